What follows belongs to an exercise in optimizing a design on an open flow for small area; a production flow would make more cautious choices. Where RTL was checked, it was by simulation tests only, not by an equivalence proof against the original. Order is by start time. A run may have started before the one above it ended, and the first run may already hold edits. The series may have gaps, and a smaller design here may also do less where the tests do not look. For runs 1 and 10, only the layout was checked, not whether the RTL still works. Power figures rest on the tool's default switching activity, not on a simulated workload.

===== flow/design.v =====
package datapathPkg;
   typedef logic [31:0] word_t;    
   typedef logic [3:0]  regIdx_t;  
   typedef logic [18:0] const_t;   
   typedef enum logic [3:0] {
      opAdd = 4'd0,
      opSub = 4'd1,
      opAnd = 4'd2,
      opOr  = 4'd3,
      opShl = 4'd4,
      opShr = 4'd5,
      opNeg = 4'd6,
      opNot = 4'd7
   } aluOp_t;
   localparam int raLsb      = 23;  
   localparam int rbLsb      = 19;  
   localparam int rcLsb      = 15;  
   localparam int constWidth = 19;  
endpackage
`timescale 1ns/1ns
module datapath #(
   parameter int                 numRegs = 16,
   parameter datapathPkg::word_t resetPc = '0
) (
   input  logic                clk,
   input  logic                arstN,
   input  logic                pcOut,
   input  logic                mdrOut,
   input  logic                zOut,
   input  logic                rOut,
   input  logic                cOut,
   input  logic                baOut,
   input  logic                pcIn,
   input  logic                irIn,
   input  logic                marIn,
   input  logic                mdrIn,
   input  logic                yIn,
   input  logic                zIn,
   input  logic                rIn,
   input  logic                gra,
   input  logic                grb,
   input  logic                grc,
   input  logic                incPc,
   input  logic                read,
   input  logic                write,
   input  datapathPkg::aluOp_t aluOp,
   input  datapathPkg::word_t  memRdData,
   output datapathPkg::word_t  memAddr,
   output datapathPkg::word_t  memWrData,
   output datapathPkg::word_t  busOut,
   output logic                memRead,
   output logic                memWrite
);
   logic [31:0] bus;
   logic [31:0] pcQ;   logic pcV;
   logic [26:0] irQ;   logic irV;    
   logic [31:0] yQ;    logic yV;
   logic [31:0] zQ;    logic zV;
   logic [31:0] marQ;
   logic [31:0] mdrQ;
   logic [31:0] rQ [16];
   logic [15:0] rV;
   logic [3:0]  idx;
   logic [15:0] idxHot;
   assign idx = ({4{gra & irV}} & irQ[26:23]) |
                ({4{grb & irV}} & irQ[22:19]) |
                ({4{grc & irV}} & irQ[18:15]);
   always_comb begin
      for (int i = 0; i < 16; i++) idxHot[i] = (idx == i[3:0]);
   end
   logic [15:0] rSel;
   logic [31:0] regBus;
   logic [31:0] cWord;
   always_comb begin
      rSel[0] = rOut & idxHot[0] & rV[0];
      for (int i = 1; i < 16; i++) rSel[i] = (rOut | baOut) & idxHot[i] & rV[i];
      regBus = '0;
      for (int i = 0; i < 16; i++) regBus = regBus | ({32{rSel[i]}} & rQ[i]);
   end
   assign cWord = {{13{irQ[18]}}, irQ[18:0]};
   assign bus = ({32{pcOut  & pcV}} & pcQ)  |
                ({32{mdrOut}}       & mdrQ) |
                ({32{zOut   & zV}}  & zQ)   |
                ({32{cOut   & irV}} & cWord) |
                regBus;
   logic        opArith, opLogic, opShl, opShr;
   logic        aZero, invB, cin;
   logic [31:0] a, b, g, p, sum, lg;
   logic [32:0] c;
   logic [31:0] shIn, shT, shRes, alu;
   logic [4:0]  sh;
   assign aZero   = aluOp[2] & aluOp[1];                     
   assign invB    = (aluOp[2:0] == 3'd1) | aZero;            
   assign cin     = (aluOp[2:0] == 3'd1) | (aluOp[2:0] == 3'd6);
   assign opArith = ~aluOp[1] & ~aluOp[2] | aZero;           
   assign opLogic = ~aluOp[2] & aluOp[1];                    
   assign opShl   = (aluOp[2:0] == 3'd4);
   assign opShr   = (aluOp[2:0] == 3'd5);
   assign a = yQ & {32{yV & ~aZero}};
   assign b = bus ^ {32{invB}};
   assign g = a & b;
   assign p = a ^ b;
   assign c[0] = cin;
   genvar gi;
   generate
      for (gi = 0; gi < 8; gi++) begin : g_blk
         logic [4:0] rc;
         assign rc[0] = c[4*gi];
         for (genvar gj = 0; gj < 4; gj++) begin : g_bit
            assign rc[gj+1] = g[4*gi+gj] | (p[4*gi+gj] & rc[gj]);
         end
         assign c[4*gi+1] = rc[1];
         assign c[4*gi+2] = rc[2];
         assign c[4*gi+3] = rc[3];
         assign c[4*gi+4] = (&p[4*gi +: 4]) ? c[4*gi] : rc[4];
      end
   endgenerate
   assign sum = p ^ c[31:0];
   assign lg = g | ({32{aluOp[0]}} & p);                     
   assign sh = bus[4:0];
   always_comb begin
      for (int i = 0; i < 32; i++) shIn[i] = aluOp[2:0] == 3'd4 ? a[31-i] : a[i];
   end
   assign shT = shIn >> sh;
   always_comb begin
      for (int i = 0; i < 32; i++) shRes[i] = (opShl & shT[31-i]) | (opShr & shT[i]);
   end
   assign alu = ({32{opArith}} & sum) | ({32{opLogic}} & lg) | shRes;
   always_ff @(posedge clk or negedge arstN) begin
      if (!arstN) begin
         pcV <= 1'b0;
         irV <= 1'b0;
         yV  <= 1'b0;
         zV  <= 1'b0;
         rV  <= '0;
      end else begin
         if (pcIn | incPc) pcV <= 1'b1;
         if (irIn) irV <= 1'b1;
         if (yIn)  yV  <= 1'b1;
         if (zIn)  zV  <= 1'b1;
         for (int i = 0; i < 16; i++) if (rIn & idxHot[i]) rV[i] <= 1'b1;
      end
   end
   logic [31:0] pcM, pcInc;
   assign pcM   = pcQ & {32{pcV}};
   assign pcInc = {pcM[31:2] + 30'd1, pcM[1:0]};
   always_ff @(posedge clk) begin
      if (pcIn) pcQ <= bus;
      else if (incPc) pcQ <= pcInc;
      if (irIn) irQ <= bus[26:0];
      if (yIn)  yQ  <= bus;
      if (zIn)  zQ  <= alu;
      for (int i = 0; i < 16; i++) if (rIn & idxHot[i]) rQ[i] <= bus;
   end
   always_ff @(posedge clk or negedge arstN) begin
      if (!arstN) begin
         marQ <= '0;
         mdrQ <= '0;
      end else begin
         if (marIn) marQ <= bus;
         if (mdrIn) mdrQ <= read ? memRdData : bus;
      end
   end
   assign memAddr   = marQ;
   assign memWrData = mdrQ;
   assign busOut    = bus;
   assign memRead   = read;
   assign memWrite  = write;
endmodule

===== flow/run.sh =====
#!/bin/bash
# synth_recipe.tcl (not shown) runs the flow's synth.tcl, then flattens the netlist and writes it again
# the make line also repeats each setting of config.mk as NAME=value (left out here)
make -C /OpenROAD-flow-scripts/flow DESIGN_CONFIG=/design/flow/config.mk WORK_HOME=/design/flow/orfs CLKGATE_MAP_FILE= SYNTH_SCRIPT=/design/flow/synth_recipe.tcl finish

===== flow/config.mk =====
export PLATFORM = sky130hd
export DESIGN_NAME = datapath
export DESIGN_NICKNAME = datapath
export VERILOG_FILES = /design/flow/design.v
export SDC_FILE = /design/flow/constraint.sdc
export NUM_CORES = 4
export LEC_CHECK = 0
export CAP_MARGIN = 20
export CORE_MARGIN = 2
export CORE_UTILIZATION = 40
export SLEW_MARGIN = 20

===== flow/constraint.sdc =====
create_clock -name core_clock -period 10.0 [get_ports {clk}]
set_input_delay 2.0000 -clock core_clock [delete_from_list [all_inputs] [get_ports {clk}]]
set_output_delay 2.0000 -clock core_clock [all_outputs]
set_load 0.01 [all_outputs]

==> metrics.md, run 1 <==
| Metric | Value |
|---|---|
| Dpl cells | 3726 |
| DRT iter0 DRCs | 3639 |
| Unrepaired setup endpoints after global routing | yes |
| Die H | 288.1 um |
| Synth area leaders | edfxtp_1 59%, dfrtp_1 6.5%, a22oi_1 3.8% |
| Clock Skew | 39.05 ps |
| Clock-pin slew on the worst setup and hold paths | 60 ps |
| Req. time, crit path | 10330 ps |
| CTS tree | done |
| Layout Cells excl Fill | 3892 |
| Combinational fraction of design power | 30.9% |
| # IOs | 155 |
| Critical path's most frequent cell | fa_2 |
| Cell count after synthesis | 2355 |
| Final WL | 133.3 mm |
| CP Data Arrival Time | 17080 ps |
| Global Route Usage Sum | 31.85% |
| Final Hold Viols | 0 |
| Finished Cell Area | 0.04032 mm2 |
| Post-synthesis sequential area ratio | 65.58% |
| Finished Core Util | 50.30% |
| Final-layout fill cell count | 7062 |
| Fail Reasons | setup timing |
| Pre-CTS setup slack | -7913 ps |
| Max Slew Vio Count | 0 |
| Status | finished with violations |
| Area Growth Syn to Fin | 24.90% |
| Top FF cell, synth | edfxtp_1 |
| Startpoint types | input pin |
| Detail Placement HPWL | 88.83 mm |
| Worst Max-Slew Pin Slew | 1192 ps |
| Worst-Skew Late Latency | 650 ps |
| Final period util | 167.5% |
| Area fraction of the dominant cell type after synthesis | 59.07% |
| PortBufs | 151 |
| Synth unique cells | 78 |
| Final Worst Setup Slack | -6749 ps |
| Crit path kind | input pin to register |
| Worst Path Max Fanout | 2 |
| F_max | 0.05970 GHz |
| Total grt overflow | 0 |
| First-pass GRT wire length | 185.1 mm |
| VDD IR max | 172.4 uV |
| CP Capture Type | register |
| Routability congestion estimate | 0.9752 |
| Part of the power in registers | 39.4% |
| Max-cap violation count | 0 |
| Static leakage | 0.01364 uW |
| Initial antenna violation count | 5 |
| Slowest stage cell, crit path | clkdlybuf4s50_1 |
| Synth warn | 2 |
| Switch Pwr | 3327 uW |
| Die area | 0.08299 mm2 |
| Number of buffers created by CTS | 77 |
| Final Critical Period | 16750 ps |
| Std cell rows | 104 |
| Hold Path Class | register to register |
| Syn Std Cell Area | 0.03228 mm2 |
| Largest net degree at the start of global routing | 63 |
| Syn nets | 2478 |
| Power Dens Cells | 243.0 mW/mm2 |
| Core Box Area | 0.08016 mm2 |
| Routed Antenna Nets | 0 |
| Internal Power | 6472 uW |
| Final setup fails | 18 |
| CTS H-tree depth | 3 |
| # clock sinks | 719 |
| Vias in the first global route | 23850 |
| Post-synth EDFFs | 635 |
| Initial Util | 40.27% |
| Maximum buffer depth of the clock tree | 3 |
| Switching Fraction | 33.96% |
| Post-synth ARST share | 11.68% |
| Clock power share | 29.7% |
| DRT Pass-1 Iters | 7 |
| Nets@finish | 2890 |
| Largest stage delay, worst path | 450 ps |
| Share of cells above drive strength 1 | 24.83% |
| Post-synth top area cell | edfxtp_1 |
| Syn Area/Cell | 13.71 um2 |
| DR vias | 24670 |
| Root Buffer | clkbuf_16 |
| WL/cell | 34.24 um |
| Avg Vias per Cell | 6.338 |
| Final routed DRC violation total | 0 |
| Slew headroom | 20.55% |
| Die span in x | 288.1 um |
| DP Area | 0.03715 mm2 |
| Number of synthesized register bits | 719 |
[synth_stat cells (all sizes together), types with 16 or more instances]
master / instances
a21oi: 80
and3: 18
nor3: 37
a32oi: 17
clkbuf: 122
xnor2: 21
buf: 26
mux2i: 42
a211oi: 16
or2: 19
inv: 36
o21ai: 88
mux2: 85
a221oi: 76
dfrtp: 84
ha: 35
a222oi: 27
nand2: 173
fa: 31
and2: 42
xor2: 37
a31oi: 45
nor2: 93
nand3: 103
a22o: 29
a22oi: 162
nand4: 44
edfxtp: 635
[power groups by stage]
stage,Combinational (uW),Clock (uW),Sequential (uW)
6_report,3030,2910,3860
5_1_grt,3160,3060,3880
4_1_cts,2890,2950,3860
3_5_place_dp,2810,0,3910
3_3_place_gp,2800,0,3910
2_1_floorplan,1290,0,3880
[state kept, by name, summed over array words and instances, names as in the netlist, 16 cells and up]
signal,count
irQ,27
marQ,32
mdrQ,32
pcQ,32
rQ,512
rV,16
yQ,32
zQ,32
[layout by cell type (no fill, tap or decap), types with 8 or more instances in the layout]
cell | synthesis | routed
clkdlybuf4s50_1 | 0 | 140
a221oi_1 | 75 | 68
o211ai_1 | 12 | 12
clkinvlp_4 | 0 | 8
nand4_1 | 44 | 44
mux2i_1 | 41 | 41
a21oi_1 | 80 | 77
a22o_1 | 29 | 29
nor3_2 | 0 | 9
inv_1 | 31 | 29
dfrtp_1 | 84 | 84
o21ai_0 | 85 | 71
clkinv_1 | 0 | 12
clkinv_2 | 0 | 13
nor2_1 | 93 | 76
nand3_1 | 103 | 102
a222oi_1 | 27 | 27
and2_1 | 41 | 42
o21ai_2 | 0 | 9
edfxtp_1 | 635 | 635
and3_1 | 18 | 17
a32oi_1 | 16 | 16
nand2_1 | 173 | 166
a22oi_1 | 162 | 161
nor3_1 | 37 | 27
mux2_2 | 85 | 79
clkbuf_1 | 122 | 11
ha_1 | 35 | 35
xor2_1 | 37 | 37
a211oi_2 | 0 | 10
clkbuf_16 | 0 | 78
fa_2 | 0 | 31
or2_2 | 18 | 17
buf_4 | 2 | 324
a31oi_1 | 44 | 43
nor2_4 | 0 | 13
xnor2_1 | 21 | 19
o22ai_1 | 9 | 9
[critical path: cells and delay by family]
kind,cells,cell delay [ps]
multiplexers,6,1690
AND/OR/NAND/NOR,5,540
adder cells (fa/ha/maj),31,10530
XOR/XNOR,1,90
AO/OA/AOI/OAI,7,1420
buffers and inverters,5,810
[metal layers]
| layer | up-vias | part of all wire (%) | global-route usage, % |
|---|---|---|---|
| met1 | 12690 | 41 | 44.08 |
| met5 | - | 0.0083 | 0 |
| li1 | 10250 | - | - |
| met3 | 213 | 9.7 | 6.894 |
| met4 | 2 | 3.6 | 10.88 |
| met2 | 1509 | 46 | 49.80 |
[metrics by stage]
step,TNS [ps],power (uW),hold slack [ps]
after global routing,-73450,10100,484.5
after floorplan,-70280,5172,427.5
final,-67630,9799,458.3
after detailed placement,-91600,6726,448.0
after global placement,-89600,6711,444.2
after CTS,-67030,9696,462.7
[final timing paths]
kind / start / endpoint / slack (ps) / depth (start not counted)
worst max-delay path: pcOut / zQ[31]$_DFFE_PP_ / -6750 / 55
worst min-delay path: zV$_DFFE_PN0P_ / zV$_DFFE_PN0P_ / 460 / 1
worst max register to register: irQ[18]$_DFFE_PP_ / zQ[31]$_DFFE_PP_ / -5970 / 55
worst min register to register: zV$_DFFE_PN0P_ / zV$_DFFE_PN0P_ / 460 / 1
max in group asynchronous: arstN / mdrQ[28]$_DFFE_PN0P_ / 7390 / 2
min in group asynchronous: arstN / rV[5]$_DFFE_PN0P_ / 1320 / 1
[final cells by class]
| cell class | instances | area (um2) | area share [%] |
|---|---|---|---|
| diodes | 1 | 2.502 | 0.006207 |
| clock buffers | 96 | 2090 | 5.182 |
| clock inverters | 47 | 513.0 | 1.272 |
| inverters | 36 | 135.1 | 0.3352 |
| multi-input cells | 1452 | 11070 | 27.45 |
| flip-flops and latches | 719 | 21170 | 52.51 |
| well taps | 1060 | 1326 | 3.289 |
| repair buffers | 481 | 4013 | 9.952 |
[cell families (layout without fill, tap and decap cells)]
group | Yosys count | count (layout) | share of synthesized area [%]
other cells | 0 | 1 | 0
buf+inv | 184 | 660 | 2.209
xor+xnor | 58 | 58 | 1.574
mux | 128 | 128 | 4.376
simple gates | 569 | 569 | 8.706
flops | 719 | 719 | 65.58
compound gates | 631 | 631 | 14.27
fa+ha+maj | 66 | 66 | 3.279
[timing repair]
| item | 4_1_cts | 5_1_grt |
|---|---|---|
| hold buffers | 0 | 0 |
| setup buffers | 17 | 7 |
| setup endpoints to repair | 20 | 20 |
| resized for setup | 50 | 45 |
| cloned | 0 | 0 |
| hold endpoints to repair | 0 | 0 |
| pin swaps | 15 | 16 |
==> inputs of run 2 (changes only) <==
--- a/flow/design.v
+++ b/flow/design.v
@@ -100,21 +100,25 @@
    assign b = bus ^ {32{invB}};
    assign g = a & b;
    assign p = a ^ b;
-   assign c[0] = cin;
-   genvar gi;
-   generate
-      for (gi = 0; gi < 8; gi++) begin : g_blk
-         logic [4:0] rc;
-         assign rc[0] = c[4*gi];
-         for (genvar gj = 0; gj < 4; gj++) begin : g_bit
-            assign rc[gj+1] = g[4*gi+gj] | (p[4*gi+gj] & rc[gj]);
+   logic [31:0] pg, pp;
+   always_comb begin
+      pg = g;
+      pp = p;
+      pg[0] = g[0] | (p[0] & cin);
+      for (int d = 1; d < 32; d = d * 2) begin
+         for (int i = 2 * d - 1; i < 32; i = i + 2 * d) begin
+            pg[i] = pg[i] | (pp[i] & pg[i-d]);
+            pp[i] = pp[i] & pp[i-d];
          end
-         assign c[4*gi+1] = rc[1];
-         assign c[4*gi+2] = rc[2];
-         assign c[4*gi+3] = rc[3];
-         assign c[4*gi+4] = (&p[4*gi +: 4]) ? c[4*gi] : rc[4];
       end
-   endgenerate
+      for (int d = 8; d >= 1; d = d / 2) begin
+         for (int i = 3 * d - 1; i < 32; i = i + 2 * d) begin
+            pg[i] = pg[i] | (pp[i] & pg[i-d]);
+            pp[i] = pp[i] & pp[i-d];
+         end
+      end
+   end
+   assign c = {pg, cin};
    assign sum = p ^ c[31:0];
    assign lg = g | ({32{aluOp[0]}} & p);                     
    assign sh = bus[4:0];
==> run 2 against run 1 <==
Now clean on timing, DRC and antenna. Clock power rose by 1%. Power is 2.9% lower. Critical path depth down 24. Hold slack gained 0.98 ps. Die area up 1.9%. First-iteration DRC count rose by 4.3%. Count of clock-buffer cells in the layout is 3 higher. Highest routed layer unchanged.
==> metrics.md, run 2 <==
| Metric | Value |
|---|---|
| Status | finished clean |
| Final period util | 96.95% (-71 points) |
| Final routed DRC violation total | 0 (unchanged) |
| Routability congestion estimate | 0.9715 (-0.38%) |
| Initial Util | 40.25% (about the same) |
| Switching Fraction | 33.62% (-0.34 points) |
| Area Growth Syn to Fin | 19.33% |
| Top FF cell, synth | edfxtp_1 |
| PortBufs | 151 (unchanged) |
| CP Capture Type | register |
| Post-synthesis sequential area ratio | 64.37% (-1.2 points) |
| Avg Vias per Cell | 6.428 (+1.4%) |
| Worst hold slack | 459.3 ps (+0.9790 ps) |
| Post-synth EDFFs | 635 (unchanged) |
| Post-CTS sizing | 0 (-100%) |
| Count leader, synth | edfxtp_1 |
| Worst Path Max Fanout | 15 (+13) |
| Power Dens Cells | 242.4 mW/mm2 (-0.25%) |
| Critical path's most frequent cell | buf_4 |
| F_max | 0.1032 GHz (+73%) |
| Synth unique cells | 81 (+3.8%) |
| Std cell rows | 105 (+0.96%) |
| Combinational fraction of design power | 28.4% (-2.5 points) |
| Static leakage | 0.01331 uW (-2.4%) |
| Number of synthesized register bits | 719 (unchanged) |
| # IOs | 155 (unchanged) |
| CTS H-tree depth | 3 (unchanged) |
| Syn Area/Cell | 13.20 um2 (-3.7%) |
| Post-synth ARST share | 11.68% (unchanged) |
| Max FFs per register | 512 (unchanged) |
| Detail Placement HPWL | 89.77 mm (+1.1%) |
| Max-cap violation count | 0 (unchanged) |
| Slowest stage cell, crit path | clkdlybuf4s50_1 |
| Largest net degree at the start of global routing | 64 (+1.6%) |
| Die span in x | 290.8 um (+0.93%) |
| Root Buffer | clkbuf_16 |
| Clock Skew | 32.37 ps (-6.679 ps) |
| Post-CTS Setup Repair Bufs | 0 (-17) |
| Total grt overflow | 0 (unchanged) |
| Clock-pin slew on the worst setup and hold paths | 60 ps (about the same) |
| Maximum buffer depth of the clock tree | 3 (unchanged) |
| Req. time, crit path | 10340 ps (about the same) |
| Worst Max-Slew Pin Slew | 1162 ps (-29.42 ps) |
| Die area | 0.08454 mm2 (+1.9%) |
| Switch Pwr | 3198 uW (-3.9%) |
| CTS tree | done |
| Internal Power | 6316 uW (-2.4%) |
| Final Hold Viols | 0 (unchanged) |
| Max Slew Vio Count | 0 (unchanged) |
| Nets@finish | 2845 (-1.6%) |
| Synth area leaders | edfxtp_1 58%, dfrtp_1 6.4%, mux2_2 3.6% |
| Startpoint types | input pin |
| Number of buffers created by CTS | 79 (+2.6%) |
| Syn Std Cell Area | 0.03289 mm2 (+1.9%) |
| WL/cell | 34.16 um (-0.23%) |
| Syn nets | 2600 (+4.9%) |
| CP Data Arrival Time | 10040 ps (-7040 ps) |
| Global Route Usage Sum | 30.70% (-1.1 points) |
| Setup TNS | 0 ps (+67630 ps) |
| Worst path bufs/invs | 5 (unchanged) |
| VDD IR max | 121.7 uV (-29%) |
| Largest stage delay, worst path | 530 ps (+80 ps) |
| DRT iter0 DRCs | 3794 (+4.3%) |
| Final WL | 132.3 mm (-0.72%) |
| Synth warn | 2 (unchanged) |
| Commonest non-fill, non-tap cell in the layout | edfxtp_1 |
| Family with the most delay on the worst path | compound AO/OA/AOI/OAI gates |
| Largest Register | rQ |
| Area fraction of the dominant cell type after synthesis | 57.98% (-1.1 points) |
| Clock power share | 31.1% (+1.4 points) |
| Share of cells above drive strength 1 | 16.71% (-8.1 points) |
| Final Critical Period | 9695 ps (-7055 ps) |
| Cts hold-fix bufs | 0 (unchanged) |
| # clock sinks | 719 (unchanged) |
| Core Box Area | 0.08172 mm2 (+1.9%) |
| Unrepaired setup endpoints after global routing | no |
| Worst-Skew Late Latency | 650 ps (about the same) |
| Post-synth top area cell | edfxtp_1 |
| DRT Pass-1 Iters | 8 (+1) |
| Final setup fails | 0 (-18) |
| Cell count after synthesis | 2491 (+5.8%) |
| Hold Path Class | register to register |
| Vias in the first global route | 23720 (-0.52%) |
| Slew headroom | 22.42% (+1.9 points) |
| Routed Antenna Nets | 0 (unchanged) |
| Commonest cells after routing, fill and taps aside | 635 x edfxtp_1, 241 x nand2_1, 156 x buf_4 |
| Die H | 290.8 um (+0.93%) |
| Crit path kind | input pin to register |
| First-pass GRT wire length | 183.4 mm (-0.94%) |
| Commonest cells post-synth | 635 x edfxtp_1, 242 x nand2_1, 114 x a22oi_1 |
| Part of the power in registers | 40.5% (+1.1 points) |
| Initial antenna violation count | 10 (+5) |
| DR vias | 24900 (+0.92%) |
[run 2: cell count changes after synthesis, moves of 13 or more]
cell	delta
nand3_1	-15
a21oi_1	+14
a31oi_1	-27
a222oi_1	+25
a22oi_1	-48
o21ai_0	+13
a221oi_1	-20
mux2_2	+21
o22ai_1	+31
inv_1	+21
fa_1	-14
nand2_1	+69
nor2_1	+16
[run 2: area by class of cell]
type                    count  area [um2]
well taps                1070        1339
inverters                  57       216.5
diodes                      3       7.507
multi-input cells        1564       11050
fillers                  7219       42470
repair buffers            315        2818
flip-flops and latches    719       21170
clock inverters            46       530.5
clock buffers              99        2112
[run 2: per-layer routing]
layer  part of all wire [%]  global-route usage (%)  up-vias
met4                    4.7                   13.33        2
li1                       -                       -    10350
met2                     45                   47.07     1639
met3                     11                   7.556      246
met1                     39                   41.56    12660
met5                 0.0068                       0        -
[run 2: logic make-up (layout without fill, tap and decap cells)]
logic type / count (synthesis) / count (layout) / share of synthesized area (%)
AO/OA/AOI/OAI: 640 / 640 / 14.11
XOR/XNOR: 63 / 63 / 1.678
adder cells (fa/ha/maj): 52 / 52 / 2.366
buffers and inverters: 208 / 517 / 2.541
flip-flops: 719 / 719 / 64.37
multiplexers: 151 / 151 / 5.117
other: 0 / 3 / 0
AND/OR/NAND/NOR: 658 / 658 / 9.818
[run 2: final timing paths]
check                                startpoint             endpoint  slack [ps]  cells after the start
worst max-delay path                        grc     zQ[31]$_DFFE_PP_         310                     31
worst min-delay path             yV$_DFFE_PN0P_       yV$_DFFE_PN0P_         460                      1
worst max register to register  irV$_DFFE_PN0P_     zQ[31]$_DFFE_PP_        1410                     25
worst min register to register   yV$_DFFE_PN0P_       yV$_DFFE_PN0P_         460                      1
max in group asynchronous                 arstN  mdrQ[8]$_DFFE_PN0P_        7310                      2
min in group asynchronous                 arstN   rV[10]$_DFFE_PN0P_        1330                      1
[run 2: power by group through the flow]
stage | clock network [uW] | registers [uW] | logic [uW]
6_report | 2950 | 3850 | 2710
5_1_grt | 3100 | 3870 | 2830
4_1_cts | 2980 | 3850 | 2650
3_5_place_dp | 0 | 3910 | 2630
3_3_place_gp | 0 | 3900 | 2620
2_1_floorplan | 0 | 3870 | 1300
[run 2: through the flow]
stage | area, um2 | worst slack [ps] | std cells | util [%] | power, uW
after floorplan | 32890 | 1278 | 2491 | - | 5173
final | 39250 | 305.4 | 3873 | 48.03 | 9515
after detailed placement | 36590 | -377.6 | 3725 | 44.78 | 6541
after global routing | 39240 | 77.45 | 3870 | 48.02 | 9801
after global placement | 36590 | -408.4 | 3724 | 44.77 | 6520
after CTS | 39230 | 235.9 | 3870 | 48.01 | 9475
==> inputs of run 3 (changes only) <==
--- a/flow/config.mk
+++ b/flow/config.mk
@@ -7,5 +7,6 @@
 export LEC_CHECK = 0
 export CAP_MARGIN = 20
 export CORE_MARGIN = 2
-export CORE_UTILIZATION = 40
+export CORE_UTILIZATION = 55
+export CTS_BUF_LIST = sky130_fd_sc_hd__clkbuf_8
 export SLEW_MARGIN = 20
==> run 3 against run 2 <==
Critical path depth down 2. Highest routed layer unchanged. Die area down 27%. Sequential share of layout area up 1.1 points. Still clean.
==> metrics.md, run 3 <==
| Metric | Value |
|---|---|
| Synth unique cells | 81 (unchanged) |
| Worst hold slack | 469.7 ps (+10.37 ps) |
| Die span in x | 248.5 um (-15%) |
| Unrepaired setup endpoints after global routing | no |
| Final Worst Setup Slack | 510.9 ps (+205.5 ps) |
| Std cell rows | 89 (-15%) |
| # clock sinks | 719 (unchanged) |
| Area fraction of the dominant cell type after synthesis | 57.98% (unchanged) |
| Hold Path Class | register to register |
| Top FF cell, synth | edfxtp_1 |
| Post-synthesis simple-gate area fraction | 9.819% (unchanged) |
| Finished Cell Area | 0.03845 mm2 (-2.0%) |
| Worst Max-Slew Pin Slew | 1081 ps (-81.62 ps) |
| Mux cell area share after synthesis | 5.117% (unchanged) |
| Post-CTS sizing | 0 (unchanged) |
| Core Box Area | 0.05902 mm2 (-28%) |
| CTS tree | done |
| Post-synth ARST share | 11.68% (unchanged) |
| Largest net degree at the start of global routing | 58 (-9.4%) |
| Largest Register | rQ |
| Post-CTS Setup Repair Bufs | 0 (unchanged) |
| Setup TNS | 0 ps (unchanged) |
| Syn Area/Cell | 13.20 um2 (unchanged) |
| Final period util | 94.89% (-2.1 points) |
| Number of synthesized register bits | 719 (unchanged) |
| Post-synth EDFFs | 635 (unchanged) |
| Count leader, synth | edfxtp_1 |
| Maximum buffer depth of the clock tree | 3 (unchanged) |
| Commonest cells post-synth | 635 x edfxtp_1, 242 x nand2_1, 114 x a22oi_1 |
| Routability congestion estimate | 1.017 (+4.7%) |
| Share of cells above drive strength 1 | 17.17% (+0.45 points) |
| Synth area leaders | edfxtp_1 58%, dfrtp_1 6.4%, mux2_2 3.6% |
| Max-cap violation count | 0 (unchanged) |
| Cts hold-fix bufs | 0 (unchanged) |
| CTS H-tree depth | 3 (unchanged) |
| WL/cell | 33.98 um (-0.54%) |
| Dpl cells | 3423 (-8.1%) |
| Worst-Skew Late Latency | 770 ps (+120 ps) |
| Post-synthesis xor/xnor area fraction | 1.678% (unchanged) |
| Routed Antenna Nets | 0 (unchanged) |
| Vias in the first global route | 24550 (+3.5%) |
| F_max | 0.1054 GHz (+2.2%) |
| Final setup fails | 0 (unchanged) |
| Req. time, crit path | 10420 ps (+80 ps) |
| DRT Pass-1 Iters | 6 (-2) |
| Slew headroom | 25.89% (+3.5 points) |
| Static leakage | 0.01327 uW (-0.32%) |
| Final Hold Viols | 0 (unchanged) |
| Detail Placement HPWL | 84.56 mm (-5.8%) |
| Initial antenna violation count | 7 (-3) |
| Clock Skew | 80.01 ps (+47.64 ps) |
| CP Data Arrival Time | 9910 ps (-130 ps) |
| First-pass GRT wire length | 176.0 mm (-4.0%) |
| DRT iter0 DRCs | 4056 (+6.9%) |
| Largest family of logic cells by synthesized area | compound AO/OA/AOI/OAI gates |
| Post-synthesis sequential area ratio | 64.37% (unchanged) |
| Power Dens Cells | 232.3 mW/mm2 (-4.2%) |
| Adder-Cell Fraction of Synth Area | 2.366% (unchanged) |
| Pre-CTS setup slack | 65.90 ps (+443.5 ps) |
| Status | finished clean |
| Commonest non-fill, non-tap cell in the layout | edfxtp_1 |
| Largest stage delay, worst path | 580 ps (+50 ps) |
| Area Growth Syn to Fin | 16.89% |
| Clock-pin slew on the worst setup and hold paths | 60 ps (about the same) |
| Synth warn | 2 (unchanged) |
| # IOs | 155 (unchanged) |
| Avg Vias per Cell | 6.917 (+7.6%) |
| Compound-Gate Fraction of Synth Area | 14.11% (unchanged) |
| DR vias | 25100 (+0.82%) |
| Global Route Usage Sum | 39.57% (+8.9 points) |
| Commonest cells after routing, fill and taps aside | 635 x edfxtp_1, 241 x nand2_1, 148 x buf_4 |
| Syn nets | 2600 (unchanged) |
| DP Area | 0.03624 mm2 (-0.96%) |
| Final WL | 123.3 mm (-6.8%) |
| Final routed DRC violation total | 0 (unchanged) |
| Slowest stage cell, crit path | a222oi_1 |
| Cell count after synthesis | 2491 (unchanged) |
| Post-synth top area cell | edfxtp_1 |
| Startpoint types | input pin |
| Max FFs per register | 512 (unchanged) |
| Worst Path Max Fanout | 16 (+1) |
| VDD IR max | 179.2 uV (+47%) |
| Die H | 248.5 um (-15%) |
| Crit path kind | input pin to register |
| Root Buffer | clkbuf_8 |
| Max Slew Vio Count | 0 (unchanged) |
| CP Capture Type | register |
| Number of buffers created by CTS | 111 (+41%) |
| Die area | 0.06177 mm2 (-27%) |
| Syn Std Cell Area | 0.03289 mm2 (unchanged) |
| Nets@finish | 2872 (+0.95%) |
| Initial Util | 55.73% (+15 points) |
| Final Critical Period | 9489 ps (-205.5 ps) |
| PortBufs | 151 (unchanged) |
| Total grt overflow | 0 (unchanged) |
| Layout Cells excl Fill | 3629 (-6.3%) |
| Final-layout fill cell count | 4359 (-40%) |
-- run 3: cell count changes in the layout (fill, tap and decap cells not counted), sizes merged --
cell / delta
inv: +39
buf: -4
clkinv: +2
bufinv: -1
diode: -1
clkinvlp: +2
clkbuf: +16
-- run 3: logic make-up (layout without fill, tap and decap cells) --
family                   after synthesis  count (layout)
AND/OR/NAND/NOR                      658             658
XOR/XNOR                              63              63
adder cells (fa/ha/maj)               52              52
other                                  0               2
AO/OA/AOI/OAI                        640             640
multiplexers                         151             151
buffers and inverters                208             571
flip-flops                           719             719
-- run 3: per-stage QoR --
step,util [%],power (uW)
2_1_floorplan,-,5173
3_3_place_gp,61.39,6414
3_5_place_dp,61.40,6447
4_1_cts,65.13,8862
5_1_grt,65.14,9217
6_report,65.14,8930
-- run 3: layer usage --
metal,vias up,GRT usage [%],wire length [um]
met4,2,20.44,7242
met1,12390,52.98,44540
li1,10420,-,-
met2,1952,60.56,56000
met3,338,9.442,15520
met5,-,0,13
-- run 3: power by group --
part | internal [uW] | switching, uW | total [uW]
combinational | 914 | 1730 | 2640
sequential | 3690 | 154 | 3840
clock | 1270 | 1180 | 2450
total | 5870 | 3060 | 8930
-- run 3: final cells by class --
class | count | area (um2) | area share [%]
Timing Repair Buffer | 310 | 2833 | 7.368
Tap cell | 773 | 967.2 | 2.516
Clock buffer | 116 | 1597 | 4.153
Antenna cell | 2 | 5.005 | 0.01302
Clock inverter | 88 | 606.8 | 1.578
Inverter | 57 | 216.5 | 0.5630
Multi-Input combinational cell | 1564 | 11050 | 28.75
Sequential cell | 719 | 21170 | 55.06
-- run 3: final timing paths --
check                                     start                    to  slack (ps)  cells past startpoint
worst max-delay path                        gra      zQ[31]$_DFFE_PP_         510                     29
worst min-delay path             yV$_DFFE_PN0P_        yV$_DFFE_PN0P_         470                      1
worst max register to register  irV$_DFFE_PN0P_      zQ[31]$_DFFE_PP_        1680                     30
worst min register to register   yV$_DFFE_PN0P_        yV$_DFFE_PN0P_         470                      1
max in group asynchronous                 arstN  marQ[26]$_DFFE_PN0P_        7550                      2
min in group asynchronous                 arstN       irV$_DFFE_PN0P_        1210                      1
-- run 3: worst max-delay path, delay by kind of cell --
kind	cells	cell delay, ps
compound gates	17	4700
xor+xnor	1	240
fa+ha+maj	2	470
buf+inv	3	990
simple gates	6	1470
==> inputs of run 4 (changes only) <==
--- a/flow/config.mk
+++ b/flow/config.mk
@@ -8,5 +8,7 @@
 export CAP_MARGIN = 20
 export CORE_MARGIN = 2
 export CORE_UTILIZATION = 55
-export CTS_BUF_LIST = sky130_fd_sc_hd__clkbuf_8
+export CTS_BUF_LIST = sky130_fd_sc_hd__clkbuf_16
+export CTS_CLUSTER_DIAMETER = 80
+export CTS_CLUSTER_SIZE = 30
 export SLEW_MARGIN = 20
==> run 4 against run 3 <==
Routed wire length fell by 1.2%. Critical path depth fell by 1. Sequential cell count did not move. Sequential power barely moved. Clock skew fell by 51 ps. Synthesized cell count did not move. Critical endpoint unchanged. Largest cell class unchanged.
==> metrics.md, run 4 <==
| Metric | Value |
|---|---|
| Slowest stage cell, crit path | a222oi_1 |
| Synth area leaders | edfxtp_1 58%, dfrtp_1 6.4%, mux2_2 3.6% |
| Switching Fraction | 35.32% (+1.1 points) |
| Root Buffer | clkbuf_16 |
| Largest family of logic cells by synthesized area | compound AO/OA/AOI/OAI gates |
| Final Hold Viols | 0 (unchanged) |
| # clock sinks | 719 (unchanged) |
| Global Route Usage Sum | 38.73% (-0.84 points) |
| Crit path kind | input pin to register |
| Max Slew Vio Count | 0 (unchanged) |
| Routed Antenna Nets | 0 (unchanged) |
| Setup TNS | 0 ps (unchanged) |
| Number of buffers created by CTS | 31 (-72%) |
| Final-layout fill cell count | 4504 (+3.3%) |
| Post-synthesis sequential area ratio | 64.37% (unchanged) |
| Cts hold-fix bufs | 0 (unchanged) |
| DRT Pass-1 Iters | 6 (unchanged) |
| Die span in x | 248.5 um (unchanged) |
| Final period util | 95.19% (+0.30 points) |
| Avg Vias per Cell | 7.067 (+2.2%) |
| Part of the power in registers | 47.7% (+4.7 points) |
| Die H | 248.5 um (unchanged) |
| Final setup fails | 0 (unchanged) |
| Unrepaired setup endpoints after global routing | no |
| Final WL | 121.8 mm (-1.2%) |
| Switch Pwr | 2837 uW (-7.3%) |
| Largest net degree at the start of global routing | 58 (unchanged) |
| Syn Std Cell Area | 0.03289 mm2 (unchanged) |
| Count leader, synth | edfxtp_1 |
| Min-Delay Path Depth | 1 (unchanged) |
| Total grt overflow | 0 (unchanged) |
| CTS H-tree depth | 1 (-2) |
| Top FF cell, synth | edfxtp_1 |
| Synth unique cells | 81 (unchanged) |
| Maximum buffer depth of the clock tree | 3 (unchanged) |
| Internal Power | 5195 uW (-12%) |
| Multi-input gate area | 0.01105 mm2 (unchanged) |
| Compound-Gate Fraction of Synth Area | 14.11% (unchanged) |
| Area Growth Syn to Fin | 13.21% |
| Post-synth top area cell | edfxtp_1 |
| First-pass GRT wire length | 173.0 mm (-1.7%) |
| Post-synthesis xor/xnor area fraction | 1.678% (unchanged) |
| Static leakage | 0.01254 uW (-5.5%) |
| PortBufs | 151 (unchanged) |
| R2r worst-path depth | 27 (-10%) |
| Critical path's most frequent cell | o21ai_0 |
| Post-CTS sizing | 0 (unchanged) |
| Worst Path Max Fanout | 18 (+2) |
| Post-synthesis simple-gate area fraction | 9.819% (unchanged) |
| CTS tree | done |
| Detail Placement HPWL | 84.56 mm (unchanged) |
| Std cell rows | 89 (unchanged) |
| Core Box Area | 0.05902 mm2 (unchanged) |
| Family with the most delay on the worst path | compound AO/OA/AOI/OAI gates |
| Post-CTS Setup Repair Bufs | 0 (unchanged) |
| WL/cell | 34.94 um (+2.8%) |
| Commonest cells after routing, fill and taps aside | 635 x edfxtp_1, 241 x nand2_1, 148 x buf_4 |
| Req. time, crit path | 10370 ps (-50 ps) |
| F_max | 0.1051 GHz (-0.32%) |
| Worst path bufs/invs | 4 (+1) |
| Routability congestion estimate | 1.017 (unchanged) |
| Worst Max-Slew Pin Slew | 1098 ps (+16.83 ps) |
| Hold Path Class | register to register |
| Area fraction of the dominant cell type after synthesis | 57.98% (unchanged) |
| Cell count after synthesis | 2491 (unchanged) |
| Slew headroom | 24.73% (-1.2 points) |
| Initial Util | 55.73% (unchanged) |
| Worst hold slack | 486.2 ps (+16.49 ps) |
| CP Capture Type | register |
| Largest Register | rQ |
| Startpoint types | input pin |
| Vias in the first global route | 23680 (-3.6%) |
| Storage cell area | 0.02117 mm2 (unchanged) |
| Combinational fraction of design power | 32.9% (+3.3 points) |
| Mux cell area share after synthesis | 5.117% (unchanged) |
| VDD IR max | 187.7 uV (+4.7%) |
| Adder-Cell Fraction of Synth Area | 2.366% (unchanged) |
| Initial antenna violation count | 4 (-3) |
| Final Critical Period | 9519 ps (+30.05 ps) |
| Clock Skew | 28.98 ps (-51.02 ps) |
| Post-synth EDFFs | 635 (unchanged) |
| Largest stage delay, worst path | 610 ps (+30 ps) |
| # IOs | 155 (unchanged) |
| DRT iter0 DRCs | 4053 (-0.074%) |
| Die area | 0.06177 mm2 (unchanged) |
| Worst-Skew Late Latency | 650 ps (-120 ps) |
| Max-cap violation count | 0 (unchanged) |
| DR vias | 24630 (-1.9%) |
| Syn Area/Cell | 13.20 um2 (unchanged) |
| Number of synthesized register bits | 719 (unchanged) |
| Power Dens Cells | 215.7 mW/mm2 (-7.1%) |
| Synth warn | 2 (unchanged) |
| Post-synth ARST share | 11.68% (unchanged) |
| Max FFs per register | 512 (unchanged) |
| Commonest cells post-synth | 635 x edfxtp_1, 242 x nand2_1, 114 x a22oi_1 |
| Share of cells above drive strength 1 | 14.25% (-2.9 points) |
| Final routed DRC violation total | 0 (unchanged) |
| Instance count on the critical path | 28 (-3.4%) |
| Clock-pin slew on the worst setup and hold paths | 90 ps (+30 ps) |
| Clock power share | 19.4% (-8.0 points) |
| Nets@finish | 2792 (-2.8%) |
| Commonest non-fill, non-tap cell in the layout | edfxtp_1 |
| Status | finished clean |
| CP Data Arrival Time | 9890 ps (-20 ps) |
| Syn nets | 2600 (unchanged) |
-- run 4: cell counts after synthesis --
No cell type changed its count.
-- run 4: routing by layer --
metal / vias up / wire length, um / track usage (%)
li1: 10200 / - / -
met1: 12280 / 45370 / 53.72
met2: 1846 / 55730 / 60.52
met3: 301 / 13880 / 6.228
met4: 4 / 6774 / 17.84
met5: - / 23 / 0
-- run 4: worst paths after layout --
kind                                        endpoint               from  slack, ps
worst max-delay path                zQ[31]$_DFFE_PP_                gra        480
worst min-delay path                  yV$_DFFE_PN0P_     yV$_DFFE_PN0P_        490
worst max register to register      zQ[31]$_DFFE_PP_  irQ[18]$_DFFE_PP_       1760
worst min register to register        yV$_DFFE_PN0P_     yV$_DFFE_PN0P_        490
max in group asynchronous        marQ[5]$_DFFE_PN0P_              arstN       7500
min in group asynchronous       marQ[29]$_DFFE_PN0P_              arstN       1330
-- run 4: layout make-up --
| type | count | area share [%] |
|---|---|---|
| flip-flops and latches | 719 | 56.86 |
| repair buffers | 310 | 7.608 |
| inverters | 57 | 0.5813 |
| clock buffers | 31 | 2.083 |
| multi-input cells | 1564 | 29.68 |
| clock inverters | 27 | 0.5645 |
| diodes | 4 | 0.02688 |
| well taps | 773 | 2.598 |
-- run 4: cell families (layout without fill, tap and decap cells) --
kind of cell             after synthesis  after routing
buffers and inverters                208            425
XOR/XNOR                              63             63
flip-flops                           719            719
AND/OR/NAND/NOR                      658            658
adder cells (fa/ha/maj)               52             52
other                                  0              4
multiplexers                         151            151
AO/OA/AOI/OAI                        640            640
-- run 4: power by group through the flow --
stage          combinational, uW  sequential (uW)  clock, uW
2_1_floorplan               1300             3870          0
6_report                    2640             3830       1560
3_5_place_dp                2550             3890          0
4_1_cts                     2570             3830       1550
5_1_grt                     2760             3860       1650
3_3_place_gp                2530             3880          0
-- run 4: through the flow --
step / instances / instance area, um2 / util, % / power [uW] / setup slack [ps]
final: 3485 / 37230 / 63.09 / 8032 / 480.9
after global routing: 3481 / 37220 / 63.07 / 8261 / 208.2
after CTS: 3481 / 37220 / 63.07 / 7946 / 705.9
after detailed placement: 3423 / 36240 / 61.40 / 6447 / 65.90
after global placement: 3423 / 36230 / 61.39 / 6414 / 108.6
after floorplan: 2491 / 32890 / - / 5173 / 1278
==> inputs of run 5 (changes only) <==
--- a/flow/design.v
+++ b/flow/design.v
@@ -94,8 +94,8 @@
    assign cin     = (aluOp[2:0] == 3'd1) | (aluOp[2:0] == 3'd6);
    assign opArith = ~aluOp[1] & ~aluOp[2] | aZero;           
    assign opLogic = ~aluOp[2] & aluOp[1];                    
-   assign opShl   = (aluOp[2:0] == 3'd4);
-   assign opShr   = (aluOp[2:0] == 3'd5);
+   assign opShl   = (aluOp[2:0] == 3'd4) & yV;
+   assign opShr   = (aluOp[2:0] == 3'd5) & yV;
    assign a = yQ & {32{yV & ~aZero}};
    assign b = bus ^ {32{invB}};
    assign g = a & b;
@@ -123,7 +123,7 @@
    assign lg = g | ({32{aluOp[0]}} & p);                     
    assign sh = bus[4:0];
    always_comb begin
-      for (int i = 0; i < 32; i++) shIn[i] = aluOp[2:0] == 3'd4 ? a[31-i] : a[i];
+      for (int i = 0; i < 32; i++) shIn[i] = aluOp[2:0] == 3'd4 ? yQ[31-i] : yQ[i];
    end
    assign shT = shIn >> sh;
    always_comb begin
@@ -145,9 +145,8 @@
          for (int i = 0; i < 16; i++) if (rIn & idxHot[i]) rV[i] <= 1'b1;
       end
    end
-   logic [31:0] pcM, pcInc;
-   assign pcM   = pcQ & {32{pcV}};
-   assign pcInc = {pcM[31:2] + 30'd1, pcM[1:0]};
+   logic [31:0] pcInc;
+   assign pcInc = pcV ? {pcQ[31:2] + 30'd1, pcQ[1:0]} : 32'd4;
    always_ff @(posedge clk) begin
       if (pcIn) pcQ <= bus;
       else if (incPc) pcQ <= pcInc;
==> flow/flow/run.sh (new file) <==
#!/bin/bash
# Own layout flow: the standard synthesis and ORFS steps, with two changes:
#  - ports are buffered with sky130_fd_sc_hd__buf_2 instead of the default delay buffer
#  - clock tree synthesis without dummy loads
# Each tool's full output goes to a log file in the work folder.
set -euo pipefail
export BUFFER_PORTS_ARGS="-buffer_cell sky130_fd_sc_hd__buf_2"
export CTS_ARGS="-sink_clustering_enable -repair_clock_nets -dont_use_dummy_load -buf_list sky130_fd_sc_hd__clkbuf_8 -sink_clustering_size 16 -sink_clustering_max_diameter 45"
bash standard.sh synth > synth.log 2>&1
bash standard.sh > layout.log 2>&1
==> flow/standard.sh (new file) <==
#!/bin/bash
# synth_recipe.tcl (not shown) runs the flow's synth.tcl, then flattens the netlist and writes it again
# the make line also repeats each setting of config.mk as NAME=value (left out here)
make -C /OpenROAD-flow-scripts/flow DESIGN_CONFIG=/design/flow/config.mk WORK_HOME=/design/flow/orfs CLKGATE_MAP_FILE= SYNTH_SCRIPT=/design/flow/synth_recipe.tcl "${@:-finish}"
--- a/flow/config.mk
+++ b/flow/config.mk
@@ -8,7 +8,4 @@
 export CAP_MARGIN = 20
 export CORE_MARGIN = 2
 export CORE_UTILIZATION = 55
-export CTS_BUF_LIST = sky130_fd_sc_hd__clkbuf_16
-export CTS_CLUSTER_DIAMETER = 80
-export CTS_CLUSTER_SIZE = 30
 export SLEW_MARGIN = 20
removed: flow/run.sh
==> run 5 against run 4 <==
Still clean on timing, DRC and antenna. Cell area down 4.3%. Register-to-register slack got worse by 670 ps. Sequential power hardly changed. Non-clock buffer count down 36. Synthesized cell count fell by 7.8%. Critical path depth stayed put. Clock power grew about 10%. Clock skew is 67 ps higher. Global-route usage shrank 0.27 points. Utilization shrank 1.3 points. Via count fell by 5.3%. Fmax increased by 3.7%. Highest routed layer is now met4.
==> metrics.md, run 5 <==
| Metric | Value |
|---|---|
| Max-cap violation count | 0 (unchanged) |
| Maximum buffer depth of the clock tree | 3 (unchanged) |
| Cts hold-fix bufs | 0 (unchanged) |
| GRT busiest layer | met2 |
| Critical Path Start | gra |
| DR vias | 23340 (-5.3%) |
| Nets@finish | 2636 (-5.6%) |
| CTS tree | done |
| Critical path's most frequent cell | o21ai_0 |
| Req. time, crit path | 10340 ps (-30 ps) |
| Met1 usage | 53.67% (about the same) |
| Adder-Cell Fraction of Synth Area | 2.426% (+0.060 points) |
| Count leader, synth | edfxtp_1 |
| Largest net degree at the start of global routing | 64 (+10%) |
| Mux cell area share after synthesis | 5.901% (+0.78 points) |
| GR Layer Usage met3 | 8.141% (+1.9 points) |
| Detail Placement HPWL | 77.00 mm (-8.9%) |
| DP Area | 0.03448 mm2 (-4.9%) |
| Total grt overflow | 0 (unchanged) |
| Storage cell area | 0.02117 mm2 (unchanged) |
| Initial antenna violation count | 6 (+2) |
| Commonest non-fill, non-tap cell in the layout | edfxtp_1 |
| First-pass GRT wire length | 162.8 mm (-5.9%) |
| Routed Antenna Nets | 0 (unchanged) |
| F_max | 0.1090 GHz (+3.7%) |
| Synth area leaders | edfxtp_1 59%, dfrtp_1 6.6%, mux2_2 3.5% |
| Share of cells above drive strength 1 | 20.51% (+6.3 points) |
| R2r startpoint | irV$_DFFE_PN0P_ |
| Slew headroom | 19.99% (-4.7 points) |
| Finished Cell Area | 0.03564 mm2 (-4.3%) |
| Commonest cells after routing, fill and taps aside | 635 x edfxtp_1, 176 x nand2_1, 150 x buf_2 |
| Die span in x | 245.5 um (-1.2%) |
| Syn Std Cell Area | 0.03208 mm2 (-2.5%) |
| Final Hold Viols | 0 (unchanged) |
| Final period util | 91.79% (-3.4 points) |
| DRT Pass-1 Iters | 6 (unchanged) |
| Cell count after synthesis | 2296 (-7.8%) |
| Syn nets | 2405 (-7.5%) |
| CP Capture Type | register |
| Slowest stage cell, crit path | and3_1 |
| Avg Vias per Cell | 7.084 (+0.24%) |
| Instance count on the critical path | 28 (unchanged) |
| Clock Skew | 95.60 ps (+66.61 ps) |
| Hold Path Class | register to register |
| Final Critical Period | 9179 ps (-340.6 ps) |
| Max FFs per register | 512 (unchanged) |
| Final setup fails | 0 (unchanged) |
| Number of buffers created by CTS | 84 (+170%) |
| Post-synth ARST share | 11.68% (unchanged) |
| R2r setup slk | 1090 ps (-670 ps) |
| Std cell rows | 88 (-1.1%) |
| Final routed DRC violation total | 0 (unchanged) |
| Post-CTS Setup Repair Bufs | 0 (unchanged) |
| Final WL | 115.4 mm (-5.2%) |
| Post-synth top area cell | edfxtp_1 |
| Static leakage | 0.01206 uW (-3.8%) |
| Syn Area/Cell | 13.97 um2 (+5.8%) |
| VDD IR max | 161.9 uV (-14%) |
| Compound-Gate Fraction of Synth Area | 13.70% (-0.41 points) |
| Core Box Area | 0.05770 mm2 (-2.2%) |
| Setup TNS | 0 ps (unchanged) |
| Number of synthesized register bits | 719 (unchanged) |
| Largest Register | rQ |
| WL/cell | 35.03 um (+0.25%) |
| Post-synthesis sequential area ratio | 66.00% (+1.6 points) |
| Synth unique cells | 83 (+2.5%) |
| Root Buffer | clkbuf_8 |
| CP Data Arrival Time | 9520 ps (-370 ps) |
| Startpoint types | input pin |
| Post-CTS sizing | 0 (unchanged) |
| Worst Max-Slew Pin Slew | 1194 ps (+96.13 ps) |
| Worst-Skew Late Latency | 740 ps (+90 ps) |
| Top FF cell, synth | edfxtp_1 |
| Area fraction of the dominant cell type after synthesis | 59.44% (+1.5 points) |
| R2r worst-path depth | 27 (unchanged) |
| Area Growth Syn to Fin | 11.11% |
| GR met2 Demand/Resource | 59.16% (-1.4 points) |
| CTS H-tree depth | 3 (+2) |
| Unrepaired setup endpoints after global routing | no |
| Power Dens Cells | 218.8 mW/mm2 (+1.4%) |
| # clock sinks | 719 (unchanged) |
| Die H | 245.5 um (-1.2%) |
| Final-layout fill cell count | 4518 (+0.31%) |
| Clock-pin slew on the worst setup and hold paths | 50 ps (-40 ps) |
| Commonest cells post-synth | 635 x edfxtp_1, 177 x nand2_1, 116 x a22oi_1 |
| Crit path kind | input pin to register |
| Reg2reg end | zQ[29]$_DFFE_PP_ |
| Largest stage delay, worst path | 810 ps (+200 ps) |
| Multi-input gate area | 0.01041 mm2 (-5.9%) |
| Worst Path Max Fanout | 10 (-8) |
| Vias in the first global route | 22170 (-6.4%) |
| Family with the most delay on the worst path | simple AND/OR/NAND/NOR gates |
| Die area | 0.06027 mm2 (-2.4%) |
| Global Route Usage Sum | 38.46% (-0.27 points) |
| Routability congestion estimate | 1.008 (-0.93%) |
| Initial Util | 55.60% (-0.13 points) |
| Worst path bufs/invs | 3 (-1) |
| Max Slew Vio Count | 0 (unchanged) |
| Post-synthesis xor/xnor area fraction | 1.747% (+0.070 points) |
| Largest family of logic cells by synthesized area | compound AO/OA/AOI/OAI gates |
| Post-synth EDFFs | 635 (unchanged) |
| # IOs | 155 (unchanged) |
| DRT iter0 DRCs | 3505 (-14%) |
| PortBufs | 151 (unchanged) |
| Post-synthesis simple-gate area fraction | 8.117% (-1.7 points) |
| Worst Setup EP | zQ[29]$_DFFE_PP_ |
| Status | finished clean |
| Synth warn | 2 (unchanged) |
[run 5: area by class of cell]
type | count | share of cell area [%]
inverter | 42 | 0.4563
timing repair buffer | 274 | 4.999
tap | 765 | 2.685
sequential | 719 | 59.40
clock buffer | 84 | 3.244
multi-input combinational | 1406 | 29.19
antenna | 4 | 0.02808
[run 5: cell families after synthesis]
group | Yosys count
xor+xnor | 64
mux | 176
compound gates | 592
fa+ha+maj | 52
flops | 719
buf+inv | 171
simple gates | 522
[run 5: power by group]
group	total [uW]	internal, uW	switching (uW)
sequential	3820	3660	157
clock	1720	742	977
combinational	2260	740	1520
total	7800	5150	2650
[run 5: through the flow]
step           total power (uW)  util, %  instances  hold WS, ps  worst slack [ps]
2_1_floorplan              5058        -       2296        427.3              1547
3_3_place_gp               6036    59.76       3206        453.7             422.8
3_5_place_dp               6065    59.76       3206        453.9             401.4
4_1_cts                    7748    61.76       3290        465.1              1021
5_1_grt                    8051    61.76       3291        493.0             475.4
6_report                   7798    61.78       3294        465.5             821.5
[run 5: how the worst min path moves through the flow]
stage                           start                end  slack [ps]  cells past startpoint
CTS                 rV[0]$_DFFE_PN0P_  rV[0]$_DFFE_PN0P_         470                      1
floorplan           rV[3]$_DFFE_PN0P_  rV[3]$_DFFE_PN0P_         430                      2
detailed placement  rV[0]$_DFFE_PN0P_  rV[0]$_DFFE_PN0P_         450                      1
global route        rV[0]$_DFFE_PN0P_  rV[0]$_DFFE_PN0P_         490                      1
finish              rV[0]$_DFFE_PN0P_  rV[0]$_DFFE_PN0P_         470                      1
global placement    rV[0]$_DFFE_PN0P_  rV[0]$_DFFE_PN0P_         450                      1
[run 5: routing by layer]
metal	vias up	part of all wire, %
met5	-	0
met4	0	4.6
met3	253	11
met2	1686	46
met1	11840	38
li1	9558	-
==> inputs of run 6 (changes only) <==
==> flow/flow/run.sh (replaced) <==
#!/bin/bash
# Own layout flow: the standard synthesis and ORFS steps, with two changes:
#  - ports are buffered with sky130_fd_sc_hd__buf_2 instead of the default delay buffer
#  - clock tree synthesis without dummy loads
# Each tool's full output goes to a log file in the work folder.
set -euo pipefail
export BUFFER_PORTS_ARGS="-buffer_cell sky130_fd_sc_hd__buf_2"
export CTS_ARGS="-sink_clustering_enable -repair_clock_nets -dont_use_dummy_load -buf_list sky130_fd_sc_hd__clkbuf_4 -sink_clustering_size 8 -sink_clustering_max_diameter 30"
bash standard.sh synth > synth.log 2>&1
bash standard.sh > layout.log 2>&1
==> run 6 against run 5 <==
Cell area fell by 0.19%. Global-route usage up 0.33 points. Sequential power barely moved. Critical path depth shrank 1. Register-to-register slack barely moved. Critical path type is now register to register. Sequential share of layout area up 0.11 points. Still clean on timing, DRC and antenna. Routed wire length up 0.22%. Count of clock-buffer cells in the layout grew 61.
==> metrics.md, run 6 <==
| Metric | Value |
|---|---|
| Status | finished clean |
| Synth warn | 2 (unchanged) |
| Req. time, crit path | 10630 ps (+290 ps) |
| Final WL | 115.7 mm (+0.22%) |
| Max FFs per register | 512 (unchanged) |
| Clock power share | 21.4% (-0.6 points) |
| Metal-1 WL | 43.49 mm (-1.8%) |
| Internal Power | 5062 uW (-1.6%) |
| CP Capture Type | register |
| Core Box Area | 0.05770 mm2 (unchanged) |
| DRT Pass-1 Iters | 9 (+3) |
| Max-cap violation count | 0 (unchanged) |
| Die H | 245.5 um (unchanged) |
| Clock Skew | 138.5 ps (+42.93 ps) |
| Part of the power in registers | 49.4% (+0.4 points) |
| Worst Max-Slew Pin Slew | 1155 ps (-38.55 ps) |
| Die area | 0.06027 mm2 (unchanged) |
| Root Buffer | clkbuf_4 |
| Number of buffers created by CTS | 145 (+73%) |
| Post-synth ARST share | 11.68% (unchanged) |
| CP Data Arrival Time | 9540 ps (+20 ps) |
| Overall Power | 7730 uW (-0.88%) |
| Syn nets | 2405 (unchanged) |
| Slowest stage cell, crit path | nor4_1 |
| Cell count after synthesis | 2296 (unchanged) |
| Hold Path Class | register to register |
| Syn Area/Cell | 13.97 um2 (unchanged) |
| Commonest cells after routing, fill and taps aside | 635 x edfxtp_1, 176 x nand2_1, 150 x buf_2 |
| Metal3 WL | 14.18 mm (+8.7%) |
| Final Worst Setup Slack | 1088 ps (+266.7 ps) |
| Pre-CTS setup slack | 401.4 ps (unchanged) |
| Area fraction of the dominant cell type after synthesis | 59.44% (unchanged) |
| Static leakage | 0.01212 uW (+0.52%) |
| Layout Cells excl Fill | 3355 (+1.9%) |
| Routed Antenna Nets | 0 (unchanged) |
| Clock-pin slew on the worst setup and hold paths | 70 ps (+20 ps) |
| Final-layout fill cell count | 4598 (+1.8%) |
| Synth unique cells | 83 (unchanged) |
| Worst Path Max Fanout | 16 (+6) |
| R2r startpoint | irV$_DFFE_PN0P_ |
| Area Growth Syn to Fin | 10.90% |
| Detail Placement HPWL | 77.00 mm (unchanged) |
| Unrepaired setup endpoints after global routing | no |
| Critical path's most frequent cell | o21ai_0 |
| Highest metal used | met5 |
| Std cell rows | 88 (unchanged) |
| Global Route Usage Sum | 38.79% (+0.33 points) |
| Largest stage delay, worst path | 910 ps (+100 ps) |
| Setup TNS | 0 ps (unchanged) |
| Commonest non-fill, non-tap cell in the layout | edfxtp_1 |
| F_max | 0.1122 GHz (+3.0%) |
| Number of synthesized register bits | 719 (unchanged) |
| PortBufs | 151 (unchanged) |
| Startpoint types | register |
| Die span in x | 245.5 um (unchanged) |
| Final setup fails | 0 (unchanged) |
| Nets@finish | 2697 (+2.3%) |
| Syn Std Cell Area | 0.03208 mm2 (unchanged) |
| Maximum buffer depth of the clock tree | 3 (unchanged) |
| Initial Util | 55.60% (unchanged) |
| # clock sinks | 719 (unchanged) |
| Hold Startpoint | rV[3]$_DFFE_PN0P_ |
| Routability congestion estimate | 1.008 (unchanged) |
| Largest net degree at the start of global routing | 64 (unchanged) |
| Avg Vias per Cell | 7.064 (-0.28%) |
| Switching Fraction | 34.51% (+0.49 points) |
| Total grt overflow | 0 (unchanged) |
| Hold EP | rV[3]$_DFFE_PN0P_ |
| # IOs | 155 (unchanged) |
| Post-CTS sizing | 0 (unchanged) |
| CTS tree | done |
| Final Critical Period | 8912 ps (-266.7 ps) |
| Crit path kind | register to register |
| Min-Delay Path Depth | 2 (+1) |
| Post-synth EDFFs | 635 (unchanged) |
| VDD IR max | 129.5 uV (-20%) |
| R2r setup slk | 1090 ps (about the same) |
| Combinational fraction of design power | 29.1% (about the same) |
| Synth area leaders | edfxtp_1 59%, dfrtp_1 6.6%, mux2_2 3.5% |
| Count leader, synth | edfxtp_1 |
| Cts hold-fix bufs | 0 (unchanged) |
| DR vias | 23700 (+1.6%) |
| Post-CTS Setup Repair Bufs | 0 (unchanged) |
| Vias in the first global route | 22620 (+2.0%) |
| Family with the most delay on the worst path | simple AND/OR/NAND/NOR gates |
| Largest Register | rQ |
| First-pass GRT wire length | 163.8 mm (+0.57%) |
| Initial antenna violation count | 8 (+2) |
| Reg2reg end | zQ[29]$_DFFE_PP_ |
| Worst-Skew Late Latency | 1050 ps (+310 ps) |
| CTS H-tree depth | 4 (+1) |
| Max Slew Vio Count | 0 (unchanged) |
| Worst path bufs/invs | 3 (unchanged) |
| Top FF cell, synth | edfxtp_1 |
| DRT iter0 DRCs | 3363 (-4.1%) |
| Final Hold Viols | 0 (unchanged) |
| Commonest cells post-synth | 635 x edfxtp_1, 177 x nand2_1, 116 x a22oi_1 |
| Final routed DRC violation total | 0 (unchanged) |
| Slew headroom | 22.57% (+2.6 points) |
| Switch Pwr | 2668 uW (+0.57%) |
| Post-synth top area cell | edfxtp_1 |
| Power Dens Cells | 217.3 mW/mm2 (-0.69%) |
| WL/cell | 34.47 um (-1.6%) |
| Met2 routed WL | 52.04 mm (-1.3%) |
| Dpl cells | 3206 (unchanged) |
| R2r worst-path depth | 27 (unchanged) |
| Final period util | 89.12% (-2.7 points) |
| Share of cells above drive strength 1 | 22.39% (+1.9 points) |
| Post-synthesis sequential area ratio | 66.00% (unchanged) |
[run 6: worst max-delay path by stage]
stage	startpoint	endpoint	slack [ps]	cells after the start
5_1_grt	irV$_DFFE_PN0P_	zQ[29]$_DFFE_PP_	740	27
6_report	irV$_DFFE_PN0P_	zQ[29]$_DFFE_PP_	1090	27
3_5_place_dp	gra	zQ[29]$_DFFE_PP_	400	29
4_1_cts	gra	zQ[29]$_DFFE_PP_	1340	29
2_1_floorplan	gra	zQ[31]$_DFFE_PP_	1550	28
3_3_place_gp	gra	zQ[29]$_DFFE_PP_	420	29
[run 6: stage by stage]
step / hold WS [ps] / area (um2) / utilization, %
floorplan: 427.3 / 32080 / -
detailed placement: 453.9 / 34480 / 59.76
global placement: 453.7 / 34480 / 59.76
global route: 496.3 / 35580 / 61.66
finish: 467.6 / 35580 / 61.66
CTS: 470.1 / 35570 / 61.64
[run 6: area by class of cell]
class                      count  area (um2)  area share, %
sequential                   719       21170          59.51
multi-input combinational   1406       10410          29.25
timing repair buffer         274        1782          5.008
clock buffer                 145        1089          3.060
tap                          765       957.2          2.691
inverter                      42       162.7         0.4572
antenna                        4       10.01        0.02814
[run 6: cells by family (layout without fill, tap and decap cells)]
| group | Yosys count | count (layout) | share of synthesized area [%] |
|---|---|---|---|
| flops | 719 | 719 | 66.00 |
| compound gates | 592 | 592 | 13.70 |
| simple gates | 522 | 522 | 8.117 |
| mux | 176 | 176 | 5.901 |
| buf+inv | 171 | 461 | 2.110 |
| xor+xnor | 64 | 64 | 1.747 |
| fa+ha+maj | 52 | 52 | 2.426 |
| other cells | 0 | 4 | 0 |
[run 6: worst register-to-register path: stages, from the launching register on]
cell,delay [ps]
dfrtp_1,660
clkinv_1,600
nor4_1,910
and3_1,800
buf_4,360
a22o_1,170
nand4b_1,220
nor2_2,80
xnor2_1,410
fa_1,360
a21o_1,170
nand4_1,270
and3_1,310
nor4_1,300
buf_4,170
nor2_1,60
o2111ai_1,210
a31oi_1,150
nor2b_1,120
o21ai_0,110
a211o_1,370
fa_1,480
nand2_1,80
nand2_1,50
a221oi_1,450
o21ai_0,200
a221oi_1,220
o21ai_0,230
[run 6: routing by layer]
metal,GRT usage [%],vias up
li1,-,9728
met1,53.69,11820
met2,58.78,1859
met3,8.556,295
met4,18.25,2
met5,0,-
[run 6: power groups by stage]
stage          registers, uW  logic, uW  clock network, uW
3_3_place_gp            3870       2170                  0
5_1_grt                 3840       2370               1800
6_report                3820       2250               1660
2_1_floorplan           3840       1210                  0
3_5_place_dp            3880       2190                  0
4_1_cts                 3810       2200               1680
==> inputs of run 7 (changes only) <==
--- a/flow/flow/run.sh
+++ b/flow/flow/run.sh
@@ -4,7 +4,7 @@
 #  - clock tree synthesis without dummy loads
 # Each tool's full output goes to a log file in the work folder.
 set -euo pipefail
-export BUFFER_PORTS_ARGS="-buffer_cell sky130_fd_sc_hd__buf_2"
+export BUFFER_PORTS_ARGS="-buffer_cell sky130_fd_sc_hd__buf_1"
 export CTS_ARGS="-sink_clustering_enable -repair_clock_nets -dont_use_dummy_load -buf_list sky130_fd_sc_hd__clkbuf_4 -sink_clustering_size 8 -sink_clustering_max_diameter 30"
 bash standard.sh synth > synth.log 2>&1
 bash standard.sh > layout.log 2>&1
==> run 7 against run 6 <==
Cell area shrank 0.78%. Via count shrank 1.5%. Combinational power about the same. Critical path type is now input pin to register. Highest routed layer unchanged.
==> metrics.md, run 7 <==
| Metric | Value |
|---|---|
| DRT iter0 DRCs | 3623 (+7.7%) |
| Final Critical Period | 8718 ps (-193.5 ps) |
| Syn Std Cell Area | 0.03208 mm2 (unchanged) |
| Synth unique cells | 83 (unchanged) |
| Cell count after synthesis | 2296 (unchanged) |
| Final period util | 87.18% (-1.9 points) |
| Initial antenna violation count | 4 (-4) |
| Setup TNS | 0 ps (unchanged) |
| Post-synthesis sequential area ratio | 66.00% (unchanged) |
| First-pass GRT wire length | 163.1 mm (-0.38%) |
| Nets@finish | 2695 (-0.074%) |
| Post-synth ARST share | 11.68% (unchanged) |
| Max-cap violation count | 0 (unchanged) |
| Final Hold Viols | 0 (unchanged) |
| Number of synthesized register bits | 719 (unchanged) |
| Die H | 245.5 um (unchanged) |
| Die area | 0.06027 mm2 (unchanged) |
| Largest stage delay, worst path | 750 ps (-160 ps) |
| F_max | 0.1147 GHz (+2.2%) |
| Hold Path Class | register to register |
| Worst path bufs/invs | 2 (-1) |
| Area fraction of the dominant cell type after synthesis | 59.44% (unchanged) |
| Family with the most delay on the worst path | compound AO/OA/AOI/OAI gates |
| PortBufs | 151 (unchanged) |
| CP Capture Type | register |
| Post-synth top area cell | edfxtp_1 |
| Startpoint types | input pin |
| Area Growth Syn to Fin | 10.04% |
| Static leakage | 0.01178 uW (-2.8%) |
| Total grt overflow | 0 (unchanged) |
| Crit path kind | input pin to register |
| Power Dens Cells | 217.5 mW/mm2 (+0.10%) |
| Share of cells above drive strength 1 | 16.80% (-5.6 points) |
| Avg Vias per Cell | 6.968 (-1.4%) |
| Die span in x | 245.5 um (unchanged) |
| Instance count on the critical path | 28 (+3.7%) |
| Max FFs per register | 512 (unchanged) |
| Final-layout fill cell count | 4516 (-1.8%) |
| Number of buffers created by CTS | 137 (-5.5%) |
| Post-CTS Setup Repair Bufs | 0 (unchanged) |
| Top FF cell, synth | edfxtp_1 |
| Initial Util | 55.60% (unchanged) |
| Synth area leaders | edfxtp_1 59%, dfrtp_1 6.6%, mux2_2 3.5% |
| Req. time, crit path | 10670 ps (+40 ps) |
| Final setup fails | 0 (unchanged) |
| Min-Delay Path Depth | 2 (unchanged) |
| Worst Path Max Fanout | 9 (-7) |
| CP Data Arrival Time | 9390 ps (-150 ps) |
| Final routed DRC violation total | 0 (unchanged) |
| CTS tree | done |
| Commonest cells post-synth | 635 x edfxtp_1, 177 x nand2_1, 116 x a22oi_1 |
| VDD IR max | 139.4 uV (+7.7%) |
| Unrepaired setup endpoints after global routing | no |
| Root Buffer | clkbuf_4 |
| Syn nets | 2405 (unchanged) |
| WL/cell | 34.42 um (-0.17%) |
| Commonest non-fill, non-tap cell in the layout | edfxtp_1 |
| Synth warn | 2 (unchanged) |
| Vias in the first global route | 22500 (-0.56%) |
| Count leader, synth | edfxtp_1 |
| Largest net degree at the start of global routing | 62 (-3.1%) |
| Syn Area/Cell | 13.97 um2 (unchanged) |
| Commonest cells after routing, fill and taps aside | 635 x edfxtp_1, 176 x nand2_1, 143 x buf_1 |
| CTS H-tree depth | 4 (unchanged) |
| Cts hold-fix bufs | 0 (unchanged) |
| Worst-Skew Late Latency | 1010 ps (-40 ps) |
| # IOs | 155 (unchanged) |
| DRT Pass-1 Iters | 6 (-3) |
| Maximum buffer depth of the clock tree | 3 (unchanged) |
| Finished Core Util | 61.18% (-0.48 points) |
| R2r worst-path depth | 27 (unchanged) |
| Detail Placement HPWL | 78.12 mm (+1.5%) |
| Clock-pin slew on the worst setup and hold paths | 50 ps (-20 ps) |
| # clock sinks | 719 (unchanged) |
| Largest Register | rQ |
| Post-CTS sizing | 0 (unchanged) |
| Core Box Area | 0.05770 mm2 (unchanged) |
| DR vias | 23340 (-1.5%) |
| Global Route Usage Sum | 38.73% (-0.066 points) |
| Routability congestion estimate | 1.022 (+1.5%) |
| Slew headroom | 19.44% (-3.1 points) |
| Post-synth EDFFs | 635 (unchanged) |
| Max Slew Vio Count | 0 (unchanged) |
| Slowest stage cell, crit path | or4b_1 |
| Worst Max-Slew Pin Slew | 1208 ps (+53.25 ps) |
| Clock Skew | 114.4 ps (-24.13 ps) |
| Final WL | 115.3 mm (-0.32%) |
| Routed Antenna Nets | 0 (unchanged) |
| Status | finished clean |
| Std cell rows | 88 (unchanged) |
==> run 7: metrics by stage <==
stage	instances	setup WS, ps	hold WS (ps)	area, um2	power [uW]
final	3350	1282	461.5	35300	7677
after global routing	3350	986.8	482.8	35300	7960
after CTS	3349	1478	466.5	35300	7629
after detailed placement	3212	486.7	455.0	34270	6062
after global placement	3211	555.8	443.2	34250	6035
after floorplan	2296	1547	427.3	32080	5058
==> run 7: cell type report <==
| type | count | area [um2] | area share (%) |
|---|---|---|---|
| Tap cell | 765 | 957.2 | 2.712 |
| Timing Repair Buffer | 280 | 1573 | 4.456 |
| Clock buffer | 137 | 1028 | 2.914 |
| Sequential cell | 719 | 21170 | 59.97 |
| Multi-Input combinational cell | 1406 | 10410 | 29.48 |
| Antenna cell | 1 | 2.502 | 0.007089 |
| Inverter | 42 | 162.7 | 0.4608 |
==> run 7: cells by family after synthesis <==
group	after synthesis	synth area share, %
buffers and inverters	171	2.110
XOR/XNOR	64	1.747
flip-flops	719	66.00
AND/OR/NAND/NOR	522	8.117
AO/OA/AOI/OAI	592	13.70
multiplexers	176	5.901
adder cells (fa/ha/maj)	52	2.426
==> run 7: final timing paths <==
kind,from,to,slack [ps]
worst max-delay path,gra,zQ[29]$_DFFE_PP_,1280
worst min-delay path,rV[3]$_DFFE_PN0P_,rV[3]$_DFFE_PN0P_,460
worst max register to register,irV$_DFFE_PN0P_,zQ[31]$_DFFE_PP_,1760
worst min register to register,rV[3]$_DFFE_PN0P_,rV[3]$_DFFE_PN0P_,460
max in group asynchronous,arstN,mdrQ[9]$_DFFE_PN0P_,7780
min in group asynchronous,arstN,zV$_DFFE_PN0P_,1010
==> run 7: layer usage <==
layer	vias up	share of wire, %	track usage, %
li1	9725	-	-
met1	11680	39	54.34
met2	1681	46	59.44
met3	255	12	9.015
met4	4	3.8	14.08
met5	-	0.023	0
==> run 7: tightest hold or removal path: cells and delay by family (launching register included) <==
kind            cells  cell delay (ps)
buf+inv             1               40
compound gates      1               60
flops               1              320
==> run 7: power by group <==
part / leakage (uW) / internal (uW) / switching [uW] / total, uW
Sequential: 0.00650 / 3660 / 160 / 3820
Clock: 0.000630 / 625 / 978 / 1600
Combinational: 0.00465 / 714 / 1540 / 2250
Total: 0.0118 / 5000 / 2680 / 7680
==> inputs of run 8 (changes only) <==
--- a/flow/flow/run.sh
+++ b/flow/flow/run.sh
@@ -4,7 +4,7 @@
 #  - clock tree synthesis without dummy loads
 # Each tool's full output goes to a log file in the work folder.
 set -euo pipefail
-export BUFFER_PORTS_ARGS="-buffer_cell sky130_fd_sc_hd__buf_1"
+export BUFFER_PORTS_ARGS="-buffer_cell sky130_fd_sc_hd__buf_2"
 export CTS_ARGS="-sink_clustering_enable -repair_clock_nets -dont_use_dummy_load -buf_list sky130_fd_sc_hd__clkbuf_4 -sink_clustering_size 8 -sink_clustering_max_diameter 30"
 bash standard.sh synth > synth.log 2>&1
 bash standard.sh > layout.log 2>&1
--- a/flow/config.mk
+++ b/flow/config.mk
@@ -7,5 +7,5 @@
 export LEC_CHECK = 0
 export CAP_MARGIN = 20
 export CORE_MARGIN = 2
-export CORE_UTILIZATION = 55
+export CORE_UTILIZATION = 65
 export SLEW_MARGIN = 20
==> run 8 against run 7 <==
Still clean. Hold slack improved by 11 ps. Combinational power decreased by 2%. Sequential power about the same. Critical path type unchanged. Critical endpoint is now zQ[31]$_DFFE_PP_. Largest cell class unchanged. Largest power group unchanged.
==> metrics.md, run 8 <==
| Metric | Value |
|---|---|
| Status | finished clean |
| Min-Delay Path Depth | 1 (-1) |
| Hold Path Class | register to register |
| Syn Std Cell Area | 0.03208 mm2 (unchanged) |
| Syn nets | 2405 (unchanged) |
| Post-synth ARST share | 11.68% (unchanged) |
| Final-layout fill cell count | 3249 (-28%) |
| Clock-pin slew on the worst setup and hold paths | 60 ps (about the same) |
| Final Hold Viols | 0 (unchanged) |
| Number of buffers created by CTS | 121 (-12%) |
| Power Dens Cells | 214.5 mW/mm2 (-1.4%) |
| Count leader, synth | edfxtp_1 |
| VDD IR max | 133.8 uV (-4.0%) |
| Top FF cell, synth | edfxtp_1 |
| Initial Util | 65.67% (+10 points) |
| Root Buffer | clkbuf_4 |
| Final period util | 84.56% (-2.6 points) |
| Max-cap violation count | 0 (unchanged) |
| Final setup fails | 0 (unchanged) |
| Startpoint types | input pin |
| Storage cell area | 0.02117 mm2 (unchanged) |
| Max Slew Vio Count | 0 (unchanged) |
| Compound-Gate Fraction of Synth Area | 13.70% (unchanged) |
| Pre-CTS setup slack | 757.4 ps (+270.7 ps) |
| Die area | 0.05114 mm2 (-15%) |
| Largest Register | rQ |
| Routed Antenna Nets | 0 (unchanged) |
| Post-synth top area cell | edfxtp_1 |
| Crit path kind | input pin to register |
| Commonest cells post-synth | 635 x edfxtp_1, 177 x nand2_1, 116 x a22oi_1 |
| Final Critical Period | 8456 ps (-262.6 ps) |
| # clock sinks | 719 (unchanged) |
| Post-CTS sizing | 0 (unchanged) |
| Post-synthesis xor/xnor area fraction | 1.747% (unchanged) |
| R2r setup slk | 1850 ps (+90 ps) |
| Worst-Skew Late Latency | 950 ps (-60 ps) |
| Commonest non-fill, non-tap cell in the layout | edfxtp_1 |
| Multi-input gate area | 0.01041 mm2 (about the same) |
| Unrepaired setup endpoints after global routing | no |
| Post-synthesis sequential area ratio | 66.00% (unchanged) |
| Commonest cells after routing, fill and taps aside | 635 x edfxtp_1, 176 x nand2_1, 150 x buf_2 |
| F_max | 0.1183 GHz (+3.1%) |
| Static leakage | 0.01189 uW (+0.91%) |
| DR vias | 23760 (+1.8%) |
| Nets@finish | 2650 (-1.7%) |
| Routability congestion estimate | 1.054 (+3.1%) |
| Slew headroom | 29.18% (+9.7 points) |
| Final Worst Setup Slack | 1544 ps (+262.6 ps) |
| PortBufs | 151 (unchanged) |
| Detail Placement HPWL | 71.70 mm (-8.2%) |
| DRT iter0 DRCs | 4311 (+19%) |
| Maximum buffer depth of the clock tree | 3 (unchanged) |
| Setup TNS | 0 ps (unchanged) |
| Global Route Usage Sum | 42.56% (+3.8 points) |
| Core Box Area | 0.04885 mm2 (-15%) |
| DRT Pass-1 Iters | 8 (+2) |
| Adder-Cell Fraction of Synth Area | 2.426% (unchanged) |
| CTS tree | done |
| Area Growth Syn to Fin | 9.334% |
| Number of synthesized register bits | 719 (unchanged) |
| Synth area leaders | edfxtp_1 59%, dfrtp_1 6.6%, mux2_2 3.5% |
| Die H | 226.2 um (-7.9%) |
| Post-CTS Setup Repair Bufs | 0 (unchanged) |
| Post-synth EDFFs | 635 (unchanged) |
| Avg Vias per Cell | 7.407 (+6.3%) |
| Share of cells above drive strength 1 | 20.99% (+4.2 points) |
| Worst Max-Slew Pin Slew | 1057 ps (-151.8 ps) |
| CP Data Arrival Time | 9050 ps (-340 ps) |
| Final WL | 108.6 mm (-5.8%) |
| WL/cell | 33.85 um (-1.6%) |
| Worst Path Max Fanout | 13 (+4) |
| Cell count after synthesis | 2296 (unchanged) |
| Syn Area/Cell | 13.97 um2 (unchanged) |
| Std cell rows | 81 (-8.0%) |
| Largest family of logic cells by synthesized area | compound AO/OA/AOI/OAI gates |
| Synth warn | 2 (unchanged) |
| R2r worst-path depth | 26 (-3.7%) |
| Die span in x | 226.2 um (-7.9%) |
| Initial antenna violation count | 6 (+2) |
| First-pass GRT wire length | 152.7 mm (-6.4%) |
| Area fraction of the dominant cell type after synthesis | 59.44% (unchanged) |
| # IOs | 155 (unchanged) |
| Synth unique cells | 83 (unchanged) |
| Max FFs per register | 512 (unchanged) |
| Req. time, crit path | 10590 ps (-80 ps) |
| Largest net degree at the start of global routing | 64 (+3.2%) |
| Total grt overflow | 0 (unchanged) |
| Post-synthesis simple-gate area fraction | 8.117% (unchanged) |
| Cts hold-fix bufs | 0 (unchanged) |
| CTS H-tree depth | 3 (-1) |
| CP Capture Type | register |
| Mux cell area share after synthesis | 5.901% (unchanged) |
| Final routed DRC violation total | 0 (unchanged) |
| Vias in the first global route | 22200 (-1.3%) |
| Clock Skew | 130.7 ps (+16.35 ps) |
==> run 8: power breakdown <==
group          total, uW  switching [uW]  internal, uW
sequential          3820             161          3660
combinational       2210            1480           725
clock               1490             944           546
total               7520            2590          4930
==> run 8: metal layers <==
| layer | part of all wire [%] | wire length [um] | track usage, % |
|---|---|---|---|
| met2 | 45 | 48930 | 64.14 |
| met4 | 5.3 | 5761 | 20.50 |
| met3 | 14 | 15560 | 11.37 |
| met5 | 0.038 | 41 | 0 |
| met1 | 35 | 38280 | 58.06 |
==> run 8: path summary, 6_finish.rpt <==
kind	start	to
setup / recovery	grc	zQ[31]$_DFFE_PP_
min in group asynchronous	arstN	rV[15]$_DFFE_PN0P_
max in group asynchronous	arstN	marQ[9]$_DFFE_PN0P_
setup reg to reg	irV$_DFFE_PN0P_	zQ[31]$_DFFE_PP_
hold / removal	rV[0]$_DFFE_PN0P_	rV[0]$_DFFE_PN0P_
hold reg to reg	rV[0]$_DFFE_PN0P_	rV[0]$_DFFE_PN0P_
==> run 8: cell families (layout without fill, tap and decap cells) <==
family                     count (synthesis)  in the layout
AOI/OAI and AO/OA                        592            592
xor gates and xnor gates                  64             64
adders and majority gates                 52             52
buffers and inverters                    171            414
DFF                                      719            719
muxes                                    176            176
other                                      0              4
and+or+nand+nor                          522            522
==> run 8: critical path: stages <==
cell       delay [ps]
buf_2             140
a222oi_1          370
buf_4             230
nor4b_1           630
and3_1            630
buf_4             360
a22o_1            190
a221oi_1           50
and3_1            260
nand3_1           260
xor2_1            130
ha_1              390
and4_1            270
nand4_1           130
nor4_1            330
nor2_1            160
o2111ai_1         250
a31oi_1           170
nor2b_1           130
o21ai_0           110
a211o_1           400
o21a_1            250
fa_1              430
xor2_1            150
o22ai_1           100
a21oi_1           210
o221a_2           200
o21ai_0            70
==> run 8: area by class of cell <==
class,instances,share of cell area [%]
repair buffers,251,4.516
well taps,664,2.369
diodes,4,0.02854
clock buffers,121,2.590
flip-flops and latches,719,60.36
multi-input cells,1406,29.67
inverters,42,0.4638
==> run 8: stage by stage <==
step	utilization [%]	std cells	total power, uW	hold slack (ps)	instance area [um2]
2_1_floorplan	-	2296	5058	427.3	32080
3_3_place_gp	69.91	3082	5952	442.7	34150
3_5_place_dp	69.91	3082	6001	456.8	34150
4_1_cts	71.77	3203	7435	470.2	35060
5_1_grt	71.78	3204	7738	484.4	35060
6_report	71.80	3207	7522	472.1	35070
==> inputs of run 9 (changes only) <==
--- a/flow/flow/run.sh
+++ b/flow/flow/run.sh
@@ -4,7 +4,8 @@
 #  - clock tree synthesis without dummy loads
 # Each tool's full output goes to a log file in the work folder.
 set -euo pipefail
-export BUFFER_PORTS_ARGS="-buffer_cell sky130_fd_sc_hd__buf_2"
+export BUFFER_PORTS_ARGS="-buffer_cell sky130_fd_sc_hd__buf_1"
+export RECOVER_POWER=100
 export CTS_ARGS="-sink_clustering_enable -repair_clock_nets -dont_use_dummy_load -buf_list sky130_fd_sc_hd__clkbuf_4 -sink_clustering_size 8 -sink_clustering_max_diameter 30"
 bash standard.sh synth > synth.log 2>&1
 bash standard.sh > layout.log 2>&1
--- a/flow/config.mk
+++ b/flow/config.mk
@@ -7,5 +7,5 @@
 export LEC_CHECK = 0
 export CAP_MARGIN = 20
 export CORE_MARGIN = 2
-export CORE_UTILIZATION = 65
+export CORE_UTILIZATION = 55
 export SLEW_MARGIN = 20
==> run 9 against run 8 <==
Now fails the layout checks on capacitance limit, slew limit. Fmax is 9.6% lower. Routed wire length increased by 6.2%. Non-clock buffer count grew 29. Cell area down 0.40%. Sequential power about the same. Via count down 1.7%. Critical path depth decreased by 12. Sequential share of layout area rose by 0.24 points. Synthesized cell count stayed put. Count of clock-buffer cells in the layout rose by 16. Sequential cell count unchanged. Critical endpoint is now zQ[5]$_DFFE_PP_.
==> metrics.md, run 9 <==
| Metric | Value |
|---|---|
| CP Capture Type | register |
| Storage cell area | 0.02117 mm2 (unchanged) |
| Unrepaired setup endpoints after global routing | no |
| Slowest stage cell, crit path | clkbuf_1 |
| Synth warn | 2 (unchanged) |
| Hold Path Class | register to register |
| Status | finished with violations |
| Cell count after synthesis | 2296 (unchanged) |
| Worst hold slack | 464.0 ps (-8.054 ps) |
| Max-cap violation count | 39 (+39) |
| Final Hold Viols | 0 (unchanged) |
| Initial antenna violation count | 5 (-1) |
| Overall Power | 7650 uW (+1.7%) |
| Detail Placement HPWL | 78.12 mm (+8.9%) |
| Final WL | 115.3 mm (+6.2%) |
| Clock Skew | 121.3 ps (-9.397 ps) |
| Core Box Area | 0.05770 mm2 (+18%) |
| Nets@finish | 2695 (+1.7%) |
| Compound-Gate Fraction of Synth Area | 13.70% (unchanged) |
| DRT iter0 DRCs | 3721 (-14%) |
| Critical Path Start | gra |
| VDD IR max | 140.6 uV (+5.1%) |
| Post-synth ARST share | 11.68% (unchanged) |
| Die H | 245.5 um (+8.6%) |
| Final-layout fill cell count | 4605 (+42%) |
| R2r setup slk | 1210 ps (-640 ps) |
| Largest net degree at the start of global routing | 62 (-3.1%) |
| Number of synthesized register bits | 719 (unchanged) |
| Mux cell area share after synthesis | 5.901% (unchanged) |
| Req. time, crit path | 10730 ps (+140 ps) |
| R2r worst-path depth | 12 (-54%) |
| Largest Register | rQ |
| Routed Antenna Nets | 0 (unchanged) |
| Synth area leaders | edfxtp_1 59%, dfrtp_1 6.6%, mux2_2 3.5% |
| Post-synthesis sequential area ratio | 66.00% (unchanged) |
| CTS tree | done |
| First-pass GRT wire length | 163.1 mm (+6.8%) |
| Commonest cells after routing, fill and taps aside | 635 x edfxtp_1, 176 x nand2_1, 140 x buf_1 |
| Share of cells above drive strength 1 | 13.31% (-7.7 points) |
| Post-CTS sizing | 0 (unchanged) |
| Count leader, synth | edfxtp_1 |
| Largest family of logic cells by synthesized area | compound AO/OA/AOI/OAI gates |
| DRT Pass-1 Iters | 8 (unchanged) |
| Post-synthesis simple-gate area fraction | 8.117% (unchanged) |
| # clock sinks | 719 (unchanged) |
| Final Critical Period | 9350 ps (+893.8 ps) |
| Cts hold-fix bufs | 0 (unchanged) |
| Power Dens Cells | 219.0 mW/mm2 (+2.1%) |
| Total grt overflow | 0 (unchanged) |
| Adder-Cell Fraction of Synth Area | 2.426% (unchanged) |
| Global Route Usage Sum | 38.73% (-3.8 points) |
| Worst-Skew Late Latency | 1020 ps (+70 ps) |
| Post-synthesis xor/xnor area fraction | 1.747% (unchanged) |
| Fail Reasons | capacitance limit, slew limit |
| R2r startpoint | irV$_DFFE_PN0P_ |
| Post-synth EDFFs | 635 (unchanged) |
| CP Data Arrival Time | 10080 ps (+1030 ps) |
| Commonest cells post-synth | 635 x edfxtp_1, 177 x nand2_1, 116 x a22oi_1 |
| Vias in the first global route | 22500 (+1.3%) |
| F_max | 0.1070 GHz (-9.6%) |
| Multi-input gate area | 0.01030 mm2 (-1.0%) |
| Syn Area/Cell | 13.97 um2 (unchanged) |
| Die area | 0.06027 mm2 (+18%) |
| Commonest non-fill, non-tap cell in the layout | edfxtp_1 |
| Final setup fails | 0 (unchanged) |
| PortBufs | 151 (unchanged) |
| Std cell rows | 88 (+8.6%) |
| Area fraction of the dominant cell type after synthesis | 59.44% (unchanged) |
| Number of buffers created by CTS | 137 (+13%) |
| WL/cell | 34.39 um (+1.6%) |
| Syn Std Cell Area | 0.03208 mm2 (unchanged) |
| Clock-pin slew on the worst setup and hold paths | 70 ps (about the same) |
| Root Buffer | clkbuf_4 |
| Max Slew Vio Count | 1007 (+1007) |
| CTS H-tree depth | 4 (+1) |
| Maximum buffer depth of the clock tree | 3 (unchanged) |
| Initial Util | 55.60% (-10 points) |
| Area Growth Syn to Fin | 8.901% |
| Top FF cell, synth | edfxtp_1 |
| Reg2reg end | zQ[5]$_DFFE_PP_ |
| Worst Max-Slew Pin Slew | 3390 ps (+2333 ps) |
| Max FFs per register | 512 (unchanged) |
| Crit path kind | input pin to register |
| Final routed DRC violation total | 0 (unchanged) |
| Synth unique cells | 83 (unchanged) |
| Slew headroom | -126.0% (-160 points) |
| Setup TNS | 0 ps (unchanged) |
| Final period util | 93.50% (+8.9 points) |
| Die span in x | 245.5 um (+8.6%) |
| Post-synth top area cell | edfxtp_1 |
| Startpoint types | input pin |
| Critical path's most frequent cell | clkbuf_1 |
| Worst Path Max Fanout | 44 (+31) |
| Worst Setup EP | zQ[5]$_DFFE_PP_ |
| DR vias | 23360 (-1.7%) |
| # IOs | 155 (unchanged) |
| Routability congestion estimate | 1.022 (-3.0%) |
| Static leakage | 0.01151 uW (-3.2%) |
| Largest stage delay, worst path | 1720 ps (+1090 ps) |
| Post-CTS Setup Repair Bufs | 0 (unchanged) |
| Syn nets | 2405 (unchanged) |
| Avg Vias per Cell | 6.968 (-5.9%) |
| Critical path, cell by cell | clkbuf_1, a222oi_1, clkbuf_1, nor3b_1, clkbuf_1, and3_1, buf_4, a22o_1, nor3_1, and2_1, clkbuf_1, inv_1, clkbuf_1, a21oi_1, o21a_1, o31ai_1 |
-- run 9: cell counts after synthesis --
No cell type changed its count.
-- run 9: through the flow --
| stage | area (um2) | utilization [%] | instances | setup WS (ps) |
|---|---|---|---|---|
| after floorplan | 32080 | - | 2296 | 1547 |
| after global placement | 34250 | 59.36 | 3211 | 555.8 |
| after detailed placement | 34270 | 59.39 | 3212 | 486.7 |
| after CTS | 35300 | 61.18 | 3349 | 1478 |
| after global routing | 34930 | 60.54 | 3350 | 546.8 |
| final | 34930 | 60.55 | 3353 | 650.4 |
-- run 9: cells by family (layout without fill, tap and decap cells) --
family	after synthesis	count (layout)
xor gates and xnor gates	64	64
adders and majority gates	52	52
muxes	176	176
DFF	719	719
and+or+nand+nor	522	522
AOI/OAI and AO/OA	592	592
other	0	4
buffers and inverters	171	459
-- run 9: routing by layer --
layer	part of all wire [%]	wire length [um]	track usage [%]	up-vias
met5	0.023	27	0	-
met4	3.8	4348	14.08	4
met3	11	13130	9.015	234
met2	46	52910	59.44	1617
met1	39	44910	54.34	11780
li1	-	-	-	9731
-- run 9: power by group --
| group | switching [uW] | leakage, uW | internal (uW) | total, uW |
|---|---|---|---|---|
| sequential | 160 | 0.00650 | 3680 | 3840 |
| combinational | 1530 | 0.00438 | 681 | 2210 |
| clock | 975 | 0.000630 | 625 | 1600 |
-- run 9: how the worst min path moves through the flow --
stage,startpoint,end,slack (ps),depth (start not counted)
6_report,rV[3]$_DFFE_PN0P_,rV[3]$_DFFE_PN0P_,460,2
5_1_grt,rV[0]$_DFFE_PN0P_,rV[0]$_DFFE_PN0P_,480,1
4_1_cts,rV[3]$_DFFE_PN0P_,rV[3]$_DFFE_PN0P_,470,2
3_5_place_dp,rV[3]$_DFFE_PN0P_,rV[3]$_DFFE_PN0P_,460,2
3_3_place_gp,rV[3]$_DFFE_PN0P_,rV[3]$_DFFE_PN0P_,440,2
2_1_floorplan,rV[3]$_DFFE_PN0P_,rV[3]$_DFFE_PN0P_,430,2
-- run 9: final cells by class --
cell class / instances / share of cell area, %
Sequential cell: 719 / 60.60
Tap cell: 765 / 2.740
Inverter: 42 / 0.4656
Clock buffer: 137 / 2.944
Timing Repair Buffer: 280 / 3.743
Antenna cell: 4 / 0.02865
Multi-Input combinational cell: 1406 / 29.48
-- run 9: critical path, delay by kind of cell --
family	cells	cell delay [ps]
AOI/OAI and AO/OA	5	2150
buffers and inverters	7	4790
and+or+nand+nor	4	1070
==> inputs of run 10 (changes only) <==
--- a/flow/design.v
+++ b/flow/design.v
@@ -71,12 +71,9 @@
    logic [15:0] rSel;
    logic [31:0] regBus;
    logic [31:0] cWord;
-   always_comb begin
-      rSel[0] = rOut & idxHot[0] & rV[0];
-      for (int i = 1; i < 16; i++) rSel[i] = (rOut | baOut) & idxHot[i] & rV[i];
-      regBus = '0;
-      for (int i = 0; i < 16; i++) regBus = regBus | ({32{rSel[i]}} & rQ[i]);
-   end
+   logic rAny;
+   assign rAny = (rOut | (baOut & (idx != 4'd0))) & rV[idx];
+   assign regBus = {32{rAny}} & rQ[idx];
    assign cWord = {{13{irQ[18]}}, irQ[18:0]};
    assign bus = ({32{pcOut  & pcV}} & pcQ)  |
                 ({32{mdrOut}}       & mdrQ) |
--- a/flow/flow/run.sh
+++ b/flow/flow/run.sh
@@ -5,7 +5,6 @@
 # Each tool's full output goes to a log file in the work folder.
 set -euo pipefail
 export BUFFER_PORTS_ARGS="-buffer_cell sky130_fd_sc_hd__buf_1"
-export RECOVER_POWER=100
 export CTS_ARGS="-sink_clustering_enable -repair_clock_nets -dont_use_dummy_load -buf_list sky130_fd_sc_hd__clkbuf_4 -sink_clustering_size 8 -sink_clustering_max_diameter 30"
 bash standard.sh synth > synth.log 2>&1
 bash standard.sh > layout.log 2>&1
==> run 10 against run 9 <==
Count of clock-buffer cells in the layout grew 8. Highest routed layer unchanged. Now clean on timing, DRC and antenna. Synthesized area grew 2.9%. Power grew 6.7%. Fmax grew 9.5%. Largest cell class unchanged. Via count grew 4.8%. Routed wire length shrank 0.13%. Critical path depth grew 13. Clock power grew 3%. Global-route usage shrank 1.7 points.
==> metrics.md, run 10 <==
| Metric | Value |
|---|---|
| DR vias | 24480 (+4.8%) |
| DRT iter0 DRCs | 2817 (-24%) |
| Worst Max-Slew Pin Slew | 1088 ps (-2302 ps) |
| Worst-Skew Late Latency | 1020 ps (about the same) |
| Worst Path Max Fanout | 27 (-39%) |
| Final Hold Viols | 0 (unchanged) |
| Reg2reg end | zQ[31]$_DFFE_PP_ |
| F_max | 0.1171 GHz (+9.5%) |
| Nets@finish | 2831 (+5.0%) |
| Status | finished clean |
| Area Growth Syn to Fin | 9.862% |
| Commonest non-fill, non-tap cell in the layout | edfxtp_1 |
| Die area | 0.06198 mm2 (+2.8%) |
| Max FFs per register | 512 (unchanged) |
| Routed Antenna Nets | 0 (unchanged) |
| Slew headroom | 27.21% (+150 points) |
| CTS H-tree depth | 4 (unchanged) |
| Initial Util | 55.81% (+0.21 points) |
| Overall Power | 8164 uW (+6.7%) |
| Min-Delay Path Depth | 1 (-1) |
| R2r setup slk | 2190 ps (+980 ps) |
| # IOs | 155 (unchanged) |
| Share of cells above drive strength 1 | 16.88% (+3.6 points) |
| Vias in the first global route | 23910 (+6.3%) |
| Global Route Usage Sum | 37.02% (-1.7 points) |
| Synth unique cells | 89 (+7.2%) |
| Post-CTS sizing | 0 (unchanged) |
| Final setup fails | 0 (unchanged) |
| Number of buffers created by CTS | 145 (+5.8%) |
| PortBufs | 151 (unchanged) |
| CP Capture Type | register |
| Syn Area/Cell | 13.43 um2 (-3.9%) |
| Final period util | 85.37% (-8.1 points) |
| Largest stage delay, worst path | 490 ps (-1230 ps) |
| Final Critical Period | 8537 ps (-812.7 ps) |
| Post-CTS Setup Repair Bufs | 0 (unchanged) |
| Count leader, synth | edfxtp_1 |
| Final WL | 115.2 mm (-0.13%) |
| Hold EP | rV[3]$_DFFE_PN0P_ |
| Post-synth top area cell | edfxtp_1 |
| Max-cap violation count | 0 (-100%) |
| Slowest stage cell, crit path | a222oi_1 |
| Syn nets | 2567 (+6.7%) |
| Avg Vias per Cell | 6.994 (+0.38%) |
| Cell count after synthesis | 2458 (+7.1%) |
| Syn Std Cell Area | 0.03300 mm2 (+2.9%) |
| Maximum buffer depth of the clock tree | 3 (unchanged) |
| R2r startpoint | irV$_DFFE_PN0P_ |
| Synth area leaders | edfxtp_1 58%, dfrtp_1 6.4%, a22oi_1 4.0% |
| Crit path kind | input pin to register |
| Static leakage | 0.01225 uW (+6.4%) |
| WL/cell | 32.90 um (-4.3%) |
| First-pass GRT wire length | 164.7 mm (+0.97%) |
| VDD IR max | 154.6 uV (+10%) |
| Hold Path Class | register to register |
| Final routed DRC violation total | 0 (unchanged) |
| R2r worst-path depth | 28 (+16) |
| Power Dens Cells | 225.2 mW/mm2 (+2.8%) |
| Post-synth ARST share | 11.68% (unchanged) |
| Post-synth EDFFs | 635 (unchanged) |
| Die span in x | 249.0 um (+1.4%) |
| Core Box Area | 0.05913 mm2 (+2.5%) |
| Max Slew Vio Count | 0 (-100%) |
| CP Data Arrival Time | 9230 ps (-850 ps) |
| Number of synthesized register bits | 719 (unchanged) |
| Clock Skew | 123.1 ps (+1.735 ps) |
| Area fraction of the dominant cell type after synthesis | 57.78% (-1.7 points) |
| Routability congestion estimate | 0.9981 (-2.4%) |
| Root Buffer | clkbuf_4 |
| Setup TNS | 0 ps (unchanged) |
| Startpoint types | input pin |
| # clock sinks | 719 (unchanged) |
| Worst hold slack | 467.6 ps (+3.589 ps) |
| Total grt overflow | 0 (unchanged) |
| Detail Placement HPWL | 74.96 mm (-4.0%) |
| Top FF cell, synth | edfxtp_1 |
| Post-synthesis sequential area ratio | 64.15% (-1.8 points) |
| CTS tree | done |
| Largest net degree at the start of global routing | 51 (-18%) |
| Std cell rows | 89 (+1.1%) |
| Req. time, crit path | 10690 ps (-40 ps) |
| Commonest cells post-synth | 635 x edfxtp_1, 174 x a22oi_1, 170 x nand2_1 |
| Commonest cells after routing, fill and taps aside | 635 x edfxtp_1, 174 x a22oi_1, 169 x nand2_1 |
| Die H | 249.0 um (+1.4%) |
| Clock-pin slew on the worst setup and hold paths | 80 ps (about the same) |
| Hold Startpoint | rV[3]$_DFFE_PN0P_ |
| Initial antenna violation count | 5 (unchanged) |
| DRT Pass-1 Iters | 6 (-2) |
| Cts hold-fix bufs | 0 (unchanged) |
| Largest Register | rQ |
| Unrepaired setup endpoints after global routing | no |
| Synth warn | 2 (unchanged) |
run 10: cell types whose count changed after synthesis, sizes merged, moves of 20 or more:
cell | previous run | this run
a22oi | 116 | 176
a21oi | 85 | 115
clkbuf | 95 | 119
a21o | 11 | 34
a221oi | 71 | 48
o211ai | 7 | 27
run 10: power breakdown:
part / switching, uW / total [uW] / leakage [uW] / internal (uW)
registers: 177 / 3890 / 0.00650 / 3720
logic: 1760 / 2620 / 0.00508 / 858
clock network: 992 / 1650 / 0.000667 / 660
run 10: cell families after synthesis:
group | Yosys count | share of synthesized area (%)
flip-flops | 719 | 64.15
AND/OR/NAND/NOR | 535 | 8.023
multiplexers | 166 | 5.452
buffers and inverters | 205 | 2.552
AO/OA/AOI/OAI | 717 | 15.76
adder cells (fa/ha/maj) | 52 | 2.358
XOR/XNOR | 64 | 1.699
run 10: cell type report:
type	count	area (um2)
Fill cell	4669	22880
Sequential cell	719	21170
Multi-Input combinational cell	1534	11160
Timing Repair Buffer	272	1662
Clock buffer	145	1089
Tap cell	773	967.2
Inverter	50	190.2
Antenna cell	7	17.52
run 10: worst max-delay path by stage:
stage               startpoint          endpoint  slack [ps]  cells after the start
global placement           grb  zQ[31]$_DFFE_PP_         680                     28
detailed placement         grb  zQ[31]$_DFFE_PP_         620                     29
finish                     grb  zQ[31]$_DFFE_PP_        1460                     29
global route               grb  zQ[31]$_DFFE_PP_        1140                     29
CTS                        grb  zQ[31]$_DFFE_PP_        1630                     29
floorplan                  gra  zQ[31]$_DFFE_PP_        1230                     30
run 10: worst max-delay path: cells and delay by family:
kind,cells,cell delay (ps)
AO/OA/AOI/OAI,15,3830
XOR/XNOR,2,460
adder cells (fa/ha/maj),3,960
buffers and inverters,2,420
AND/OR/NAND/NOR,7,1540
run 10: routing by layer:
layer | vias to the layer above | wire length, um | part of all wire, % | GRT usage, %
met5 | - | 38 | 0.033 | 0
met3 | 329 | 10930 | 9.5 | 7.032
li1 | 10260 | - | - | -
met4 | 2 | 6809 | 5.9 | 20.62
met1 | 12270 | 44090 | 38 | 48.72
met2 | 1615 | 53300 | 46 | 58.37
run 10: through the flow:
step / util [%] / instance area (um2) / setup slack, ps / cells
after floorplan: - / 33000 / 1233 / 2458
after global placement: 59.43 / 35140 / 679.8 / 3348
after detailed placement: 59.43 / 35140 / 621.7 / 3348
after CTS: 61.27 / 36230 / 1627 / 3493
after global routing: 61.30 / 36250 / 1136 / 3497
final: 61.31 / 36250 / 1463 / 3500
==> inputs of run 11 (changes only) <==
--- a/flow/design.v
+++ b/flow/design.v
@@ -71,9 +71,12 @@
    logic [15:0] rSel;
    logic [31:0] regBus;
    logic [31:0] cWord;
-   logic rAny;
-   assign rAny = (rOut | (baOut & (idx != 4'd0))) & rV[idx];
-   assign regBus = {32{rAny}} & rQ[idx];
+   always_comb begin
+      rSel[0] = rOut & idxHot[0] & rV[0];
+      for (int i = 1; i < 16; i++) rSel[i] = (rOut | baOut) & idxHot[i] & rV[i];
+      regBus = '0;
+      for (int i = 0; i < 16; i++) regBus = regBus | ({32{rSel[i]}} & rQ[i]);
+   end
    assign cWord = {{13{irQ[18]}}, irQ[18:0]};
    assign bus = ({32{pcOut  & pcV}} & pcQ)  |
                 ({32{mdrOut}}       & mdrQ) |
--- a/flow/config.mk
+++ b/flow/config.mk
@@ -7,5 +7,5 @@
 export LEC_CHECK = 0
 export CAP_MARGIN = 20
 export CORE_MARGIN = 2
-export CORE_UTILIZATION = 55
+export CORE_UTILIZATION = 65
 export SLEW_MARGIN = 20
==> run 11 against run 10 <==
Combinational power fell by 15%. Non-clock buffer count shrank 8. Clock power fell by 9.7%. Worst setup slack worse by 380 ps. Via count shrank 1.6%. Critical endpoint unchanged. Sequential cell count is the same. Synthesized area down 2.8%. Utilization grew 10 points. Sequential share of layout area is 2.2 points higher. Critical path depth is 1 lower. Largest cell class unchanged. Highest routed layer unchanged.
==> metrics.md, run 11 <==
| Metric | Value |
|---|---|
| Synth warn | 2 (unchanged) |
| GR met2 Demand/Resource | 65.92% (+7.5 points) |
| Initial Util | 65.67% (+9.9 points) |
| Total grt overflow | 0 (unchanged) |
| Adder-Cell Fraction of Synth Area | 2.426% (+0.068 points) |
| Cts hold-fix bufs | 0 (unchanged) |
| Final WL | 112.8 mm (-2.1%) |
| # clock sinks | 719 (unchanged) |
| Area Growth Syn to Fin | 8.959% |
| Cell count after synthesis | 2296 (-6.6%) |
| Routability congestion estimate | 1.022 (+2.4%) |
| CTS H-tree depth | 3 (-1) |
| Root Buffer | clkbuf_4 |
| Final Hold Viols | 0 (unchanged) |
| Area fraction of the dominant cell type after synthesis | 59.44% (+1.7 points) |
| Largest net degree at the start of global routing | 63 (+24%) |
| Detail Placement HPWL | 75.60 mm (+0.86%) |
| Synth area leaders | edfxtp_1 59%, dfrtp_1 6.6%, mux2_2 3.5% |
| R2r worst-path depth | 26 (-7.1%) |
| Mux cell area share after synthesis | 5.901% (+0.45 points) |
| WL/cell | 35.06 um (+6.6%) |
| Hold EP | rV[0]$_DFFE_PN0P_ |
| Clock-pin slew on the worst setup and hold paths | 50 ps (-30 ps) |
| Post-synthesis xor/xnor area fraction | 1.747% (+0.049 points) |
| Worst hold slack | 474.2 ps (+6.625 ps) |
| Max-cap violation count | 0 (unchanged) |
| Final Worst Setup Slack | 1081 ps (-382.5 ps) |
| Final setup fails | 0 (unchanged) |
| Post-synthesis sequential area ratio | 66.00% (+1.8 points) |
| Min-Delay Path Depth | 1 (unchanged) |
| GR Layer Usage met3 | 12.63% (+5.6 points) |
| Worst Path Max Fanout | 18 (-33%) |
| Largest family of logic cells by synthesized area | compound AO/OA/AOI/OAI gates |
| Hold Startpoint | rV[0]$_DFFE_PN0P_ |
| Post-synth ARST share | 11.68% (unchanged) |
| Final period util | 89.19% (+3.8 points) |
| Vias in the first global route | 22980 (-3.9%) |
| Number of synthesized register bits | 719 (unchanged) |
| Clock Skew | 100.4 ps (-22.66 ps) |
| Die H | 226.2 um (-9.2%) |
| Syn nets | 2405 (-6.3%) |
| # IOs | 155 (unchanged) |
| Post-synth EDFFs | 635 (unchanged) |
| Final-layout fill cell count | 3194 (-32%) |
| R2r startpoint | irV$_DFFE_PN0P_ |
| Crit path kind | input pin to register |
| Max FFs per register | 512 (unchanged) |
| Post-synthesis simple-gate area fraction | 8.117% (+0.094 points) |
| R2r setup slk | 1620 ps (-570 ps) |
| Global Route Usage Sum | 44.45% (+7.4 points) |
| Power Dens Cells | 216.2 mW/mm2 (-4.0%) |
| PortBufs | 151 (unchanged) |
| Compound-Gate Fraction of Synth Area | 13.70% (-2.1 points) |
| Initial antenna violation count | 7 (+2) |
| Status | finished clean |
| Pre-CTS setup slack | 517.7 ps (-104.1 ps) |
| Req. time, crit path | 10640 ps (-50 ps) |
| Syn Std Cell Area | 0.03208 mm2 (-2.8%) |
| Number of buffers created by CTS | 120 (-17%) |
| VDD IR max | 163.5 uV (+5.8%) |
| Worst Max-Slew Pin Slew | 1185 ps (+96.83 ps) |
| Static leakage | 0.01163 uW (-5.0%) |
| Nets@finish | 2662 (-6.0%) |
| Routed Antenna Nets | 0 (unchanged) |
| Top FF cell, synth | edfxtp_1 |
| Worst-Skew Late Latency | 940 ps (-80 ps) |
| Hold Path Class | register to register |
| Commonest non-fill, non-tap cell in the layout | edfxtp_1 |
| Die span in x | 226.2 um (-9.2%) |
| Final routed DRC violation total | 0 (unchanged) |
| DR vias | 24090 (-1.6%) |
| Slew headroom | 20.59% (-6.6 points) |
| DRT Pass-1 Iters | 8 (+2) |
| CP Data Arrival Time | 9560 ps (+330 ps) |
| Std cell rows | 81 (-9.0%) |
| Syn Area/Cell | 13.97 um2 (+4.1%) |
| Synth unique cells | 83 (-6.7%) |
| Post-CTS Setup Repair Bufs | 0 (unchanged) |
| CP Capture Type | register |
| CTS tree | done |
| Core Box Area | 0.04885 mm2 (-17%) |
| Storage cell area | 0.02117 mm2 (unchanged) |
| Share of cells above drive strength 1 | 15.72% (-1.2 points) |
| Post-CTS sizing | 0 (unchanged) |
| Final Critical Period | 8919 ps (+382.5 ps) |
| Startpoint types | input pin |
| Setup TNS | 0 ps (unchanged) |
| Commonest cells post-synth | 635 x edfxtp_1, 177 x nand2_1, 116 x a22oi_1 |
| DRT iter0 DRCs | 4483 (+59%) |
| Reg2reg end | zQ[31]$_DFFE_PP_ |
| Avg Vias per Cell | 7.488 (+7.1%) |
| First-pass GRT wire length | 159.3 mm (-3.3%) |
| GRT busiest layer | met2 |
| F_max | 0.1121 GHz (-4.3%) |
| Multi-input gate area | 0.01041 mm2 (-6.8%) |
| Largest Register | rQ |
| Count leader, synth | edfxtp_1 |
| Post-synth top area cell | edfxtp_1 |
| Die area | 0.05114 mm2 (-17%) |
| Maximum buffer depth of the clock tree | 3 (unchanged) |
| Unrepaired setup endpoints after global routing | no |
| Max Slew Vio Count | 0 (unchanged) |
| Commonest cells after routing, fill and taps aside | 635 x edfxtp_1, 176 x nand2_1, 143 x buf_1 |
| Met1 usage | 59.10% (+10 points) |
run 11: cell count changes in the layout (fill, tap and decap cells not counted), sizes merged, moves of 14 or more:
cell / delta
a22oi: -60
a21oi: -30
clkbuf: -24
a21o: -23
a221oi: +23
o211ai: -20
o21ai: -15
o22ai: -15
a2111oi: -14
a32oi: +14
run 11: per-layer routing:
metal,routed length (um),up-vias,part of all wire [%]
li1,-,9650,-
met1,38940,11680,35
met2,49460,2324,44
met3,16610,431,15
met4,7768,4,6.9
met5,27,-,0.024
run 11: worst max-delay path by stage:
stage          cells after the start  start  slack, ps                to
3_3_place_gp                      28    grc        780  zQ[29]$_DFFE_PP_
5_1_grt                           28    grc        800  zQ[29]$_DFFE_PP_
4_1_cts                           27    grc       1440  zQ[31]$_DFFE_PP_
6_report                          28    grc       1080  zQ[31]$_DFFE_PP_
3_5_place_dp                      27    grc        520  zQ[31]$_DFFE_PP_
2_1_floorplan                     28    gra       1550  zQ[31]$_DFFE_PP_
run 11: logic make-up after synthesis:
kind of cell	count (synthesis)
DFF	719
AOI/OAI and AO/OA	592
and+or+nand+nor	522
muxes	176
buffers and inverters	171
xor gates and xnor gates	64
adders and majority gates	52
run 11: per-stage QoR:
step | area [um2] | utilization [%] | std cells | total power [uW]
2_1_floorplan | 32080 | - | 2296 | 5058
3_3_place_gp | 34050 | 69.70 | 3095 | 5978
3_5_place_dp | 34050 | 69.70 | 3095 | 6026
4_1_cts | 34950 | 71.54 | 3215 | 7465
5_1_grt | 34950 | 71.55 | 3216 | 7766
6_report | 34950 | 71.55 | 3217 | 7557
run 11: area by class of cell:
class,count,area share (%)
antenna,2,0.01432
multi-input combinational,1406,29.77
sequential,719,60.57
clock buffer,120,2.577
tap,664,2.377
timing repair buffer,264,4.228
inverter,42,0.4654
run 11: critical path, cell delays in order:
cell and delay (ps):
buf_1 150, a222oi_1 440, buf_4 250, nor4b_1 680
and3_1 970, buf_4 480, a22oi_1 130, nand4_1 130
a211o_1 150, xor2_1 280, ha_1 250, a211o_1 160
nor2_1 60, and3_1 210, nor4_1 460, nor2_1 180
o2111ai_1 250, a31oi_1 180, nor2b_1 170, o21ai_0 130
a211o_1 330, o21a_1 230, fa_1 440, xor2_1 190
o22ai_1 130, a21oi_1 210, o221a_2 200, o21ai_0 70
run 11: where the power goes:
part | internal (uW) | switching [uW] | total [uW]
registers | 3660 | 170 | 3830
clock network | 542 | 948 | 1490
logic | 705 | 1530 | 2230
==> inputs of run 12 (changes only) <==
--- a/flow/flow/run.sh
+++ b/flow/flow/run.sh
@@ -1,6 +1,6 @@
 #!/bin/bash
 # Own layout flow: the standard synthesis and ORFS steps, with two changes:
-#  - ports are buffered with sky130_fd_sc_hd__buf_2 instead of the default delay buffer
+#  - ports are buffered with sky130_fd_sc_hd__buf_1 instead of the default delay buffer
 #  - clock tree synthesis without dummy loads
 # Each tool's full output goes to a log file in the work folder.
 set -euo pipefail
==> run 12 against run 11 <==
Cell count is the same. Non-clock buffer count did not move. Fmax unchanged. Critical path type unchanged. Register-to-register slack about the same. Sequential share of layout area unchanged. Clock skew is the same. Synthesized area is the same. Still clean. Cell area unchanged. Sequential cell count unchanged. Worst setup slack unchanged.
==> metrics.md, run 12 <==
| Metric | Value |
|---|---|
| Critical path's most frequent cell | a211o_1 |
| Area fraction of the dominant cell type after synthesis | 59.44% (unchanged) |
| Worst Max-Slew Pin Slew | 1185 ps (unchanged) |
| DRT iter0 DRCs | 4483 (unchanged) |
| Mux cell area share after synthesis | 5.901% (unchanged) |
| CP Capture Type | register |
| Count leader, synth | edfxtp_1 |
| Worst Path Max Fanout | 18 (unchanged) |
| Slew headroom | 20.59% (unchanged) |
| Largest Register | rQ |
| Largest net degree at the start of global routing | 63 (unchanged) |
| Routed Antenna Nets | 0 (unchanged) |
| Std cell rows | 81 (unchanged) |
| CP Data Arrival Time | 9560 ps (about the same) |
| Root Buffer | clkbuf_4 |
| Final Hold Viols | 0 (unchanged) |
| Worst path bufs/invs | 3 (unchanged) |
| Initial antenna violation count | 7 (unchanged) |
| Die span in x | 226.2 um (unchanged) |
| Cts hold-fix bufs | 0 (unchanged) |
| Die area | 0.05114 mm2 (unchanged) |
| Status | finished clean |
| Hold Path Class | register to register |
| Maximum buffer depth of the clock tree | 3 (unchanged) |
| Post-CTS sizing | 0 (unchanged) |
| Req. time, crit path | 10640 ps (about the same) |
| Detail Placement HPWL | 75.60 mm (unchanged) |
| Metal-1 WL | 38.94 mm (unchanged) |
| Adder-Cell Fraction of Synth Area | 2.426% (unchanged) |
| Synth warn | 2 (unchanged) |
| Global Route Usage Sum | 44.45% (unchanged) |
| Number of synthesized register bits | 719 (unchanged) |
| Final Critical Period | 8919 ps (unchanged) |
| # clock sinks | 719 (unchanged) |
| Initial Util | 65.67% (unchanged) |
| Setup TNS | 0 ps (unchanged) |
| Core Box Area | 0.04885 mm2 (unchanged) |
| CTS H-tree depth | 3 (unchanged) |
| # IOs | 155 (unchanged) |
| Top FF cell, synth | edfxtp_1 |
| Final setup fails | 0 (unchanged) |
| Post-synth EDFFs | 635 (unchanged) |
| Unrepaired setup endpoints after global routing | no |
| Area Growth Syn to Fin | 8.959% (unchanged) |
| Startpoint types | input pin |
| Family with the most delay on the worst path | simple AND/OR/NAND/NOR gates |
| Clock Skew | 100.4 ps (unchanged) |
| Final Worst Setup Slack | 1081 ps (unchanged) |
| VDD IR max | 163.5 uV (unchanged) |
| Highest metal used | met5 |
| Max Slew Vio Count | 0 (unchanged) |
| Nets@finish | 2662 (unchanged) |
| Post-synth top area cell | edfxtp_1 |
| Max-cap violation count | 0 (unchanged) |
| Worst-Skew Late Latency | 940 ps (about the same) |
| Static leakage | 0.01163 uW (unchanged) |
| PortBufs | 151 (unchanged) |
| R2r setup slk | 1620 ps (about the same) |
| Total grt overflow | 0 (unchanged) |
| Avg Vias per Cell | 7.488 (unchanged) |
| Final WL | 112.8 mm (unchanged) |
| Synth unique cells | 83 (unchanged) |
| Syn Area/Cell | 13.97 um2 (unchanged) |
| Crit path kind | input pin to register |
| Die H | 226.2 um (unchanged) |
| Final period util | 89.19% (unchanged) |
| DRT Pass-1 Iters | 8 (unchanged) |
| Metal3 WL | 16.61 mm (unchanged) |
| Met2 routed WL | 49.46 mm (unchanged) |
| Power Dens Cells | 216.2 mW/mm2 (unchanged) |
| Pre-CTS setup slack | 517.7 ps (unchanged) |
| Post-synth ARST share | 11.68% (unchanged) |
| F_max | 0.1121 GHz (unchanged) |
| DR vias | 24090 (unchanged) |
| Clock-pin slew on the worst setup and hold paths | 50 ps (about the same) |
| WL/cell | 35.06 um (unchanged) |
| Max FFs per register | 512 (unchanged) |
| Commonest non-fill, non-tap cell in the layout | edfxtp_1 |
| Syn Std Cell Area | 0.03208 mm2 (unchanged) |
| Post-CTS Setup Repair Bufs | 0 (unchanged) |
| Post-synthesis simple-gate area fraction | 8.117% (unchanged) |
| Cell count after synthesis | 2296 (unchanged) |
| Routability congestion estimate | 1.022 (unchanged) |
| Slowest stage cell, crit path | and3_1 |
| Share of cells above drive strength 1 | 15.72% (unchanged) |
| Post-synthesis xor/xnor area fraction | 1.747% (unchanged) |
| Commonest cells post-synth | 635 x edfxtp_1, 177 x nand2_1, 116 x a22oi_1 |
| Syn nets | 2405 (unchanged) |
| CTS tree | done |
| Compound-Gate Fraction of Synth Area | 13.70% (unchanged) |
| Largest stage delay, worst path | 970 ps (about the same) |
| Commonest cells after routing, fill and taps aside | 635 x edfxtp_1, 176 x nand2_1, 143 x buf_1 |
| First-pass GRT wire length | 159.3 mm (unchanged) |
| Synth area leaders | edfxtp_1 59%, dfrtp_1 6.6%, mux2_2 3.5% |
| Post-synthesis sequential area ratio | 66.00% (unchanged) |
| Largest family of logic cells by synthesized area | compound AO/OA/AOI/OAI gates |
| Number of buffers created by CTS | 120 (unchanged) |
| Vias in the first global route | 22980 (unchanged) |
| Final routed DRC violation total | 0 (unchanged) |
-- run 12: cell counts after synthesis --
No cell type changed its count.
-- run 12: report_power, final --
part	switching (uW)	total (uW)	internal, uW
combinational	1530	2230	705
sequential	170	3830	3660
clock	948	1490	542
total	2650	7560	4910
-- run 12: cells by family (layout without fill, tap and decap cells) --
group	count (synthesis)	count (layout)
flip-flops	719	719
AO/OA/AOI/OAI	592	592
AND/OR/NAND/NOR	522	522
multiplexers	176	176
adder cells (fa/ha/maj)	52	52
buffers and inverters	171	426
other	0	2
XOR/XNOR	64	64
-- run 12: final timing paths --
check / cells past startpoint / end / startpoint
setup / recovery: 28 / zQ[31]$_DFFE_PP_ / grc
hold / removal: 1 / rV[0]$_DFFE_PN0P_ / rV[0]$_DFFE_PN0P_
setup reg to reg: 26 / zQ[31]$_DFFE_PP_ / irV$_DFFE_PN0P_
hold reg to reg: 1 / rV[0]$_DFFE_PN0P_ / rV[0]$_DFFE_PN0P_
max in group asynchronous: 2 / mdrQ[10]$_DFFE_PN0P_ / arstN
min in group asynchronous: 1 / rV[12]$_DFFE_PN0P_ / arstN
-- run 12: area by class of cell --
| class | instances | area [um2] |
|---|---|---|
| Sequential cell | 719 | 21170 |
| Fill cell | 3194 | 13900 |
| Multi-Input combinational cell | 1406 | 10410 |
| Timing Repair Buffer | 264 | 1478 |
| Clock buffer | 120 | 900.9 |
| Tap cell | 664 | 830.8 |
| Inverter | 42 | 162.7 |
| Antenna cell | 2 | 5.005 |
-- run 12: per-stage QoR --
stage	std cells	instance area, um2	hold WS [ps]	power, uW	util [%]
after detailed placement	3095	34050	459.8	6026	69.70
final	3217	34950	474.2	7557	71.55
after floorplan	2296	32080	427.3	5058	-
after global routing	3216	34950	485.7	7766	71.55
after CTS	3215	34950	473.1	7465	71.54
after global placement	3095	34050	439.5	5978	69.70
-- run 12: worst register-to-register path, cell delays in order, from the launching register on --
cell and delay (ps):
dfrtp_1 630, clkinv_1 580, nor4b_1 880, and3_1 980
buf_4 480, a22oi_1 150, nand4_1 130, a211o_1 150
xor2_1 280, ha_1 250, a211o_1 160, nor2_1 60
and3_1 210, nor4_1 460, nor2_1 180, o2111ai_1 250
a31oi_1 180, nor2b_1 170, o21ai_0 130, a211o_1 330
o21a_1 230, fa_1 440, xor2_1 190, o22ai_1 130
a21oi_1 210, o221a_2 200, o21ai_0 70
-- run 12: per-layer routing --
layer  vias up  GRT usage (%)
met2      2324          65.92
met4         4          26.04
met1     11680          59.10
met3       431          12.63
met5         -              0
li1       9650              -
==> inputs of run 13 (changes only) <==
--- a/flow/design.v
+++ b/flow/design.v
@@ -52,11 +52,11 @@
    output logic                memWrite
 );
    logic [31:0] bus;
-   logic [31:0] pcQ;   logic pcV;
+   logic [31:0] pcQ;
    logic [26:0] irQ;   logic irV;    
    logic [31:0] yQ;    logic yV;
    logic [31:0] zQ;    logic zV;
-   logic [31:0] marQ;
+   logic [31:0] marQ;  logic marV;
    logic [31:0] mdrQ;
    logic [31:0] rQ [16];
    logic [15:0] rV;
@@ -78,7 +78,7 @@
       for (int i = 0; i < 16; i++) regBus = regBus | ({32{rSel[i]}} & rQ[i]);
    end
    assign cWord = {{13{irQ[18]}}, irQ[18:0]};
-   assign bus = ({32{pcOut  & pcV}} & pcQ)  |
+   assign bus = ({32{pcOut}} & pcQ)  |
                 ({32{mdrOut}}       & mdrQ) |
                 ({32{zOut   & zV}}  & zQ)   |
                 ({32{cOut   & irV}} & cWord) |
@@ -132,39 +132,39 @@
    assign alu = ({32{opArith}} & sum) | ({32{opLogic}} & lg) | shRes;
    always_ff @(posedge clk or negedge arstN) begin
       if (!arstN) begin
-         pcV <= 1'b0;
          irV <= 1'b0;
          yV  <= 1'b0;
          zV  <= 1'b0;
+         marV <= 1'b0;
          rV  <= '0;
       end else begin
-         if (pcIn | incPc) pcV <= 1'b1;
          if (irIn) irV <= 1'b1;
          if (yIn)  yV  <= 1'b1;
          if (zIn)  zV  <= 1'b1;
+         if (marIn) marV <= 1'b1;
          for (int i = 0; i < 16; i++) if (rIn & idxHot[i]) rV[i] <= 1'b1;
       end
    end
    logic [31:0] pcInc;
-   assign pcInc = pcV ? {pcQ[31:2] + 30'd1, pcQ[1:0]} : 32'd4;
+   assign pcInc = {pcQ[31:2] + 30'd1, pcQ[1:0]};
    always_ff @(posedge clk) begin
-      if (pcIn) pcQ <= bus;
-      else if (incPc) pcQ <= pcInc;
       if (irIn) irQ <= bus[26:0];
       if (yIn)  yQ  <= bus;
       if (zIn)  zQ  <= alu;
+      if (marIn) marQ <= bus;
       for (int i = 0; i < 16; i++) if (rIn & idxHot[i]) rQ[i] <= bus;
    end
    always_ff @(posedge clk or negedge arstN) begin
       if (!arstN) begin
-         marQ <= '0;
+         pcQ  <= '0;
          mdrQ <= '0;
       end else begin
-         if (marIn) marQ <= bus;
+         if (pcIn) pcQ <= bus;
+         else if (incPc) pcQ <= pcInc;
          if (mdrIn) mdrQ <= read ? memRdData : bus;
       end
    end
-   assign memAddr   = marQ;
+   assign memAddr   = marQ & {32{marV}};
    assign memWrData = mdrQ;
    assign busOut    = bus;
    assign memRead   = read;
==> run 13 against run 12 <==
Via count is 3.5% lower. Routed wire length is 5.1% lower. Sequential share of layout area hardly changed. Die area is 1.3% lower. Utilization is 1.3 points higher. Fmax is 7.1% higher. Worst setup slack better by 590 ps. Cell count is 1.3% lower. Synthesized cell count is 1.8% lower. Count of clock-buffer cells in the layout is 16 higher. Clock skew is 11 ps higher. Largest cell class unchanged. Synthesized area is 1.3% lower.
==> metrics.md, run 13 <==
| Metric | Value |
|---|---|
| Hold Path Class | register to register |
| Internal Power | 4978 uW (+1.4%) |
| Unrepaired setup endpoints after global routing | no |
| Setup TNS | 0 ps (unchanged) |
| Top FF cell, synth | edfxtp_1 |
| R2r setup slk | 2360 ps (+740 ps) |
| Slowest stage cell, crit path | a222oi_1 |
| Final setup fails | 0 (unchanged) |
| Area fraction of the dominant cell type after synthesis | 60.22% (+0.77 points) |
| Root Buffer | clkbuf_4 |
| Slew headroom | 18.85% (-1.7 points) |
| Largest stage delay, worst path | 770 ps (-200 ps) |
| Cell count after synthesis | 2255 (-1.8%) |
| Routability congestion estimate | 0.9579 (-6.3%) |
| PortBufs | 151 (unchanged) |
| Worst Max-Slew Pin Slew | 1183 ps (-1.284 ps) |
| Final routed DRC violation total | 0 (unchanged) |
| Die area | 0.05050 mm2 (-1.3%) |
| Part of the power in registers | 51.0% (+0.3 points) |
| Initial antenna violation count | 3 (-4) |
| Avg Vias per Cell | 7.326 (-2.2%) |
| Switch Pwr | 2505 uW (-5.4%) |
| Clock power share | 21.3% (+1.6 points) |
| Largest Register | rQ |
| Share of cells above drive strength 1 | 15.43% (-0.29 points) |
| DRT Pass-1 Iters | 10 (+2) |
| Reg2reg end | zQ[31]$_DFFE_PP_ |
| First-pass GRT wire length | 151.3 mm (-5.1%) |
| Post-CTS Setup Repair Bufs | 0 (unchanged) |
| Post-synthesis sequential area ratio | 66.85% (+0.86 points) |
| R2r worst-path depth | 27 (+3.8%) |
| Core Box Area | 0.04795 mm2 (-1.8%) |
| Final period util | 83.32% (-5.9 points) |
| Initial Util | 66.05% (+0.38 points) |
| Req. time, crit path | 10680 ps (+40 ps) |
| Die H | 224.7 um (-0.63%) |
| Max-cap violation count | 0 (unchanged) |
| Post-synth EDFFs | 635 (unchanged) |
| Total grt overflow | 0 (unchanged) |
| Max FFs per register | 512 (unchanged) |
| Clock Skew | 111.2 ps (+10.80 ps) |
| Nets@finish | 2664 (+0.075%) |
| Synth area leaders | edfxtp_1 60%, dfrtp_1 6.6%, a22oi_1 3.5% |
| Worst-Skew Late Latency | 1050 ps (+110 ps) |
| Global Route Usage Sum | 43.04% (-1.4 points) |
| Power Dens Cells | 214.2 mW/mm2 (-0.91%) |
| Min-Delay Path Depth | 1 (unchanged) |
| Static leakage | 0.01154 uW (-0.77%) |
| Commonest cells post-synth | 635 x edfxtp_1, 161 x nand2_1, 149 x a22oi_1 |
| CTS tree | done |
| Overall Power | 7483 uW (-0.98%) |
| # IOs | 155 (unchanged) |
| Synth warn | 2 (unchanged) |
| Commonest non-fill, non-tap cell in the layout | edfxtp_1 |
| Detail Placement HPWL | 70.64 mm (-6.6%) |
| Hold EP | zV$_DFFE_PN0P_ |
| Multi-input gate area | 0.009926 mm2 (-4.6%) |
| Dpl cells | 3031 (-2.1%) |
| # clock sinks | 719 (unchanged) |
| CP Capture Type | register |
| F_max | 0.1200 GHz (+7.1%) |
| VDD IR max | 162.8 uV (-0.46%) |
| Vias in the first global route | 22260 (-3.1%) |
| Storage cell area | 0.02117 mm2 (about the same) |
| WL/cell | 33.73 um (-3.8%) |
| Final Critical Period | 8332 ps (-587.6 ps) |
| Clock-pin slew on the worst setup and hold paths | 50 ps (about the same) |
| Max Slew Vio Count | 0 (unchanged) |
| Number of synthesized register bits | 719 (unchanged) |
| Final Hold Viols | 0 (unchanged) |
| Startpoint types | input pin |
| Commonest cells after routing, fill and taps aside | 635 x edfxtp_1, 160 x nand2_1, 149 x a22oi_1 |
| Count leader, synth | edfxtp_1 |
| Combinational fraction of design power | 27.7% (-1.9 points) |
| Cts hold-fix bufs | 0 (unchanged) |
| Largest net degree at the start of global routing | 65 (+3.2%) |
| Number of buffers created by CTS | 136 (+13%) |
| Synth unique cells | 76 (-8.4%) |
| Worst Path Max Fanout | 18 (unchanged) |
| CP Data Arrival Time | 9010 ps (-550 ps) |
| Std cell rows | 80 (-1.2%) |
| Switching Fraction | 33.47% (-1.6 points) |
| CTS H-tree depth | 4 (+1) |
| Layout Cells excl Fill | 3174 (-1.3%) |
| Status | finished clean |
| Maximum buffer depth of the clock tree | 3 (unchanged) |
| DRT iter0 DRCs | 4292 (-4.3%) |
| Die span in x | 224.7 um (-0.63%) |
| Post-synth top area cell | edfxtp_1 |
| Syn Area/Cell | 14.04 um2 (+0.51%) |
| R2r startpoint | irQ[18]$_DFFE_PP_ |
| Crit path kind | input pin to register |
| Hold Startpoint | zV$_DFFE_PN0P_ |
| Worst hold slack | 463.3 ps (-10.89 ps) |
| Syn Std Cell Area | 0.03167 mm2 (-1.3%) |
| Routed Antenna Nets | 0 (unchanged) |
| Post-synth ARST share | 11.68% (unchanged) |
| Area Growth Syn to Fin | 10.30% |
| Post-CTS sizing | 0 (unchanged) |
| Final-layout fill cell count | 3140 (-1.7%) |
| DR vias | 23250 (-3.5%) |
| Final WL | 107.1 mm (-5.1%) |
| Syn nets | 2364 (-1.7%) |
-- run 13: critical path, delay by kind of cell --
family | cells | cell delay, ps
xor+xnor | 2 | 370
compound gates | 15 | 3990
simple gates | 6 | 1440
fa+ha+maj | 2 | 560
buf+inv | 3 | 620
-- run 13: area by class of cell --
type / instances / share of cell area (%)
timing repair buffer: 297 / 5.309
sequential: 719 / 60.61
multi-input combinational: 1355 / 28.42
inverter: 46 / 0.4943
clock buffer: 136 / 2.923
antenna: 6 / 0.04298
tap: 615 / 2.203
-- run 13: worst max path at each step --
stage               startpoint                to  slack, ps
finish                     grc  zQ[31]$_DFFE_PP_       1670
global route               grc  zQ[29]$_DFFE_PP_       1480
CTS                        grc  zQ[31]$_DFFE_PP_       1980
detailed placement         grc  zQ[31]$_DFFE_PP_        980
global placement           grc  zQ[31]$_DFFE_PP_       1080
floorplan                  gra  zQ[31]$_DFFE_PP_       1830
-- run 13: power by group through the flow --
stage	clock (uW)	combinational (uW)	sequential [uW]
after floorplan	0	1160	3820
after global placement	0	1960	3850
after detailed placement	0	2000	3870
after CTS	1600	2010	3800
after global routing	1720	2200	3830
final	1600	2070	3810
-- run 13: cell families after synthesis --
group	after synthesis	share of synthesized area, %
simple gates	548	8.906
xor+xnor	65	1.798
mux	153	5.034
compound gates	537	12.62
fa+ha+maj	52	2.458
flops	719	66.85
buf+inv	181	2.331
-- run 13: layer usage --
| metal | share of wire, % | wire (um) | GRT usage, % | vias to the layer above |
|---|---|---|---|---|
| li1 | - | - | - | 9534 |
| met1 | 36 | 38610 | 59.04 | 11330 |
| met2 | 44 | 47450 | 63.35 | 2044 |
| met3 | 14 | 14580 | 11.29 | 345 |
| met4 | 6.0 | 6423 | 23.95 | 2 |
| met5 | 0.011 | 12 | 0 | - |
-- run 13: through the flow --
stage	setup slack, ps	cell area, um2	utilization, %
final	1668	34930	72.85
after floorplan	1831	31670	-
after global routing	1483	34920	72.84
after global placement	1075	33880	70.66
after CTS	1982	34900	72.79
after detailed placement	979.6	33880	70.67
==> inputs of run 14 (changes only) <==
--- a/flow/design.v
+++ b/flow/design.v
@@ -52,11 +52,11 @@
    output logic                memWrite
 );
    logic [31:0] bus;
-   logic [31:0] pcQ;
+   logic [31:0] pcQ;   logic pcV;
    logic [26:0] irQ;   logic irV;    
    logic [31:0] yQ;    logic yV;
    logic [31:0] zQ;    logic zV;
-   logic [31:0] marQ;  logic marV;
+   logic [31:0] marQ;
    logic [31:0] mdrQ;
    logic [31:0] rQ [16];
    logic [15:0] rV;
@@ -78,7 +78,7 @@
       for (int i = 0; i < 16; i++) regBus = regBus | ({32{rSel[i]}} & rQ[i]);
    end
    assign cWord = {{13{irQ[18]}}, irQ[18:0]};
-   assign bus = ({32{pcOut}} & pcQ)  |
+   assign bus = ({32{pcOut  & pcV}} & pcQ)  |
                 ({32{mdrOut}}       & mdrQ) |
                 ({32{zOut   & zV}}  & zQ)   |
                 ({32{cOut   & irV}} & cWord) |
@@ -132,39 +132,39 @@
    assign alu = ({32{opArith}} & sum) | ({32{opLogic}} & lg) | shRes;
    always_ff @(posedge clk or negedge arstN) begin
       if (!arstN) begin
+         pcV <= 1'b0;
          irV <= 1'b0;
          yV  <= 1'b0;
          zV  <= 1'b0;
-         marV <= 1'b0;
          rV  <= '0;
       end else begin
+         if (pcIn | incPc) pcV <= 1'b1;
          if (irIn) irV <= 1'b1;
          if (yIn)  yV  <= 1'b1;
          if (zIn)  zV  <= 1'b1;
-         if (marIn) marV <= 1'b1;
          for (int i = 0; i < 16; i++) if (rIn & idxHot[i]) rV[i] <= 1'b1;
       end
    end
    logic [31:0] pcInc;
-   assign pcInc = {pcQ[31:2] + 30'd1, pcQ[1:0]};
+   assign pcInc = pcV ? {pcQ[31:2] + 30'd1, pcQ[1:0]} : 32'd4;
    always_ff @(posedge clk) begin
+      if (pcIn) pcQ <= bus;
+      else if (incPc) pcQ <= pcInc;
       if (irIn) irQ <= bus[26:0];
       if (yIn)  yQ  <= bus;
       if (zIn)  zQ  <= alu;
-      if (marIn) marQ <= bus;
       for (int i = 0; i < 16; i++) if (rIn & idxHot[i]) rQ[i] <= bus;
    end
    always_ff @(posedge clk or negedge arstN) begin
       if (!arstN) begin
-         pcQ  <= '0;
+         marQ <= '0;
          mdrQ <= '0;
       end else begin
-         if (pcIn) pcQ <= bus;
-         else if (incPc) pcQ <= pcInc;
+         if (marIn) marQ <= bus;
          if (mdrIn) mdrQ <= read ? memRdData : bus;
       end
    end
-   assign memAddr   = marQ & {32{marV}};
+   assign memAddr   = marQ;
    assign memWrData = mdrQ;
    assign busOut    = bus;
    assign memRead   = read;
==> flow/flow/run.sh (replaced) <==
#!/bin/bash
# Own layout flow: the standard synthesis and ORFS steps, with two changes:
#  - ports are buffered with sky130_fd_sc_hd__buf_1 instead of the default delay buffer
#  - clock tree synthesis without dummy loads
# Each tool's full output goes to a log file in the work folder.
set -euo pipefail
export BUFFER_PORTS_ARGS="-buffer_cell sky130_fd_sc_hd__buf_1"
export CTS_ARGS="-sink_clustering_enable -repair_clock_nets -dont_use_dummy_load -buf_list sky130_fd_sc_hd__clkbuf_4 -sink_clustering_size 8 -sink_clustering_max_diameter 40"
bash standard.sh synth > synth.log 2>&1
bash standard.sh > layout.log 2>&1
==> run 14 against run 13 <==
First-iteration DRC count rose by 0.84%. Sequential share of layout area rose by 0.096 points. Critical path type unchanged. Still clean on timing, DRC and antenna. Largest cell class unchanged. Routed wire length rose by 5.7%.
==> metrics.md, run 14 <==
| Metric | Value |
|---|---|
| Status | finished clean |
| Routed Antenna Nets | 0 (unchanged) |
| Req. time, crit path | 10560 ps (-120 ps) |
| DP Area | 0.03405 mm2 (+0.49%) |
| CTS H-tree depth | 3 (-1) |
| Final Worst Setup Slack | 954.3 ps (-713.9 ps) |
| Clock-pin slew on the worst setup and hold paths | 60 ps (about the same) |
| DR vias | 24100 (+3.6%) |
| Commonest cells after routing, fill and taps aside | 635 x edfxtp_1, 176 x nand2_1, 143 x buf_1 |
| CTS tree | done |
| Detail Placement HPWL | 75.60 mm (+7.0%) |
| Number of buffers created by CTS | 109 (-20%) |
| Area fraction of the dominant cell type after synthesis | 59.44% (-0.77 points) |
| Max Slew Vio Count | 0 (unchanged) |
| Area Growth Syn to Fin | 8.710% |
| Slew headroom | 17.00% (-1.8 points) |
| Number of synthesized register bits | 719 (unchanged) |
| Post-synthesis simple-gate area fraction | 8.117% (-0.79 points) |
| Die span in x | 226.2 um (+0.64%) |
| Unrepaired setup endpoints after global routing | no |
| Root Buffer | clkbuf_4 |
| Post-synthesis xor/xnor area fraction | 1.747% (-0.050 points) |
| Final routed DRC violation total | 0 (unchanged) |
| Max-cap violation count | 0 (unchanged) |
| Post-synth ARST share | 11.68% (unchanged) |
| Worst-Skew Late Latency | 920 ps (-130 ps) |
| CP Capture Type | register |
| Hold Startpoint | rV[0]$_DFFE_PN0P_ |
| Largest net degree at the start of global routing | 63 (-3.1%) |
| Routability congestion estimate | 1.022 (+6.7%) |
| Post-synth EDFFs | 635 (unchanged) |
| Largest Register | rQ |
| Final WL | 113.2 mm (+5.7%) |
| First-pass GRT wire length | 159.8 mm (+5.6%) |
| Syn Area/Cell | 13.97 um2 (-0.51%) |
| F_max | 0.1105 GHz (-7.9%) |
| Hold Path Class | register to register |
| Initial Util | 65.67% (-0.38 points) |
| Final period util | 90.46% (+7.1 points) |
| Mux cell area share after synthesis | 5.901% (+0.87 points) |
| Post-synth top area cell | edfxtp_1 |
| DRT Pass-1 Iters | 6 (-4) |
| Setup TNS | 0 ps (unchanged) |
| Std cell rows | 81 (+1.3%) |
| Worst hold slack | 473.7 ps (+10.39 ps) |
| Layout Cells excl Fill | 3207 (+1.0%) |
| Avg Vias per Cell | 7.515 (+2.6%) |
| GR Layer Usage met3 | 12.52% (+1.2 points) |
| Worst Path Max Fanout | 12 (-6) |
| Max FFs per register | 512 (unchanged) |
| Initial antenna violation count | 11 (+8) |
| WL/cell | 35.29 um (+4.6%) |
| Pre-CTS setup slack | 517.7 ps (-462.0 ps) |
| # IOs | 155 (unchanged) |
| Post-CTS sizing | 0 (unchanged) |
| # clock sinks | 719 (unchanged) |
| Final Critical Period | 9046 ps (+713.9 ps) |
| Synth area leaders | edfxtp_1 59%, dfrtp_1 6.6%, mux2_2 3.5% |
| Commonest non-fill, non-tap cell in the layout | edfxtp_1 |
| Synth unique cells | 83 (+9.2%) |
| Power Dens Cells | 215.5 mW/mm2 (+0.62%) |
| Dpl cells | 3095 (+2.1%) |
| Finished Cell Area | 0.03487 mm2 (-0.16%) |
| Die area | 0.05114 mm2 (+1.3%) |
| DRT iter0 DRCs | 4328 (+0.84%) |
| Total grt overflow | 0 (unchanged) |
| Syn Std Cell Area | 0.03208 mm2 (+1.3%) |
| CP Data Arrival Time | 9610 ps (+600 ps) |
| Crit path kind | input pin to register |
| R2r setup slk | 1470 ps (-890 ps) |
| Vias in the first global route | 22930 (+3.0%) |
| Compound-Gate Fraction of Synth Area | 13.70% (+1.1 points) |
| Static leakage | 0.01158 uW (+0.34%) |
| Post-CTS Setup Repair Bufs | 0 (unchanged) |
| Global Route Usage Sum | 44.65% (+1.6 points) |
| Cts hold-fix bufs | 0 (unchanged) |
| Critical Path Start | grc |
| GR met2 Demand/Resource | 65.07% (+1.7 points) |
| Share of cells above drive strength 1 | 15.35% (-0.078 points) |
| Die H | 226.2 um (+0.64%) |
| Syn nets | 2405 (+1.7%) |
| Final-layout fill cell count | 3199 (+1.9%) |
| Adder-Cell Fraction of Synth Area | 2.426% (-0.032 points) |
| Top FF cell, synth | edfxtp_1 |
| Maximum buffer depth of the clock tree | 3 (unchanged) |
| Post-synthesis sequential area ratio | 66.00% (-0.86 points) |
| Commonest cells post-synth | 635 x edfxtp_1, 177 x nand2_1, 116 x a22oi_1 |
| Startpoint types | input pin |
| Final setup fails | 0 (unchanged) |
| Final Hold Viols | 0 (unchanged) |
| GRT busiest layer | met2 |
| Nets@finish | 2651 (-0.49%) |
| Synth warn | 2 (unchanged) |
| Count leader, synth | edfxtp_1 |
| Largest family of logic cells by synthesized area | compound AO/OA/AOI/OAI gates |
| Clock Skew | 101.9 ps (-9.298 ps) |
| VDD IR max | 195.2 uV (+20%) |
| Worst Max-Slew Pin Slew | 1238 ps (+54.81 ps) |
| R2r startpoint | irV$_DFFE_PN0P_ |
| Cell count after synthesis | 2296 (+1.8%) |
| PortBufs | 151 (unchanged) |
| Met1 usage | 59.71% (+0.67 points) |
| Core Box Area | 0.04885 mm2 (+1.9%) |
==> run 14: changes by cell type in the layout (fill, tap and decap cells not counted), moves of 32 or more <==
cell	delta
mux2_2	+54
a22o_1	+38
and2_1	-36
a222oi_1	-35
a22oi_1	-33
mux2i_1	-32
==> run 14: cell type report <==
| cell class | count | area [um2] | area share [%] |
|---|---|---|---|
| Sequential cell | 719 | 21170 | 60.71 |
| Antenna cell | 3 | 7.507 | 0.02153 |
| Multi-Input combinational cell | 1406 | 10410 | 29.84 |
| Inverter | 42 | 162.7 | 0.4664 |
| Clock buffer | 109 | 818.3 | 2.347 |
| Timing Repair Buffer | 264 | 1478 | 4.237 |
| Tap cell | 664 | 830.8 | 2.382 |
==> run 14: routing by layer <==
metal  part of all wire [%]  vias up
met3                     15      458
met2                     43     2316
met5                  0.083        -
li1                       -     9633
met4                    7.1       14
met1                     35    11680
==> run 14: kinds of logic after synthesis <==
group / count (synthesis)
flops: 719
compound gates: 592
simple gates: 522
mux: 176
buf+inv: 171
xor+xnor: 64
fa+ha+maj: 52
==> run 14: power breakdown <==
group	switching [uW]	internal, uW
clock network	951	494
logic	1530	705
registers	169	3660
==> run 14: final timing paths <==
check / endpoint / cells past startpoint
min in group asynchronous: rV[9]$_DFFE_PN0P_ / 1
worst max register to register: zQ[31]$_DFFE_PP_ / 25
max in group asynchronous: mdrQ[18]$_DFFE_PN0P_ / 2
worst min-delay path: rV[0]$_DFFE_PN0P_ / 1
worst min register to register: rV[0]$_DFFE_PN0P_ / 1
worst max-delay path: zQ[31]$_DFFE_PP_ / 27
==> run 14: metrics by stage <==
stage / total power (uW) / utilization, %
after floorplan: 5058 / -
after global placement: 5978 / 69.70
after detailed placement: 6026 / 69.70
after CTS: 7414 / 71.37
after global routing: 7708 / 71.38
final: 7517 / 71.39
==> run 14: worst max-delay path: stages <==
cell and delay [ps]:
buf_1 160, a222oi_1 420, buf_4 240, nor4b_1 680, and3_1 1020, a22o_1 280
a221oi_1 100, and4_1 320, nand3_1 170, xor2_1 250, ha_1 270, nand4_1 190
and3_1 240, nor4_1 470, nor2_1 190, o2111ai_1 250, a31oi_1 190, nor2b_1 180
o21ai_0 140, a211o_1 330, o21a_1 230, fa_1 440, xor2_1 200, o22ai_1 130
a21oi_1 200, o221a_2 200, o21ai_0 80
==> inputs of run 15 (changes only) <==
--- a/flow/design.v
+++ b/flow/design.v
@@ -52,11 +52,11 @@
    output logic                memWrite
 );
    logic [31:0] bus;
-   logic [31:0] pcQ;   logic pcV;
+   logic [31:0] pcQ;
    logic [26:0] irQ;   logic irV;    
    logic [31:0] yQ;    logic yV;
    logic [31:0] zQ;    logic zV;
-   logic [31:0] marQ;
+   logic [31:0] marQ;  logic marV;
    logic [31:0] mdrQ;
    logic [31:0] rQ [16];
    logic [15:0] rV;
@@ -78,7 +78,7 @@
       for (int i = 0; i < 16; i++) regBus = regBus | ({32{rSel[i]}} & rQ[i]);
    end
    assign cWord = {{13{irQ[18]}}, irQ[18:0]};
-   assign bus = ({32{pcOut  & pcV}} & pcQ)  |
+   assign bus = ({32{pcOut}} & pcQ)  |
                 ({32{mdrOut}}       & mdrQ) |
                 ({32{zOut   & zV}}  & zQ)   |
                 ({32{cOut   & irV}} & cWord) |
@@ -132,39 +132,39 @@
    assign alu = ({32{opArith}} & sum) | ({32{opLogic}} & lg) | shRes;
    always_ff @(posedge clk or negedge arstN) begin
       if (!arstN) begin
-         pcV <= 1'b0;
          irV <= 1'b0;
          yV  <= 1'b0;
          zV  <= 1'b0;
+         marV <= 1'b0;
          rV  <= '0;
       end else begin
-         if (pcIn | incPc) pcV <= 1'b1;
          if (irIn) irV <= 1'b1;
          if (yIn)  yV  <= 1'b1;
          if (zIn)  zV  <= 1'b1;
+         if (marIn) marV <= 1'b1;
          for (int i = 0; i < 16; i++) if (rIn & idxHot[i]) rV[i] <= 1'b1;
       end
    end
    logic [31:0] pcInc;
-   assign pcInc = pcV ? {pcQ[31:2] + 30'd1, pcQ[1:0]} : 32'd4;
+   assign pcInc = {pcQ[31:2] + 30'd1, pcQ[1:0]};
    always_ff @(posedge clk) begin
-      if (pcIn) pcQ <= bus;
-      else if (incPc) pcQ <= pcInc;
       if (irIn) irQ <= bus[26:0];
       if (yIn)  yQ  <= bus;
       if (zIn)  zQ  <= alu;
+      if (marIn) marQ <= bus;
       for (int i = 0; i < 16; i++) if (rIn & idxHot[i]) rQ[i] <= bus;
    end
    always_ff @(posedge clk or negedge arstN) begin
       if (!arstN) begin
-         marQ <= '0;
+         pcQ  <= '0;
          mdrQ <= '0;
       end else begin
-         if (marIn) marQ <= bus;
+         if (pcIn) pcQ <= bus;
+         else if (incPc) pcQ <= pcInc;
          if (mdrIn) mdrQ <= read ? memRdData : bus;
       end
    end
-   assign memAddr   = marQ;
+   assign memAddr   = marQ & {32{marV}};
    assign memWrData = mdrQ;
    assign busOut    = bus;
    assign memRead   = read;
==> run 15 against run 14 <==
Still clean on timing, DRC and antenna. Via count fell by 4.9%. Synthesized area fell by 1.3%. Cell count fell by 1.9%.
==> metrics.md, run 15 <==
| Metric | Value |
|---|---|
| Status | finished clean |
| # clock sinks | 719 (unchanged) |
| Synth unique cells | 76 (-8.4%) |
| Final WL | 106.0 mm (-6.3%) |
| Worst-Skew Late Latency | 940 ps (+20 ps) |
| Commonest cells post-synth | 635 x edfxtp_1, 161 x nand2_1, 149 x a22oi_1 |
| First-pass GRT wire length | 150.6 mm (-5.7%) |
| Post-synth ARST share | 11.68% (unchanged) |
| R2r worst-path depth | 29 (+16%) |
| Final period util | 84.60% (-5.9 points) |
| Final routed DRC violation total | 0 (unchanged) |
| Area Growth Syn to Fin | 9.696% |
| Req. time, crit path | 10580 ps (+20 ps) |
| Min-Delay Path Depth | 1 (unchanged) |
| Maximum buffer depth of the clock tree | 3 (unchanged) |
| Overall Power | 7329 uW (-2.5%) |
| Routability congestion estimate | 0.9579 (-6.3%) |
| Cell count after synthesis | 2255 (-1.8%) |
| Hold Startpoint | zV$_DFFE_PN0P_ |
| PortBufs | 151 (unchanged) |
| Avg Vias per Cell | 7.282 (-3.1%) |
| Root Buffer | clkbuf_4 |
| VDD IR max | 143.3 uV (-27%) |
| Share of cells above drive strength 1 | 14.60% (-0.76 points) |
| Commonest cells after routing, fill and taps aside | 635 x edfxtp_1, 160 x nand2_1, 149 x a22oi_1 |
| Cts hold-fix bufs | 0 (unchanged) |
| Syn Std Cell Area | 0.03167 mm2 (-1.3%) |
| Detail Placement HPWL | 70.64 mm (-6.6%) |
| Post-CTS sizing | 0 (unchanged) |
| Crit path kind | input pin to register |
| Pre-CTS setup slack | 979.6 ps (+462.0 ps) |
| CTS tree | done |
| Routed Antenna Nets | 0 (unchanged) |
| F_max | 0.1182 GHz (+6.9%) |
| Reg2reg end | zQ[31]$_DFFE_PP_ |
| Final setup fails | 0 (unchanged) |
| Family with the most delay on the worst path | compound AO/OA/AOI/OAI gates |
| DR vias | 22920 (-4.9%) |
| Worst path bufs/invs | 5 (+3) |
| R2r setup slk | 2330 ps (+860 ps) |
| Initial antenna violation count | 3 (-8) |
| Max-cap violation count | 0 (unchanged) |
| DRT Pass-1 Iters | 11 (+5) |
| Largest Register | rQ |
| Area fraction of the dominant cell type after synthesis | 60.22% (+0.77 points) |
| Syn nets | 2364 (-1.7%) |
| Critical path's most frequent cell | buf_4 |
| Post-synthesis sequential area ratio | 66.85% (+0.86 points) |
| # IOs | 155 (unchanged) |
| Slew headroom | 15.73% (-1.3 points) |
| Largest net degree at the start of global routing | 65 (+3.2%) |
| Nets@finish | 2639 (-0.45%) |
| Clock Skew | 114.0 ps (+12.04 ps) |
| Number of synthesized register bits | 719 (unchanged) |
| DRT iter0 DRCs | 3921 (-9.4%) |
| CP Capture Type | register |
| Largest stage delay, worst path | 770 ps (-250 ps) |
| Layout Cells excl Fill | 3147 (-1.9%) |
| Hold Path Class | register to register |
| Dpl cells | 3031 (-2.1%) |
| Finished Cell Area | 0.03474 mm2 (-0.39%) |
| Die area | 0.05050 mm2 (-1.3%) |
| Final-layout fill cell count | 3145 (-1.7%) |
| Slowest stage cell, crit path | a222oi_1 |
| CP Data Arrival Time | 9040 ps (-570 ps) |
| Unrepaired setup endpoints after global routing | no |
| Max FFs per register | 512 (unchanged) |
| Worst Path Max Fanout | 16 (+4) |
| Die H | 224.7 um (-0.63%) |
| Count leader, synth | edfxtp_1 |
| Std cell rows | 80 (-1.2%) |
| WL/cell | 33.70 um (-4.5%) |
| Final Critical Period | 8460 ps (-585.3 ps) |
| Core Box Area | 0.04795 mm2 (-1.8%) |
| Final Worst Setup Slack | 1540 ps (+585.3 ps) |
| Syn Area/Cell | 14.04 um2 (+0.51%) |
| Clock-pin slew on the worst setup and hold paths | 70 ps (about the same) |
| Worst Max-Slew Pin Slew | 1229 ps (-9.338 ps) |
| Synth area leaders | edfxtp_1 60%, dfrtp_1 6.6%, a22oi_1 3.5% |
| Die span in x | 224.7 um (-0.63%) |
| Number of buffers created by CTS | 111 (+1.8%) |
| Post-synth top area cell | edfxtp_1 |
| Post-synth EDFFs | 635 (unchanged) |
| Startpoint types | input pin |
| Max Slew Vio Count | 0 (unchanged) |
| Power Dens Cells | 211.0 mW/mm2 (-2.1%) |
| R2r startpoint | irQ[18]$_DFFE_PP_ |
| Global Route Usage Sum | 42.55% (-2.1 points) |
| Total grt overflow | 0 (unchanged) |
| DP Area | 0.03388 mm2 (-0.49%) |
| Commonest non-fill, non-tap cell in the layout | edfxtp_1 |
| Synth warn | 2 (unchanged) |
| Setup TNS | 0 ps (unchanged) |
| Final Hold Viols | 0 (unchanged) |
| Hold EP | zV$_DFFE_PN0P_ |
| CTS H-tree depth | 3 (unchanged) |
| Post-CTS Setup Repair Bufs | 0 (unchanged) |
| Vias in the first global route | 21980 (-4.1%) |
| Static leakage | 0.01142 uW (-1.3%) |
| Initial Util | 66.05% (+0.38 points) |
| Top FF cell, synth | edfxtp_1 |
==> run 15: cell count changes in the layout (fill, tap and decap cells not counted), sizes merged, moves of 17 or more <==
| cell | before | now |
|---|---|---|
| a22oi | 116 | 149 |
| and2 | 33 | 69 |
| a22o | 50 | 12 |
| buf | 256 | 290 |
| a32oi | 21 | 4 |
| mux2i | 74 | 106 |
| nand3 | 69 | 43 |
| a222oi | 20 | 55 |
| xnor2 | 15 | 34 |
| mux2 | 102 | 47 |
| xor2 | 49 | 31 |
==> run 15: metal layers <==
layer  track usage (%)  up-vias  part of all wire, %
met1             58.88    11130                   36
li1                  -     9472                    -
met5                 0        -                    0
met2             62.27     1986                   44
met3             11.10      332                   14
met4             23.39        0                  6.3
==> run 15: how the worst max path moves through the flow <==
stage / startpoint / end / cells past startpoint
6_report: grc / zQ[31]$_DFFE_PP_ / 30
3_5_place_dp: grc / zQ[31]$_DFFE_PP_ / 30
3_3_place_gp: grc / zQ[31]$_DFFE_PP_ / 28
5_1_grt: grc / zQ[29]$_DFFE_PP_ / 28
2_1_floorplan: gra / zQ[31]$_DFFE_PP_ / 28
4_1_cts: grc / zQ[31]$_DFFE_PP_ / 30
==> run 15: per-stage QoR <==
stage / utilization [%] / hold WS (ps)
final: 72.45 / 464.3
after global routing: 72.45 / 490.9
after detailed placement: 70.67 / 445.6
after CTS: 72.40 / 462.3
after floorplan: - / 431.8
after global placement: 70.66 / 443.5
==> run 15: cell type report <==
| type | count | area [um2] | share of cell area, % |
|---|---|---|---|
| timing repair buffer | 297 | 1854 | 5.338 |
| inverter | 46 | 172.7 | 0.4971 |
| tap | 615 | 769.5 | 2.215 |
| sequential | 719 | 21170 | 60.95 |
| multi-input combinational | 1355 | 9926 | 28.57 |
| clock buffer | 111 | 833.3 | 2.399 |
| antenna | 4 | 10.01 | 0.02882 |
==> run 15: kinds of logic (layout without fill, tap and decap cells) <==
group                      Yosys count  in the layout  synth area share (%)
DFF                                719            719                 66.85
xor gates and xnor gates            65             65                 1.798
muxes                              153            153                 5.034
adders and majority gates           52             52                 2.458
and+or+nand+nor                    548            548                 8.906
other                                0              4                     0
buffers and inverters              181            454                 2.331
AOI/OAI and AO/OA                  537            537                 12.62
==> run 15: report_power, final <==
part | switching (uW) | total (uW) | internal, uW
combinational | 1360 | 2060 | 700
sequential | 155 | 3810 | 3660
clock | 952 | 1460 | 503
total | 2470 | 7330 | 4860
==> inputs of run 16 (changes only) <==
==> flow/flow/run.sh (replaced) <==
#!/bin/bash
# Own layout flow: the standard synthesis and ORFS steps, with two changes:
#  - ports are buffered with sky130_fd_sc_hd__buf_1 instead of the default delay buffer
#  - clock tree synthesis without dummy loads
# Each tool's full output goes to a log file in the work folder.
set -euo pipefail
export BUFFER_PORTS_ARGS="-buffer_cell sky130_fd_sc_hd__buf_1"
export CTS_ARGS="-sink_clustering_enable -repair_clock_nets -dont_use_dummy_load -buf_list sky130_fd_sc_hd__clkbuf_4 -sink_clustering_size 8 -sink_clustering_max_diameter 50"
bash standard.sh synth > synth.log 2>&1
bash standard.sh > layout.log 2>&1
==> run 16 against run 15 <==
Worst setup slack gained 13 ps. Fmax is 0.15% higher. Count of clock-buffer cells in the layout shrank 8. Combinational power about the same. Via count grew 0.24%. Synthesized area stayed put. Highest routed layer is now met5. Hold slack gained 0.57 ps. Sequential power is essentially flat. Utilization down 0.16 points.
==> metrics.md, run 16 <==
| Metric | Value |
|---|---|
| Final WL | 106.2 mm (+0.15%) |
| Post-CTS Setup Repair Bufs | 0 (unchanged) |
| Std cell rows | 80 (unchanged) |
| Nets@finish | 2630 (-0.34%) |
| Post-synthesis simple-gate area fraction | 8.906% (unchanged) |
| Post-CTS sizing | 0 (unchanged) |
| Max Slew Vio Count | 0 (unchanged) |
| DRT Pass-1 Iters | 10 (-1) |
| Commonest non-fill, non-tap cell in the layout | edfxtp_1 |
| Overall Power | 7293 uW (-0.49%) |
| Die H | 224.7 um (unchanged) |
| Global Route Usage Sum | 42.52% (about the same) |
| Core Box Area | 0.04795 mm2 (unchanged) |
| Number of buffers created by CTS | 103 (-7.2%) |
| Cts hold-fix bufs | 0 (unchanged) |
| Total grt overflow | 0 (unchanged) |
| Commonest cells post-synth | 635 x edfxtp_1, 161 x nand2_1, 149 x a22oi_1 |
| Die area | 0.05050 mm2 (unchanged) |
| Hold EP | zV$_DFFE_PN0P_ |
| Mux cell area share after synthesis | 5.034% (unchanged) |
| CTS H-tree depth | 3 (unchanged) |
| Min-Delay Path Depth | 1 (unchanged) |
| F_max | 0.1184 GHz (+0.15%) |
| Largest net degree at the start of global routing | 65 (unchanged) |
| Unrepaired setup endpoints after global routing | no |
| Vias in the first global route | 21880 (-0.46%) |
| Initial antenna violation count | 3 (unchanged) |
| Setup TNS | 0 ps (unchanged) |
| Post-synth top area cell | edfxtp_1 |
| Synth unique cells | 76 (unchanged) |
| First-pass GRT wire length | 150.5 mm (-0.10%) |
| Dpl cells | 3031 (unchanged) |
| Final period util | 84.48% (-0.13 points) |
| Synth warn | 2 (unchanged) |
| Final routed DRC violation total | 0 (unchanged) |
| Syn Area/Cell | 14.04 um2 (unchanged) |
| Final setup fails | 0 (unchanged) |
| Largest Register | rQ |
| Cell count after synthesis | 2255 (unchanged) |
| Layout Cells excl Fill | 3136 (-0.35%) |
| Req. time, crit path | 10570 ps (about the same) |
| Root Buffer | clkbuf_4 |
| Routability congestion estimate | 0.9579 (unchanged) |
| Post-synthesis xor/xnor area fraction | 1.798% (unchanged) |
| Clock-pin slew on the worst setup and hold paths | 90 ps (+20 ps) |
| Share of cells above drive strength 1 | 14.29% (-0.31 points) |
| Post-synth ARST share | 11.68% (unchanged) |
| Power Dens Cells | 210.4 mW/mm2 (-0.27%) |
| Clock Skew | 134.8 ps (+20.85 ps) |
| Critical path's most frequent cell | buf_4 |
| Commonest cells after routing, fill and taps aside | 635 x edfxtp_1, 160 x nand2_1, 149 x a22oi_1 |
| Maximum buffer depth of the clock tree | 3 (unchanged) |
| Detail Placement HPWL | 70.64 mm (unchanged) |
| Count leader, synth | edfxtp_1 |
| Post-synth EDFFs | 635 (unchanged) |
| CP Data Arrival Time | 9020 ps (-20 ps) |
| Final Critical Period | 8448 ps (-12.64 ps) |
| Number of synthesized register bits | 719 (unchanged) |
| Crit path kind | input pin to register |
| Syn nets | 2364 (unchanged) |
| CTS tree | done |
| Area fraction of the dominant cell type after synthesis | 60.22% (unchanged) |
| Final Hold Viols | 0 (unchanged) |
| # IOs | 155 (unchanged) |
| Synth area leaders | edfxtp_1 60%, dfrtp_1 6.6%, a22oi_1 3.5% |
| Worst-Skew Late Latency | 940 ps (about the same) |
| Reg2reg end | zQ[31]$_DFFE_PP_ |
| VDD IR max | 143.7 uV (+0.30%) |
| R2r setup slk | 2330 ps (about the same) |
| Routed Antenna Nets | 0 (unchanged) |
| R2r startpoint | irQ[18]$_DFFE_PP_ |
| Status | finished clean |
| R2r worst-path depth | 29 (unchanged) |
| Startpoint types | input pin |
| Slowest stage cell, crit path | a222oi_1 |
| Largest stage delay, worst path | 760 ps (about the same) |
| # clock sinks | 719 (unchanged) |
| DRT iter0 DRCs | 4209 (+7.3%) |
| Max FFs per register | 512 (unchanged) |
| Worst Path Max Fanout | 16 (unchanged) |
| Initial Util | 66.05% (unchanged) |
| Post-synthesis sequential area ratio | 66.85% (unchanged) |
| DR vias | 22970 (+0.24%) |
| Static leakage | 0.01138 uW (-0.38%) |
| Area Growth Syn to Fin | 9.455% |
| Die span in x | 224.7 um (unchanged) |
| Syn Std Cell Area | 0.03167 mm2 (unchanged) |
| Hold Path Class | register to register |
| Top FF cell, synth | edfxtp_1 |
| Max-cap violation count | 0 (unchanged) |
| WL/cell | 33.87 um (+0.50%) |
| Worst Max-Slew Pin Slew | 1215 ps (-14.01 ps) |
| Avg Vias per Cell | 7.326 (+0.60%) |
| Adder-Cell Fraction of Synth Area | 2.458% (unchanged) |
| Largest family of logic cells by synthesized area | compound AO/OA/AOI/OAI gates |
| Hold Startpoint | zV$_DFFE_PN0P_ |
| Pre-CTS setup slack | 979.6 ps (unchanged) |
| CP Capture Type | register |
| Slew headroom | 16.69% (+0.96 points) |
| Compound-Gate Fraction of Synth Area | 12.62% (unchanged) |
| PortBufs | 151 (unchanged) |
| Final Worst Setup Slack | 1552 ps (+12.64 ps) |
run 16: cell count changes in the layout (fill, tap and decap cells not counted):
| cell | change |
|---|---|
| buf_6 | -1 |
| clkbuf_4 | -8 |
| diode_2 | -2 |
run 16: worst max-delay path, delay by kind of cell:
kind	cells	cell delay [ps]
compound gates	17	4160
xor+xnor	2	210
fa+ha+maj	2	550
buf+inv	5	1250
simple gates	4	840
run 16: worst max path at each step:
stage / startpoint / end / slack [ps] / depth (start not counted)
floorplan: gra / zQ[31]$_DFFE_PP_ / 1830 / 28
global placement: grc / zQ[31]$_DFFE_PP_ / 1080 / 28
detailed placement: grc / zQ[31]$_DFFE_PP_ / 980 / 30
CTS: grc / zQ[31]$_DFFE_PP_ / 1850 / 30
global route: grc / zQ[29]$_DFFE_PP_ / 1350 / 28
finish: grc / zQ[31]$_DFFE_PP_ / 1550 / 30
run 16: logic make-up after synthesis:
kind of cell / after synthesis
muxes: 153
DFF: 719
and+or+nand+nor: 548
AOI/OAI and AO/OA: 537
adders and majority gates: 52
buffers and inverters: 181
xor gates and xnor gates: 65
run 16: area by class of cell:
| class | instances | area, um2 |
|---|---|---|
| Multi-Input combinational cell | 1355 | 9926 |
| Tap cell | 615 | 769.5 |
| Antenna cell | 2 | 5.005 |
| Sequential cell | 719 | 21170 |
| Timing Repair Buffer | 296 | 1843 |
| Clock buffer | 103 | 773.2 |
| Inverter | 46 | 172.7 |
| Fill cell | 3153 | 13290 |
run 16: per-stage QoR:
| step | hold slack [ps] | instance area, um2 | utilization, % |
|---|---|---|---|
| after floorplan | 431.8 | 31670 | - |
| after global placement | 443.5 | 33880 | 70.66 |
| after detailed placement | 445.6 | 33880 | 70.67 |
| after CTS | 467.7 | 34650 | 72.28 |
| after global routing | 495.7 | 34660 | 72.29 |
| final | 464.9 | 34660 | 72.29 |
run 16: report_power, final:
part	switching (uW)	internal [uW]
sequential	156	3650
clock	947	469
combinational	1370	698
run 16: layer usage:
| metal | routed length [um] | track usage [%] | up-vias |
|---|---|---|---|
| met4 | 6228 | 22.07 | 2 |
| li1 | - | - | 9445 |
| met5 | 8 | 0 | - |
| met3 | 15050 | 11.06 | 302 |
| met2 | 46870 | 62.69 | 1950 |
| met1 | 38050 | 59.00 | 11280 |

## static timing again, ports no longer ideal
In the flow no input, the clock included, has a driving cell. The finished layouts below were timed again as built, in two steps. Step 1 sets driving cells, clkbuf_16 on the clock port and buf_2 on the other inputs (assumed; they add their load-dependent delay and slew). Step 2 times the ports against the registers' clock, not the clock port: input delays grow and output delays shrink by t, the midpoint of the rising clock arrivals with the driver on. a / b / c = no drivers / after step 1 / after step 2; a / b = the first two.
run	shift t [ns]	slack for setup (ns)	worst data-port slew with drivers (ns)	cell pins on the clock port's net
run 1	0.696	-6.749 / -6.758 / -7.454	0.11	1
run 2	0.700	0.305 / 0.345 / -0.355	0.12	1
run 3	0.790	0.511 / 0.547 / -0.243	0.06	1
run 4	0.706	0.481 / 0.522 / -0.184	0.06	1
run 5	0.746	0.821 / 0.852 / 0.107	0.06	1
run 6	1.040	1.088 / 1.088 / 0.134	0.06	1
run 7	1.018	1.282 / 1.322 / 0.304	0.06	1
run 8	0.940	1.544 / 1.574 / 0.634	0.06	1
run 9	1.028	0.650 / 0.674 / -0.337	0.06	1
run 10	1.025	1.463 / 1.482 / 0.457	0.06	1
run 11	0.953	1.081 / 1.116 / 0.163	0.06	1
run 12	0.953	1.081 / 1.116 / 0.163	0.06	1
run 13	1.050	1.668 / 1.683 / 0.632	0.06	1
run 14	0.929	0.954 / 0.988 / 0.059	0.06	1
run 15	0.938	1.540 / 1.554 / 0.617	0.06	1
run 16	0.932	1.552 / 1.571 / 0.638	0.06	1
The setup slack of run 13, which loses most, moves by +0.015 ns with the drivers and by -1.036 ns with both steps.
